From an optimization exercise on the open Yosys and OpenROAD flow, aimed at small area, a short achievable clock period and few clock cycles per item; shortcuts taken in it are not production practice.
Function was checked by simulation only, so behaviour that the tests miss may differ from the original.
Runs are listed by start time; runs that overlapped did not see each other's results, and the first one shown may already differ from the original design.
The series may have gaps, and a smaller design here may also do less where the tests do not look.
Power is estimated from default activity; no workload was simulated.

**run.sh**
```bash
#!/bin/bash
# synth_recipe.tcl (not shown) runs the flow's synth.tcl, then flattens the netlist and writes it again
# the make line also repeats each setting of config.mk as NAME=value (left out here)
make -C /OpenROAD-flow-scripts/flow DESIGN_CONFIG=/design/flow/config.mk WORK_HOME=/design/flow/orfs CLKGATE_MAP_FILE= SYNTH_SCRIPT=/design/flow/synth_recipe.tcl finish
```
**config.mk**
```make
export PLATFORM = sky130hd
export DESIGN_NAME = metaball_pixel_generator
export DESIGN_NICKNAME = metaball_pixel_generator
export VERILOG_FILES = /design/flow/design.v
export SDC_FILE = /design/flow/constraint.sdc
export NUM_CORES = 4
export LEC_CHECK = 0
export CAP_MARGIN = 20
export CORE_MARGIN = 2
export CORE_UTILIZATION = 40
export SLEW_MARGIN = 20
```
**constraint.sdc**
```tcl
create_clock -name core_clock -period 12.0 [get_ports {clk}]
set_input_delay 2.4000 -clock core_clock [delete_from_list [all_inputs] [get_ports {clk}]]
set_output_delay 2.4000 -clock core_clock [all_outputs]
set_load 0.01 [all_outputs]
```
**design.v**
```verilog
package mb_pkg;
  localparam int BLOB_COUNT   = 10;
  localparam int FRAME_WIDTH  = 320;
  localparam int FRAME_HEIGHT = 200;
  localparam int CNT_W  = (BLOB_COUNT > 1) ? $clog2(BLOB_COUNT) : 1;
  localparam int NUM_W  = 25;
  localparam int MAG_W  = 25;
  localparam int SUM_W  = 26;
  localparam int DIFF_W = 10;
  localparam logic [1:0] MODE_LOAD    = 2'd0;
  localparam logic [1:0] MODE_ADVANCE = 2'd1;
  localparam logic [1:0] MODE_RENDER  = 2'd2;
  localparam logic [1:0] CFG_COLOR_MODE = 2'd0;
  localparam logic [1:0] CFG_ALPHA      = 2'd1;
  localparam logic [1:0] CFG_WAVE_GAIN  = 2'd2;
  localparam logic [1:0] COLOR_RGB  = 2'd0;
  localparam logic [1:0] COLOR_HUE  = 2'd1;
  localparam logic [1:0] COLOR_WAVY = 2'd2;
  typedef struct packed {
    logic [1:0] mode;
    logic [3:0] blob_index;
    logic [8:0] coord_x;
    logic [7:0] coord_y;
    logic [5:0] blob_radius;
  } cmd_word_t;
  typedef struct packed {
    logic [7:0] red;
    logic [7:0] green;
    logic [7:0] blue;
    logic [7:0] alpha;
  } pixel_word_t;
  typedef struct packed {
    logic [8:0] pos_x;
    logic [7:0] pos_y;
    logic [5:0] size;
    logic       dir_x;
    logic       dir_y;
  } blob_t;
  typedef struct packed {
    logic load;
    logic advance;
    logic shift;
  } cell_ctrl_t;
endpackage
module mb_cell
(
  input  logic       clk,
  input  logic       rst,
  input  logic [2:0]  ctrl_in,
  input  logic        load_sel,
  input  logic [24:0] load_blob_in,
  input  logic [24:0] next_blob_in,
  output logic [24:0] blob_out
);
  mb_pkg::cell_ctrl_t         ctrl;
  mb_pkg::blob_t              load_blob, next_blob, blob;
  assign ctrl      = ctrl_in;
  assign load_blob = load_blob_in;
  assign next_blob = next_blob_in;
  assign blob_out  = blob;
  logic signed [11:0] x, y, r;
  logic               fx, fy;
  mb_pkg::blob_t              blob_next;
  always_comb begin
    r  = 12'(blob.size);
    x  = blob.dir_x ? 12'(blob.pos_x) - 12'sd1 : 12'(blob.pos_x) + 12'sd1;
    y  = blob.dir_y ? 12'(blob.pos_y) - 12'sd1 : 12'(blob.pos_y) + 12'sd1;
    fx = blob.dir_x;
    fy = blob.dir_y;
    if (x + r > 12'(mb_pkg::FRAME_WIDTH - 1)) begin
      x  = 12'(mb_pkg::FRAME_WIDTH - 1) - r;
      fx = ~fx;
    end
    if (x - r < 12'sd0) begin
      x  = r;
      fx = ~fx;
    end
    if (y + r > 12'(mb_pkg::FRAME_HEIGHT - 1)) begin
      y  = 12'(mb_pkg::FRAME_HEIGHT) - r;
      fy = ~fy;
    end
    if (y - r < 12'sd0) begin
      y  = r;
      fy = ~fy;
    end
    blob_next = blob;
    if (ctrl.load && load_sel) begin
      blob_next       = load_blob;
      blob_next.dir_x = 1'b0;
      blob_next.dir_y = 1'b0;
    end else if (ctrl.advance) begin
      blob_next.pos_x = x[8:0];
      blob_next.pos_y = y[7:0];
      blob_next.dir_x = fx;
      blob_next.dir_y = fy;
    end else if (ctrl.shift) begin
      blob_next = next_blob;
    end
  end
  always_ff @(posedge clk) begin
    blob.pos_x <= blob_next.pos_x;
    blob.pos_y <= blob_next.pos_y;
    blob.size  <= blob_next.size;
    if (rst) begin
      blob.dir_x <= 1'b0;
      blob.dir_y <= 1'b0;
    end else begin
      blob.dir_x <= blob_next.dir_x;
      blob.dir_y <= blob_next.dir_y;
    end
  end
endmodule
module mb_root
(
  input  logic                     clk,
  input  logic                     rst,
  input  logic                     start,
  input  logic signed [mb_pkg::DIFF_W-1:0] dx,
  input  logic signed [mb_pkg::DIFF_W-1:0] dy,
  input  logic [mb_pkg::NUM_W-1:0]         num,
  output logic                     done,
  output logic [mb_pkg::MAG_W-1:0]         mag
);
  typedef enum logic [3:0] {
    R_IDLE = 4'b0001,
    R_SQ   = 4'b0010,
    R_PREP = 4'b0100,
    R_RUN  = 4'b1000
  } rstate_t;
  rstate_t                  state;
  logic signed [mb_pkg::DIFF_W-1:0] dxs, dys;
  logic [mb_pkg::NUM_W-1:0]         nums;
  logic [19:0]              sqx, sqy;
  logic [49:0]              nn;
  logic [49:0]              rem;
  logic [50:0]              acc_a;
  logic [67:0]              acc_b;
  logic [mb_pkg::MAG_W-1:0]         m;
  logic [4:0]               k;
  logic [67:0]              trial;
  logic [67:0]              a_sum;
  logic [20:0]              dsum;
  assign trial = 68'(acc_a) + acc_b;
  assign a_sum = 68'(acc_a >> 1) + acc_b;
  assign dsum  = 21'(sqx) + 21'(sqy);
  assign mag   = (nums == '0) ? '0 : m;
  always_ff @(posedge clk) begin
    if (rst) begin
      state <= R_IDLE;
      done  <= 1'b0;
    end else begin
      done <= 1'b0;
      case (state)
        R_IDLE: if (start) state <= R_SQ;
        R_SQ:   state <= R_PREP;
        R_PREP: state <= R_RUN;
        R_RUN: begin
          if (k == 5'd0) begin
            state <= R_IDLE;
            done  <= 1'b1;
          end
        end
        default: state <= R_IDLE;
      endcase
    end
  end
  always_ff @(posedge clk) begin
    case (state)
      R_IDLE: begin
        if (start) begin
          dxs  <= dx;
          dys  <= dy;
          nums <= num;
        end
      end
      R_SQ: begin
        sqx <= 20'(dxs * dxs);
        sqy <= 20'(dys * dys);
        nn  <= 50'(nums) * 50'(nums);
      end
      R_PREP: begin
        rem   <= nn;
        acc_a <= '0;
        acc_b <= {dsum[19:0], 48'b0};
        m     <= '0;
        k     <= 5'(mb_pkg::MAG_W - 1);
      end
      R_RUN: begin
        if (trial <= 68'(rem)) begin
          rem   <= rem - trial[49:0];
          acc_a <= a_sum[50:0];
          m     <= m | (mb_pkg::MAG_W'(1) << k);
        end else begin
          acc_a <= acc_a >> 1;
        end
        acc_b <= acc_b >> 2;
        k     <= k - 5'd1;
      end
      default: ;
    endcase
  end
endmodule
module mb_color
(
  input  logic signed [mb_pkg::SUM_W-1:0] sum,
  input  logic                    hue_mode,
  output logic [7:0]              red,
  output logic [7:0]              green,
  output logic [7:0]              blue
);
  localparam logic [21:0] HUE_UNIT = 22'd245760;
  localparam logic [21:0] HUE_FULL = 22'd1474560;
  function automatic logic [7:0] hue_chan(input logic [21:0] h, input logic [2:0] n);
    logic [21:0]        v, u;
    logic signed [22:0] c0, c, us, unit_s;
    logic [21:0]        x;
    logic [26:0]        p;
    v = 22'(n) * HUE_UNIT + h;
    u = (v >= HUE_FULL) ? v - HUE_FULL : v;
    us     = $signed({1'b0, u});
    unit_s = $signed({1'b0, HUE_UNIT});
    c0 = 23'(4 * HUE_UNIT) - 23'(u);
    c  = (us < c0) ? us : c0;
    if (c > unit_s) c = unit_s;
    if (c < 23'sd0) c = 23'sd0;
    x = HUE_UNIT - 22'(c);
    p = 27'(x) * 27'd17;
    hue_chan = p[21:14];
  endfunction
  logic [12:0] k;
  logic [22:0] prod;
  logic [9:0]  f1;
  logic [8:0]  f2;
  logic [7:0]  rgb_red;
  logic [31:0] bl;
  logic [21:0] h;
  always_comb begin
    k    = sum[24:12];
    prod = 23'(k) * 23'd1000;
    f1   = 10'(prod[7:0]) + 10'(prod[15:8]) + 10'(prod[22:16]);
    f2   = 9'(f1[7:0]) + 9'(f1[9:8]);
    rgb_red = (f2 >= 9'd255) ? 8'(f2 - 9'd255) : f2[7:0];
    bl   = 32'd131072 + 32'(sum[24:0]) * 32'd50;
    if (sum < mb_pkg::SUM_W'(20 * 4096))
      h = 22'(20 * 4096);
    else if (sum > mb_pkg::SUM_W'(360 * 4096))
      h = 22'(360 * 4096);
    else
      h = 22'(sum);
    if (hue_mode) begin
      red   = hue_chan(h, 3'd5);
      green = hue_chan(h, 3'd3);
      blue  = hue_chan(h, 3'd1);
    end else begin
      red   = rgb_red;
      green = 8'd255 - rgb_red;
      blue  = bl[19:12];
    end
  end
endmodule
module metaball_pixel_generator
(
  input  logic        clk,
  input  logic        rst,
  input  logic        start,
  output logic        busy,
  input  logic [28:0] cmd_in,
  output logic        done,
  output logic [31:0] pixel_out,
  input  logic        cfg_write,
  input  logic [1:0]  cfg_index,
  input  logic [15:0] cfg_data
);
  typedef enum logic [3:0] {
    S_IDLE  = 4'b0001,
    S_TERM  = 4'b0010,
    S_WAIT  = 4'b0100,
    S_COLOR = 4'b1000
  } state_t;
  mb_pkg::cmd_word_t                cmd;
  mb_pkg::pixel_word_t              pixel;
  assign cmd       = cmd_in;
  assign pixel_out = pixel;
  state_t                   state;
  logic [1:0]               color_mode;
  logic [7:0]               alpha_value;
  logic signed [15:0]       wave_gain;
  logic [8:0]               cx;
  logic [7:0]               cy;
  logic [mb_pkg::CNT_W-1:0]         cnt;
  logic signed [mb_pkg::SUM_W-1:0]  sum;
  logic [24:0]                      cells [mb_pkg::BLOB_COUNT];
  mb_pkg::blob_t                    head;
  logic [mb_pkg::BLOB_COUNT-1:0]    load_sel;
  mb_pkg::cell_ctrl_t               ctrl;
  mb_pkg::blob_t                    load_blob;
  logic                     accept;
  logic                     wavy;
  logic [15:0]              gain_mag;
  logic [mb_pkg::NUM_W-1:0]         num;
  logic signed [mb_pkg::DIFF_W-1:0] dx, dy;
  logic                     root_start, root_done;
  logic [mb_pkg::MAG_W-1:0]         mag;
  logic signed [mb_pkg::SUM_W:0]    term, acc;
  logic [7:0]               c_red, c_green, c_blue;
  assign busy   = (state != S_IDLE);
  assign accept = start && !busy;
  assign wavy   = (color_mode >= mb_pkg::COLOR_WAVY);
  assign ctrl.load    = accept && (cmd.mode == mb_pkg::MODE_LOAD);
  assign ctrl.advance = accept && (cmd.mode == mb_pkg::MODE_ADVANCE);
  assign ctrl.shift   = (state == S_WAIT) && root_done;
  assign load_blob.pos_x = cmd.coord_x;
  assign load_blob.pos_y = cmd.coord_y;
  assign load_blob.size  = cmd.blob_radius;
  assign load_blob.dir_x = 1'b0;
  assign load_blob.dir_y = 1'b0;
  for (genvar i = 0; i < mb_pkg::BLOB_COUNT; i++) begin : g_cell
    localparam int NXT = (i + 1) % mb_pkg::BLOB_COUNT;
    assign load_sel[i] = ({1'b0, cmd.blob_index} == 5'(i));
    mb_cell u_cell (
      .clk       (clk),
      .rst       (rst),
      .ctrl_in      (ctrl),
      .load_sel     (load_sel[i]),
      .load_blob_in (load_blob),
      .next_blob_in (cells[NXT]),
      .blob_out     (cells[i])
    );
  end
  assign head = cells[0];
  always_comb begin
    gain_mag = wave_gain[15] ? 16'(-wave_gain) : 16'(wave_gain);
    case (color_mode)
      mb_pkg::COLOR_RGB: num = mb_pkg::NUM_W'({head.size, 12'b0});
      mb_pkg::COLOR_HUE: num = {13'(head.size * 7'd80), 12'b0};
      default:   num = mb_pkg::NUM_W'(gain_mag * 24'd200);
    endcase
    dx = mb_pkg::DIFF_W'($signed({1'b0, cx})) - mb_pkg::DIFF_W'($signed({1'b0, head.pos_x}));
    dy = mb_pkg::DIFF_W'($signed({1'b0, cy})) - mb_pkg::DIFF_W'($signed({1'b0, head.pos_y}));
  end
  assign root_start = (state == S_TERM);
  mb_root u_root (
    .clk   (clk),
    .rst   (rst),
    .start (root_start),
    .dx    (dx),
    .dy    (dy),
    .num   (num),
    .done  (root_done),
    .mag   (mag)
  );
  always_comb begin
    term = (wavy && wave_gain[15]) ? -$signed({2'b0, mag}) : $signed({2'b0, mag});
    acc  = {sum[mb_pkg::SUM_W-1], sum} + term;
  end
  mb_color u_color (
    .sum      (sum),
    .hue_mode (color_mode != mb_pkg::COLOR_RGB),
    .red      (c_red),
    .green    (c_green),
    .blue     (c_blue)
  );
  always_ff @(posedge clk) begin
    if (rst) begin
      color_mode  <= mb_pkg::COLOR_RGB;
      alpha_value <= 8'd255;
      wave_gain   <= '0;
    end else if (cfg_write) begin
      case (cfg_index)
        mb_pkg::CFG_COLOR_MODE: color_mode  <= cfg_data[1:0];
        mb_pkg::CFG_ALPHA:      alpha_value <= cfg_data[7:0];
        mb_pkg::CFG_WAVE_GAIN:  wave_gain   <= cfg_data;
        default: ;
      endcase
    end
  end
  always_ff @(posedge clk) begin
    if (rst) begin
      state <= S_IDLE;
      done  <= 1'b0;
    end else begin
      done <= 1'b0;
      case (state)
        S_IDLE: if (accept && cmd.mode == mb_pkg::MODE_RENDER) state <= S_TERM;
        S_TERM: state <= S_WAIT;
        S_WAIT: begin
          if (root_done)
            state <= (cnt == mb_pkg::CNT_W'(mb_pkg::BLOB_COUNT - 1)) ? S_COLOR : S_TERM;
        end
        S_COLOR: begin
          state <= S_IDLE;
          done  <= 1'b1;
        end
        default: state <= S_IDLE;
      endcase
    end
  end
  always_ff @(posedge clk) begin
    case (state)
      S_IDLE: begin
        cx  <= cmd.coord_x;
        cy  <= cmd.coord_y;
        cnt <= '0;
        sum <= wavy ? mb_pkg::SUM_W'({10'(cmd.coord_x) + 10'(cmd.coord_y), 12'b0}) : '0;
      end
      S_WAIT: begin
        if (root_done) begin
          cnt <= cnt + 1'b1;
          if (acc > (mb_pkg::SUM_W + 1)'(33554431))
            sum <= mb_pkg::SUM_W'(33554431);
          else if (acc < $signed(27'h6000000))   
            sum <= {1'b1, {(mb_pkg::SUM_W - 1){1'b0}}};
          else
            sum <= acc[mb_pkg::SUM_W-1:0];
        end
      end
      S_COLOR: begin
        pixel.red   <= c_red;
        pixel.green <= c_green;
        pixel.blue  <= c_blue;
        pixel.alpha <= alpha_value;
      end
      default: ;
    endcase
  end
endmodule
```
==> results of run 1 <==
-- synthesized netlist by cell type (45+ instances only) --
cell         n  area, sq um
nor2b_1    118        738.2
and3_1      94        588.1
clkbuf_1   315         1182
o22ai_1     47        294.0
and2_1     262         1639
o31ai_1     83        623.1
o21a_1     138         1036
nand2_1    879         3299
a31oi_1     79        494.2
dfxtp_1     56         1121
nand2b_1   104        650.6
ha_1      1125        14080
a21o_1     269         2019
xnor2_1    461         4038
edfxtp_1   630        18920
nand3_1    195        975.9
a211oi_1    70        525.5
a21oi_1    741         3709
inv_1     1209         4538
o21ai_0    603         3018
nand4_1     52        325.3
o21bai_1   110        825.8
mux2i_1    136         1361
xor2_1     219         1918
nor2_1     685         2571
nor4_1      45        281.5
o211ai_1    53        397.9
fa_1       597        11950
nor3_1     193        965.9
or3_1       62        387.9
-- path summary, 6_finish.rpt --
path	from	to	cells after the start
setup reg to reg	sum[23]	pixel[31]	48
setup / recovery	sum[23]	pixel[31]	48
hold / removal	alpha_value[3]	pixel[3]	0
hold reg to reg	alpha_value[3]	pixel[3]	0
-- flip-flops by register name, summed over array words and instances (netlist names), 9 cells and up --
name                cells
pixel                  32
u_root.nn              43
u_root.nums            22
cx                      9
sum                    26
u_root.m               25
u_root.acc_b           68
u_root.sqy             19
wave_gain              16
u_root.dxs             10
u_root.rem             50
u_root.acc_a           51
u_root.dys              9
u_root.sqx             19
g_cell.u_cell.blob    250
-- logic make-up (layout without fill, tap and decap cells) --
logic type | after synthesis | after routing
AOI/OAI and AO/OA | 2594 | 2594
xor gates and xnor gates | 681 | 681
adders and majority gates | 1724 | 1724
buffers and inverters | 1611 | 1662
DFF | 686 | 686
muxes | 179 | 179
other | 1 | 4
and+or+nand+nor | 2889 | 2889
-- stage by stage --
step / hold slack (ns) / cell area, sq um
6_report: 0.4255 / 98470
4_1_cts: 0.4314 / 98300
2_1_floorplan: 0.4081 / 90670
5_1_grt: 0.4439 / 98470
3_3_place_gp: 0.4134 / 95270
3_5_place_dp: 0.4171 / 95280
-- cells in the final DEF (no fill, tap or decap), drive strengths merged, types with 95 or more instances in the layout --
cell | synthesis | routed
xor2 | 219 | 219
and2 | 263 | 263
a21oi | 744 | 744
o21a | 138 | 138
buf | 75 | 191
xnor2 | 462 | 462
mux2i | 136 | 136
nand3 | 197 | 197
nand2b | 104 | 104
and3 | 95 | 95
nor3 | 196 | 196
edfxtp | 630 | 630
inv | 1213 | 1216
o21ai | 645 | 645
fa | 597 | 597
o21bai | 112 | 112
a21o | 269 | 269
nand2 | 879 | 879
nor2b | 118 | 118
clkbuf | 316 | 105
ha | 1125 | 1125
nor2 | 689 | 689
-- final cells by class --
cell class / instances / share of cell area [%]
Multi-Input combinational cell: 8069 / 65.80
Sequential cell: 686 / 20.35
Inverter: 1220 / 4.650
Tap cell: 2992 / 3.802
Clock buffer: 105 / 2.375
Timing Repair Buffer: 274 / 2.330
Clock inverter: 63 / 0.6836
Antenna cell: 2 / 0.005082
-- routing by layer --
| metal | vias up | track usage [%] | share of wire [%] |
|---|---|---|---|
| met5 | - | 0 | 0.020 |
| met4 | 6 | 8.070 | 3.8 |
| met3 | 455 | 2.447 | 5.1 |
| met2 | 2035 | 37.37 | 46 |
| met1 | 36570 | 30.89 | 45 |
| li1 | 36090 | - | - |
==> impl_metrics.json, run 1 <==
{
  "dp.cells": 13240,
  "tightest_slew_ns": 1.251,
  "path_class": "reg -> reg",
  "max_stage_delay_ns": 0.79,
  "rsz0062_at_grt": "no",
  "min_period_ns": 11.36,
  "grt_max_degree": 87,
  "critPathMostFrequentCell": "ha_1",
  "ctsResizeCount": 1,
  "ant_nets": 0,
  "synthXorXnorAreaFrac_pct": 6.587,
  "std_cell_rows": 174,
  "avgSynthCellArea_sq_um": 8.747,
  "crit_required_ns": 12.49,
  "synth_edf_count": 630,
  "drt-initial-drc-count": 5761,
  "core_region_area_sq_um": 225100,
  "hpwl_mm": 204.0,
  "ys_warn_count": 5,
  "setup_viol": 0,
  "fin_skew_ns": 0.05686,
  "clock_latency_ns": 0.77,
  "worstPathArrival_ns": 11.85,
  "finalHoldViolations": 0,
  "die_area_sq_um": 230500,
  "crit_slowest_cell": "o21ai_0",
  "fillerInstances": 21930,
  "grt_use_total_pct": 22.73,
  "crit_fanout": 35,
  "path_clk_slew_ns": 0.06,
  "finalCritPeriodShare_pct": 94.68,
  "syn_inst": 10370,
  "drive_gt1_share_pct": 5.203,
  "crit_family": "compound AO/OA/AOI/OAI gates",
  "vias_per_cell": 5.604,
  "synth_fa_ha_area_share_pct": 28.73,
  "drc": 0,
  "max_freq_ghz": 0.08802,
  "slew_viol_final": 0,
  "final_core_utilization_pct": 43.74,
  "cts_setup_buffers": 0,
  "synth_compound_area_share_pct": 18.23,
  "synth_comb_area_leader": "adder cells",
  "layout.cells.non_filler": 13410,
  "die_x_um": 480.1,
  "ys_ff_latch": 686,
  "hold_buffers": 0,
  "crit_path_start_kind": "flip-flop",
  "status": "no timing/DRC/antenna violations",
  "fp.dieH_um": 480.1,
  "area_delta_synth_final_pct": 8.616,
  "cts_tree": "built",
  "grt_pass1_vias": 75330,
  "wl_per_cell_um": 19.82,
  "cap_violations": 0,
  "portBuffers": 84,
  "seqCellArea_sq_um": 20040,
  "ys_types": 126,
  "fin_tns_setup_ns": 0,
  "cts-root-buf": "clkbuf_16",
  "layout_setup_ws_ns": 0.6390,
  "cts.sinks": 686,
  "htree_levels": 3,
  "synth-simple-area-share_pct": 15.54,
  "gr-total-overflow": 0,
  "start_util_pct": 40.27,
  "min_path_type": "reg -> reg",
  "place_ws_ns": -0.02496,
  "relSlewSlack_pct": 16.32,
  "worstSetupEndpointType": "flip-flop",
  "r2r_slack_ns": 0.64,
  "async_reset_ff_share_pct": 0,
  "cts_buffers": 90,
  "synth_ff_type": "edfxtp_1",
  "multi_input_area_sq_um": 64800,
  "place_congestion": 0.9347,
  "antenna_found_initial": 6,
  "grt_pass1_wl_mm": 421.6,
  "synth.cell_area_sq_um": 90660,
  "muxShareOfSynthArea_pct": 2.048,
  "vias": 75160,
  "ios": 85,
  "synth-seq-area-share_pct": 22.10,
  "first_pass_iters": 6,
  "cts_max_path_buffers": 3,
  "nets": 12110,
  "routed_wl_mm": 265.8,
  "cp_num_buf_inv": 3
}
Testbench counts, summed over its fixed seeds: cycles 458,304, pixels 1,568.
Power of run 1 is left out: the tool's default activity adds up to more than one toggle a clock period on the data nets, which glitch-free logic cannot reach.
==> inputs of run 2 (changes only) <==
==> design.v (replaced) <==
package mb_pkg;
  localparam int BLOB_COUNT   = 10;
  localparam int FRAME_WIDTH  = 320;
  localparam int FRAME_HEIGHT = 200;
  localparam logic [1:0] MODE_LOAD    = 2'd0;
  localparam logic [1:0] MODE_ADVANCE = 2'd1;
  localparam logic [1:0] MODE_RENDER  = 2'd2;
  localparam logic [1:0] CFG_COLOR_MODE = 2'd0;
  localparam logic [1:0] CFG_ALPHA      = 2'd1;
  localparam logic [1:0] CFG_WAVE_GAIN  = 2'd2;
  localparam logic [24:0] SAT_HI = 25'h1FFFFFF;
endpackage
module mb_cell
(
  input  logic [24:0] blob_in,
  output logic [24:0] blob_out
);
  logic [8:0]         pos_x;
  logic [7:0]         pos_y;
  logic [5:0]         size;
  logic               dir_x, dir_y;
  logic signed [11:0] x, y, r;
  logic               fx, fy;
  assign {pos_x, pos_y, size, dir_x, dir_y} = blob_in;
  always_comb begin
    r  = 12'(size);
    x  = dir_x ? 12'(pos_x) - 12'sd1 : 12'(pos_x) + 12'sd1;
    y  = dir_y ? 12'(pos_y) - 12'sd1 : 12'(pos_y) + 12'sd1;
    fx = dir_x;
    fy = dir_y;
    if (x + r > 12'(mb_pkg::FRAME_WIDTH - 1)) begin
      x  = 12'(mb_pkg::FRAME_WIDTH - 1) - r;
      fx = ~fx;
    end
    if (x - r < 12'sd0) begin
      x  = r;
      fx = ~fx;
    end
    if (y + r > 12'(mb_pkg::FRAME_HEIGHT - 1)) begin
      y  = 12'(mb_pkg::FRAME_HEIGHT) - r;
      fy = ~fy;
    end
    if (y - r < 12'sd0) begin
      y  = r;
      fy = ~fy;
    end
  end
  assign blob_out = {x[8:0], y[7:0], size, fx, fy};
endmodule
module mb_root
(
  input  logic [42:0] r_in,
  input  logic [44:0] t_in,
  input  logic [21:0] dp,
  input  logic [22:0] dp3,
  input  logic [3:0]  digits,
  output logic [42:0] r_out,
  output logic [44:0] t_out,
  output logic [1:0]  bits
);
  logic [44:0] a1, a2;
  logic [45:0] c1, c2;
  logic        b1, b2;
  logic [42:0] r1;
  logic [44:0] t1;
  always_comb begin
    a1 = {r_in, digits[3:2]};
    c1 = {1'b0, a1} - {1'b0, t_in};
    b1 = ~c1[45];
    r1 = b1 ? c1[42:0] : a1[42:0];
    t1 = b1 ? ({t_in[43:0], 1'b0} + 45'(dp3)) : ({t_in[43:0], 1'b0} - 45'(dp));
    a2 = {r1, digits[1:0]};
    c2 = {1'b0, a2} - {1'b0, t1};
    b2 = ~c2[45];
    r_out = b2 ? c2[42:0] : a2[42:0];
    t_out = b2 ? ({t1[43:0], 1'b0} + 45'(dp3)) : ({t1[43:0], 1'b0} - 45'(dp));
    bits  = {b1, b2};
  end
endmodule
module mb_color
(
  input  logic [21:0] h,
  input  logic [2:0]  n,
  input  logic [21:0] u_in,
  input  logic [7:0]  r1_in,
  output logic [21:0] u_out,
  output logic [7:0]  level,
  output logic [7:0]  red0
);
  localparam logic [21:0] U = 22'd245760;
  logic [21:0] nu, t, x;
  logic [26:0] p;
  logic [12:0] y20;
  logic [8:0]  f2;
  logic [7:0]  y;
  always_comb begin
    nu = 22'(n) * U;
    t  = h + nu;
    u_out = (t >= 22'(6 * 245760)) ? t - 22'(6 * 245760) : t;
    if (u_in <= U)                 x = U - u_in;
    else if (u_in <= 22'(3 * 245760)) x = '0;
    else if (u_in <= 22'(4 * 245760)) x = u_in - 22'(3 * 245760);
    else                           x = U;
    p = 27'(x) * 27'd17;
    level = p[21:14];
    y20 = 13'(r1_in) * 13'd20;
    f2  = 9'(y20[12:8]) + 9'(y20[7:0]);
    y   = (f2 >= 9'd255) ? 8'(f2 - 9'd255) : f2[7:0];
    red0 = (y == 8'd0) ? 8'd0 : 8'd255 - y;
  end
endmodule
module metaball_pixel_generator
(
  input  logic        clk,
  input  logic        rst,
  input  logic        start,
  output logic        busy,
  input  logic [28:0] cmd_in,
  output logic        done,
  output logic [31:0] pixel_out,
  input  logic        cfg_write,
  input  logic [1:0]  cfg_index,
  input  logic [15:0] cfg_data
);
  logic [1:0]  color_mode;
  logic [7:0]  alpha_value;
  logic [15:0] wave_gain;
  always_ff @(posedge clk) begin
    if (rst) begin
      color_mode  <= 2'd0;
      alpha_value <= 8'd255;
      wave_gain   <= 16'd0;
    end else if (cfg_write) begin
      case (cfg_index)
        mb_pkg::CFG_COLOR_MODE: color_mode  <= cfg_data[1:0];
        mb_pkg::CFG_ALPHA:      alpha_value <= cfg_data[7:0];
        mb_pkg::CFG_WAVE_GAIN:  wave_gain   <= cfg_data;
        default: ;
      endcase
    end
  end
  logic mode1, wavy, gneg, gzero;
  assign mode1 = (color_mode == 2'd1);
  assign wavy  = color_mode[1];
  assign gneg  = wave_gain[15];
  assign gzero = (wave_gain == 16'd0);
  logic [1:0]  gp_st;
  logic [19:0] gb;
  logic [4:0]  glen;
  logic [4:0]  gi;
  logic [39:0] ga2;
  logic [15:0] gabs;
  logic [19:0] g25;
  assign gabs = gneg ? 16'(-wave_gain) : wave_gain;
  assign g25  = {gabs, 4'b0} + {1'b0, gabs, 3'b0} + {4'b0, gabs};
  always_ff @(posedge clk) begin
    if (rst) begin
      gp_st <= 2'd0;
    end else if (cfg_write && cfg_index == mb_pkg::CFG_WAVE_GAIN) begin
      gp_st <= 2'd1;
    end else begin
      case (gp_st)
        2'd1: begin
          gb    <= g25;
          glen  <= 5'd20;
          gp_st <= (g25 == 20'd0) ? 2'd0 : 2'd2;
        end
        2'd2: begin
          if (gb[19]) begin
            gp_st <= 2'd3;
            gi    <= 5'd19;
            ga2   <= '0;
          end else begin
            gb   <= {gb[18:0], 1'b0};
            glen <= glen - 5'd1;
          end
        end
        2'd3: begin
          ga2 <= {ga2[38:0], 1'b0} + (gb[gi] ? 40'(gb) : 40'd0);
          gi  <= gi - 5'd1;
          if (gi == 5'd0) gp_st <= 2'd0;
        end
        default: ;
      endcase
    end
  end
  logic [24:0] ring [mb_pkg::BLOB_COUNT];
  logic [24:0] head, adv_blob, tail_in;
  assign head = ring[0];
  mb_cell u_adv (.blob_in(head), .blob_out(adv_blob));
  logic        cur_v;
  logic [28:0] cur;
  logic [3:0]  rot;
  logic [3:0]  ofs;
  logic        busy_r;
  logic [1:0]  cmode, in_mode;
  logic [3:0]  cidx, in_idx, ofs_next;
  logic        is_render, is_adv, is_load, is_nop, ld_hit, rotate, rot_last, fin;
  logic        fetch, accept, busy_next, in_quick;
  logic        s0_free;
  assign cmode     = cur[28:27];
  assign cidx      = cur[26:23];
  assign is_render = cur_v && (cmode == mb_pkg::MODE_RENDER);
  assign is_adv    = cur_v && (cmode == mb_pkg::MODE_ADVANCE);
  assign is_load   = cur_v && (cmode == mb_pkg::MODE_LOAD) && (cidx < 4'd10);
  assign is_nop    = cur_v && ((cmode == 2'd3) || ((cmode == mb_pkg::MODE_LOAD) && (cidx >= 4'd10)));
  assign ld_hit    = is_load && (ofs == cidx);
  assign rot_last  = (rot == 4'd9);
  assign fetch     = is_render && s0_free && (gp_st == 2'd0);
  assign rotate    = fetch || is_adv || is_load;
  assign fin       = is_nop || ld_hit || (is_adv && rot_last) || (fetch && rot_last);
  assign tail_in   = ld_hit ? {cur[22:14], cur[13:6], cur[5:0], 2'b00} :
                     is_adv ? adv_blob : head;
  assign accept    = start && !busy_r;
  assign ofs_next  = is_load ? ((ofs == 4'd9) ? 4'd0 : ofs + 4'd1) : ofs;
  assign in_mode   = cmd_in[28:27];
  assign in_idx    = cmd_in[26:23];
  assign in_quick  = (in_mode == 2'd3) ||
                     ((in_mode == mb_pkg::MODE_LOAD) && ((in_idx >= 4'd10) || (in_idx == ofs_next)));
  always_comb begin
    if (accept)
      busy_next = !in_quick;
    else if (cur_v && !fin)
      busy_next = !((is_adv && rot == 4'd8) || (is_load && ofs_next == cidx));
    else
      busy_next = 1'b0;
  end
  assign busy = busy_r;
  always_ff @(posedge clk) begin
    if (rotate) begin
      for (int i = 0; i < mb_pkg::BLOB_COUNT - 1; i++) ring[i] <= ring[i + 1];
      ring[mb_pkg::BLOB_COUNT - 1] <= tail_in;
    end
  end
  always_ff @(posedge clk) begin
    if (rst) begin
      cur_v  <= 1'b0;
      busy_r <= 1'b0;
      ofs    <= 4'd0;
      rot    <= 4'd0;
    end else begin
      ofs    <= ofs_next;
      busy_r <= busy_next;
      if (fetch || is_adv) rot <= rot_last ? 4'd0 : rot + 4'd1;
      if (accept) begin
        cur   <= cmd_in;
        cur_v <= 1'b1;
        rot   <= 4'd0;
      end else if (fin) begin
        cur_v <= 1'b0;
      end
    end
  end
  logic        s0_v, s0_last;
  logic [8:0]  s0_dx;
  logic [7:0]  s0_dy;
  logic [5:0]  s0_sz;
  logic [9:0]  pxy_tail;
  logic signed [9:0] fdx;
  logic signed [8:0] fdy;
  logic        s0_to_s1;
  assign fdx = $signed({1'b0, cur[22:14]}) - $signed({1'b0, head[24:16]});
  assign fdy = $signed({1'b0, cur[13:6]})  - $signed({1'b0, head[15:8]});
  assign s0_free = !s0_v || s0_to_s1;
  always_ff @(posedge clk) begin
    if (rst) begin
      s0_v <= 1'b0;
    end else if (fetch) begin
      s0_v    <= 1'b1;
      s0_dx   <= fdx[9] ? 9'(-fdx) : fdx[8:0];
      s0_dy   <= fdy[8] ? 8'(-fdy) : fdy[7:0];
      s0_sz   <= head[7:2];
      s0_last <= rot_last;
    end else if (s0_to_s1) begin
      s0_v <= 1'b0;
    end
  end
  always_ff @(posedge clk) begin
    if (fetch && rot_last) pxy_tail <= 10'(cur[22:14]) + 10'(cur[13:6]);
  end
  logic        s1_v, s1_last, s1_zero;
  logic [18:0] s1_d;
  logic [8:0]  s1_bn;
  logic [3:0]  s1_lb;
  logic        s1_to_s2;
  logic [8:0]  sb, sbn;
  logic [3:0]  slb;
  always_comb begin
    sb  = mode1 ? 9'({s0_sz, 2'b0}) + 9'(s0_sz) : 9'(s0_sz);
    slb = 4'd0;
    for (int i = 0; i < 9; i++) if (sb[i]) slb = 4'(i + 1);
    sbn = sb << (4'd9 - slb);
  end
  always_ff @(posedge clk) begin
    if (rst) begin
      s1_v <= 1'b0;
    end else if (s0_to_s1) begin
      s1_v    <= 1'b1;
      s1_d    <= 19'(s0_dx * s0_dx) + 19'(s0_dy * s0_dy);
      s1_bn   <= sbn;
      s1_lb   <= slb;
      s1_zero <= wavy ? gzero : (s0_sz == 6'd0);
      s1_last <= s0_last;
    end else if (s1_to_s2) begin
      s1_v <= 1'b0;
    end
  end
  logic        s2_v, s2_last, s2_force, s2_sat;
  logic [21:0] s2_dp;
  logic [22:0] s2_dp3;
  logic [15:0] s2_r;
  logic [1:0]  s2_x;
  logic [3:0]  s2_n;
  logic        s2_to_e;
  logic [4:0]  ld;
  logic [3:0]  v0, vv;
  logic [4:0]  ls;
  logic signed [6:0] n0, nn;
  logic [17:0] bn2;
  logic [21:0] dpn;
  logic        fz, fs;
  always_comb begin
    ld = 5'd0;
    for (int i = 0; i < 19; i++) if (s1_d[i]) ld = 5'(i + 1);
    v0  = (ld >= 5'd18) ? 4'd0 : 4'((5'd18 - ld) >> 1);
    ls  = wavy ? glen + 5'd3 : 5'(s1_lb) + (mode1 ? 5'd16 : 5'd12);
    n0  = $signed({2'b0, ls}) + $signed({3'b0, v0}) - 7'sd8;
    vv  = v0 + 4'(n0[0]);
    nn  = n0 + 7'(n0[0]);
    dpn = 22'(s1_d) << {vv, 1'b0};
    bn2 = s1_bn * s1_bn;
    fz  = s1_zero || (n0 <= 7'sd0 && s1_d != 19'd0);
    fs  = !s1_zero && (s1_d == 19'd0);
  end
  always_ff @(posedge clk) begin
    if (rst) begin
      s2_v <= 1'b0;
    end else if (s1_to_s2) begin
      s2_v     <= 1'b1;
      s2_dp    <= dpn;
      s2_dp3   <= 23'(dpn) + {dpn, 1'b0};
      s2_r     <= wavy ? ga2[39:24] : bn2[17:2];
      s2_x     <= bn2[1:0];
      s2_n     <= (fz || fs) ? 4'd1 : 4'(nn[5:1]);
      s2_force <= fz || fs;
      s2_sat   <= fs;
      s2_last  <= s1_last;
    end else if (s2_to_e) begin
      s2_v <= 1'b0;
    end
  end
  logic        e_act, e_first, e_last, e_force, e_sat;
  logic [3:0]  e_cnt, e_c;
  logic [42:0] e_r, r_nx;
  logic [44:0] e_t, t_nx;
  logic [21:0] e_dp;
  logic [22:0] e_dp3;
  logic [24:0] e_q;
  logic [1:0]  e_x, qb;
  logic [3:0]  digs;
  logic        e_fin;
  logic        q_pend, q_last, acc_now;
  logic [25:0] acc;
  logic [26:0] acc_raw;
  logic [25:0] acc_sat;
  assign e_fin    = e_act && (e_cnt == 4'd1);
  assign s2_to_e  = s2_v && (!e_act || e_fin);
  assign s1_to_s2 = s1_v && (!s2_v || s2_to_e);
  assign s0_to_s1 = s0_v && (!s1_v || s1_to_s2);
  always_comb begin
    digs = 4'd0;
    if (wavy) begin
      case (e_c)
        4'd0: digs = ga2[23:20];
        4'd1: digs = ga2[19:16];
        4'd2: digs = ga2[15:12];
        4'd3: digs = ga2[11:8];
        4'd4: digs = ga2[7:4];
        4'd5: digs = ga2[3:0];
        default: digs = 4'd0;
      endcase
    end else begin
      digs = (e_c == 4'd0) ? {e_x, 2'b00} : 4'd0;
    end
  end
  mb_root u_root (
    .r_in   (e_r),
    .t_in   (e_t),
    .dp     (e_dp),
    .dp3    (e_dp3),
    .digits (digs),
    .r_out  (r_nx),
    .t_out  (t_nx),
    .bits   (qb)
  );
  assign acc_now = q_pend && (!e_act || e_first);
  assign acc_raw = 27'(acc) + 27'(e_q);
  assign acc_sat = acc_raw[26] ? 26'h3FFFFFF : acc_raw[25:0];
  always_ff @(posedge clk) begin
    if (rst) begin
      e_act  <= 1'b0;
      q_pend <= 1'b0;
    end else begin
      if (acc_now) q_pend <= 1'b0;
      if (e_act) begin
        if (e_force)      e_q <= e_sat ? mb_pkg::SAT_HI : 25'd0;
        else if (e_first) e_q <= {23'd0, qb};
        else              e_q <= {e_q[22:0], qb};
        e_first <= 1'b0;
        if (e_fin) begin
          q_pend <= 1'b1;
          q_last <= e_last;
        end else begin
          e_r   <= r_nx;
          e_t   <= t_nx;
          e_cnt <= e_cnt - 4'd1;
          e_c   <= e_c + 4'd1;
        end
      end
      if (s2_to_e) begin
        e_act   <= 1'b1;
        e_first <= 1'b1;
        e_r     <= 43'(s2_r);
        e_t     <= 45'(s2_dp);
        e_dp    <= s2_dp;
        e_dp3   <= s2_dp3;
        e_cnt   <= s2_n;
        e_c     <= 4'd0;
        e_x     <= s2_x;
        e_force <= s2_force;
        e_sat   <= s2_sat;
        e_last  <= s2_last;
      end else if (e_fin) begin
        e_act <= 1'b0;
      end
    end
  end
  logic [2:0]  c_st;
  logic [25:0] c_s;
  logic [9:0]  c_pxy;
  logic [21:0] c_u;
  logic [7:0]  c_r1;
  always_ff @(posedge clk) begin
    if (rst)          acc <= '0;
    else if (acc_now) acc <= q_last ? 26'd0 : acc_sat;
  end
  localparam logic [25:0] H_LO = 26'(20 * 4096);
  localparam logic [25:0] H_HI = 26'(360 * 4096);
  logic signed [27:0] ts;
  logic signed [25:0] sv;
  logic [21:0]        hh;
  logic [2:0]         cn;
  logic [21:0]        u_nx;
  logic [7:0]         lvl, red0;
  logic [8:0]         f1;
  logic [12:0]        kk;
  logic [19:0]        bl;
  logic [7:0]         px_r, px_g, px_b, px_a;
  logic               done_r;
  always_comb begin
    if (wavy && gneg)
      ts = $signed({6'd0, c_pxy, 12'd0}) - $signed({2'b0, c_s});
    else
      ts = $signed(wavy ? {6'd0, c_pxy, 12'd0} : 28'd0) + $signed({2'b0, c_s});
    if (ts > 28'sd33554431)       sv = 26'sd33554431;
    else if (ts < -28'sd33554432) sv = -26'sd33554432;
    else                          sv = ts[25:0];
    if ($signed(c_s) < $signed(H_LO))      hh = 22'(H_LO);
    else if ($signed(c_s) > $signed(H_HI)) hh = 22'(H_HI);
    else                                   hh = c_s[21:0];
    kk = c_s[24:12];
    f1 = 9'(kk[12:8]) + 9'(kk[7:0]);
    bl = 20'd131072 + {c_s[14:0], 5'b0} + {c_s[15:0], 4'b0} + {c_s[18:0], 1'b0};
    case (c_st)
      3'd4:    cn = 3'd3;
      3'd5:    cn = 3'd1;
      default: cn = 3'd5;
    endcase
  end
  mb_color u_color (
    .h      (c_s[21:0]),
    .n      (cn),
    .u_in   (c_u),
    .r1_in  (c_r1),
    .u_out  (u_nx),
    .level  (lvl),
    .red0   (red0)
  );
  always_ff @(posedge clk) begin
    if (rst) begin
      c_st   <= 3'd0;
      done_r <= 1'b0;
    end else begin
      done_r <= 1'b0;
      case (c_st)
        3'd0: if (acc_now && q_last) begin
          c_s   <= acc_sat;
          c_pxy <= pxy_tail;
          c_st  <= 3'd1;
        end
        3'd1: begin
          c_s  <= sv;
          c_st <= 3'd2;
        end
        3'd2: begin
          if (color_mode == 2'd0) begin
            px_b <= bl[19:12];
            c_r1 <= (f1 >= 9'd255) ? 8'(f1 - 9'd255) : f1[7:0];
            c_st <= 3'd6;
          end else begin
            c_s  <= 26'(hh);
            c_st <= 3'd3;
          end
        end
        3'd3: begin   
          c_u  <= u_nx;
          c_st <= 3'd4;
        end
        3'd4: begin
          px_r <= lvl;
          c_u  <= u_nx;   
          c_st <= 3'd5;
        end
        3'd5: begin
          px_g <= lvl;
          c_u  <= u_nx;   
          c_st <= 3'd7;
        end
        3'd6: begin
          px_r   <= red0;
          px_g   <= 8'd255 - red0;
          px_a   <= alpha_value;
          done_r <= 1'b1;
          c_st   <= 3'd0;
        end
        3'd7: begin
          px_b   <= lvl;
          px_a   <= alpha_value;
          done_r <= 1'b1;
          c_st   <= 3'd0;
        end
        default: c_st <= 3'd0;
      endcase
    end
  end
  assign done      = done_r;
  assign pixel_out = {px_r, px_g, px_b, px_a};
endmodule
==> run 2 against run 1 <==
Clock skew is 0.013 ns higher. Utilization up 0.75 points. Still clean on timing, DRC and antenna. Flip-flop and latch count rose by 141. Area after synthesis fell by 32%. Cell count shrank 37%. Register-to-register slack improved by 1.4 ns. Highest routed layer is now met4. Global-route usage decreased by 3.5 points.
==> impl_metrics.json, run 2 <==
{
  "die_area_sq_um": 156500,
  "setup_viol": 0,
  "dpl_cell_area_sq_um": 64470,
  "htree_levels": 3,
  "top_register": "ring",
  "place_congestion": 0.9201,
  "cts_tree": "built",
  "core_region_area_sq_um": 152100,
  "min_path_type": "reg -> reg",
  "cts-root-buf": "clkbuf_16",
  "grt_use_met1_pct": 25.80,
  "min_period_ns": 9.998,
  "power_density_nw_per_um2": 113.3,
  "synth_compound_area_share_pct": 15.38,
  "crit_required_ns": 12.41,
  "cts.sinks": 827,
  "synth-simple-area-share_pct": 15.17,
  "max_stage_delay_ns": 0.98,
  "synth_ff_type": "edfxtp_1",
  "synthTopCellsByCount": "edfxtp_1 (754), ha_1 (565), inv_1 (520)",
  "p_total_mw": 7.666,
  "std_cell_rows": 143,
  "rsz0062_at_grt": "no",
  "fin_tns_setup_ns": 0,
  "synth-seq-area-share_pct": 39.30,
  "synthMostInstantiatedCell": "edfxtp_1",
  "ys_ff_latch": 827,
  "hpwl_mm": 117.1,
  "ant_nets": 0,
  "cts_setup_buffers": 0,
  "ctsResizeCount": 0,
  "busiest_layer": "met2",
  "die_x_um": 395.6,
  "synthXorXnorAreaFrac_pct": 6.724,
  "crit_fanout": 60,
  "synth_comb_area_leader": "adder cells",
  "avgSynthCellArea_sq_um": 9.813,
  "vias_per_cell": 5.436,
  "fp.dieH_um": 395.6,
  "clock_latency_ns": 0.74,
  "crit_path_start_kind": "flip-flop",
  "start_util_pct": 40.33,
  "max_freq_ghz": 0.1000,
  "layout_common_cells": "edfxtp_1 (754), ha_1 (565), inv_1 (520), nand2_1 (512), nor2_1 (502)",
  "grt_pass1_vias": 44780,
  "synth_area_leaders": "edfxtp_1 (37%), ha_1 (12%), fa_1 (5.6%), xnor2_1 (4.7%), a21oi_1 (3.7%)",
  "p_leak_nw": 27.57,
  "netlist.area_leader.share_pct": 36.92,
  "muxShareOfSynthArea_pct": 1.960,
  "ys_warn_count": 5,
  "synth_edf_count": 754,
  "relSlewSlack_pct": 23.66,
  "nets": 7087,
  "antenna_found_initial": 1,
  "area_delta_synth_final_pct": 10.34,
  "wl_per_cell_um": 18.21,
  "grt_max_degree": 190,
  "finalCritPeriodShare_pct": 83.32,
  "slew_viol_final": 0,
  "fillerInstances": 14470,
  "vias": 45720,
  "gr-total-overflow": 0,
  "worstPathArrival_ns": 10.41,
  "cts_buffers": 95,
  "finalHoldViolations": 0,
  "synth_fa_ha_area_share_pct": 17.14,
  "synth.cell_area_sq_um": 61330,
  "peakVddDrop_mv": 0.1061,
  "drive_gt1_share_pct": 4.733,
  "gr-usage-met3_pct": 2.606,
  "status": "no timing/DRC/antenna violations",
  "worstSetupEndpointType": "flip-flop",
  "crit_slowest_cell": "nor4_2",
  "largest_reg_flops": 250,
  "path_clk_slew_ns": 0.06,
  "stdcell_area_sq_um": 67670,
  "ios": 85,
  "path_class": "reg -> reg",
  "final_common_cell": "edfxtp_1",
  "tightest_slew_ns": 1.136,
  "grt_use_total_pct": 19.22,
  "holdWs_ns": 0.3617,
  "hold_buffers": 0,
  "grt_pass1_wl_mm": 243.2,
  "biggestRegsByFlops": "ring: 250 flops, e_t: 45 flops, e_r: 43 flops",
  "use_met2_pct": 31.87,
  "first_pass_iters": 6,
  "fin_skew_ns": 0.06940,
  "cap_violations": 0,
  "portBuffers": 84,
  "ys_types": 96,
  "yosys.area.top_type": "edfxtp_1",
  "routed_wl_mm": 153.2,
  "drc": 0,
  "drt-initial-drc-count": 3204,
  "syn_inst": 6250,
  "cts_max_path_buffers": 3,
  "async_reset_ff_share_pct": 0
}
[run 2: changes by cell type in the layout (fill, tap and decap cells not counted), moves of 253 or more]
cell     before  now
fa_1        597  172
inv_1      1209  520
nand2_1     877  512
ha_1       1120  565
o21ai_0     602  349
a21oi_1     741  445
[run 2: path summary, 6_finish.rpt]
path / slack, ns / endpoint / cells past startpoint / startpoint
worst max register to register: 2.00 / e_t[42] / 34 / e_c[0]
worst max-delay path: 2.00 / e_t[42] / 34 / e_c[0]
worst min register to register: 0.36 / ring[0][1] / 0 / ring[1][1]
worst min-delay path: 0.36 / ring[0][1] / 0 / ring[1][1]
[run 2: per-stage QoR]
step	utilization (%)	instances	worst slack [ns]
after detailed placement	42.39	8232	2.029
final	44.50	8412	2.002
after floorplan	-	6251	4.044
after CTS	44.48	8411	2.017
after global routing	44.50	8411	1.209
after global placement	42.38	8232	2.177
[run 2: power breakdown]
part | leakage, nW | internal, mW | switching (mW)
sequential | 7.46 | 3.33 | 0.0769
clock | 1.53 | 1.68 | 1.27
combinational | 18.6 | 0.546 | 0.762
[run 2: layout make-up]
type                       count  area, sq um  area share (%)
antenna                        1        2.502        0.003698
clock buffer                 116         2456           3.629
clock inverter                63        721.9           1.067
inverter                     525         1971           2.912
multi-input combinational   4725        34720           51.31
sequential                   827        24100           35.62
tap                         2030         2540           3.753
timing repair buffer         125         1156           1.708
[run 2: logic make-up after synthesis]
family,count (synthesis)
AND/OR/NAND/NOR,1913
AO/OA/AOI/OAI,1494
flip-flops,827
adder cells (fa/ha/maj),737
buffers and inverters,699
XOR/XNOR,470
multiplexers,108
other,2
[run 2: routing by layer]
metal  routed length [um]  share of wire (%)
met1                70450                 46
met2                71210                 46
met3                 6329                4.1
met4                 5168                3.4
met5                    0                  0
[run 2: worst max-delay path: cells and delay by family, from the launching register on]
family	cells	cell delay, ns
AOI/OAI and AO/OA	15	3.64
and+or+nand+nor	11	3.19
adders and majority gates	3	0.88
buffers and inverters	3	0.67
xor gates and xnor gates	1	0.64
DFF	1	0.45
muxes	1	0.19
Testbench counts for the RTL of run 2, summed over its fixed seeds: cycles 106,960, pixels 1,568.
==> inputs of run 3 (changes only) <==
--- a/design.v
+++ b/design.v
@@ -20,60 +20,138 @@
   logic [5:0]         size;
   logic               dir_x, dir_y;
-  logic signed [11:0] x, y, r;
+  logic signed [10:0] x, y, r, xo, yo;
   logic               fx, fy;
   assign {pos_x, pos_y, size, dir_x, dir_y} = blob_in;
   always_comb begin
-    r  = 12'(size);
-    x  = dir_x ? 12'(pos_x) - 12'sd1 : 12'(pos_x) + 12'sd1;
-    y  = dir_y ? 12'(pos_y) - 12'sd1 : 12'(pos_y) + 12'sd1;
+    r  = 11'(size);
+    x  = dir_x ? 11'(pos_x) - 11'sd1 : 11'(pos_x) + 11'sd1;
+    y  = dir_y ? 11'(pos_y) - 11'sd1 : 11'(pos_y) + 11'sd1;
+    xo = x;
+    yo = y;
     fx = dir_x;
     fy = dir_y;
-    if (x + r > 12'(mb_pkg::FRAME_WIDTH - 1)) begin
-      x  = 12'(mb_pkg::FRAME_WIDTH - 1) - r;
-      fx = ~fx;
-    end
-    if (x - r < 12'sd0) begin
-      x  = r;
-      fx = ~fx;
-    end
-    if (y + r > 12'(mb_pkg::FRAME_HEIGHT - 1)) begin
-      y  = 12'(mb_pkg::FRAME_HEIGHT) - r;
-      fy = ~fy;
-    end
-    if (y - r < 12'sd0) begin
-      y  = r;
-      fy = ~fy;
+    if (x > 11'sd319 - r) begin
+      xo = 11'sd319 - r;
+      fx = ~dir_x;
+    end else if (x < r) begin
+      xo = r;
+      fx = ~dir_x;
+    end
+    if (y > 11'sd199 - r) begin
+      yo = 11'sd200 - r;
+      fy = ~dir_y;
+    end else if (y < r) begin
+      yo = r;
+      fy = ~dir_y;
     end
   end
-  assign blob_out = {x[8:0], y[7:0], size, fx, fy};
+  assign blob_out = {xo[8:0], yo[7:0], size, fx, fy};
 endmodule
 module mb_root
 (
-  input  logic [42:0] r_in,
-  input  logic [44:0] t_in,
-  input  logic [21:0] dp,
-  input  logic [22:0] dp3,
-  input  logic [3:0]  digits,
-  output logic [42:0] r_out,
-  output logic [44:0] t_out,
-  output logic [1:0]  bits
+  input  logic        clk,
+  input  logic        rst,
+  input  logic        load,
+  input  logic [15:0] ld_r,
+  input  logic [21:0] ld_dp,
+  input  logic [22:0] ld_dp3,
+  input  logic [3:0]  ld_n,
+  input  logic [1:0]  ld_x,
+  input  logic        ld_force,
+  input  logic        ld_sat,
+  input  logic        ld_tag,
+  input  logic        wavy,
+  input  logic [23:0] stream,
+  input  logic        grant,
+  output logic        free,
+  output logic        acc_req,
+  output logic        first_req,
+  output logic [24:0] q,
+  output logic        q_tag
 );
+  logic        e_act, e_first, e_force, e_sat, e_tag, q_pend;
+  logic [3:0]  e_cnt, e_c;
+  logic [42:0] e_r;
+  logic [44:0] e_t;
+  logic [21:0] e_dp;
+  logic [22:0] e_dp3;
+  logic [24:0] e_q;
+  logic [1:0]  e_x;
+  logic [3:0]  digits;
+  logic        e_fin;
   logic [44:0] a1, a2;
   logic [45:0] c1, c2;
   logic        b1, b2;
-  logic [42:0] r1;
-  logic [44:0] t1;
+  logic [42:0] r1, r2;
+  logic [44:0] t1, t2;
   always_comb begin
-    a1 = {r_in, digits[3:2]};
-    c1 = {1'b0, a1} - {1'b0, t_in};
+    digits = 4'd0;
+    if (wavy) begin
+      case (e_c)
+        4'd0: digits = stream[23:20];
+        4'd1: digits = stream[19:16];
+        4'd2: digits = stream[15:12];
+        4'd3: digits = stream[11:8];
+        4'd4: digits = stream[7:4];
+        4'd5: digits = stream[3:0];
+        default: digits = 4'd0;
+      endcase
+    end else if (e_c == 4'd0) begin
+      digits = {e_x, 2'b00};
+    end
+    a1 = {e_r, digits[3:2]};
+    c1 = {1'b0, a1} - {1'b0, e_t};
     b1 = ~c1[45];
     r1 = b1 ? c1[42:0] : a1[42:0];
-    t1 = b1 ? ({t_in[43:0], 1'b0} + 45'(dp3)) : ({t_in[43:0], 1'b0} - 45'(dp));
+    t1 = b1 ? ({e_t[43:0], 1'b0} + 45'(e_dp3)) : ({e_t[43:0], 1'b0} - 45'(e_dp));
     a2 = {r1, digits[1:0]};
     c2 = {1'b0, a2} - {1'b0, t1};
     b2 = ~c2[45];
-    r_out = b2 ? c2[42:0] : a2[42:0];
-    t_out = b2 ? ({t1[43:0], 1'b0} + 45'(dp3)) : ({t1[43:0], 1'b0} - 45'(dp));
-    bits  = {b1, b2};
+    r2 = b2 ? c2[42:0] : a2[42:0];
+    t2 = b2 ? ({t1[43:0], 1'b0} + 45'(e_dp3)) : ({t1[43:0], 1'b0} - 45'(e_dp));
+  end
+  assign e_fin     = e_act && (e_cnt == 4'd1);
+  assign free      = !e_act || e_fin;
+  assign acc_req   = q_pend && (!e_act || e_first);
+  assign first_req = q_pend && e_act && e_first;
+  assign q         = e_q;
+  always_ff @(posedge clk) begin
+    if (rst) begin
+      e_act  <= 1'b0;
+      q_pend <= 1'b0;
+    end else begin
+      if (grant) q_pend <= 1'b0;
+      if (e_act) begin
+        if (e_force)      e_q <= e_sat ? mb_pkg::SAT_HI : 25'd0;
+        else if (e_first) e_q <= {23'd0, b1, b2};
+        else              e_q <= {e_q[22:0], b1, b2};
+        e_first <= 1'b0;
+        if (e_fin) begin
+          q_pend <= 1'b1;
+          q_tag  <= e_tag;
+        end else begin
+          e_r   <= r2;
+          e_t   <= t2;
+          e_cnt <= e_cnt - 4'd1;
+          e_c   <= e_c + 4'd1;
+        end
+      end
+      if (load) begin
+        e_act   <= 1'b1;
+        e_first <= 1'b1;
+        e_r     <= 43'(ld_r);
+        e_t     <= 45'(ld_dp);
+        e_dp    <= ld_dp;
+        e_dp3   <= ld_dp3;
+        e_cnt   <= ld_n;
+        e_c     <= 4'd0;
+        e_x     <= ld_x;
+        e_force <= ld_force;
+        e_sat   <= ld_sat;
+        e_tag   <= ld_tag;
+      end else if (e_fin) begin
+        e_act <= 1'b0;
+      end
+    end
   end
 endmodule
@@ -199,4 +277,6 @@
   logic        fetch, accept, busy_next, in_quick;
   logic        s0_free;
+  logic        f_tag;
+  logic [1:0]  inuse;
   assign cmode     = cur[28:27];
   assign cidx      = cur[26:23];
@@ -207,5 +287,5 @@
   assign ld_hit    = is_load && (ofs == cidx);
   assign rot_last  = (rot == 4'd9);
-  assign fetch     = is_render && s0_free && (gp_st == 2'd0);
+  assign fetch     = is_render && s0_free && (gp_st == 2'd0) && !(rot == 4'd0 && inuse[f_tag]);
   assign rotate    = fetch || is_adv || is_load;
   assign fin       = is_nop || ld_hit || (is_adv && rot_last) || (fetch && rot_last);
@@ -252,9 +332,8 @@
     end
   end
-  logic        s0_v, s0_last;
+  logic        s0_v, s0_first, s0_tag;
   logic [8:0]  s0_dx;
   logic [7:0]  s0_dy;
   logic [5:0]  s0_sz;
-  logic [9:0]  pxy_tail;
   logic signed [9:0] fdx;
   logic signed [8:0] fdy;
@@ -270,14 +349,18 @@
       s0_dx   <= fdx[9] ? 9'(-fdx) : fdx[8:0];
       s0_dy   <= fdy[8] ? 8'(-fdy) : fdy[7:0];
-      s0_sz   <= head[7:2];
-      s0_last <= rot_last;
+      s0_sz    <= head[7:2];
+      s0_first <= (rot == 4'd0);
+      s0_tag   <= f_tag;
     end else if (s0_to_s1) begin
       s0_v <= 1'b0;
     end
   end
+  logic [9:0] pxy [2];
   always_ff @(posedge clk) begin
-    if (fetch && rot_last) pxy_tail <= 10'(cur[22:14]) + 10'(cur[13:6]);
+    if (rst)                   f_tag <= 1'b0;
+    else if (fetch && rot_last) f_tag <= ~f_tag;
+    if (fetch && rot == 4'd0) pxy[f_tag] <= 10'(cur[22:14]) + 10'(cur[13:6]);
   end
-  logic        s1_v, s1_last, s1_zero;
+  logic        s1_v, s1_first, s1_tag, s1_zero;
   logic [18:0] s1_d;
   logic [8:0]  s1_bn;
@@ -301,10 +384,11 @@
       s1_lb   <= slb;
       s1_zero <= wavy ? gzero : (s0_sz == 6'd0);
-      s1_last <= s0_last;
+      s1_first <= s0_first;
+      s1_tag   <= s0_tag;
     end else if (s1_to_s2) begin
       s1_v <= 1'b0;
     end
   end
-  logic        s2_v, s2_last, s2_force, s2_sat;
+  logic        s2_v, s2_first, s2_tag, s2_force, s2_sat;
   logic [21:0] s2_dp;
   logic [22:0] s2_dp3;
@@ -345,106 +429,108 @@
       s2_force <= fz || fs;
       s2_sat   <= fs;
-      s2_last  <= s1_last;
+      s2_first <= s1_first;
+      s2_tag   <= s1_tag;
     end else if (s2_to_e) begin
       s2_v <= 1'b0;
     end
   end
-  logic        e_act, e_first, e_last, e_force, e_sat;
-  logic [3:0]  e_cnt, e_c;
-  logic [42:0] e_r, r_nx;
-  logic [44:0] e_t, t_nx;
-  logic [21:0] e_dp;
-  logic [22:0] e_dp3;
-  logic [24:0] e_q;
-  logic [1:0]  e_x, qb;
-  logic [3:0]  digs;
-  logic        e_fin;
-  logic        q_pend, q_last, acc_now;
-  logic [25:0] acc;
-  logic [26:0] acc_raw;
-  logic [25:0] acc_sat;
-  assign e_fin    = e_act && (e_cnt == 4'd1);
-  assign s2_to_e  = s2_v && (!e_act || e_fin);
+  localparam int K = 3;
+  logic [K-1:0]  e_free, e_req, e_freq, e_load, e_grant;
+  logic [24:0]   e_q   [K];
+  logic [K-1:0]  e_qtag;
+  logic          disp_ok;
+  assign disp_ok = s2_v;
+  always_comb begin
+    e_load = '0;
+    for (int j = K - 1; j >= 0; j--) begin
+      if (e_free[j]) e_load = K'(1) << j;
+    end
+    if (!disp_ok) e_load = '0;
+  end
+  assign s2_to_e  = |e_load;
   assign s1_to_s2 = s1_v && (!s2_v || s2_to_e);
   assign s0_to_s1 = s0_v && (!s1_v || s1_to_s2);
   always_comb begin
-    digs = 4'd0;
-    if (wavy) begin
-      case (e_c)
-        4'd0: digs = ga2[23:20];
-        4'd1: digs = ga2[19:16];
-        4'd2: digs = ga2[15:12];
-        4'd3: digs = ga2[11:8];
-        4'd4: digs = ga2[7:4];
-        4'd5: digs = ga2[3:0];
-        default: digs = 4'd0;
-      endcase
+    e_grant = '0;
+    if (|e_freq) begin
+      e_grant = e_freq;
     end else begin
-      digs = (e_c == 4'd0) ? {e_x, 2'b00} : 4'd0;
+      for (int j = K - 1; j >= 0; j--) begin
+        if (e_req[j]) e_grant = K'(1) << j;
+      end
     end
   end
-  mb_root u_root (
-    .r_in   (e_r),
-    .t_in   (e_t),
-    .dp     (e_dp),
-    .dp3    (e_dp3),
-    .digits (digs),
-    .r_out  (r_nx),
-    .t_out  (t_nx),
-    .bits   (qb)
-  );
-  assign acc_now = q_pend && (!e_act || e_first);
-  assign acc_raw = 27'(acc) + 27'(e_q);
+  for (genvar j = 0; j < K; j++) begin : g_eng
+    mb_root u_root (
+      .clk       (clk),
+      .rst       (rst),
+      .load      (e_load[j]),
+      .ld_r      (s2_r),
+      .ld_dp     (s2_dp),
+      .ld_dp3    (s2_dp3),
+      .ld_n      (s2_n),
+      .ld_x      (s2_x),
+      .ld_force  (s2_force),
+      .ld_sat    (s2_sat),
+      .ld_tag    (s2_tag),
+      .wavy      (wavy),
+      .stream    (ga2[23:0]),
+      .grant     (e_grant[j]),
+      .free      (e_free[j]),
+      .acc_req   (e_req[j]),
+      .first_req (e_freq[j]),
+      .q         (e_q[j]),
+      .q_tag     (e_qtag[j])
+    );
+  end
+  logic [25:0] acc [2];
+  logic [3:0]  cnt [2];
+  logic        ctag, c_start;
+  logic [24:0] gq;
+  logic        gtag, gv;
+  logic [26:0] acc_raw;
+  logic [25:0] acc_sat;
+  logic [2:0]  c_st;
+  always_comb begin
+    gq   = '0;
+    gtag = 1'b0;
+    for (int j = 0; j < K; j++) begin
+      if (e_grant[j]) begin
+        gq   = e_q[j];
+        gtag = e_qtag[j];
+      end
+    end
+  end
+  assign gv      = |e_grant;
+  assign acc_raw = 27'(acc[gtag]) + 27'(gq);
   assign acc_sat = acc_raw[26] ? 26'h3FFFFFF : acc_raw[25:0];
+  assign c_start = (cnt[ctag] == 4'd10) && (c_st == 3'd0);
   always_ff @(posedge clk) begin
     if (rst) begin
-      e_act  <= 1'b0;
-      q_pend <= 1'b0;
+      acc[0]  <= '0;
+      acc[1]  <= '0;
+      cnt[0]  <= '0;
+      cnt[1]  <= '0;
+      inuse   <= '0;
+      ctag    <= 1'b0;
     end else begin
-      if (acc_now) q_pend <= 1'b0;
-      if (e_act) begin
-        if (e_force)      e_q <= e_sat ? mb_pkg::SAT_HI : 25'd0;
-        else if (e_first) e_q <= {23'd0, qb};
-        else              e_q <= {e_q[22:0], qb};
-        e_first <= 1'b0;
-        if (e_fin) begin
-          q_pend <= 1'b1;
-          q_last <= e_last;
-        end else begin
-          e_r   <= r_nx;
-          e_t   <= t_nx;
-          e_cnt <= e_cnt - 4'd1;
-          e_c   <= e_c + 4'd1;
-        end
+      if (gv) begin
+        acc[gtag] <= acc_sat;
+        cnt[gtag] <= cnt[gtag] + 4'd1;
       end
-      if (s2_to_e) begin
-        e_act   <= 1'b1;
-        e_first <= 1'b1;
-        e_r     <= 43'(s2_r);
-        e_t     <= 45'(s2_dp);
-        e_dp    <= s2_dp;
-        e_dp3   <= s2_dp3;
-        e_cnt   <= s2_n;
-        e_c     <= 4'd0;
-        e_x     <= s2_x;
-        e_force <= s2_force;
-        e_sat   <= s2_sat;
-        e_last  <= s2_last;
-      end else if (e_fin) begin
-        e_act <= 1'b0;
+      if (c_start) begin
+        acc[ctag]   <= '0;
+        cnt[ctag]   <= '0;
+        inuse[ctag] <= 1'b0;
+        ctag        <= ~ctag;
       end
+      if (fetch && rot == 4'd0) inuse[f_tag] <= 1'b1;
     end
   end
-  logic [2:0]  c_st;
-  logic [25:0] c_s;
-  logic [9:0]  c_pxy;
-  logic [21:0] c_u;
-  logic [7:0]  c_r1;
-  always_ff @(posedge clk) begin
-    if (rst)          acc <= '0;
-    else if (acc_now) acc <= q_last ? 26'd0 : acc_sat;
-  end
   localparam logic [25:0] H_LO = 26'(20 * 4096);
   localparam logic [25:0] H_HI = 26'(360 * 4096);
+  logic [25:0]        c_s;
+  logic [9:0]         c_pxy;
+  logic [21:0]        c_u;
   logic signed [27:0] ts;
   logic signed [25:0] sv;
@@ -482,5 +568,5 @@
     .n      (cn),
     .u_in   (c_u),
-    .r1_in  (c_r1),
+    .r1_in  (c_u[7:0]),
     .u_out  (u_nx),
     .level  (lvl),
@@ -494,7 +580,7 @@
       done_r <= 1'b0;
       case (c_st)
-        3'd0: if (acc_now && q_last) begin
-          c_s   <= acc_sat;
-          c_pxy <= pxy_tail;
+        3'd0: if (c_start) begin
+          c_s   <= acc[ctag];
+          c_pxy <= pxy[ctag];
           c_st  <= 3'd1;
         end
@@ -506,5 +592,5 @@
           if (color_mode == 2'd0) begin
             px_b <= bl[19:12];
-            c_r1 <= (f1 >= 9'd255) ? 8'(f1 - 9'd255) : f1[7:0];
+            c_u  <= 22'((f1 >= 9'd255) ? 8'(f1 - 9'd255) : f1[7:0]);
             c_st <= 3'd6;
           end else begin
==> run 3 against run 2 <==
Still clean on timing, DRC and antenna. Final area rose by 63%. Utilization is 0.25 points lower. Synthesized cell count up 78%. Sequential share of layout area fell by 3.6 points. Global-route usage up 2.9 points. Clock skew shrank 0.010 ns. Routed wire length grew 91%. Non-clock buffer count rose by 39.
==> impl_metrics.json, run 3 <==
{
  "status": "no timing/DRC/antenna violations",
  "ios": 85,
  "cts_buffers": 148,
  "area_delta_synth_final_pct": 9.806,
  "place_congestion": 0.9383,
  "cts_setup_buffers": 0,
  "r2r_slack_ns": 1.93,
  "pwr-share-comb_pct": 11.7,
  "min_path_type": "reg -> reg",
  "dpl_cell_area_sq_um": 104900,
  "async_reset_ff_share_pct": 0,
  "clock_latency_ns": 0.83,
  "hold_buffers": 0,
  "drt-met1-wl_mm": 131.2,
  "synth_area_leaders": "edfxtp_1 (33%), ha_1 (12%), xnor2_1 (4.6%), a21oi_1 (4.6%), nand2_1 (3.9%)",
  "finalHoldViolations": 0,
  "worstSetupEndpointType": "flip-flop",
  "die_area_sq_um": 255000,
  "layout_setup_ws_ns": 1.927,
  "r2r_end": "g_eng[1].u_root.e_t[31]",
  "relSlewSlack_pct": 18.12,
  "path_class": "reg -> reg",
  "ys_ff_latch": 1214,
  "yosys.area.top_type": "edfxtp_1",
  "dp.cells": 14250,
  "synth-seq-area-share_pct": 35.16,
  "std_cell_rows": 183,
  "cap_violations": 0,
  "crit_path_start_kind": "flip-flop",
  "layout.cells.non_filler": 14530,
  "crit_required_ns": 12.55,
  "gr-total-overflow": 0,
  "core_region_area_sq_um": 249100,
  "synthTopCellsByCount": "edfxtp_1 (1098), nand2_1 (1055), nor2_1 (993)",
  "start_util_pct": 40.30,
  "internal_power_mw": 8.138,
  "cts_max_path_buffers": 3,
  "reg2reg_from": "g_eng[1].u_root.e_c[0]",
  "layout_common_cells": "edfxtp_1 (1098), nand2_1 (1050), nor2_1 (986), ha_1 (938), a21oi_1 (917)",
  "synth_edf_count": 1098,
  "worstHoldStart": "ring[9][1]",
  "seqCellArea_sq_um": 35300,
  "ant_nets": 0,
  "place_ws_ns": 2.208,
  "wl_per_cell_um": 20.13,
  "wl_met2_mm": 133.7,
  "p_leak_nw": 44.95,
  "power_density_nw_per_um2": 99.77,
  "grt_max_degree": 93,
  "biggestRegsByFlops": "ring: 250 flops, g_eng.u_root.e_t: 135 flops, g_eng.u_root.e_r: 129 flops",
  "multi_input_area_sq_um": 60860,
  "whs_path_depth": 0,
  "htree_levels": 4,
  "min_period_ns": 10.07,
  "cts-root-buf": "clkbuf_16",
  "first_pass_iters": 9,
  "grt_pass1_wl_mm": 454.4,
  "synth_ff_type": "edfxtp_1",
  "power.share.clock_pct": 43.9,
  "pwr-share-seq_pct": 44.4,
  "top_register": "ring",
  "fin_tns_setup_ns": 0,
  "drt-initial-drc-count": 7919,
  "netlist.area_leader.share_pct": 32.85,
  "peakVddDrop_mv": 0.1315,
  "nets": 12240,
  "crit_fanout": 55,
  "die_x_um": 505.0,
  "setup_viol": 0,
  "path_clk_slew_ns": 0.07,
  "max_freq_ghz": 0.09927,
  "rsz0062_at_grt": "no",
  "largest_reg_flops": 250,
  "finalCritPeriodShare_pct": 83.94,
  "worstPathArrival_ns": 10.62,
  "vias_per_cell": 5.747,
  "cts_tree": "built",
  "syn_inst": 11110,
  "ys_warn_count": 7,
  "routed_wl_mm": 292.4,
  "fin_skew_ns": 0.05940,
  "synthMostInstantiatedCell": "edfxtp_1",
  "final_common_cell": "edfxtp_1",
  "drive_gt1_share_pct": 5.260,
  "ctsResizeCount": 0,
  "max_stage_delay_ns": 0.72,
  "holdWs_ns": 0.3943,
  "grt_use_total_pct": 22.10,
  "swShare_pct": 26.00,
  "hpwl_mm": 223.2,
  "fillerInstances": 24070,
  "ys_types": 118,
  "ff2ff_path_depth": 29,
  "slew_viol_final": 0,
  "highest_layer": "met4",
  "avgSynthCellArea_sq_um": 9.033,
  "fp.dieH_um": 505.0,
  "stdcell_area_sq_um": 110200,
  "cts.sinks": 1214,
  "met3_length_mm": 16.51,
  "p_switching_mw": 2.859,
  "vias": 83500,
  "grt_pass1_vias": 80260,
  "portBuffers": 84,
  "tightest_slew_ns": 1.197,
  "drc": 0,
  "synth.cell_area_sq_um": 100400,
  "hold_end": "ring[8][1]",
  "antenna_found_initial": 3,
  "crit_slowest_cell": "o21ai_0"
}
-- run 3: how the worst max path moves through the flow --
stage | start | endpoint | slack (ns) | depth (start not counted)
after floorplan | rst | s2_dp3[10] | 3.62 | 3
after global placement | g_eng[1].u_root.e_c[0] | g_eng[1].u_root.e_t[31] | 2.36 | 29
after detailed placement | g_eng[1].u_root.e_c[0] | g_eng[1].u_root.e_t[31] | 2.21 | 29
after CTS | g_eng[1].u_root.e_c[0] | g_eng[1].u_root.e_t[31] | 2.18 | 29
after global routing | g_eng[1].u_root.e_c[0] | g_eng[1].u_root.e_t[31] | 1.14 | 29
final | g_eng[1].u_root.e_c[0] | g_eng[1].u_root.e_t[31] | 1.93 | 29
-- run 3: layer usage --
metal  up-vias  global-route usage (%)
met2      2710                   36.01
met4         0                   7.830
met1     40080                   30.23
li1      40190                       -
met5         -                       0
met3       516                   2.557
-- run 3: kinds of logic after synthesis --
family / Yosys count / share of synthesized area (%)
compound gates: 3041 / 19.23
fa+ha+maj: 1119 / 15.29
mux: 196 / 2.160
flops: 1214 / 35.16
simple gates: 3584 / 17.02
other cells: 2 / 0.007481
buf+inv: 1198 / 4.508
xor+xnor: 759 / 6.630
-- run 3: cell type report --
cell class | instances | share of cell area (%)
Antenna cell | 2 | 0.004540
Clock buffer | 178 | 3.578
Clock inverter | 96 | 1.178
Inverter | 844 | 2.874
Multi-Input combinational cell | 8702 | 55.21
Sequential cell | 1214 | 32.02
Tap cell | 3330 | 3.780
Timing Repair Buffer | 164 | 1.353
-- run 3: power by group through the flow --
stage | logic [mW] | clock network (mW) | registers, mW
2_1_floorplan | 0.994 | 0 | 4.94
4_1_cts | 1.30 | 4.94 | 4.88
3_5_place_dp | 1.28 | 0 | 4.97
3_3_place_gp | 1.25 | 0 | 4.97
5_1_grt | 1.48 | 5.09 | 4.90
6_report | 1.29 | 4.82 | 4.88
-- run 3: worst max-delay path, delay by kind of cell, from the launching register on --
family	cells	cell delay [ns]
compound gates	13	5.52
simple gates	8	1.78
buf+inv	4	1.04
fa+ha+maj	3	0.89
flops	1	0.43
xor+xnor	1	0.15
-- run 3: metrics by stage --
stage	power, mW	util (%)
global route	11.46	44.25
finish	11.00	44.25
floorplan	5.935	-
detailed placement	6.257	42.11
CTS	11.12	44.21
global placement	6.223	42.10
Testbench counts for the RTL of run 3, summed over its fixed seeds: cycles 38,731, pixels 1,568.
==> inputs of run 4 (changes only) <==
--- a/design.v
+++ b/design.v
@@ -54,7 +54,7 @@
   input  logic        load,
   input  logic [15:0] ld_r,
-  input  logic [21:0] ld_dp,
-  input  logic [22:0] ld_dp3,
-  input  logic [3:0]  ld_n,
+  input  logic [19:0] ld_dp,
+  input  logic [20:0] ld_dp3,
+  input  logic [4:0]  ld_n,
   input  logic [1:0]  ld_x,
   input  logic        ld_force,
@@ -71,45 +71,43 @@
 );
   logic        e_act, e_first, e_force, e_sat, e_tag, q_pend;
-  logic [3:0]  e_cnt, e_c;
-  logic [42:0] e_r;
-  logic [44:0] e_t;
-  logic [21:0] e_dp;
-  logic [22:0] e_dp3;
+  logic [4:0]  e_cnt;
+  logic [3:0]  e_c;
+  logic [40:0] e_r;
+  logic [42:0] e_t;
+  logic [19:0] e_dp;
+  logic [20:0] e_dp3;
   logic [24:0] e_q;
-  logic [1:0]  e_x;
-  logic [3:0]  digits;
+  logic [1:0]  e_x, nx;
   logic        e_fin;
-  logic [44:0] a1, a2;
-  logic [45:0] c1, c2;
-  logic        b1, b2;
-  logic [42:0] r1, r2;
-  logic [44:0] t1, t2;
+  logic [42:0] a;
+  logic [43:0] c;
+  logic        b;
+  logic [40:0] r_nx;
+  logic [42:0] t_nx;
   always_comb begin
-    digits = 4'd0;
+    nx = 2'd0;
     if (wavy) begin
       case (e_c)
-        4'd0: digits = stream[23:20];
-        4'd1: digits = stream[19:16];
-        4'd2: digits = stream[15:12];
-        4'd3: digits = stream[11:8];
-        4'd4: digits = stream[7:4];
-        4'd5: digits = stream[3:0];
-        default: digits = 4'd0;
+        4'd1:  nx = stream[21:20];
+        4'd2:  nx = stream[19:18];
+        4'd3:  nx = stream[17:16];
+        4'd4:  nx = stream[15:14];
+        4'd5:  nx = stream[13:12];
+        4'd6:  nx = stream[11:10];
+        4'd7:  nx = stream[9:8];
+        4'd8:  nx = stream[7:6];
+        4'd9:  nx = stream[5:4];
+        4'd10: nx = stream[3:2];
+        4'd11: nx = stream[1:0];
+        default: nx = 2'd0;
       endcase
-    end else if (e_c == 4'd0) begin
-      digits = {e_x, 2'b00};
     end
-    a1 = {e_r, digits[3:2]};
-    c1 = {1'b0, a1} - {1'b0, e_t};
-    b1 = ~c1[45];
-    r1 = b1 ? c1[42:0] : a1[42:0];
-    t1 = b1 ? ({e_t[43:0], 1'b0} + 45'(e_dp3)) : ({e_t[43:0], 1'b0} - 45'(e_dp));
-    a2 = {r1, digits[1:0]};
-    c2 = {1'b0, a2} - {1'b0, t1};
-    b2 = ~c2[45];
-    r2 = b2 ? c2[42:0] : a2[42:0];
-    t2 = b2 ? ({t1[43:0], 1'b0} + 45'(e_dp3)) : ({t1[43:0], 1'b0} - 45'(e_dp));
+    a    = {e_r, e_x};
+    c    = {1'b0, a} - {1'b0, e_t};
+    b    = ~c[43];
+    r_nx = b ? c[40:0] : a[40:0];
+    t_nx = b ? ({e_t[41:0], 1'b0} + 43'(e_dp3)) : ({e_t[41:0], 1'b0} - 43'(e_dp));
   end
-  assign e_fin     = e_act && (e_cnt == 4'd1);
+  assign e_fin     = e_act && (e_cnt == 5'd1);
   assign free      = !e_act || e_fin;
   assign acc_req   = q_pend && (!e_act || e_first);
@@ -124,6 +122,6 @@
       if (e_act) begin
         if (e_force)      e_q <= e_sat ? mb_pkg::SAT_HI : 25'd0;
-        else if (e_first) e_q <= {23'd0, b1, b2};
-        else              e_q <= {e_q[22:0], b1, b2};
+        else if (e_first) e_q <= {24'd0, b};
+        else              e_q <= {e_q[23:0], b};
         e_first <= 1'b0;
         if (e_fin) begin
@@ -131,8 +129,9 @@
           q_tag  <= e_tag;
         end else begin
-          e_r   <= r2;
-          e_t   <= t2;
-          e_cnt <= e_cnt - 4'd1;
-          e_c   <= e_c + 4'd1;
+          e_r   <= r_nx;
+          e_t   <= t_nx;
+          e_x   <= nx;
+          e_cnt <= e_cnt - 5'd1;
+          if (e_c != 4'd12) e_c <= e_c + 4'd1;
         end
       end
@@ -140,10 +139,10 @@
         e_act   <= 1'b1;
         e_first <= 1'b1;
-        e_r     <= 43'(ld_r);
-        e_t     <= 45'(ld_dp);
+        e_r     <= 41'(ld_r);
+        e_t     <= 43'(ld_dp);
         e_dp    <= ld_dp;
         e_dp3   <= ld_dp3;
         e_cnt   <= ld_n;
-        e_c     <= 4'd0;
+        e_c     <= 4'd1;
         e_x     <= ld_x;
         e_force <= ld_force;
@@ -391,16 +390,16 @@
   end
   logic        s2_v, s2_first, s2_tag, s2_force, s2_sat;
-  logic [21:0] s2_dp;
-  logic [22:0] s2_dp3;
+  logic [19:0] s2_dp;
+  logic [20:0] s2_dp3;
   logic [15:0] s2_r;
   logic [1:0]  s2_x;
-  logic [3:0]  s2_n;
+  logic [4:0]  s2_n;
   logic        s2_to_e;
   logic [4:0]  ld;
-  logic [3:0]  v0, vv;
+  logic [3:0]  v0;
   logic [4:0]  ls;
-  logic signed [6:0] n0, nn;
+  logic signed [6:0] n0;
   logic [17:0] bn2;
-  logic [21:0] dpn;
+  logic [19:0] dpn;
   logic        fz, fs;
   always_comb begin
@@ -410,7 +409,5 @@
     ls  = wavy ? glen + 5'd3 : 5'(s1_lb) + (mode1 ? 5'd16 : 5'd12);
     n0  = $signed({2'b0, ls}) + $signed({3'b0, v0}) - 7'sd8;
-    vv  = v0 + 4'(n0[0]);
-    nn  = n0 + 7'(n0[0]);
-    dpn = 22'(s1_d) << {vv, 1'b0};
+    dpn = 20'(s1_d) << {v0, 1'b0};
     bn2 = s1_bn * s1_bn;
     fz  = s1_zero || (n0 <= 7'sd0 && s1_d != 19'd0);
@@ -423,8 +420,8 @@
       s2_v     <= 1'b1;
       s2_dp    <= dpn;
-      s2_dp3   <= 23'(dpn) + {dpn, 1'b0};
+      s2_dp3   <= 21'(dpn) + {dpn, 1'b0};
       s2_r     <= wavy ? ga2[39:24] : bn2[17:2];
-      s2_x     <= bn2[1:0];
-      s2_n     <= (fz || fs) ? 4'd1 : 4'(nn[5:1]);
+      s2_x     <= wavy ? ga2[23:22] : bn2[1:0];
+      s2_n     <= (fz || fs) ? 5'd1 : 5'(n0);
       s2_force <= fz || fs;
       s2_sat   <= fs;
@@ -435,5 +432,5 @@
     end
   end
-  localparam int K = 3;
+  localparam int K = 6;
   logic [K-1:0]  e_free, e_req, e_freq, e_load, e_grant;
   logic [24:0]   e_q   [K];
==> run 4 against run 3 <==
Still clean. Critical path depth shrank 4. Sequential power increased by 37%. Routed wire length rose by 4.4%. Critical path type unchanged. Largest cell class unchanged.
==> impl_metrics.json, run 4 <==
{
  "status": "no timing/DRC/antenna violations",
  "hpwl_mm": 218.1,
  "peakVddDrop_mv": 0.1340,
  "grt_pass1_vias": 86810,
  "async_reset_ff_share_pct": 0,
  "place_ws_ns": 4.884,
  "fp.dieH_um": 541.3,
  "drc": 0,
  "internal_power_mw": 10.74,
  "crit_slowest_cell": "a2111oi_0",
  "drive_gt1_share_pct": 5.120,
  "pwr-share-comb_pct": 8.1,
  "min_path_type": "reg -> reg",
  "largest_reg_flops": 258,
  "synth.cell_area_sq_um": 115500,
  "nets": 13020,
  "die_x_um": 541.3,
  "cts.sinks": 1695,
  "clock_latency_ns": 0.91,
  "vias": 88450,
  "critPathMostFrequentCell": "nand2_1",
  "max_stage_delay_ns": 0.84,
  "cts_buffers": 197,
  "min_period_ns": 7.248,
  "synthTopCellsByCount": "edfxtp_1 (1573), nand2_1 (1123), nor2_1 (1073)",
  "gr-total-overflow": 0,
  "worstSetupEndpointType": "flip-flop",
  "routed_wl_mm": 305.2,
  "path_clk_slew_ns": 0.06,
  "fin_skew_ns": 0.07362,
  "wl_per_cell_um": 19.30,
  "first_pass_iters": 9,
  "ctsResizeCount": 0,
  "gr-usage-met3_pct": 2.610,
  "die_area_sq_um": 293000,
  "ys_types": 111,
  "yosys.area.top_type": "edfxtp_1",
  "holdWs_ns": 0.3990,
  "max_freq_ghz": 0.1380,
  "rsz0062_at_grt": "no",
  "area_delta_synth_final_pct": 10.26,
  "cap_violations": 0,
  "std_cell_rows": 197,
  "cts_tree": "built",
  "netlist.area_leader.share_pct": 40.90,
  "pwr-share-seq_pct": 47.3,
  "p_leak_nw": 51.21,
  "p_switching_mw": 3.416,
  "cts_setup_buffers": 0,
  "cts_max_path_buffers": 4,
  "grt_use_met1_pct": 27.41,
  "r2r_slack_ns": 4.75,
  "start_util_pct": 40.15,
  "ys_ff_latch": 1695,
  "top_register": "g_eng.u_root.e_t",
  "path_class": "reg -> reg",
  "final_common_cell": "edfxtp_1",
  "core_region_area_sq_um": 287700,
  "setup_viol": 0,
  "synth_area_leaders": "edfxtp_1 (41%), ha_1 (10%), a21oi_1 (4.4%), xnor2_1 (4.0%), nand2_1 (3.7%)",
  "ys_warn_count": 7,
  "power.share.clock_pct": 44.6,
  "syn_inst": 11890,
  "drt-initial-drc-count": 6919,
  "layout_setup_ws_ns": 4.752,
  "synth_ff_type": "edfxtp_1",
  "worstPathArrival_ns": 8.06,
  "power_density_nw_per_um2": 111.2,
  "ios": 85,
  "busiest_layer": "met2",
  "fin_tns_setup_ns": 0,
  "crit_required_ns": 12.81,
  "fillerInstances": 27000,
  "synthMostInstantiatedCell": "edfxtp_1",
  "finalHoldViolations": 0,
  "htree_levels": 4,
  "vias_per_cell": 5.594,
  "slew_viol_final": 0,
  "layout_common_cells": "edfxtp_1 (1573), nand2_1 (1120), nor2_1 (1062), a21oi_1 (1006), ha_1 (925)",
  "hold_buffers": 0,
  "swShare_pct": 24.12,
  "tightest_slew_ns": 1.210,
  "grt_max_degree": 97,
  "place_congestion": 0.9040,
  "portBuffers": 84,
  "relSlewSlack_pct": 19.30,
  "ant_nets": 0,
  "avgSynthCellArea_sq_um": 9.715,
  "crit_path_start_kind": "flip-flop",
  "synth-seq-area-share_pct": 43.02,
  "biggestRegsByFlops": "g_eng.u_root.e_t: 258 flops, ring: 250 flops, g_eng.u_root.e_r: 246 flops",
  "crit_fanout": 80,
  "grt_pass1_wl_mm": 479.4,
  "antenna_found_initial": 10,
  "use_met2_pct": 33.09,
  "grt_use_total_pct": 20.16,
  "finalCritPeriodShare_pct": 60.40,
  "cts-root-buf": "clkbuf_16",
  "synth_edf_count": 1573
}
[run 4: cell count changes after synthesis, moves of 68 or more]
cell	delta
a21o_1	+85
a21oi_1	+91
clkbuf_1	+73
edfxtp_1	+475
inv_1	+86
nand2_1	+68
nor2_1	+80
[run 4: path summary, 6_finish.rpt]
path | startpoint | end | cells after the start
worst max-delay path | g_eng[4].u_root.e_first | acc[1][25] | 25
worst min-delay path | s1_tag | s2_tag | 0
worst max register to register | g_eng[4].u_root.e_first | acc[1][25] | 25
worst min register to register | s1_tag | s2_tag | 0
[run 4: final cells by class]
cell class | count | area [sq um] | area share [%]
multi-input combinational | 8841 | 61030 | 47.93
timing repair buffer | 191 | 1642 | 1.289
sequential | 1695 | 49680 | 39.01
clock buffer | 238 | 5176 | 4.065
tap | 3781 | 4731 | 3.715
inverter | 938 | 3527 | 2.770
antenna | 1 | 2.502 | 0.001965
clock inverter | 128 | 1554 | 1.220
[run 4: power by group through the flow]
stage          clock, mW  combinational, mW  sequential, mW
6_report            6.32               1.15            6.69
5_1_grt             6.68               1.31            6.70
4_1_cts             6.47               1.15            6.69
3_5_place_dp           0               1.15            6.82
3_3_place_gp           0               1.13            6.81
2_1_floorplan          0              0.866            6.79
[run 4: per-stage QoR]
stage | total power [mW] | cells | area (sq um) | util [%]
6_report | 14.16 | 15810 | 127300 | 44.27
5_1_grt | 14.69 | 15810 | 127300 | 44.27
4_1_cts | 14.31 | 15810 | 127300 | 44.26
3_5_place_dp | 7.962 | 15450 | 120600 | 41.92
3_3_place_gp | 7.940 | 15450 | 120600 | 41.92
2_1_floorplan | 7.652 | 11890 | 115500 | -
[run 4: cell families after synthesis]
kind of cell               after synthesis  share of synthesized area [%]
muxes                                  170                          1.596
other                                    2                       0.006503
AOI/OAI and AO/OA                     3188                          17.39
and+or+nand+nor                       3597                          14.51
DFF                                   1695                          43.02
adders and majority gates             1108                          13.19
buffers and inverters                 1352                          4.412
xor gates and xnor gates               775                          5.878
[run 4: worst max-delay path: cells and delay by family, from the launching register on]
| kind | cells | cell delay, ns |
|---|---|---|
| DFF | 1 | 0.41 |
| buffers and inverters | 2 | 0.57 |
| and+or+nand+nor | 6 | 0.88 |
| adders and majority gates | 1 | 0.33 |
| AOI/OAI and AO/OA | 14 | 4.31 |
| muxes | 2 | 0.56 |
[run 4: metal layers]
layer	up-vias	wire [um]
met3	478	16690
met2	2426	140500
li1	42920	-
met1	42630	137700
met5	-	13
met4	2	10290
Testbench counts for the RTL of run 4, summed over its fixed seeds: cycles 37,698, pixels 1,568.
==> inputs of run 5 (changes only) <==
--- a/design.v
+++ b/design.v
@@ -70,5 +70,5 @@
   output logic        q_tag
 );
-  logic        e_act, e_first, e_force, e_sat, e_tag, q_pend;
+  logic        e_act, e_first, e_force, e_sat, e_tag, q_pend, e_one;
   logic [4:0]  e_cnt;
   logic [3:0]  e_c;
@@ -85,4 +85,6 @@
   logic [40:0] r_nx;
   logic [42:0] t_nx;
+  logic [22:0] t_up, t_dn;
+  logic [20:0] t_inc, t_dec;
   always_comb begin
     nx = 2'd0;
@@ -107,7 +109,12 @@
     b    = ~c[43];
     r_nx = b ? c[40:0] : a[40:0];
-    t_nx = b ? ({e_t[41:0], 1'b0} + 43'(e_dp3)) : ({e_t[41:0], 1'b0} - 43'(e_dp));
+    t_up = {1'b0, e_t[20:0], 1'b0} + 23'(e_dp3);
+    t_dn = {1'b0, e_t[20:0], 1'b0} - 23'(e_dp);
+    t_inc = e_t[41:21] + 21'd1;
+    t_dec = e_t[41:21] - 21'd1;
+    if (b) t_nx = {t_up[22] ? t_inc : e_t[41:21], t_up[21:0]};
+    else   t_nx = {t_dn[22] ? t_dec : e_t[41:21], t_dn[21:0]};
   end
-  assign e_fin     = e_act && (e_cnt == 5'd1);
+  assign e_fin     = e_act && e_one;
   assign free      = !e_act || e_fin;
   assign acc_req   = q_pend && (!e_act || e_first);
@@ -133,4 +140,5 @@
           e_x   <= nx;
           e_cnt <= e_cnt - 5'd1;
+          e_one <= (e_cnt == 5'd2);
           if (e_c != 4'd12) e_c <= e_c + 4'd1;
         end
@@ -144,4 +152,5 @@
         e_dp3   <= ld_dp3;
         e_cnt   <= ld_n;
+        e_one   <= (ld_n == 5'd1);
         e_c     <= 4'd1;
         e_x     <= ld_x;
@@ -160,29 +169,29 @@
   input  logic [2:0]  n,
   input  logic [21:0] u_in,
+  input  logic [17:0] x_in,
   input  logic [7:0]  r1_in,
   output logic [21:0] u_out,
+  output logic [17:0] x_out,
   output logic [7:0]  level,
-  output logic [7:0]  red0
+  output logic [7:0]  y_out
 );
   localparam logic [21:0] U = 22'd245760;
-  logic [21:0] nu, t, x;
-  logic [26:0] p;
+  logic [21:0] nu, t;
+  logic [22:0] p;
   logic [12:0] y20;
   logic [8:0]  f2;
-  logic [7:0]  y;
   always_comb begin
     nu = 22'(n) * U;
     t  = h + nu;
     u_out = (t >= 22'(6 * 245760)) ? t - 22'(6 * 245760) : t;
-    if (u_in <= U)                 x = U - u_in;
-    else if (u_in <= 22'(3 * 245760)) x = '0;
-    else if (u_in <= 22'(4 * 245760)) x = u_in - 22'(3 * 245760);
-    else                           x = U;
-    p = 27'(x) * 27'd17;
+    if (u_in <= U)                    x_out = 18'(U - u_in);
+    else if (u_in <= 22'(3 * 245760)) x_out = '0;
+    else if (u_in <= 22'(4 * 245760)) x_out = 18'(u_in - 22'(3 * 245760));
+    else                              x_out = 18'(U);
+    p     = {x_in, 4'b0} + 23'(x_in);
     level = p[21:14];
-    y20 = 13'(r1_in) * 13'd20;
-    f2  = 9'(y20[12:8]) + 9'(y20[7:0]);
-    y   = (f2 >= 9'd255) ? 8'(f2 - 9'd255) : f2[7:0];
-    red0 = (y == 8'd0) ? 8'd0 : 8'd255 - y;
+    y20   = {r1_in, 4'b0} + {3'b0, r1_in, 2'b0};
+    f2    = 9'(y20[12:8]) + 9'(y20[7:0]);
+    y_out = (f2 >= 9'd255) ? 8'(f2 - 9'd255) : f2[7:0];
   end
 endmodule
@@ -226,4 +235,5 @@
   logic [4:0]  glen;
   logic [4:0]  gi;
+  logic        gbit;
   logic [39:0] ga2;
   logic [15:0] gabs;
@@ -246,5 +256,6 @@
           if (gb[19]) begin
             gp_st <= 2'd3;
-            gi    <= 5'd19;
+            gi    <= 5'd18;
+            gbit  <= 1'b1;
             ga2   <= '0;
           end else begin
@@ -254,7 +265,8 @@
         end
         2'd3: begin
-          ga2 <= {ga2[38:0], 1'b0} + (gb[gi] ? 40'(gb) : 40'd0);
-          gi  <= gi - 5'd1;
-          if (gi == 5'd0) gp_st <= 2'd0;
+          ga2  <= {ga2[38:0], 1'b0} + (gbit ? 40'(gb) : 40'd0);
+          gbit <= (gi != 5'd31) && gb[gi];
+          gi   <= gi - 5'd1;
+          if (gi == 5'd31) gp_st <= 2'd0;
         end
         default: ;
@@ -362,5 +374,6 @@
   end
   logic        s1_v, s1_first, s1_tag, s1_zero;
-  logic [18:0] s1_d;
+  logic [17:0] s1_dx2;
+  logic [15:0] s1_dy2;
   logic [8:0]  s1_bn;
   logic [3:0]  s1_lb;
@@ -378,9 +391,10 @@
       s1_v <= 1'b0;
     end else if (s0_to_s1) begin
-      s1_v    <= 1'b1;
-      s1_d    <= 19'(s0_dx * s0_dx) + 19'(s0_dy * s0_dy);
-      s1_bn   <= sbn;
-      s1_lb   <= slb;
-      s1_zero <= wavy ? gzero : (s0_sz == 6'd0);
+      s1_v     <= 1'b1;
+      s1_dx2   <= s0_dx * s0_dx;
+      s1_dy2   <= s0_dy * s0_dy;
+      s1_bn    <= sbn;
+      s1_lb    <= slb;
+      s1_zero  <= wavy ? gzero : (s0_sz == 6'd0);
       s1_first <= s0_first;
       s1_tag   <= s0_tag;
@@ -389,45 +403,63 @@
     end
   end
-  logic        s2_v, s2_first, s2_tag, s2_force, s2_sat;
-  logic [19:0] s2_dp;
-  logic [20:0] s2_dp3;
-  logic [15:0] s2_r;
-  logic [1:0]  s2_x;
-  logic [4:0]  s2_n;
-  logic        s2_to_e;
+  logic        s2_v, s2_first, s2_tag, s2_zero;
+  logic [18:0] s2_d;
+  logic [17:0] s2_bn2;
+  logic [3:0]  s2_lb;
+  logic        s2_to_s3;
+  always_ff @(posedge clk) begin
+    if (rst) begin
+      s2_v <= 1'b0;
+    end else if (s1_to_s2) begin
+      s2_v     <= 1'b1;
+      s2_d     <= 19'(s1_dx2) + 19'(s1_dy2);
+      s2_bn2   <= s1_bn * s1_bn;
+      s2_lb    <= s1_lb;
+      s2_zero  <= s1_zero;
+      s2_first <= s1_first;
+      s2_tag   <= s1_tag;
+    end else if (s2_to_s3) begin
+      s2_v <= 1'b0;
+    end
+  end
+  logic        s3_v, s3_first, s3_tag, s3_force, s3_sat;
+  logic [19:0] s3_dp;
+  logic [20:0] s3_dp3;   
+  logic [15:0] s3_r;
+  logic [1:0]  s3_x;
+  logic [4:0]  s3_n;
+  logic        s3_to_e;
   logic [4:0]  ld;
   logic [3:0]  v0;
   logic [4:0]  ls;
   logic signed [6:0] n0;
-  logic [17:0] bn2;
   logic [19:0] dpn;
   logic        fz, fs;
   always_comb begin
     ld = 5'd0;
-    for (int i = 0; i < 19; i++) if (s1_d[i]) ld = 5'(i + 1);
+    for (int i = 0; i < 19; i++) if (s2_d[i]) ld = 5'(i + 1);
     v0  = (ld >= 5'd18) ? 4'd0 : 4'((5'd18 - ld) >> 1);
-    ls  = wavy ? glen + 5'd3 : 5'(s1_lb) + (mode1 ? 5'd16 : 5'd12);
+    ls  = wavy ? glen + 5'd3 : 5'(s2_lb) + (mode1 ? 5'd16 : 5'd12);
     n0  = $signed({2'b0, ls}) + $signed({3'b0, v0}) - 7'sd8;
-    dpn = 20'(s1_d) << {v0, 1'b0};
-    bn2 = s1_bn * s1_bn;
-    fz  = s1_zero || (n0 <= 7'sd0 && s1_d != 19'd0);
-    fs  = !s1_zero && (s1_d == 19'd0);
+    dpn = 20'(s2_d) << {v0, 1'b0};
+    fz  = s2_zero || (n0 <= 7'sd0 && s2_d != 19'd0);
+    fs  = !s2_zero && (s2_d == 19'd0);
   end
+  assign s3_dp3 = 21'(s3_dp) + {s3_dp, 1'b0};
   always_ff @(posedge clk) begin
     if (rst) begin
-      s2_v <= 1'b0;
-    end else if (s1_to_s2) begin
-      s2_v     <= 1'b1;
-      s2_dp    <= dpn;
-      s2_dp3   <= 21'(dpn) + {dpn, 1'b0};
-      s2_r     <= wavy ? ga2[39:24] : bn2[17:2];
-      s2_x     <= wavy ? ga2[23:22] : bn2[1:0];
-      s2_n     <= (fz || fs) ? 5'd1 : 5'(n0);
-      s2_force <= fz || fs;
-      s2_sat   <= fs;
-      s2_first <= s1_first;
-      s2_tag   <= s1_tag;
-    end else if (s2_to_e) begin
-      s2_v <= 1'b0;
+      s3_v <= 1'b0;
+    end else if (s2_to_s3) begin
+      s3_v     <= 1'b1;
+      s3_dp    <= dpn;
+      s3_r     <= wavy ? ga2[39:24] : s2_bn2[17:2];
+      s3_x     <= wavy ? ga2[23:22] : s2_bn2[1:0];
+      s3_n     <= (fz || fs) ? 5'd1 : 5'(n0);
+      s3_force <= fz || fs;
+      s3_sat   <= fs;
+      s3_first <= s2_first;
+      s3_tag   <= s2_tag;
+    end else if (s3_to_e) begin
+      s3_v <= 1'b0;
     end
   end
@@ -437,5 +469,5 @@
   logic [K-1:0]  e_qtag;
   logic          disp_ok;
-  assign disp_ok = s2_v;
+  assign disp_ok = s3_v;
   always_comb begin
     e_load = '0;
@@ -445,6 +477,7 @@
     if (!disp_ok) e_load = '0;
   end
-  assign s2_to_e  = |e_load;
-  assign s1_to_s2 = s1_v && (!s2_v || s2_to_e);
+  assign s3_to_e  = s3_v && (|e_free);
+  assign s2_to_s3 = s2_v && (!s3_v || s3_to_e);
+  assign s1_to_s2 = s1_v && (!s2_v || s2_to_s3);
   assign s0_to_s1 = s0_v && (!s1_v || s1_to_s2);
   always_comb begin
@@ -463,12 +496,12 @@
       .rst       (rst),
       .load      (e_load[j]),
-      .ld_r      (s2_r),
-      .ld_dp     (s2_dp),
-      .ld_dp3    (s2_dp3),
-      .ld_n      (s2_n),
-      .ld_x      (s2_x),
-      .ld_force  (s2_force),
-      .ld_sat    (s2_sat),
-      .ld_tag    (s2_tag),
+      .ld_r      (s3_r),
+      .ld_dp     (s3_dp),
+      .ld_dp3    (s3_dp3),
+      .ld_n      (s3_n),
+      .ld_x      (s3_x),
+      .ld_force  (s3_force),
+      .ld_sat    (s3_sat),
+      .ld_tag    (s3_tag),
       .wavy      (wavy),
       .stream    (ga2[23:0]),
@@ -484,9 +517,9 @@
   logic [3:0]  cnt [2];
   logic        ctag, c_start;
-  logic [24:0] gq;
-  logic        gtag, gv;
+  logic [24:0] gq, aq;
+  logic        gtag, atag, av;
   logic [26:0] acc_raw;
   logic [25:0] acc_sat;
-  logic [2:0]  c_st;
+  logic [3:0]  c_st;
   always_comb begin
     gq   = '0;
@@ -499,10 +532,10 @@
     end
   end
-  assign gv      = |e_grant;
-  assign acc_raw = 27'(acc[gtag]) + 27'(gq);
+  assign acc_raw = 27'(acc[atag]) + 27'(aq);
   assign acc_sat = acc_raw[26] ? 26'h3FFFFFF : acc_raw[25:0];
-  assign c_start = (cnt[ctag] == 4'd10) && (c_st == 3'd0);
+  assign c_start = (cnt[ctag] == 4'd10) && (c_st == 4'd0);
   always_ff @(posedge clk) begin
     if (rst) begin
+      av      <= 1'b0;
       acc[0]  <= '0;
       acc[1]  <= '0;
@@ -512,7 +545,10 @@
       ctag    <= 1'b0;
     end else begin
-      if (gv) begin
-        acc[gtag] <= acc_sat;
-        cnt[gtag] <= cnt[gtag] + 4'd1;
+      av   <= |e_grant;
+      aq   <= gq;
+      atag <= gtag;
+      if (av) begin
+        acc[atag] <= acc_sat;
+        cnt[atag] <= cnt[atag] + 4'd1;
       end
       if (c_start) begin
@@ -528,6 +564,8 @@
   localparam logic [25:0] H_HI = 26'(360 * 4096);
   logic [25:0]        c_s;
+  logic [25:0]        c_sig;
   logic [9:0]         c_pxy;
   logic [21:0]        c_u;
+  logic [17:0]        c_x;
   logic signed [27:0] ts;
   logic signed [25:0] sv;
@@ -535,15 +573,18 @@
   logic [2:0]         cn;
   logic [21:0]        u_nx;
-  logic [7:0]         lvl, red0;
+  logic [17:0]        x_nx;
+  logic [7:0]         lvl, y_nx, red0;
   logic [8:0]         f1;
   logic [12:0]        kk;
   logic [19:0]        bl;
-  logic [7:0]         px_r, px_g, px_b, px_a;
+  logic [7:0]         px_r, px_g, px_b;
   logic               done_r;
+  assign c_sig = acc[ctag];
+  assign c_pxy = pxy[ctag];
   always_comb begin
     if (wavy && gneg)
-      ts = $signed({6'd0, c_pxy, 12'd0}) - $signed({2'b0, c_s});
+      ts = $signed({6'd0, c_pxy, 12'd0}) - $signed({2'b0, c_sig});
     else
-      ts = $signed(wavy ? {6'd0, c_pxy, 12'd0} : 28'd0) + $signed({2'b0, c_s});
+      ts = $signed(wavy ? {6'd0, c_pxy, 12'd0} : 28'd0) + $signed({2'b0, c_sig});
     if (ts > 28'sd33554431)       sv = 26'sd33554431;
     else if (ts < -28'sd33554432) sv = -26'sd33554432;
@@ -555,7 +596,8 @@
     f1 = 9'(kk[12:8]) + 9'(kk[7:0]);
     bl = 20'd131072 + {c_s[14:0], 5'b0} + {c_s[15:0], 4'b0} + {c_s[18:0], 1'b0};
+    red0 = (c_x[7:0] == 8'd0) ? 8'd0 : 8'd255 - c_x[7:0];
     case (c_st)
-      3'd4:    cn = 3'd3;
-      3'd5:    cn = 3'd1;
+      4'd4:    cn = 3'd3;
+      4'd5:    cn = 3'd1;
       default: cn = 3'd5;
     endcase
@@ -565,67 +607,72 @@
     .n      (cn),
     .u_in   (c_u),
+    .x_in   (c_x),
     .r1_in  (c_u[7:0]),
     .u_out  (u_nx),
+    .x_out  (x_nx),
     .level  (lvl),
-    .red0   (red0)
+    .y_out  (y_nx)
   );
   always_ff @(posedge clk) begin
     if (rst) begin
-      c_st   <= 3'd0;
+      c_st   <= 4'd0;
       done_r <= 1'b0;
     end else begin
       done_r <= 1'b0;
       case (c_st)
-        3'd0: if (c_start) begin
-          c_s   <= acc[ctag];
-          c_pxy <= pxy[ctag];
-          c_st  <= 3'd1;
-        end
-        3'd1: begin
+        4'd0: if (c_start) begin
           c_s  <= sv;
-          c_st <= 3'd2;
+          c_st <= 4'd2;
         end
-        3'd2: begin
+        4'd2: begin
           if (color_mode == 2'd0) begin
             px_b <= bl[19:12];
             c_u  <= 22'((f1 >= 9'd255) ? 8'(f1 - 9'd255) : f1[7:0]);
-            c_st <= 3'd6;
+            c_st <= 4'd6;
           end else begin
             c_s  <= 26'(hh);
-            c_st <= 3'd3;
+            c_st <= 4'd3;
           end
         end
-        3'd3: begin   
+        4'd3: begin                
           c_u  <= u_nx;
-          c_st <= 3'd4;
+          c_st <= 4'd4;
         end
-        3'd4: begin
+        4'd4: begin                
+          c_x  <= x_nx;
+          c_u  <= u_nx;
+          c_st <= 4'd5;
+        end
+        4'd5: begin                
           px_r <= lvl;
-          c_u  <= u_nx;   
-          c_st <= 3'd5;
+          c_x  <= x_nx;
+          c_u  <= u_nx;
+          c_st <= 4'd7;
         end
-        3'd5: begin
+        4'd7: begin                
           px_g <= lvl;
-          c_u  <= u_nx;   
-          c_st <= 3'd7;
+          c_x  <= x_nx;
+          c_st <= 4'd9;
         end
-        3'd6: begin
-          px_r   <= red0;
-          px_g   <= 8'd255 - red0;
-          px_a   <= alpha_value;
+        4'd9: begin                
+          px_b   <= lvl;
           done_r <= 1'b1;
-          c_st   <= 3'd0;
+          c_st   <= 4'd0;
         end
-        3'd7: begin
-          px_b   <= lvl;
-          px_a   <= alpha_value;
+        4'd6: begin                
+          c_x  <= 18'(y_nx);
+          c_st <= 4'd8;
+        end
+        4'd8: begin
+          px_r   <= red0;
+          px_g   <= 8'd255 - red0;
           done_r <= 1'b1;
-          c_st   <= 3'd0;
+          c_st   <= 4'd0;
         end
-        default: c_st <= 3'd0;
+        default: c_st <= 4'd0;
       endcase
     end
   end
   assign done      = done_r;
-  assign pixel_out = {px_r, px_g, px_b, px_a};
+  assign pixel_out = {px_r, px_g, px_b, alpha_value};
 endmodule
==> run 5 against run 4 <==
Still clean. Via count is 3.5% higher. First-iteration DRC count is 4.8% higher. Register-to-register slack better by 1.7 ns. Sequential power is 3.9% higher. Clock power is 4.3% higher. Final area is 4.0% higher. Clock-buffer cell count is 32 higher.
==> impl_metrics.json, run 5 <==
{
  "status": "no timing/DRC/antenna violations",
  "rsz0062_at_grt": "no",
  "max_freq_ghz": 0.1808,
  "crit_chain": "and2_1 -> fa_1 -> inv_1 -> fa_1 -> inv_1 -> ha_1 -> inv_1 -> fa_1 -> inv_1 -> ha_1 -> a21o_1 -> a21oi_1 -> o21ai_0 -> a21oi_1 -> o21ai_0 -> a211o_1 -> a2111oi_0 -> o31ai_1 -> a21oi_1 -> xor2_1",
  "top_register": "g_eng.u_root.e_t",
  "worstPathArrival_ns": 6.19,
  "fin_tns_setup_ns": 0,
  "gr-total-overflow": 0,
  "peakVddDrop_mv": 0.1274,
  "power_density_nw_per_um2": 109.0,
  "area_delta_synth_final_pct": 10.47,
  "cts.sinks": 1767,
  "first_pass_iters": 8,
  "relSlewSlack_pct": 20.69,
  "avgSynthCellArea_sq_um": 9.678,
  "crit_path_start_kind": "flip-flop",
  "holdWs_ns": 0.4081,
  "cts_setup_buffers": 0,
  "critPathMostFrequentCell": "inv_1",
  "yosys.area.top_type": "edfxtp_1",
  "cts_buffers": 209,
  "core_region_area_sq_um": 299000,
  "nets": 13520,
  "hold_buffers": 0,
  "die_area_sq_um": 304200,
  "ios": 85,
  "die_x_um": 551.6,
  "biggestRegsByFlops": "g_eng.u_root.e_t: 258 flops, ring: 250 flops, g_eng.u_root.e_r: 246 flops",
  "ys_warn_count": 7,
  "p_leak_nw": 52.59,
  "ys_ff_latch": 1767,
  "finalHoldViolations": 0,
  "synthTopCellsByCount": "edfxtp_1 (1641), nand2_1 (1127), nor2_1 (1015)",
  "final_common_cell": "edfxtp_1",
  "wl_per_cell_um": 18.96,
  "fin_skew_ns": 0.1086,
  "vias_per_cell": 5.539,
  "path_clk_slew_ns": 0.06,
  "start_util_pct": 40.11,
  "ctsResizeCount": 0,
  "synth-seq-area-share_pct": 43.19,
  "synth_area_leaders": "edfxtp_1 (41%), ha_1 (9.7%), a21oi_1 (4.1%), nand2_1 (3.5%), o21ai_0 (3.4%)",
  "fillerInstances": 28440,
  "syn_inst": 12390,
  "synth_edf_count": 1641,
  "htree_levels": 4,
  "r2r_slack_ns": 6.47,
  "grt_use_total_pct": 20.14,
  "max_stage_delay_ns": 0.57,
  "drt-initial-drc-count": 7250,
  "antenna_found_initial": 13,
  "drive_gt1_share_pct": 5.859,
  "crit_slowest_cell": "fa_1",
  "synth_ff_type": "edfxtp_1",
  "finalCritPeriodShare_pct": 46.10,
  "clock_latency_ns": 0.94,
  "place_congestion": 0.8711,
  "worstSetupEndpointType": "flip-flop",
  "portBuffers": 84,
  "tightest_slew_ns": 1.190,
  "routed_wl_mm": 313.4,
  "std_cell_rows": 201,
  "netlist.area_leader.share_pct": 41.09,
  "cts-root-buf": "clkbuf_16",
  "drc": 0,
  "grt_pass1_vias": 86900,
  "fp.dieH_um": 551.6,
  "cts_tree": "built",
  "min_path_type": "reg -> reg",
  "ant_nets": 0,
  "setup_viol": 0,
  "hpwl_mm": 220.2,
  "largest_reg_flops": 258,
  "grt_max_degree": 211,
  "layout_common_cells": "edfxtp_1 (1641), nand2_1 (1123), nor2_1 (1003), a21oi_1 (982), inv_1 (944)",
  "slew_viol_final": 0,
  "vias": 91530,
  "synthMostInstantiatedCell": "edfxtp_1",
  "cap_violations": 0,
  "cts_max_path_buffers": 4,
  "synth.cell_area_sq_um": 119900,
  "crit_fanout": 11,
  "ys_types": 116,
  "crit_required_ns": 12.66,
  "path_class": "reg -> reg",
  "min_period_ns": 5.533,
  "grt_pass1_wl_mm": 493.6,
  "async_reset_ff_share_pct": 0
}
## run 5: changes by cell type after synthesis, moves of 68 or more
cell | previous run | this run
xnor2_1 | 529 | 451
nand3_1 | 218 | 319
o211ai_1 | 40 | 114
edfxtp_1 | 1573 | 1641
o21ai_0 | 688 | 803
nor3_1 | 224 | 321
## run 5: final timing paths
kind         startpoint         end  depth (start not counted)
min reg2reg  ring[5][9]  ring[4][9]                          0
max            s1_bn[2]  s2_bn2[17]                         20
max reg2reg    s1_bn[2]  s2_bn2[17]                         20
min          ring[5][9]  ring[4][9]                          0
## run 5: metrics by stage
step	setup WS (ns)	std cells	power [mW]	cell area, sq um	util (%)
after floorplan	3.697	12390	7.726	119900	-
after global placement	6.454	16140	7.965	125400	41.95
after detailed placement	6.485	16140	7.973	125400	41.95
after CTS	6.485	16520	14.60	132400	44.28
after global routing	6.102	16520	14.93	132500	44.30
final	6.467	16530	14.44	132500	44.31
## run 5: cells by family (layout without fill, tap and decap cells)
logic type	Yosys count	in the layout	synth area share, %
xor+xnor	691	691	5.047
fa+ha+maj	1083	1083	12.25
simple gates	3905	3905	15.59
other cells	2	7	0.006262
buf+inv	1392	1563	4.437
compound gates	3347	3347	17.65
flops	1767	1767	43.19
mux	204	204	1.820
## run 5: final cells by class
type / count / area (sq um) / area share, %
timing repair buffer: 225 / 1933 / 1.459
multi-input combinational: 9232 / 63210 / 47.71
sequential: 1767 / 51800 / 39.10
inverter: 955 / 3586 / 2.707
clock buffer: 270 / 5670 / 4.280
clock inverter: 113 / 1314 / 0.9916
antenna: 5 / 12.51 / 0.009444
tap: 3958 / 4952 / 3.738
## run 5: critical path, delay by kind of cell, from the launching register on
kind / cells / cell delay [ns]
AOI/OAI and AO/OA: 9 / 2.05
xor gates and xnor gates: 1 / 0.08
adders and majority gates: 5 / 2.13
buffers and inverters: 4 / 0.22
DFF: 1 / 0.54
and+or+nand+nor: 1 / 0.25
## run 5: report_power, final
group          internal (mW)  switching [mW]  total [mW]
Sequential              6.84           0.108        6.95
Clock                   3.86            2.74        6.59
Combinational          0.371           0.532       0.903
## run 5: layer usage
layer  up-vias  share of wire [%]  track usage (%)
li1      45270                  -                -
met1     43710                 47            28.55
met2      2166                 45            32.44
met3       390                5.0            2.173
met4         2                2.8            5.807
met5         -             0.0041                0
Testbench counts for the RTL of run 5, summed over its fixed seeds: cycles 37,750, pixels 1,568.
==> inputs of run 6 (changes only) <==
==> flow/run.sh (new file) <==
#!/bin/bash
# Standard layout, with timing repair aiming for extra setup slack so the
# achieved period shrinks below the fixed 12 ns constraint.
set -euo pipefail
bash standard.sh SETUP_SLACK_MARGIN=7 finish > standard_flow.log 2>&1
==> standard.sh (new file) <==
#!/bin/bash
# synth_recipe.tcl (not shown) runs the flow's synth.tcl, then flattens the netlist and writes it again
# the make line also repeats each setting of config.mk as NAME=value (left out here)
make -C /OpenROAD-flow-scripts/flow DESIGN_CONFIG=/design/flow/config.mk WORK_HOME=/design/flow/orfs CLKGATE_MAP_FILE= SYNTH_SCRIPT=/design/flow/synth_recipe.tcl "${@:-finish}"
removed: run.sh
==> run 6 against run 5 <==
Non-clock buffer count rose by 27. Critical path type unchanged. Clock skew is 0.025 ns lower. Combinational power increased by 4.4%. Area after synthesis stayed put.
==> impl_metrics.json, run 6 <==
{
  "nets": 13550,
  "power_density_nw_per_um2": 109.4,
  "critPathMostFrequentCell": "inv_1",
  "finalCritPeriodShare_pct": 41.01,
  "ant_nets": 0,
  "drt-initial-drc-count": 7090,
  "portBuffers": 84,
  "p_leak_nw": 52.90,
  "drive_gt1_share_pct": 6.417,
  "grt_pass1_vias": 87110,
  "first_pass_iters": 9,
  "synth_edf_count": 1641,
  "syn_inst": 12390,
  "hpwl_mm": 223.9,
  "tightest_slew_ns": 1.188,
  "fin_tns_setup_ns": 0,
  "die_x_um": 551.6,
  "internal_power_mw": 11.13,
  "vias_per_cell": 5.530,
  "routed_wl_mm": 319.3,
  "vias": 91570,
  "start_util_pct": 40.11,
  "hold_buffers": 0,
  "worstSetupEndpointType": "flip-flop",
  "htree_levels": 4,
  "grt_use_total_pct": 20.50,
  "ios": 85,
  "power.share.clock_pct": 45.8,
  "fp.dieH_um": 551.6,
  "core_region_area_sq_um": 299000,
  "drc": 0,
  "synthMostInstantiatedCell": "edfxtp_1",
  "relSlewSlack_pct": 20.82,
  "largest_reg_flops": 258,
  "top_register": "g_eng.u_root.e_t",
  "setup_viol": 0,
  "gr-total-overflow": 0,
  "cp_num_buf_inv": 4,
  "crit_fanout": 2,
  "crit_family": "adder cells",
  "netlist.area_leader.share_pct": 41.09,
  "holdWs_ns": 0.3783,
  "synthTopCellsByCount": "edfxtp_1 (1641), nand2_1 (1127), nor2_1 (1015)",
  "antenna_found_initial": 9,
  "clock_latency_ns": 0.92,
  "max_freq_ghz": 0.2032,
  "cts_max_path_buffers": 4,
  "cts-root-buf": "clkbuf_16",
  "pwr-share-comb_pct": 6.5,
  "cts_tree": "built",
  "cap_violations": 0,
  "cts.sinks": 1767,
  "peakVddDrop_mv": 0.1379,
  "final_common_cell": "edfxtp_1",
  "layout_common_cells": "edfxtp_1 (1641), nand2_1 (1123), nor2_1 (1001), a21oi_1 (978), inv_1 (943)",
  "place_congestion": 0.8775,
  "max_stage_delay_ns": 0.57,
  "ys_warn_count": 7,
  "synth_area_leaders": "edfxtp_1 (41%), ha_1 (9.7%), a21oi_1 (4.1%), nand2_1 (3.5%), o21ai_0 (3.4%)",
  "avgSynthCellArea_sq_um": 9.678,
  "finalHoldViolations": 0,
  "path_class": "reg -> reg",
  "die_area_sq_um": 304200,
  "ys_ff_latch": 1767,
  "yosys.area.top_type": "edfxtp_1",
  "async_reset_ff_share_pct": 0,
  "ys_types": 116,
  "path_clk_slew_ns": 0.06,
  "min_path_type": "reg -> reg",
  "synth-seq-area-share_pct": 43.19,
  "synth.cell_area_sq_um": 119900,
  "crit_slowest_cell": "fa_1",
  "p_total_mw": 14.56,
  "crit_required_ns": 12.66,
  "swShare_pct": 23.53,
  "crit_chain": "and2_1 -> fa_1 -> inv_1 -> fa_1 -> inv_1 -> ha_1 -> inv_1 -> fa_1 -> inv_1 -> ha_1 -> a21o_1 -> a21oi_2 -> o21ai_0 -> a21oi_1 -> o21ai_1 -> a211o_1 -> a2111oi_4 -> o31ai_1 -> a21oi_1 -> xor2_1",
  "fin_skew_ns": 0.08395,
  "rsz0062_at_grt": "yes",
  "slew_viol_final": 0,
  "cts_buffers": 209,
  "worstPathArrival_ns": 5.58,
  "pwr-share-seq_pct": 47.8,
  "std_cell_rows": 201,
  "grt_max_degree": 94,
  "wl_per_cell_um": 19.28,
  "grt_pass1_wl_mm": 499.2,
  "min_period_ns": 4.922,
  "final_core_utilization_pct": 44.51,
  "dp.cells": 16120,
  "layout.cells.non_filler": 16560,
  "area_delta_synth_final_pct": 10.97,
  "crit_path_start_kind": "flip-flop",
  "p_switching_mw": 3.426,
  "synth_ff_type": "edfxtp_1",
  "biggestRegsByFlops": "g_eng.u_root.e_t: 258 flops, ring: 250 flops, g_eng.u_root.e_r: 246 flops",
  "status": "no timing/DRC/antenna violations"
}
run 6: worst paths after layout:
| path | end | depth (start not counted) | slack (ns) | from |
|---|---|---|---|---|
| worst max-delay path | s2_bn2[17] | 20 | 7.08 | s1_bn[0] |
| worst min-delay path | s2_tag | 0 | 0.38 | s1_tag |
| worst max register to register | s2_bn2[17] | 20 | 7.08 | s1_bn[0] |
| worst min register to register | s2_tag | 0 | 0.38 | s1_tag |
run 6: cell families (layout without fill, tap and decap cells):
| kind of cell | count (synthesis) | count (layout) | synth area share [%] |
|---|---|---|---|
| simple gates | 3905 | 3906 | 15.59 |
| buf+inv | 1392 | 1591 | 4.437 |
| compound gates | 3347 | 3347 | 17.65 |
| flops | 1767 | 1767 | 43.19 |
| xor+xnor | 691 | 691 | 5.047 |
| other cells | 2 | 13 | 0.006262 |
| mux | 204 | 204 | 1.820 |
| fa+ha+maj | 1083 | 1083 | 12.25 |
run 6: layer usage:
metal  wire, um  vias to the layer above  global-route usage, %
li1           -                    45310                      -
met1     148000                    43690                  28.60
met2     143900                     2091                  33.01
met3      16740                      487                  2.503
met4      10650                        0                  6.645
met5          0                        -                      0
run 6: cell type report:
class	count	area [sq um]
Timing Repair Buffer	252	2181
Clock inverter	144	1664
Antenna cell	11	27.53
Inverter	955	3590
Fill cell	28390	165900
Sequential cell	1767	51800
Multi-Input combinational cell	9233	63460
Tap cell	3958	4952
Clock buffer	240	5409
run 6: per-stage QoR:
stage               area, sq um  worst slack (ns)
floorplan                120100             6.909
global placement         125400             6.622
detailed placement       125400             6.608
CTS                      132700             6.875
global route             133100             6.848
finish                   133100             7.078
run 6: power by group through the flow:
stage | sequential (mW) | combinational, mW | clock [mW]
2_1_floorplan | 7.02 | 0.692 | 0
3_3_place_gp | 7.08 | 0.912 | 0
3_5_place_dp | 7.08 | 0.918 | 0
4_1_cts | 6.95 | 0.933 | 6.83
5_1_grt | 6.96 | 1.06 | 7.04
6_report | 6.95 | 0.943 | 6.66
run 6: timing repair:
action,in CTS,in global routing
pin swaps,4,23
gates cloned,1,0
setup buffers,15,26
endpoints found under the setup margin,85,116
resized for setup,11,36
run 6: worst register-to-register path: cells and delay by family, from the launching register on:
kind	cells	cell delay (ns)
compound gates	9	1.69
buf+inv	4	0.21
simple gates	1	0.19
flops	1	0.39
xor+xnor	1	0.08
fa+ha+maj	5	2.11
==> inputs of run 7 (changes only) <==
--- a/design.v
+++ b/design.v
@@ -55,5 +55,4 @@
   input  logic [15:0] ld_r,
   input  logic [19:0] ld_dp,
-  input  logic [20:0] ld_dp3,
   input  logic [4:0]  ld_n,
   input  logic [1:0]  ld_x,
@@ -74,7 +73,6 @@
   logic [3:0]  e_c;
   logic [40:0] e_r;
-  logic [42:0] e_t;
+  logic [40:0] e_p;
   logic [19:0] e_dp;
-  logic [20:0] e_dp3;
   logic [24:0] e_q;
   logic [1:0]  e_x, nx;
@@ -84,7 +82,5 @@
   logic        b;
   logic [40:0] r_nx;
-  logic [42:0] t_nx;
-  logic [22:0] t_up, t_dn;
-  logic [20:0] t_inc, t_dec;
+  logic [40:0] p_nx;
   always_comb begin
     nx = 2'd0;
@@ -106,13 +102,8 @@
     end
     a    = {e_r, e_x};
-    c    = {1'b0, a} - {1'b0, e_t};
+    c    = {1'b0, a} - {1'b0, e_p, 2'b00} - 44'(e_dp);
     b    = ~c[43];
     r_nx = b ? c[40:0] : a[40:0];
-    t_up = {1'b0, e_t[20:0], 1'b0} + 23'(e_dp3);
-    t_dn = {1'b0, e_t[20:0], 1'b0} - 23'(e_dp);
-    t_inc = e_t[41:21] + 21'd1;
-    t_dec = e_t[41:21] - 21'd1;
-    if (b) t_nx = {t_up[22] ? t_inc : e_t[41:21], t_up[21:0]};
-    else   t_nx = {t_dn[22] ? t_dec : e_t[41:21], t_dn[21:0]};
+    p_nx = b ? {e_p[39:0], 1'b0} + 41'(e_dp) : {e_p[39:0], 1'b0};
   end
   assign e_fin     = e_act && e_one;
@@ -135,11 +126,4 @@
           q_pend <= 1'b1;
           q_tag  <= e_tag;
-        end else begin
-          e_r   <= r_nx;
-          e_t   <= t_nx;
-          e_x   <= nx;
-          e_cnt <= e_cnt - 5'd1;
-          e_one <= (e_cnt == 5'd2);
-          if (e_c != 4'd12) e_c <= e_c + 4'd1;
         end
       end
@@ -147,12 +131,5 @@
         e_act   <= 1'b1;
         e_first <= 1'b1;
-        e_r     <= 41'(ld_r);
-        e_t     <= 43'(ld_dp);
         e_dp    <= ld_dp;
-        e_dp3   <= ld_dp3;
-        e_cnt   <= ld_n;
-        e_one   <= (ld_n == 5'd1);
-        e_c     <= 4'd1;
-        e_x     <= ld_x;
         e_force <= ld_force;
         e_sat   <= ld_sat;
@@ -163,4 +140,21 @@
     end
   end
+  always_ff @(posedge clk) begin
+    if (load) begin
+      e_r   <= 41'(ld_r);
+      e_p   <= '0;
+      e_cnt <= ld_n;
+      e_one <= (ld_n == 5'd1);
+      e_c   <= 4'd1;
+      e_x   <= ld_x;
+    end else begin
+      e_r   <= r_nx;
+      e_p   <= p_nx;
+      e_x   <= nx;
+      e_cnt <= e_cnt - 5'd1;
+      e_one <= (e_cnt == 5'd2);
+      if (e_c != 4'd12) e_c <= e_c + 4'd1;
+    end
+  end
 endmodule
 module mb_color
@@ -251,8 +245,10 @@
           gb    <= g25;
           glen  <= 5'd20;
-          gp_st <= (g25 == 20'd0) ? 2'd0 : 2'd2;
+          gp_st <= 2'd2;
         end
         2'd2: begin
-          if (gb[19]) begin
+          if (gb == 20'd0) begin
+            gp_st <= 2'd0;
+          end else if (gb[19]) begin
             gp_st <= 2'd3;
             gi    <= 5'd18;
@@ -376,8 +372,9 @@
   logic [17:0] s1_dx2;
   logic [15:0] s1_dy2;
-  logic [8:0]  s1_bn;
+  logic [17:0] s1_b2;
   logic [3:0]  s1_lb;
   logic        s1_to_s2;
-  logic [8:0]  sb, sbn;
+  logic [8:0]  sb;
+  logic [11:0] ssq;
   logic [3:0]  slb;
   always_comb begin
@@ -385,5 +382,5 @@
     slb = 4'd0;
     for (int i = 0; i < 9; i++) if (sb[i]) slb = 4'(i + 1);
-    sbn = sb << (4'd9 - slb);
+    ssq = s0_sz * s0_sz;
   end
   always_ff @(posedge clk) begin
@@ -394,5 +391,5 @@
       s1_dx2   <= s0_dx * s0_dx;
       s1_dy2   <= s0_dy * s0_dy;
-      s1_bn    <= sbn;
+      s1_b2    <= mode1 ? {ssq, 4'b0} + {1'b0, ssq, 3'b0} + 18'(ssq) : 18'(ssq);
       s1_lb    <= slb;
       s1_zero  <= wavy ? gzero : (s0_sz == 6'd0);
@@ -406,5 +403,5 @@
   logic [18:0] s2_d;
   logic [17:0] s2_bn2;
-  logic [3:0]  s2_lb;
+  logic signed [5:0] s2_ls8;   
   logic        s2_to_s3;
   always_ff @(posedge clk) begin
@@ -414,6 +411,7 @@
       s2_v     <= 1'b1;
       s2_d     <= 19'(s1_dx2) + 19'(s1_dy2);
-      s2_bn2   <= s1_bn * s1_bn;
-      s2_lb    <= s1_lb;
+      s2_bn2   <= s1_b2 << {4'd9 - s1_lb, 1'b0};
+      s2_ls8   <= wavy ? $signed({1'b0, glen}) - 6'sd5
+                       : $signed({2'b0, s1_lb}) + (mode1 ? 6'sd8 : 6'sd4);
       s2_zero  <= s1_zero;
       s2_first <= s1_first;
@@ -425,5 +423,4 @@
   logic        s3_v, s3_first, s3_tag, s3_force, s3_sat;
   logic [19:0] s3_dp;
-  logic [20:0] s3_dp3;   
   logic [15:0] s3_r;
   logic [1:0]  s3_x;
@@ -432,5 +429,4 @@
   logic [4:0]  ld;
   logic [3:0]  v0;
-  logic [4:0]  ls;
   logic signed [6:0] n0;
   logic [19:0] dpn;
@@ -440,11 +436,9 @@
     for (int i = 0; i < 19; i++) if (s2_d[i]) ld = 5'(i + 1);
     v0  = (ld >= 5'd18) ? 4'd0 : 4'((5'd18 - ld) >> 1);
-    ls  = wavy ? glen + 5'd3 : 5'(s2_lb) + (mode1 ? 5'd16 : 5'd12);
-    n0  = $signed({2'b0, ls}) + $signed({3'b0, v0}) - 7'sd8;
+    n0  = 7'(s2_ls8) + $signed({3'b0, v0});
     dpn = 20'(s2_d) << {v0, 1'b0};
     fz  = s2_zero || (n0 <= 7'sd0 && s2_d != 19'd0);
     fs  = !s2_zero && (s2_d == 19'd0);
   end
-  assign s3_dp3 = 21'(s3_dp) + {s3_dp, 1'b0};
   always_ff @(posedge clk) begin
     if (rst) begin
@@ -464,5 +458,5 @@
     end
   end
-  localparam int K = 6;
+  localparam int K = 7;
   logic [K-1:0]  e_free, e_req, e_freq, e_load, e_grant;
   logic [24:0]   e_q   [K];
@@ -498,5 +492,4 @@
       .ld_r      (s3_r),
       .ld_dp     (s3_dp),
-      .ld_dp3    (s3_dp3),
       .ld_n      (s3_n),
       .ld_x      (s3_x),
@@ -532,4 +525,8 @@
     end
   end
+  always_ff @(posedge clk) begin
+    aq   <= gq;
+    atag <= gtag;
+  end
   assign acc_raw = 27'(acc[atag]) + 27'(aq);
   assign acc_sat = acc_raw[26] ? 26'h3FFFFFF : acc_raw[25:0];
@@ -546,6 +543,4 @@
     end else begin
       av   <= |e_grant;
-      aq   <= gq;
-      atag <= gtag;
       if (av) begin
         acc[atag] <= acc_sat;
@@ -628,5 +623,4 @@
           if (color_mode == 2'd0) begin
             px_b <= bl[19:12];
-            c_u  <= 22'((f1 >= 9'd255) ? 8'(f1 - 9'd255) : f1[7:0]);
             c_st <= 4'd6;
           end else begin
@@ -635,22 +629,12 @@
           end
         end
-        4'd3: begin                
-          c_u  <= u_nx;
-          c_st <= 4'd4;
-        end
-        4'd4: begin                
-          c_x  <= x_nx;
-          c_u  <= u_nx;
-          c_st <= 4'd5;
-        end
+        4'd3: c_st <= 4'd4;        
+        4'd4: c_st <= 4'd5;        
         4'd5: begin                
           px_r <= lvl;
-          c_x  <= x_nx;
-          c_u  <= u_nx;
           c_st <= 4'd7;
         end
         4'd7: begin                
           px_g <= lvl;
-          c_x  <= x_nx;
           c_st <= 4'd9;
         end
@@ -660,8 +644,5 @@
           c_st   <= 4'd0;
         end
-        4'd6: begin                
-          c_x  <= 18'(y_nx);
-          c_st <= 4'd8;
-        end
+        4'd6: c_st <= 4'd8;        
         4'd8: begin
           px_r   <= red0;
@@ -674,4 +655,8 @@
     end
   end
+  always_ff @(posedge clk) begin
+    c_u <= (c_st == 4'd2) ? 22'((f1 >= 9'd255) ? 8'(f1 - 9'd255) : f1[7:0]) : u_nx;
+    c_x <= (c_st == 4'd6) ? 18'(y_nx) : x_nx;
+  end
   assign done      = done_r;
   assign pixel_out = {px_r, px_g, px_b, alpha_value};
==> run 7 against run 6 <==
First-iteration DRC count down 15%. Via count down 6.0%. Global-route usage down 1.2 points. Synthesized cell count down 0.79%. Largest cell class unchanged. Flip-flop and latch count up 22. Critical path depth up 1. Utilization up 0.32 points. Non-clock buffer count down 9. Cell count down 1.9%. Critical endpoint is now s1_b2[15].
==> impl_metrics.json, run 7 <==
{
  "max_stage_delay_ns": 0.55,
  "first_pass_iters": 6,
  "drive_gt1_share_pct": 6.723,
  "ios": 85,
  "vias": 86090,
  "grt_pass1_vias": 82410,
  "drc": 0,
  "crit_required_ns": 12.60,
  "hpwl_mm": 203.3,
  "clock_latency_ns": 0.93,
  "biggestRegsByFlops": "g_eng.u_root.e_p: 287 flops, g_eng.u_root.e_r: 287 flops, ring: 250 flops",
  "synth_compound_area_share_pct": 16.29,
  "avgSynthCellArea_sq_um": 9.273,
  "cts_tree": "built",
  "min_path_type": "reg -> reg",
  "cp_num_buf_inv": 2,
  "ys_types": 127,
  "critPathMostFrequentCell": "fa_1",
  "synth_comb_area_leader": "compound AO/OA/AOI/OAI gates",
  "std_cell_rows": 195,
  "cts_buffers": 208,
  "synth_fa_ha_area_share_pct": 15.38,
  "portBuffers": 84,
  "max_freq_ghz": 0.1840,
  "finalCritPeriodShare_pct": 45.30,
  "synth_edf_count": 938,
  "grt_max_degree": 77,
  "fin_skew_ns": 0.1061,
  "htree_levels": 4,
  "async_reset_ff_share_pct": 0,
  "path_clk_slew_ns": 0.06,
  "crit_family": "adder cells",
  "muxShareOfSynthArea_pct": 2.226,
  "crit_path_start_kind": "flip-flop",
  "synth_ff_type": "edfxtp_1",
  "syn_inst": 12290,
  "place_congestion": 0.8771,
  "drt-initial-drc-count": 6043,
  "area_delta_synth_final_pct": 11.20,
  "setup_viol": 0,
  "crit_chain": "nand2_1 -> fa_2 -> fa_1 -> fa_1 -> inv_2 -> ha_4 -> a31oi_4 -> o21bai_1 -> a21o_1 -> a21o_1 -> a21oi_2 -> xor2_2 -> fa_1 -> inv_2 -> ha_4 -> a21oi_4 -> nor2b_1 -> o21a_1 -> o41a_1 -> xnor2_1 -> nor2_1",
  "nets": 13610,
  "fp.dieH_um": 537.8,
  "worstSetupEndpointType": "flip-flop",
  "tightest_slew_ns": 1.206,
  "rsz0062_at_grt": "yes",
  "synth-simple-area-share_pct": 14.96,
  "relSlewSlack_pct": 19.06,
  "grt_use_total_pct": 19.34,
  "holdWs_ns": 0.3824,
  "start_util_pct": 40.31,
  "crit_slowest_cell": "fa_1",
  "grt_pass1_wl_mm": 455.5,
  "dp.cells": 15780,
  "gr-total-overflow": 0,
  "synthXorXnorAreaFrac_pct": 5.754,
  "slew_viol_final": 0,
  "crit_fanout": 4,
  "die_x_um": 537.8,
  "routed_wl_mm": 286.0,
  "yosys.area.top_type": "edfxtp_1",
  "vias_per_cell": 5.300,
  "min_period_ns": 5.436,
  "cts_max_path_buffers": 4,
  "cts.sinks": 1789,
  "ant_nets": 0,
  "synthMostInstantiatedCell": "inv_1",
  "cap_violations": 0,
  "synthTopCellsByCount": "inv_1 (1249), nand2_1 (1187), a21oi_1 (1038)",
  "synth_area_leaders": "edfxtp_1 (25%), dfxtp_1 (15%), ha_1 (11%), a21oi_1 (4.6%), fa_1 (4.5%)",
  "core_region_area_sq_um": 282800,
  "cts-root-buf": "clkbuf_16",
  "layout.cells.non_filler": 16240,
  "layout_common_cells": "inv_1 (1233), nand2_1 (1180), a21oi_1 (1020), ha_1 (984), edfxtp_1 (938)",
  "netlist.area_leader.share_pct": 24.71,
  "antenna_found_initial": 10,
  "synth-seq-area-share_pct": 39.65,
  "fin_tns_setup_ns": 0,
  "die_area_sq_um": 289300,
  "ys_warn_count": 7,
  "worstPathArrival_ns": 6.04,
  "status": "no timing/DRC/antenna violations",
  "ys_ff_latch": 1789,
  "path_class": "reg -> reg",
  "wl_per_cell_um": 17.61,
  "finalHoldViolations": 0,
  "final_common_cell": "inv_1",
  "synth.cell_area_sq_um": 114000
}
==> run 7: cells by family (layout without fill, tap and decap cells) <==
logic type                 count (synthesis)  after routing
other                                      2              7
xor gates and xnor gates                 748            749
muxes                                    236            236
and+or+nand+nor                         3605           3610
adders and majority gates               1248           1248
AOI/OAI and AO/OA                       2974           2974
buffers and inverters                   1691           1886
DFF                                     1789           1789
==> run 7: timing repair <==
item / CTS / global route
pin swaps: 25 / 55
setup endpoints to repair: 139 / 358
gates cloned: 4 / 2
hold buffers: 0 / 0
gates resized for setup: 29 / 89
setup buffers: 43 / 21
==> run 7: per-layer routing <==
layer | routed length, um | vias up | global-route usage, %
li1 | - | 43060 | -
met1 | 136800 | 41050 | 27.36
met2 | 130000 | 1601 | 31.53
met3 | 12710 | 374 | 2.193
met4 | 6559 | 2 | 4.570
met5 | 13 | - | 0
==> run 7: area by class of cell <==
class,count,area [sq um]
Antenna cell,5,12.51
Timing Repair Buffer,243,2133
Sequential cell,1789,45210
Clock buffer,281,5901
Inverter,1254,4717
Multi-Input combinational cell,8819,63010
Tap cell,3743,4683
Fill cell,27060,156000
Clock inverter,108,1099
==> run 7: metrics by stage <==
| step | worst slack, ns | utilization, % | cell area (sq um) |
|---|---|---|---|
| floorplan | 6.521 | - | 114100 |
| global placement | 6.337 | 41.98 | 118700 |
| detailed placement | 6.284 | 41.98 | 118700 |
| CTS | 6.599 | 44.64 | 126200 |
| global route | 6.332 | 44.82 | 126800 |
| finish | 6.564 | 44.83 | 126800 |
==> run 7: worst paths after layout <==
path,startpoint,endpoint,slack [ns],depth (start not counted)
setup reg to reg,s0_sz[4],s1_b2[15],6.56,21
setup / recovery,s0_sz[4],s1_b2[15],6.56,21
hold reg to reg,ring[3][18],ring[2][18],0.38,0
hold / removal,ring[3][18],ring[2][18],0.38,0
Testbench counts for the RTL of run 7, summed over its fixed seeds: cycles 33,499, pixels 1,568.
Power of run 7 is not shown: the default activity estimate is doubtful for this run.
==> inputs of run 8 (changes only) <==
==> flow/run.sh (replaced) <==
#!/bin/bash
# Standard layout, with timing repair aiming for extra setup slack so the
# achieved period shrinks below the fixed 12 ns constraint, and free to
# resize cells across footprints while doing so.
set -euo pipefail
bash standard.sh SETUP_SLACK_MARGIN=7.5 MATCH_CELL_FOOTPRINT=0 finish > standard_flow.log 2>&1
==> run 8 against run 7 <==
Final area grew 1.6%. First-iteration DRC count grew 1.3%. Cell count grew 0.58%. Setup slack gained 0.035 ns. Routed wire length grew 1.7%. Clock skew grew 0.012 ns. Area after synthesis is the same. Critical path depth grew 4. Largest cell class unchanged. Flip-flop and latch count is the same. Utilization grew 0.74 points. Clock-buffer cell count shrank 12.
==> impl_metrics.json, run 8 <==
{
  "status": "no timing/DRC/antenna violations",
  "cts.sinks": 1789,
  "biggestRegsByFlops": "g_eng.u_root.e_p: 287 flops, g_eng.u_root.e_r: 287 flops, ring: 250 flops",
  "yosys.area.top_type": "edfxtp_1",
  "crit_cells": 25,
  "grt_max_degree": 82,
  "rsz0062_at_grt": "yes",
  "layout_common_cells": "inv_1 (1225), nand2_1 (1176), a21oi_1 (1004), ha_1 (966), edfxtp_1 (938)",
  "ys_warn_count": 7,
  "routed_wl_mm": 290.8,
  "hpwl_mm": 204.2,
  "drive_gt1_share_pct": 8.523,
  "synthTopCellsByCount": "inv_1 (1249), nand2_1 (1187), a21oi_1 (1038)",
  "crit_family": "adder cells",
  "wl_per_cell_um": 17.80,
  "first_pass_iters": 6,
  "relSlewSlack_pct": 23.32,
  "startpoint": "s0_sz[4]",
  "fp.dieH_um": 537.8,
  "nets": 13720,
  "finalCritPeriodShare_pct": 45.01,
  "synth_ff_type": "edfxtp_1",
  "grt_pass1_vias": 83250,
  "worstHoldStart": "ring[1][20]",
  "synth_area_leaders": "edfxtp_1 (25%), dfxtp_1 (15%), ha_1 (11%), a21oi_1 (4.6%), fa_1 (4.5%)",
  "crit_fanout": 4,
  "crit_path_start_kind": "flip-flop",
  "max_stage_delay_ns": 0.51,
  "portBuffers": 84,
  "worstSetupEndpointType": "flip-flop",
  "ff2ff_path_depth": 25,
  "drt-initial-drc-count": 6121,
  "antenna_found_initial": 8,
  "vias_per_cell": 5.315,
  "whs_path_depth": 0,
  "netlist.area_leader.share_pct": 24.71,
  "fin_tns_setup_ns": 0,
  "r2r_slack_ns": 6.60,
  "min_path_type": "reg -> reg",
  "drc": 0,
  "vias": 86830,
  "path_class": "reg -> reg",
  "ios": 85,
  "slew_viol_final": 0,
  "setup_viol": 0,
  "start_util_pct": 40.31,
  "fin_skew_ns": 0.1177,
  "synth-seq-area-share_pct": 39.65,
  "ant_nets": 0,
  "cp_num_buf_inv": 6,
  "htree_levels": 4,
  "place_congestion": 0.8623,
  "grt_pass1_wl_mm": 460.8,
  "cts-root-buf": "clkbuf_16",
  "crit_required_ns": 12.60,
  "gr-total-overflow": 0,
  "synthMostInstantiatedCell": "inv_1",
  "cts_tree": "built",
  "async_reset_ff_share_pct": 0,
  "cts_max_path_buffers": 4,
  "cts_buffers": 205,
  "synth.cell_area_sq_um": 114000,
  "syn_inst": 12290,
  "ys_types": 127,
  "ys_ff_latch": 1789,
  "area_delta_synth_final_pct": 13.03,
  "die_area_sq_um": 289300,
  "max_freq_ghz": 0.1852,
  "stdcell_area_sq_um": 128800,
  "worstPathArrival_ns": 6.00,
  "path_clk_slew_ns": 0.06,
  "final_common_cell": "inv_1",
  "avgSynthCellArea_sq_um": 9.273,
  "finalHoldViolations": 0,
  "die_x_um": 537.8,
  "r2r_end": "s1_b2[15]",
  "core_region_area_sq_um": 282800,
  "crit_slowest_cell": "fa_1",
  "hold_end": "ring[0][20]",
  "clock_latency_ns": 0.93,
  "tightest_slew_ns": 1.150,
  "synth_edf_count": 938,
  "min_period_ns": 5.401,
  "std_cell_rows": 195,
  "grt_use_total_pct": 19.60,
  "dpl_cell_area_sq_um": 118800,
  "cap_violations": 0,
  "reg2reg_from": "s0_sz[4]",
  "fillerInstances": 26880
}
[run 8: through the flow]
stage	instances	hold slack, ns	worst slack, ns	utilization [%]
final	16340	0.3939	6.599	45.56
after floorplan	12290	0.4003	6.773	-
after global placement	15780	0.4004	6.225	42.01
after detailed placement	15780	0.4045	6.215	42.02
after CTS	16260	0.3828	6.655	45.02
after global routing	16330	0.3994	6.385	45.56
[run 8: worst reg2reg max path, cell delays in order (launching register included)]
cell      delay [ns]
edfxtp_1        0.46
buf_4           0.18
ha_2            0.19
inv_2           0.06
fa_1            0.41
xnor2_1         0.20
xnor2_1         0.15
fa_1            0.44
ha_1            0.31
inv_2           0.05
buf_4           0.13
buf_12          0.12
xnor2_4         0.12
fa_1            0.51
inv_2           0.06
ha_4            0.23
a21oi_4         0.17
o21bai_4        0.11
a21oi_4         0.19
o21bai_2        0.10
a21oi_4         0.16
nor2b_1         0.05
o21a_1          0.18
o41a_1          0.32
xnor2_1         0.14
nor2_1          0.05
[run 8: timing repair]
item,CTS,global route
pin swaps,76,103
endpoints found under the setup margin,531,571
gates cloned,7,8
setup buffers,92,66
gates resized for setup,137,191
hold buffers,0,0
[run 8: area by class of cell]
cell class	count	area (sq um)	share of cell area [%]
timing repair buffer	346	3224	2.503
clock inverter	109	1339	1.039
tap	3743	4683	3.635
clock buffer	269	5754	4.466
sequential	1789	45220	35.10
antenna	3	7.507	0.005827
inverter	1254	4721	3.664
multi-input combinational	8823	63900	49.59
[run 8: kinds of logic after synthesis]
| group | after synthesis | share of synthesized area [%] |
|---|---|---|
| muxes | 236 | 2.226 |
| buffers and inverters | 1691 | 5.726 |
| AOI/OAI and AO/OA | 2974 | 16.29 |
| DFF | 1789 | 39.65 |
| other | 2 | 0.006588 |
| and+or+nand+nor | 3605 | 14.96 |
| adders and majority gates | 1248 | 15.38 |
| xor gates and xnor gates | 748 | 5.754 |
[run 8: worst max path at each step]
stage                           end
after floorplan           s1_b2[15]
after global placement    s1_b2[15]
after detailed placement  s1_b2[15]
after CTS                 s1_b2[15]
after global routing      s1_b2[14]
final                     s1_b2[15]
[run 8: metal layers]
layer | track usage (%) | vias to the layer above | wire [um]
met2 | 31.84 | 1662 | 132500
li1 | - | 43300 | -
met4 | 4.682 | 0 | 6718
met1 | 27.83 | 41500 | 139000
met5 | 0 | - | 0
met3 | 2.164 | 374 | 12620
Power of run 8 is not shown: the default activity estimate is doubtful for this run.
==> inputs of run 9 (changes only) <==
--- a/design.v
+++ b/design.v
@@ -232,7 +232,5 @@
   logic [39:0] ga2;
   logic [15:0] gabs;
-  logic [19:0] g25;
   assign gabs = gneg ? 16'(-wave_gain) : wave_gain;
-  assign g25  = {gabs, 4'b0} + {1'b0, gabs, 3'b0} + {4'b0, gabs};
   always_ff @(posedge clk) begin
     if (rst) begin
@@ -240,10 +238,16 @@
     end else if (cfg_write && cfg_index == mb_pkg::CFG_WAVE_GAIN) begin
       gp_st <= 2'd1;
+      glen  <= 5'd0;
     end else begin
       case (gp_st)
         2'd1: begin
-          gb    <= g25;
-          glen  <= 5'd20;
-          gp_st <= 2'd2;
+          if (glen == 5'd0) begin
+            gb   <= 20'(gabs);
+            glen <= 5'd1;
+          end else begin
+            gb    <= {gb[15:0], 4'b0} + {1'b0, gb[15:0], 3'b0} + gb;
+            glen  <= 5'd20;
+            gp_st <= 2'd2;
+          end
         end
         2'd2: begin
@@ -370,7 +374,9 @@
   end
   logic        s1_v, s1_first, s1_tag, s1_zero;
-  logic [17:0] s1_dx2;
-  logic [15:0] s1_dy2;
-  logic [17:0] s1_b2;
+  logic [9:0]  s1_xhh;
+  logic [8:0]  s1_xhl;
+  logic [7:0]  s1_xll;
+  logic [7:0]  s1_yhh, s1_yhl, s1_yll;
+  logic [11:0] s1_sq;
   logic [3:0]  s1_lb;
   logic        s1_to_s2;
@@ -389,7 +395,11 @@
     end else if (s0_to_s1) begin
       s1_v     <= 1'b1;
-      s1_dx2   <= s0_dx * s0_dx;
-      s1_dy2   <= s0_dy * s0_dy;
-      s1_b2    <= mode1 ? {ssq, 4'b0} + {1'b0, ssq, 3'b0} + 18'(ssq) : 18'(ssq);
+      s1_xhh   <= s0_dx[8:4] * s0_dx[8:4];
+      s1_xhl   <= s0_dx[8:4] * s0_dx[3:0];
+      s1_xll   <= s0_dx[3:0] * s0_dx[3:0];
+      s1_yhh   <= s0_dy[7:4] * s0_dy[7:4];
+      s1_yhl   <= s0_dy[7:4] * s0_dy[3:0];
+      s1_yll   <= s0_dy[3:0] * s0_dy[3:0];
+      s1_sq    <= ssq;
       s1_lb    <= slb;
       s1_zero  <= wavy ? gzero : (s0_sz == 6'd0);
@@ -405,4 +415,6 @@
   logic signed [5:0] s2_ls8;   
   logic        s2_to_s3;
+  logic [17:0] b2;
+  assign b2 = mode1 ? {s1_sq, 4'b0} + {1'b0, s1_sq, 3'b0} + 18'(s1_sq) : 18'(s1_sq);
   always_ff @(posedge clk) begin
     if (rst) begin
@@ -410,6 +422,7 @@
     end else if (s1_to_s2) begin
       s2_v     <= 1'b1;
-      s2_d     <= 19'(s1_dx2) + 19'(s1_dy2);
-      s2_bn2   <= s1_b2 << {4'd9 - s1_lb, 1'b0};
+      s2_d     <= {1'b0, s1_xhh, 8'd0} + {5'd0, s1_xhl, 5'd0} + 19'(s1_xll)
+                + {3'b0, s1_yhh, 8'd0} + {6'd0, s1_yhl, 5'd0} + 19'(s1_yll);
+      s2_bn2   <= b2 << {4'd9 - s1_lb, 1'b0};
       s2_ls8   <= wavy ? $signed({1'b0, glen}) - 6'sd5
                        : $signed({2'b0, s1_lb}) + (mode1 ? 6'sd8 : 6'sd4);
@@ -507,11 +520,9 @@
     );
   end
-  logic [25:0] acc [2];
+  logic [28:0] acc [2];   
   logic [3:0]  cnt [2];
   logic        ctag, c_start;
   logic [24:0] gq, aq;
   logic        gtag, atag, av;
-  logic [26:0] acc_raw;
-  logic [25:0] acc_sat;
   logic [3:0]  c_st;
   always_comb begin
@@ -529,6 +540,4 @@
     atag <= gtag;
   end
-  assign acc_raw = 27'(acc[atag]) + 27'(aq);
-  assign acc_sat = acc_raw[26] ? 26'h3FFFFFF : acc_raw[25:0];
   assign c_start = (cnt[ctag] == 4'd10) && (c_st == 4'd0);
   always_ff @(posedge clk) begin
@@ -544,5 +553,5 @@
       av   <= |e_grant;
       if (av) begin
-        acc[atag] <= acc_sat;
+        acc[atag] <= acc[atag] + 29'(aq);
         cnt[atag] <= cnt[atag] + 4'd1;
       end
@@ -558,11 +567,11 @@
   localparam logic [25:0] H_LO = 26'(20 * 4096);
   localparam logic [25:0] H_HI = 26'(360 * 4096);
-  logic [25:0]        c_s;
-  logic [25:0]        c_sig;
+  logic [30:0]        c_s;
+  logic [28:0]        c_sig;
   logic [9:0]         c_pxy;
   logic [21:0]        c_u;
   logic [17:0]        c_x;
-  logic signed [27:0] ts;
-  logic signed [25:0] sv;
+  logic signed [30:0] ts;
+  logic signed [30:0] sv;
   logic [21:0]        hh;
   logic [2:0]         cn;
@@ -579,13 +588,13 @@
   always_comb begin
     if (wavy && gneg)
-      ts = $signed({6'd0, c_pxy, 12'd0}) - $signed({2'b0, c_sig});
+      ts = $signed({9'd0, c_pxy, 12'd0}) - $signed({2'b0, c_sig});
     else
-      ts = $signed(wavy ? {6'd0, c_pxy, 12'd0} : 28'd0) + $signed({2'b0, c_sig});
-    if (ts > 28'sd33554431)       sv = 26'sd33554431;
-    else if (ts < -28'sd33554432) sv = -26'sd33554432;
-    else                          sv = ts[25:0];
-    if ($signed(c_s) < $signed(H_LO))      hh = 22'(H_LO);
-    else if ($signed(c_s) > $signed(H_HI)) hh = 22'(H_HI);
-    else                                   hh = c_s[21:0];
+      ts = $signed(wavy ? {9'd0, c_pxy, 12'd0} : 31'd0) + $signed({2'b0, c_sig});
+    if ($signed(c_s) > 31'sd33554431)       sv = 31'sd33554431;
+    else if ($signed(c_s) < -31'sd33554432) sv = -31'sd33554432;
+    else                                    sv = c_s;
+    if ($signed(c_s) < $signed(31'(H_LO)))      hh = 22'(H_LO);
+    else if ($signed(c_s) > $signed(31'(H_HI))) hh = 22'(H_HI);
+    else                                        hh = c_s[21:0];
     kk = c_s[24:12];
     f1 = 9'(kk[12:8]) + 9'(kk[7:0]);
@@ -617,4 +626,8 @@
       case (c_st)
         4'd0: if (c_start) begin
+          c_s  <= ts;
+          c_st <= 4'd1;
+        end
+        4'd1: begin
           c_s  <= sv;
           c_st <= 4'd2;
@@ -625,5 +638,5 @@
             c_st <= 4'd6;
           end else begin
-            c_s  <= 26'(hh);
+            c_s  <= 31'(hh);
             c_st <= 4'd3;
           end
==> flow/run.sh (replaced) <==
#!/bin/bash
# Standard layout, with timing repair aiming for extra setup slack so the
# achieved period shrinks below the fixed 12 ns constraint.
set -euo pipefail
bash standard.sh SETUP_SLACK_MARGIN=7.5 finish > standard_flow.log 2>&1
==> run 9 against run 8 <==
Sequential share of layout area is 0.42 points higher. Global-route usage is 0.094 points lower. Register-to-register slack better by 0.95 ns. Area after synthesis is 1.9% higher. Utilization is 0.86 points lower. Largest cell class unchanged.
==> impl_metrics.json, run 9 <==
{
  "status": "no timing/DRC/antenna violations",
  "slew_viol_final": 0,
  "tightest_slew_ns": 1.125,
  "synthTopCellsByCount": "nand2_1 (1325), inv_1 (1192), ha_1 (1021)",
  "synth_ff_type": "edfxtp_1",
  "path_clk_slew_ns": 0.06,
  "cts.sinks": 1810,
  "portBuffers": 84,
  "fin_tns_setup_ns": 0,
  "grt_pass1_wl_mm": 469.1,
  "gr-total-overflow": 0,
  "std_cell_rows": 197,
  "die_area_sq_um": 294600,
  "synth_edf_count": 953,
  "drt-initial-drc-count": 6809,
  "routed_wl_mm": 295.8,
  "fillerInstances": 27740,
  "min_path_type": "reg -> reg",
  "syn_inst": 12530,
  "seqCellArea_sq_um": 45780,
  "biggestRegsByFlops": "g_eng.u_root.e_p: 287 flops, g_eng.u_root.e_r: 287 flops, ring: 250 flops",
  "hpwl_mm": 205.4,
  "finalHoldViolations": 0,
  "ios": 85,
  "fin_skew_ns": 0.1026,
  "vias_per_cell": 5.394,
  "drc": 0,
  "nets": 13810,
  "start_util_pct": 40.26,
  "wl_per_cell_um": 17.96,
  "synth_area_leaders": "edfxtp_1 (25%), dfxtp_1 (15%), ha_1 (11%), a21oi_1 (4.4%), nand2_1 (4.3%)",
  "cts_max_path_buffers": 4,
  "ant_nets": 0,
  "avgSynthCellArea_sq_um": 9.267,
  "cts_buffers": 208,
  "setup_viol": 0,
  "ys_types": 119,
  "crit_path_start_kind": "flip-flop",
  "ys_warn_count": 7,
  "drive_gt1_share_pct": 6.372,
  "layout_common_cells": "nand2_1 (1318), inv_1 (1185), ha_1 (1013), a21oi_1 (999), edfxtp_1 (953)",
  "area_delta_synth_final_pct": 11.02,
  "path_class": "reg -> reg",
  "cap_violations": 0,
  "synth.cell_area_sq_um": 116100,
  "final_common_cell": "nand2_1",
  "cts_tree": "built",
  "ys_ff_latch": 1810,
  "crit_fanout": 5,
  "relSlewSlack_pct": 24.78,
  "async_reset_ff_share_pct": 0,
  "worstPathArrival_ns": 5.13,
  "cts-root-buf": "clkbuf_16",
  "worstSetupEndpointType": "flip-flop",
  "die_x_um": 542.8,
  "finalCritPeriodShare_pct": 37.09,
  "grt_pass1_vias": 84640,
  "grt_use_total_pct": 19.50,
  "rsz0062_at_grt": "yes",
  "vias": 88840,
  "place_congestion": 0.8543,
  "crit_required_ns": 12.68,
  "clock_latency_ns": 0.92,
  "netlist.area_leader.share_pct": 24.65,
  "synth-seq-area-share_pct": 39.42,
  "yosys.area.top_type": "edfxtp_1",
  "synthMostInstantiatedCell": "nand2_1",
  "multi_input_area_sq_um": 64580,
  "htree_levels": 4,
  "max_freq_ghz": 0.2247,
  "min_period_ns": 4.451,
  "grt_max_degree": 98,
  "fp.dieH_um": 542.8,
  "antenna_found_initial": 21,
  "first_pass_iters": 8,
  "core_region_area_sq_um": 288400
}
-- run 9: cell count changes after synthesis, moves of 34 or more --
| cell | change |
|---|---|
| o211ai_1 | +72 |
| o21ai_0 | -59 |
| nand2_1 | +138 |
| inv_1 | -57 |
| nand3_1 | -34 |
| nor2_1 | -78 |
| a31oi_1 | +47 |
| clkbuf_1 | +38 |
-- run 9: routing by layer --
metal	up-vias	GRT usage, %	share of wire (%)
li1	44330	-	-
met5	-	0	0
met1	42190	28.17	48
met4	0	4.792	2.5
met2	1937	31.06	45
met3	378	2.047	5.0
-- run 9: cells by family after synthesis --
logic type                 share of synthesized area [%]
other                                           0.006468
and+or+nand+nor                                    14.75
DFF                                                39.42
buffers and inverters                              5.564
adders and majority gates                          14.95
xor gates and xnor gates                           5.512
muxes                                              2.252
AOI/OAI and AO/OA                                  17.54
-- run 9: worst paths after layout --
kind | depth (start not counted) | startpoint | to | slack, ns
setup / recovery | 23 | s2_d[2] | s3_n[0] | 7.55
hold / removal | 2 | g_eng[4].u_root.e_r[18] | g_eng[4].u_root.e_r[20] | 0.40
setup reg to reg | 23 | s2_d[2] | s3_n[0] | 7.55
hold reg to reg | 2 | g_eng[4].u_root.e_r[18] | g_eng[4].u_root.e_r[20] | 0.40
-- run 9: final cells by class --
| type | instances | share of cell area [%] |
|---|---|---|
| Antenna cell | 7 | 0.01359 |
| Timing Repair Buffer | 240 | 1.800 |
| Tap cell | 3781 | 3.670 |
| Clock buffer | 273 | 4.390 |
| Sequential cell | 1810 | 35.52 |
| Inverter | 1196 | 3.497 |
| Multi-Input combinational cell | 9049 | 50.10 |
| Clock inverter | 113 | 1.012 |
-- run 9: critical path: stages (launching register included) --
cell and delay [ns]:
edfxtp_1 0.41, nor2_1 0.11, nor3_1 0.06, nor3_1 0.20, nor3_1 0.08, o31ai_1 0.35, a211oi_2 0.13, or3_4 0.43
ha_4 0.19, nor2_4 0.09, nor2_2 0.05, or2_4 0.31, clkinv_8 0.06, ha_4 0.12, inv_2 0.04, fa_2 0.37
nor2b_2 0.11, o21ai_1 0.07, nand2b_1 0.13, xnor2_2 0.09, and4b_1 0.20, nand3_1 0.08, nand4b_1 0.19, or2_4 0.31
-- run 9: through the flow --
step           area, sq um  hold WS, ns  std cells  utilization, %  setup slack, ns
2_1_floorplan       116200       0.4003      12530               -            7.215
6_report            128900       0.4013      16470           44.70            7.549
3_3_place_gp        120800       0.4004      16030           41.89            6.359
5_1_grt             128900       0.4100      16460           44.69            7.284
3_5_place_dp        120800       0.4045      16030           41.89            6.366
4_1_cts             128100       0.3788      16430           44.41            7.294
-- run 9: timing repair --
item                       in CTS  in global routing
pin swaps                       9                 39
setup endpoints to repair     296                353
gates cloned                    3                  7
resized for setup              39                 99
hold buffers                    0                  0
setup buffers                  10                 28
Testbench counts for the RTL of run 9, summed over its fixed seeds: cycles 33,561, pixels 1,568.
Power of run 9 is not shown: the default activity estimate is doubtful for this run.
==> inputs of run 10 (changes only) <==
--- a/design.v
+++ b/design.v
@@ -256,6 +256,6 @@
           end else if (gb[19]) begin
             gp_st <= 2'd3;
-            gi    <= 5'd18;
-            gbit  <= 1'b1;
+            gi    <= 5'd1;
+            gbit  <= gb[0];
             ga2   <= '0;
           end else begin
@@ -265,8 +265,8 @@
         end
         2'd3: begin
-          ga2  <= {ga2[38:0], 1'b0} + (gbit ? 40'(gb) : 40'd0);
-          gbit <= (gi != 5'd31) && gb[gi];
-          gi   <= gi - 5'd1;
-          if (gi == 5'd31) gp_st <= 2'd0;
+          ga2  <= {21'(ga2[39:20]) + (gbit ? 21'(gb) : 21'd0), ga2[19:1]};
+          gbit <= (gi < 5'd20) && gb[gi];
+          gi   <= gi + 5'd1;
+          if (gi == 5'd20) gp_st <= 2'd0;
         end
         default: ;
@@ -440,5 +440,4 @@
   logic [4:0]  s3_n;
   logic        s3_to_e;
-  logic [4:0]  ld;
   logic [3:0]  v0;
   logic signed [6:0] n0;
@@ -446,7 +445,7 @@
   logic        fz, fs;
   always_comb begin
-    ld = 5'd0;
-    for (int i = 0; i < 19; i++) if (s2_d[i]) ld = 5'(i + 1);
-    v0  = (ld >= 5'd18) ? 4'd0 : 4'((5'd18 - ld) >> 1);
+    v0 = 4'd9;
+    for (int k = 0; k < 9; k++) if (s2_d[2 * k +: 2] != 2'b00) v0 = 4'(8 - k);
+    if (s2_d[18]) v0 = 4'd0;
     n0  = 7'(s2_ls8) + $signed({3'b0, v0});
     dpn = 20'(s2_d) << {v0, 1'b0};
==> run 10 against run 9 <==
Setup slack gained 0.13 ns. Critical endpoint is now g_eng[5].u_root.e_r[38]. Area after synthesis shrank 1.3%. Highest routed layer is now met5. Die area shrank 1.3%. Fmax grew 3.0%. Critical path depth shrank 10. Register-to-register slack gained 0.13 ns. Synthesized cell count shrank 2.8%. Largest cell class unchanged. Final area shrank 1.7%. Cell count shrank 2.4%. Global-route usage is essentially flat. Utilization shrank 0.25 points.
==> impl_metrics.json, run 10 <==
{
  "status": "no timing/DRC/antenna violations",
  "crit_path_start_kind": "flip-flop",
  "ios": 85,
  "cts.sinks": 1810,
  "rsz0062_at_grt": "yes",
  "routed_wl_mm": 293.2,
  "first_pass_iters": 7,
  "core_region_area_sq_um": 285000,
  "yosys.area.top_type": "edfxtp_1",
  "synth_ff_type": "edfxtp_1",
  "fin_skew_ns": 0.07204,
  "synth_area_leaders": "edfxtp_1 (25%), dfxtp_1 (15%), ha_1 (11%), a21oi_1 (4.2%), fa_1 (4.0%)",
  "biggestRegsByFlops": "g_eng.u_root.e_p: 287 flops, g_eng.u_root.e_r: 287 flops, ring: 250 flops",
  "antenna_found_initial": 25,
  "vias": 85740,
  "setup_viol": 0,
  "ys_types": 116,
  "tightest_slew_ns": 1.205,
  "path_clk_slew_ns": 0.06,
  "cts-root-buf": "clkbuf_16",
  "htree_levels": 4,
  "synth_edf_count": 953,
  "avgSynthCellArea_sq_um": 9.410,
  "stdcell_area_sq_um": 126700,
  "portBuffers": 84,
  "layout_common_cells": "inv_1 (1132), nor2_1 (1043), ha_1 (1016), nand2_1 (999), a21oi_1 (965)",
  "grt_use_total_pct": 19.51,
  "min_period_ns": 4.320,
  "place_congestion": 0.8717,
  "wl_per_cell_um": 18.25,
  "synth.cell_area_sq_um": 114600,
  "ys_warn_count": 7,
  "final_common_cell": "inv_1",
  "finalHoldViolations": 0,
  "worstSetupEndpointType": "flip-flop",
  "grt_max_degree": 204,
  "die_x_um": 539.3,
  "area_delta_synth_final_pct": 10.52,
  "cts_tree": "built",
  "cap_violations": 0,
  "max_freq_ghz": 0.2315,
  "start_util_pct": 40.22,
  "dpl_cell_area_sq_um": 119200,
  "vias_per_cell": 5.337,
  "cts_buffers": 208,
  "drc": 0,
  "ys_ff_latch": 1810,
  "clock_latency_ns": 0.90,
  "relSlewSlack_pct": 18.82,
  "synthTopCellsByCount": "inv_1 (1137), nor2_1 (1053), ha_1 (1017)",
  "crit_fanout": 5,
  "drive_gt1_share_pct": 5.992,
  "gr-total-overflow": 0,
  "cts_max_path_buffers": 4,
  "crit_required_ns": 12.77,
  "grt_pass1_wl_mm": 461.5,
  "die_area_sq_um": 290800,
  "grt_pass1_vias": 82120,
  "drt-initial-drc-count": 6416,
  "worstPathArrival_ns": 5.09,
  "fp.dieH_um": 539.3,
  "min_path_type": "reg -> reg",
  "ant_nets": 0,
  "nets": 13420,
  "slew_viol_final": 0,
  "synthMostInstantiatedCell": "inv_1",
  "finalCritPeriodShare_pct": 36.00,
  "netlist.area_leader.share_pct": 24.97,
  "async_reset_ff_share_pct": 0,
  "std_cell_rows": 196,
  "fin_tns_setup_ns": 0,
  "hpwl_mm": 205.1,
  "syn_inst": 12180,
  "synth-seq-area-share_pct": 39.94,
  "path_class": "reg -> reg"
}
-- run 10: logic make-up after synthesis --
| group | count (synthesis) | share of synthesized area [%] |
|---|---|---|
| buf+inv | 1627 | 5.579 |
| compound gates | 2925 | 16.27 |
| flops | 1810 | 39.94 |
| xor+xnor | 784 | 5.998 |
| fa+ha+maj | 1247 | 15.12 |
| other cells | 2 | 0.006553 |
| mux | 305 | 2.828 |
| simple gates | 3479 | 14.26 |
-- run 10: worst max-delay path, cell delays in order, from the launching register on --
cell,delay [ns]
edfxtp_1,0.42
inv_1,0.10
fa_1,0.42
ha_1,0.39
o211ai_1,0.16
a2111oi_0,0.72
o41ai_2,0.22
o211ai_1,0.26
a21oi_1,0.20
a21oi_1,0.32
nand3_1,0.19
a21oi_1,0.30
mux2_2,0.37
o21ai_0,0.17
-- run 10: repair_timing --
| item | 4_1_cts | 5_1_grt |
|---|---|---|
| setup endpoints to repair | 478 | 479 |
| endpoints found under the hold margin | 0 | 0 |
| resized for setup | 18 | 62 |
| setup buffers | 6 | 14 |
| hold buffers | 0 | 0 |
| pin swaps | 2 | 5 |
| cloned | 3 | 4 |
-- run 10: metrics by stage --
stage / hold slack (ns) / worst slack [ns] / instances / utilization (%)
after global placement: 0.4007 / 6.546 / 15650 / 41.82
after CTS: 0.3973 / 7.502 / 16040 / 44.26
final: 0.4144 / 7.680 / 16070 / 44.45
after detailed placement: 0.4045 / 6.387 / 15650 / 41.83
after floorplan: 0.4003 / 7.240 / 12180 / -
after global routing: 0.4225 / 7.454 / 16060 / 44.45
-- run 10: final cells by class --
| type | instances | area (sq um) |
|---|---|---|
| Tap cell | 3762 | 4707 |
| Fill cell | 27470 | 158300 |
| Antenna cell | 5 | 12.51 |
| Inverter | 1141 | 4289 |
| Clock inverter | 96 | 1013 |
| Sequential cell | 1810 | 45780 |
| Clock buffer | 288 | 5728 |
| Multi-Input combinational cell | 8746 | 63050 |
| Timing Repair Buffer | 219 | 2087 |
-- run 10: per-layer routing --
metal | GRT usage, % | vias to the layer above | routed length (um)
li1 | - | 42720 | -
met1 | 27.93 | 40820 | 139500
met2 | 31.31 | 1826 | 131500
met3 | 2.413 | 378 | 15660
met4 | 4.365 | 2 | 6491
met5 | 0 | - | 13
-- run 10: path summary, 6_finish.rpt --
check | startpoint | endpoint | slack [ns] | cells past startpoint
max | g_eng[5].u_root.e_dp[4] | g_eng[5].u_root.e_r[38] | 7.68 | 13
min reg2reg | ring[8][1] | ring[7][1] | 0.41 | 0
min | ring[8][1] | ring[7][1] | 0.41 | 0
max reg2reg | g_eng[5].u_root.e_dp[4] | g_eng[5].u_root.e_r[38] | 7.68 | 13
Testbench counts for the RTL of run 10, summed over its fixed seeds: cycles 33,561, pixels 1,568.
Power of run 10 is not shown: the default activity estimate is doubtful for this run.
==> inputs of run 11 (changes only) <==
--- a/design.v
+++ b/design.v
@@ -470,5 +470,5 @@
     end
   end
-  localparam int K = 7;
+  localparam int K = 8;
   logic [K-1:0]  e_free, e_req, e_freq, e_load, e_grant;
   logic [24:0]   e_q   [K];
==> run 11 against run 10 <==
Critical path depth grew 2. Highest routed layer is now met4. Flip-flop and latch count increased by 146. Setup slack worse by 0.080 ns. Synthesized cell count rose by 9.7%. Area after synthesis increased by 8.3%. Largest cell class unchanged. Register-to-register slack lost 0.08 ns. First-iteration DRC count grew 9.8%. Utilization rose by 0.40 points. Critical endpoint is now g_eng[0].u_root.e_p[27]. Global-route usage up 0.14 points. Still clean on timing, DRC and antenna.
==> impl_metrics.json, run 11 <==
{
  "status": "no timing/DRC/antenna violations",
  "drive_gt1_share_pct": 6.511,
  "nets": 14730,
  "htree_levels": 4,
  "ant_nets": 0,
  "area_delta_synth_final_pct": 11.55,
  "synth.cell_area_sq_um": 124200,
  "synth_edf_count": 1003,
  "hpwl_mm": 220.4,
  "multi_input_area_sq_um": 68930,
  "ys_types": 111,
  "die_area_sq_um": 314900,
  "gr-total-overflow": 0,
  "wl_per_cell_um": 18.06,
  "crit_chain": "inv_1 -> fa_1 -> ha_1 -> or3_1 -> nor3b_1 -> a21oi_2 -> a211oi_2 -> o2111ai_2 -> nand2_1 -> a31o_1 -> a311o_2 -> buf_4 -> or2_1 -> o211ai_1 -> o31ai_1",
  "tightest_slew_ns": 1.201,
  "fin_tns_setup_ns": 0,
  "path_clk_slew_ns": 0.06,
  "avgSynthCellArea_sq_um": 9.297,
  "antenna_found_initial": 22,
  "fp.dieH_um": 561.2,
  "fillerInstances": 29840,
  "die_x_um": 561.2,
  "crit_path_start_kind": "flip-flop",
  "grt_use_total_pct": 19.65,
  "start_util_pct": 40.21,
  "path_class": "reg -> reg",
  "setup_viol": 0,
  "seqCellArea_sq_um": 49200,
  "std_cell_rows": 204,
  "cts_max_path_buffers": 4,
  "max_stage_delay_ns": 0.46,
  "worstPathArrival_ns": 5.15,
  "min_path_type": "reg -> reg",
  "crit_slowest_cell": "a311o_2",
  "crit_required_ns": 12.75,
  "fin_skew_ns": 0.09268,
  "synthTopCellsByCount": "inv_1 (1271), nand2_1 (1240), ha_1 (1108)",
  "drt-initial-drc-count": 7046,
  "cp_num_buf_inv": 2,
  "cts_buffers": 226,
  "place_congestion": 0.8621,
  "ys_ff_latch": 1956,
  "cap_violations": 0,
  "worstSetupEndpointType": "flip-flop",
  "synth-seq-area-share_pct": 39.62,
  "yosys.area.top_type": "edfxtp_1",
  "finalHoldViolations": 0,
  "cts.sinks": 1956,
  "routed_wl_mm": 318.6,
  "first_pass_iters": 8,
  "ios": 85,
  "syn_inst": 13360,
  "final_common_cell": "inv_1",
  "max_freq_ghz": 0.2273,
  "drc": 0,
  "grt_pass1_vias": 90280,
  "rsz0062_at_grt": "yes",
  "vias": 94020,
  "hold_buffers": 0,
  "clock_latency_ns": 0.93,
  "synth_ff_type": "edfxtp_1",
  "core_region_area_sq_um": 308800,
  "portBuffers": 84,
  "grt_max_degree": 90,
  "relSlewSlack_pct": 19.90,
  "grt_pass1_wl_mm": 503.6,
  "async_reset_ff_share_pct": 0,
  "slew_viol_final": 0,
  "netlist.area_leader.share_pct": 24.26,
  "synth_area_leaders": "edfxtp_1 (24%), dfxtp_1 (15%), ha_1 (11%), a21oi_1 (4.4%), fa_1 (4.0%)",
  "crit_fanout": 11,
  "min_period_ns": 4.400,
  "crit_family": "compound AO/OA/AOI/OAI gates",
  "biggestRegsByFlops": "g_eng.u_root.e_p: 328 flops, g_eng.u_root.e_r: 328 flops, ring: 250 flops",
  "ys_warn_count": 7,
  "cts_tree": "built",
  "layout_common_cells": "inv_1 (1267), nand2_1 (1235), ha_1 (1105), nor2_1 (1090), a21oi_1 (1083)",
  "vias_per_cell": 5.329,
  "finalCritPeriodShare_pct": 36.66,
  "synthMostInstantiatedCell": "inv_1",
  "cts-root-buf": "clkbuf_16"
}
==> run 11: changes by cell type in the layout (fill, tap and decap cells not counted), moves of 25 or more <==
cell	previous run	this run
clkbuf_16	213	248
dfxtp_1	854	949
inv_1	1132	1267
edfxtp_1	953	1003
a21o_1	414	496
nor3b_1	34	81
o21ai_0	536	587
nand2_1	999	1235
ha_1	1016	1105
buf_4	118	156
xnor2_1	496	550
a21oi_1	965	1083
clkbuf_1	60	35
nor2_1	1043	1090
==> run 11: final timing paths <==
path / start / slack [ns] / cells past startpoint / end
worst max-delay path: g_eng[0].u_root.e_dp[5] / 7.60 / 15 / g_eng[0].u_root.e_p[27]
worst min-delay path: g_eng[2].u_root.e_r[38] / 0.36 / 2 / g_eng[2].u_root.e_r[40]
worst max register to register: g_eng[0].u_root.e_dp[5] / 7.60 / 15 / g_eng[0].u_root.e_p[27]
worst min register to register: g_eng[2].u_root.e_r[38] / 0.36 / 2 / g_eng[2].u_root.e_r[40]
==> run 11: cell families after synthesis <==
kind of cell / share of synthesized area [%]
buf+inv: 5.579
flops: 39.62
simple gates: 14.44
other cells: 0.006048
fa+ha+maj: 15.18
mux: 2.617
compound gates: 16.54
xor+xnor: 6.014
==> run 11: per-layer routing <==
metal  wire, um  part of all wire [%]  vias up  global-route usage (%)
met1     154000                    48    44910                   28.09
li1           -                     -    46760                       -
met2     141100                    44     1971                   31.31
met4       8145                   2.6        0                   5.229
met3      15440                   4.8      383                   2.348
met5          0                     0        -                       0
==> run 11: layout make-up <==
cell class                 count  area share, %
multi-input combinational   9593          49.77
sequential                  1956          35.52
clock buffer                 305          4.749
tap                         4120          3.722
inverter                    1275          3.458
timing repair buffer         267          1.852
clock inverter               119         0.9132
antenna                        9        0.01626
==> run 11: repair_timing <==
| action | CTS | global route |
|---|---|---|
| endpoints found under the hold margin | 0 | 0 |
| gates resized for setup | 58 | 68 |
| setup buffers | 10 | 28 |
| endpoints found under the setup margin | 666 | 596 |
| pin swaps | 13 | 14 |
| cloned | 10 | 5 |
==> run 11: worst register-to-register path: stages (launching register included) <==
cell and delay [ns]:
edfxtp_1 0.40, inv_1 0.09, fa_1 0.43, ha_1 0.35
or3_1 0.38, nor3b_1 0.17, a21oi_2 0.25, a211oi_2 0.18
o2111ai_2 0.31, nand2_1 0.18, a31o_1 0.28, a311o_2 0.46
buf_4 0.22, or2_1 0.30, o211ai_1 0.20, o31ai_1 0.10
==> run 11: per-stage QoR <==
step	utilization [%]	hold WS [ns]	cells	instance area (sq um)	setup WS, ns
floorplan	-	0.4003	13360	124300	7.399
global placement	41.90	0.4002	17150	129400	6.508
detailed placement	41.90	0.4045	17150	129400	6.419
CTS	44.60	0.3629	17600	137700	7.468
global route	44.84	0.3975	17640	138500	7.472
finish	44.85	0.3639	17640	138500	7.600
Testbench counts for the RTL of run 11, summed over its fixed seeds: cycles 31,069, pixels 1,568.
Power of run 11 is not shown: the default activity estimate is doubtful for this run.
==> inputs of run 12 (changes only) <==
--- a/design.v
+++ b/design.v
@@ -470,5 +470,5 @@
     end
   end
-  localparam int K = 8;
+  localparam int K = 7;
   logic [K-1:0]  e_free, e_req, e_freq, e_load, e_grant;
   logic [24:0]   e_q   [K];
==> flow/run.sh (replaced) <==
#!/bin/bash
# Standard layout, with timing repair aiming for extra setup slack so the
# achieved period shrinks below the fixed 12 ns constraint, and free to
# resize cells across footprints while doing so.
set -euo pipefail
bash standard.sh SETUP_SLACK_MARGIN=7.6 MATCH_CELL_FOOTPRINT=0 finish > standard_flow.log 2>&1
==> run 12 against run 11 <==
Cell count shrank 8.8%. Flip-flop and latch count down 146. Final area down 8.1%. Synthesized cell count decreased by 8.8%. First-iteration DRC count shrank 4.7%. Register-to-register slack better by 0.16 ns. Highest routed layer is now met5. Critical path depth shrank 1. Setup slack gained 0.16 ns. Non-clock buffer count down 31. Clock-buffer cell count down 20. Worst hold slack improved by 0.048 ns.
==> impl_metrics.json, run 12 <==
{
  "synthTopCellsByCount": "inv_1 (1137), nor2_1 (1053), ha_1 (1017)",
  "die_area_sq_um": 290800,
  "syn_inst": 12180,
  "synth-seq-area-share_pct": 39.94,
  "routed_wl_mm": 294.7,
  "biggestRegsByFlops": "g_eng.u_root.e_p: 287 flops, g_eng.u_root.e_r: 287 flops, ring: 250 flops",
  "finalHoldViolations": 0,
  "synth.cell_area_sq_um": 114600,
  "min_path_type": "reg -> reg",
  "vias": 86140,
  "crit_path_start_kind": "flip-flop",
  "gr-total-overflow": 0,
  "first_pass_iters": 6,
  "setup_viol": 0,
  "fin_skew_ns": 0.07626,
  "cp_num_buf_inv": 1,
  "ys_ff_latch": 1810,
  "synth_compound_area_share_pct": 16.27,
  "hold_buffers": 0,
  "synth_fa_ha_area_share_pct": 15.12,
  "ios": 85,
  "status": "no timing/DRC/antenna violations",
  "crit_fanout": 5,
  "reg2reg_from": "g_eng[0].u_root.e_dp[8]",
  "grt_use_total_pct": 19.64,
  "crit_family": "compound AO/OA/AOI/OAI gates",
  "drc": 0,
  "avgSynthCellArea_sq_um": 9.410,
  "start_util_pct": 40.22,
  "path_class": "reg -> reg",
  "slew_viol_final": 0,
  "cts-root-buf": "clkbuf_16",
  "ys_types": 116,
  "worstPathArrival_ns": 4.92,
  "crit_chain": "inv_1 -> fa_1 -> ha_1 -> a211o_1 -> and2_4 -> o311a_1 -> o21ai_2 -> o21ai_2 -> a2111o_1 -> a31oi_2 -> o221ai_2 -> a221o_1 -> mux2i_1 -> a21oi_1",
  "max_freq_ghz": 0.2360,
  "grt_max_degree": 94,
  "synth_comb_area_leader": "compound AO/OA/AOI/OAI gates",
  "cts_buffers": 208,
  "worstSetupEndpointType": "flip-flop",
  "cap_violations": 0,
  "cts_max_path_buffers": 4,
  "crit_required_ns": 12.68,
  "cts_tree": "built",
  "rsz0062_at_grt": "no",
  "yosys.area.top_type": "edfxtp_1",
  "die_x_um": 539.3,
  "max_stage_delay_ns": 0.46,
  "layout_common_cells": "inv_1 (1132), nor2_1 (1043), ha_1 (1012), nand2_1 (998), a21oi_1 (961)",
  "r2r_slack_ns": 7.76,
  "vias_per_cell": 5.353,
  "antenna_found_initial": 24,
  "core_region_area_sq_um": 285000,
  "std_cell_rows": 196,
  "critPathMostFrequentCell": "o21ai_2",
  "portBuffers": 84,
  "drt-initial-drc-count": 6717,
  "fin_tns_setup_ns": 0,
  "finalCritPeriodShare_pct": 35.31,
  "grt_pass1_wl_mm": 465.0,
  "synth_area_leaders": "edfxtp_1 (25%), dfxtp_1 (15%), ha_1 (11%), a21oi_1 (4.2%), fa_1 (4.0%)",
  "drive_gt1_share_pct": 6.315,
  "place_congestion": 0.8721,
  "hpwl_mm": 204.7,
  "relSlewSlack_pct": 21.92,
  "synth-simple-area-share_pct": 14.26,
  "ys_warn_count": 7,
  "crit_cells": 14,
  "nets": 13440,
  "fp.dieH_um": 539.3,
  "wl_per_cell_um": 18.31,
  "clock_latency_ns": 0.91,
  "synth_ff_type": "edfxtp_1",
  "path_clk_slew_ns": 0.06,
  "netlist.area_leader.share_pct": 24.97,
  "synthMostInstantiatedCell": "inv_1",
  "min_period_ns": 4.237,
  "async_reset_ff_share_pct": 0,
  "worstHoldStart": "ring[3][12]",
  "ff2ff_path_depth": 14,
  "muxShareOfSynthArea_pct": 2.828,
  "synthXorXnorAreaFrac_pct": 5.998,
  "ant_nets": 0,
  "cts.sinks": 1810,
  "final_common_cell": "inv_1",
  "endpoint": "g_eng[0].u_root.e_r[40]",
  "startpoint": "g_eng[0].u_root.e_dp[8]",
  "tightest_slew_ns": 1.171,
  "r2r_end": "g_eng[0].u_root.e_r[40]",
  "crit_slowest_cell": "a2111o_1",
  "htree_levels": 4,
  "synth_edf_count": 953,
  "area_delta_synth_final_pct": 11.07,
  "grt_pass1_vias": 82480
}
-- run 12: through the flow --
stage / area [sq um] / worst slack, ns / util, % / instances / hold WS (ns)
floorplan: 114700 / 7.314 / - / 12180 / 0.4003
finish: 127300 / 7.763 / 44.67 / 16090 / 0.4120
CTS: 126600 / 7.525 / 44.43 / 16050 / 0.4141
global route: 127300 / 7.582 / 44.66 / 16090 / 0.4212
global placement: 119200 / 6.712 / 41.83 / 15650 / 0.4001
detailed placement: 119200 / 6.615 / 41.83 / 15650 / 0.4045
-- run 12: worst min-delay path by stage --
stage	end	slack (ns)	depth (start not counted)
after global routing	ring[2][20]	0.42	0
after detailed placement	ring[2][0]	0.40	0
after CTS	ring[2][12]	0.41	0
after global placement	ring[6][7]	0.40	0
final	ring[2][12]	0.41	0
after floorplan	g_eng[0].u_root.q_tag	0.40	0
-- run 12: worst register-to-register path: cells and delay by family, from the launching register on --
family,cells,cell delay [ns]
AND/OR/NAND/NOR,1,0.15
adder cells (fa/ha/maj),2,0.80
flip-flops,1,0.39
buffers and inverters,1,0.09
multiplexers,1,0.19
AO/OA/AOI/OAI,9,2.46
-- run 12: final cells by class --
| type | count | area, sq um |
|---|---|---|
| Multi-Input combinational cell | 8746 | 63110 |
| Inverter | 1141 | 4287 |
| Tap cell | 3762 | 4707 |
| Timing Repair Buffer | 236 | 2267 |
| Clock buffer | 285 | 5928 |
| Antenna cell | 11 | 27.53 |
| Sequential cell | 1810 | 45780 |
| Fill cell | 27560 | 157700 |
| Clock inverter | 102 | 1191 |
-- run 12: cells by family (layout without fill, tap and decap cells) --
group / count (synthesis) / in the layout
AOI/OAI and AO/OA: 2925 / 2926
buffers and inverters: 1627 / 1764
xor gates and xnor gates: 784 / 785
DFF: 1810 / 1810
and+or+nand+nor: 3479 / 3480
muxes: 305 / 305
adders and majority gates: 1247 / 1247
other: 2 / 14
-- run 12: repair_timing --
item / CTS / global route
pin swaps: 2 / 13
cloned: 3 / 5
gates resized for setup: 40 / 73
setup buffers: 7 / 21
endpoints found under the setup margin: 510 / 431
-- run 12: per-layer routing --
layer  track usage (%)  part of all wire, %  wire (um)  vias up
met5                 0               0.0044         13        -
met4             4.221                  2.0       5910        2
met3             2.580                  5.6      16550      369
met2             31.13                   45     131300     1936
met1             28.42                   48     140900    41080
li1                  -                    -          -    42750
Testbench counts for the RTL of run 12, summed over its fixed seeds: cycles 33,561, pixels 1,568.
Power of run 12 is not shown: the default activity estimate is doubtful for this run.
==> inputs of run 13 (changes only) <==
==> flow/run.sh (replaced) <==
#!/bin/bash
# Standard layout, with timing repair aiming for extra setup slack so the
# achieved period shrinks below the fixed 12 ns constraint, and free to
# resize cells across footprints while doing so; cells placed more densely.
set -euo pipefail
bash standard.sh SETUP_SLACK_MARGIN=7.6 MATCH_CELL_FOOTPRINT=0 PLACE_DENSITY=0.7 finish > standard_flow.log 2>&1
==> run 13 against run 12 <==
Setup slack got worse by 0.13 ns. Final area decreased by 0.13%. Largest cell class unchanged. Via count rose by 0.80%. Worst hold slack worse by 0.043 ns. Register-to-register slack lost 0.13 ns. Critical path depth rose by 1. Routed wire length shrank 6.0%. Critical path type unchanged.
==> impl_metrics.json, run 13 <==
{
  "status": "no timing/DRC/antenna violations",
  "std_cell_rows": 196,
  "die_area_sq_um": 290800,
  "biggestRegsByFlops": "g_eng.u_root.e_p: 287 flops, g_eng.u_root.e_r: 287 flops, ring: 250 flops",
  "synthMostInstantiatedCell": "inv_1",
  "fin_tns_setup_ns": 0,
  "antenna_found_initial": 18,
  "tightest_slew_ns": 1.200,
  "ff2ff_path_depth": 15,
  "crit_required_ns": 12.81,
  "cts.sinks": 1810,
  "fp.dieH_um": 539.3,
  "synth_edf_count": 953,
  "netlist.area_leader.share_pct": 24.97,
  "synth.cell_area_sq_um": 114600,
  "hpwl_mm": 191.6,
  "crit_fanout": 46,
  "avgSynthCellArea_sq_um": 9.410,
  "synth_area_leaders": "edfxtp_1 (25%), dfxtp_1 (15%), ha_1 (11%), a21oi_1 (4.2%), fa_1 (4.0%)",
  "yosys.area.top_type": "edfxtp_1",
  "core_region_area_sq_um": 285000,
  "hold_end": "g_eng[5].u_root.e_r[22]",
  "clock_latency_ns": 0.93,
  "ys_types": 116,
  "syn_inst": 12180,
  "cts-root-buf": "clkbuf_16",
  "synth_ff_type": "edfxtp_1",
  "cts_buffers": 207,
  "worstSetupEndpointType": "flip-flop",
  "synth-seq-area-share_pct": 39.94,
  "grt_pass1_vias": 82650,
  "reg2reg_from": "g_eng[6].u_root.e_dp[6]",
  "synth_compound_area_share_pct": 16.27,
  "min_period_ns": 4.369,
  "final_core_utilization_pct": 44.61,
  "relSlewSlack_pct": 20.00,
  "worstHoldStart": "g_eng[5].u_root.e_r[20]",
  "ios": 85,
  "min_path_type": "reg -> reg",
  "rsz0062_at_grt": "yes",
  "whs_path_depth": 2,
  "wl_per_cell_um": 17.24,
  "r2r_end": "g_eng[6].u_root.e_r[8]",
  "routed_wl_mm": 276.9,
  "portBuffers": 84,
  "multi_input_area_sq_um": 63150,
  "drc": 0,
  "drive_gt1_share_pct": 6.170,
  "path_class": "reg -> reg",
  "ys_warn_count": 7,
  "max_freq_ghz": 0.2289,
  "ant_nets": 0,
  "grt_pass1_wl_mm": 441.1,
  "synth_fa_ha_area_share_pct": 15.12,
  "layout_common_cells": "inv_1 (1133), nor2_1 (1043), ha_1 (1017), nand2_1 (997), a21oi_1 (959)",
  "area_delta_synth_final_pct": 10.92,
  "finalHoldViolations": 0,
  "fin_skew_ns": 0.1160,
  "worstPathArrival_ns": 5.18,
  "cap_violations": 0,
  "nets": 13410,
  "seqCellArea_sq_um": 45780,
  "ys_ff_latch": 1810,
  "synth-simple-area-share_pct": 14.26,
  "htree_levels": 4,
  "synth_comb_area_leader": "compound AO/OA/AOI/OAI gates",
  "cts_tree": "built",
  "r2r_slack_ns": 7.63,
  "first_pass_iters": 9,
  "setup_viol": 0,
  "vias": 86840,
  "cts_max_path_buffers": 4,
  "vias_per_cell": 5.407,
  "synthTopCellsByCount": "inv_1 (1137), nor2_1 (1053), ha_1 (1017)",
  "slew_viol_final": 0,
  "finalCritPeriodShare_pct": 36.41,
  "path_clk_slew_ns": 0.06,
  "die_x_um": 539.3,
  "muxShareOfSynthArea_pct": 2.828,
  "place_congestion": 0.8932,
  "async_reset_ff_share_pct": 0,
  "start_util_pct": 40.22,
  "hold_buffers": 0,
  "grt_max_degree": 182,
  "crit_path_start_kind": "flip-flop",
  "grt_use_total_pct": 18.30,
  "synthXorXnorAreaFrac_pct": 5.998,
  "drt-initial-drc-count": 6766,
  "final_common_cell": "inv_1",
  "gr-total-overflow": 0,
  "fillerInstances": 26840
}
[run 13: cell counts after synthesis]
Identical to the previous run, type by type.
[run 13: kinds of logic after synthesis]
family	count (synthesis)
xor gates and xnor gates	784
AOI/OAI and AO/OA	2925
buffers and inverters	1627
DFF	1810
other	2
muxes	305
and+or+nand+nor	3479
adders and majority gates	1247
[run 13: how the worst max path moves through the flow]
stage,slack (ns),start,end
3_5_place_dp,6.48,rst,s1_sq[11]
4_1_cts,7.60,g_eng[6].u_root.e_dp[6],g_eng[6].u_root.e_p[23]
5_1_grt,7.38,g_eng[6].u_root.e_dp[6],g_eng[6].u_root.e_r[8]
6_report,7.63,g_eng[6].u_root.e_dp[6],g_eng[6].u_root.e_r[8]
2_1_floorplan,7.31,rst,ga2[0]
3_3_place_gp,6.51,rst,acc[1][7]
[run 13: per-layer routing]
metal | up-vias | global-route usage [%] | share of wire (%)
met5 | - | 0 | 0
met3 | 451 | 2.558 | 6.1
li1 | 42710 | - | -
met1 | 41360 | 25.45 | 46
met4 | 0 | 5.752 | 3.2
met2 | 2309 | 29.30 | 45
[run 13: worst max-delay path, cell delays in order (launching register included)]
cell	delay [ns]
edfxtp_1	0.42
inv_1	0.10
fa_1	0.42
ha_1	0.44
nand4_1	0.27
nor2_1	0.26
a221oi_4	0.11
a211oi_2	0.42
nor4_2	0.10
nor2_1	0.29
a31oi_4	0.20
xor2_4	0.26
clkbuf_16	0.29
a2111oi_1	0.43
a21oi_1	0.08
a21oi_1	0.16
[run 13: timing repair]
action                                  CTS  global route
cloned                                    2             7
pin swaps                                 3             9
gates resized for setup                  34            73
endpoints found under the setup margin  395           600
setup buffers                             5            14
[run 13: metrics by stage]
step           instances  setup WS [ns]  hold WS (ns)  cell area (sq um)
2_1_floorplan      12180          7.314        0.4003             114700
3_3_place_gp       15630          6.506        0.4001             119000
3_5_place_dp       15630          6.479        0.4045             119100
4_1_cts            16020          7.601        0.3669             126500
5_1_grt            16050          7.379        0.3997             127100
6_report           16060          7.631        0.3688             127100
[run 13: final cells by class]
type | instances | share of cell area (%)
Antenna cell | 11 | 0.02165
Clock buffer | 263 | 4.450
Clock inverter | 123 | 1.225
Inverter | 1141 | 3.375
Multi-Input combinational cell | 8749 | 49.68
Sequential cell | 1810 | 36.01
Tap cell | 3762 | 3.703
Timing Repair Buffer | 200 | 1.539
Power of run 13 is not shown: the default activity estimate is doubtful for this run.

==> what the ideal ports hide <==
How much do the figures lean on ideal ports? The routed layouts below were timed once more, with nothing changed but the port constraints.
Step 1 assumes that a clkbuf_16 drives the clock port and a buf_2 every other input.
Step 2 moves the port delays by t, midway between the first and last clock arrival at a register: inputs arrive t later, outputs are due t later. That takes back most of the time a late clock gives input paths.
a / b / c = no drivers / after step 1 / after step 2; a / b = the first two.
run	t (ns)	setup WS [ns]	worst register clock-pin slew, ns
run 1	0.839	0.639 / 0.639 / 0.639	0.07 / 0.07
run 2	0.775	2.002 / 2.002 / 2.002	0.07 / 0.07
run 3	0.887	1.927 / 1.927 / 1.927	0.07 / 0.07
run 4	0.966	4.752 / 4.752 / 4.752	0.07 / 0.07
run 5	0.980	6.467 / 6.467 / 6.467	0.07 / 0.07
run 6	0.971	7.078 / 7.078 / 6.655	0.07 / 0.07
run 7	0.972	6.564 / 6.564 / 6.564	0.07 / 0.07
run 8	0.970	6.599 / 6.599 / 6.599	0.07 / 0.07
run 9	0.983	7.549 / 7.549 / 7.005	0.07 / 0.07
run 10	0.976	7.680 / 7.680 / 7.082	0.07 / 0.07
run 11	0.984	7.600 / 7.600 / 6.869	0.07 / 0.07
run 12	0.968	7.763 / 7.709 / 7.267	0.07 / 0.07
run 13	0.967	7.631 / 7.631 / 6.830	0.07 / 0.07
After both steps every run listed still meets setup and hold. The setup slack of run 13, which loses most, moves by 0.000 ns with the drivers and by -0.801 ns with both steps.
